This design comes from an exercise in tuning for small area on the open sky130 flow, not from production work.
RTL that was checked went through simulation tests only; none was proved equivalent to the original.
The runs stand in the order in which they began. Some may have run side by side, so a run need not build on the results above it, and the first need not be the original design.
Some runs may be left out. An edit can pass the tests and still lose a function that they never use.
The RTL of runs 12 and 15 was laid out without a check of its function. The flow treats the clock pin as an ideal source, which a real chip does not have.

**flow/design.v**
```verilog
`default_nettype none
package stream_buffer_pkg;
	localparam int SAMPLE_W = 16;
	localparam int WORD_W   = 2 * SAMPLE_W;
	localparam int FILL_W   = 32;
	typedef logic [SAMPLE_W-1:0] sample_t;
	typedef struct packed {
		sample_t hi;
		sample_t lo;
	} half_pair_t;
	typedef union packed {
		logic [WORD_W-1:0] word;
		half_pair_t        halves;
	} mem_word_u;
	typedef struct packed {
		logic      valid;
		mem_word_u data;
	} stage_t;
	typedef logic [FILL_W-1:0] fill_t;
endpackage
`default_nettype wire
`default_nettype none
module word_packer (
	input  wire logic                       ti_clk,
	input  wire logic                       rst_n,
	input  wire logic                       write,
	input  wire stream_buffer_pkg::sample_t data_in,
	output stream_buffer_pkg::stage_t       pk_word,
	output logic                            pending
);
	stream_buffer_pkg::sample_t   hold_q;
	stream_buffer_pkg::mem_word_u pk_data;
	logic                         pk_valid;
	always_ff @(posedge ti_clk or negedge rst_n) begin
		if (!rst_n) begin
			pending  <= 1'b0;
			pk_valid <= 1'b0;
		end else begin
			pk_valid <= write & pending;
			if (write) begin
				pending <= ~pending;
			end
		end
	end
	always_ff @(posedge ti_clk) begin
		if (write && !pending) begin
			hold_q <= data_in;
		end
		if (write && pending) begin
			pk_data.halves.hi <= hold_q;
			pk_data.halves.lo <= data_in;
		end
	end
	assign pk_word.valid = pk_valid;
	assign pk_word.data  = pk_data;
endmodule
`default_nettype wire
`default_nettype none
module bulk_store #(
	parameter int STORE_ADDR_W = 4
) (
	input  wire logic                      ti_clk,
	input  wire logic                      rst_n,
	input  wire stream_buffer_pkg::stage_t pk_word,
	output stream_buffer_pkg::stage_t      st_word,
	input  wire logic                      st_ready,
	output logic [STORE_ADDR_W:0]          store_count
);
	localparam int DEPTH = 1 << STORE_ADDR_W;
	logic [stream_buffer_pkg::WORD_W-1:0] mem [DEPTH];
	logic [STORE_ADDR_W-1:0]      wr_ptr;
	logic [STORE_ADDR_W-1:0]      rd_ptr;
	logic                         full;
	logic                         push;
	logic                         pop;
	logic                         drop;
	assign full = (store_count == (STORE_ADDR_W + 1)'(DEPTH));
	assign push = pk_word.valid;
	assign pop  = st_word.valid & st_ready;
	assign drop = push & full & ~pop;
	always_ff @(posedge ti_clk) begin
		if (push) begin
			mem[wr_ptr] <= pk_word.data.word;
		end
	end
	assign st_word.valid     = (store_count != '0);
	assign st_word.data.word = mem[rd_ptr];
	always_ff @(posedge ti_clk or negedge rst_n) begin
		if (!rst_n) begin
			wr_ptr <= '0;
		end else if (push) begin
			wr_ptr <= wr_ptr + 1'b1;
		end
	end
	always_ff @(posedge ti_clk or negedge rst_n) begin
		if (!rst_n) begin
			rd_ptr <= '0;
		end else if (pop || drop) begin
			rd_ptr <= rd_ptr + 1'b1;
		end
	end
	always_ff @(posedge ti_clk or negedge rst_n) begin
		if (!rst_n) begin
			store_count <= '0;
		end else begin
			case ({push, pop})
				2'b10: begin
					if (!full) begin
						store_count <= store_count + 1'b1;
					end
				end
				2'b01: begin
					store_count <= store_count - 1'b1;
				end
				default: begin
					store_count <= store_count;
				end
			endcase
		end
	end
endmodule
`default_nettype wire
`default_nettype none
module out_queue #(
	parameter int QUEUE_DEPTH = 4
) (
	input  wire logic                              ti_clk,
	input  wire logic                              rst_n,
	input  wire stream_buffer_pkg::stage_t         st_word,
	output logic                                   st_ready,
	input  wire logic                              read,
	output logic [stream_buffer_pkg::WORD_W-1:0]   data_out,
	output logic [$clog2(QUEUE_DEPTH + 1)-1:0]     queue_count
);
	localparam int CNT_W = $clog2(QUEUE_DEPTH + 1);
	localparam int PTR_W = (QUEUE_DEPTH > 1) ? $clog2(QUEUE_DEPTH) : 1;
	logic [stream_buffer_pkg::WORD_W-1:0] q_mem [QUEUE_DEPTH];
	logic [stream_buffer_pkg::WORD_W-1:0] last_q;
	logic [PTR_W-1:0]                     wr_ptr;
	logic [PTR_W-1:0]                     rd_ptr;
	logic                                 empty;
	logic                                 push;
	logic                                 pop;
	function automatic logic [PTR_W-1:0] ptr_next(input logic [PTR_W-1:0] ptr);
		ptr_next = (ptr == PTR_W'(QUEUE_DEPTH - 1)) ? {PTR_W{1'b0}} : ptr + 1'b1;
	endfunction
	assign empty    = (queue_count == '0);
	assign st_ready = (queue_count != CNT_W'(QUEUE_DEPTH));
	assign push     = st_word.valid & st_ready;
	assign pop      = read & ~empty;
	always_ff @(posedge ti_clk) begin
		if (push) begin
			q_mem[wr_ptr] <= st_word.data.word;
		end
	end
	always_ff @(posedge ti_clk or negedge rst_n) begin
		if (!rst_n) begin
			wr_ptr      <= '0;
			rd_ptr      <= '0;
			queue_count <= '0;
			last_q      <= '0;
		end else begin
			if (push) begin
				wr_ptr <= ptr_next(wr_ptr);
			end
			if (pop) begin
				rd_ptr <= ptr_next(rd_ptr);
				last_q <= q_mem[rd_ptr];
			end
			if (push && !pop) begin
				queue_count <= queue_count + 1'b1;
			end else if (pop && !push) begin
				queue_count <= queue_count - 1'b1;
			end
		end
	end
	assign data_out = empty ? last_q : q_mem[rd_ptr];
endmodule
`default_nettype wire
`default_nettype none
module fill_monitor #(
	parameter int STORE_ADDR_W = 4,
	parameter int QUEUE_DEPTH  = 4
) (
	input  wire logic                          ti_clk,
	input  wire logic                          rst_n,
	input  wire logic                          pending,
	input  wire logic [STORE_ADDR_W:0]         store_count,
	input  wire logic [$clog2(QUEUE_DEPTH + 1)-1:0] queue_count,
	output stream_buffer_pkg::fill_t           fill_count
);
	stream_buffer_pkg::fill_t pending_w;
	stream_buffer_pkg::fill_t store_w;
	stream_buffer_pkg::fill_t queue_w;
	stream_buffer_pkg::fill_t fill_next;
	assign pending_w = stream_buffer_pkg::fill_t'(pending);
	assign store_w   = stream_buffer_pkg::fill_t'(store_count) << 1;
	assign queue_w   = stream_buffer_pkg::fill_t'(queue_count) << 1;
	assign fill_next = pending_w + store_w + queue_w;
	always_ff @(posedge ti_clk or negedge rst_n) begin
		if (!rst_n) begin
			fill_count <= '0;
		end else begin
			fill_count <= fill_next;
		end
	end
endmodule
`default_nettype wire
`default_nettype none
module stream_buffer #(
	parameter int STORE_ADDR_W = 4,
	parameter int QUEUE_DEPTH  = 4
) (
	input  wire logic                            ti_clk,
	input  wire logic                            rst_n,
	input  wire logic                            write,
	input  wire stream_buffer_pkg::sample_t      data_in,
	input  wire logic                            read,
	output logic [stream_buffer_pkg::WORD_W-1:0] data_out,
	output stream_buffer_pkg::fill_t             fill_count
);
	localparam int QCNT_W = $clog2(QUEUE_DEPTH + 1);
	stream_buffer_pkg::stage_t pk_word;
	stream_buffer_pkg::stage_t st_word;
	logic                      pending;
	logic                      st_ready;
	logic [STORE_ADDR_W:0]     store_count;
	logic [QCNT_W-1:0]         queue_count;
	word_packer u_packer (
		.ti_clk(ti_clk), .rst_n(rst_n), .write(write), .data_in(data_in),
		.pk_word(pk_word), .pending(pending)
	);
	bulk_store #(.STORE_ADDR_W(STORE_ADDR_W)) u_store (
		.ti_clk(ti_clk), .rst_n(rst_n), .pk_word(pk_word),
		.st_word(st_word), .st_ready(st_ready), .store_count(store_count)
	);
	out_queue #(.QUEUE_DEPTH(QUEUE_DEPTH)) u_queue (
		.ti_clk(ti_clk), .rst_n(rst_n), .st_word(st_word), .st_ready(st_ready),
		.read(read), .data_out(data_out), .queue_count(queue_count)
	);
	fill_monitor #(.STORE_ADDR_W(STORE_ADDR_W), .QUEUE_DEPTH(QUEUE_DEPTH)) u_fill (
		.ti_clk(ti_clk), .rst_n(rst_n), .pending(pending),
		.store_count(store_count), .queue_count(queue_count), .fill_count(fill_count)
	);
endmodule
`default_nettype wire
```
**flow/config.mk**
```make
export PLATFORM = sky130hd
export DESIGN_NAME = stream_buffer
export DESIGN_NICKNAME = stream_buffer
export VERILOG_FILES = /design/flow/design.v
export SDC_FILE = /design/flow/constraint.sdc
export NUM_CORES = 4
export LEC_CHECK = 0
export CAP_MARGIN = 20
export CORE_MARGIN = 2
export CORE_UTILIZATION = 40
export SLEW_MARGIN = 20
```
**flow/run.sh**
```bash
#!/bin/bash
# synth_recipe.tcl (not shown) runs the flow's synth.tcl, then flattens the netlist and writes it again
# the make line also repeats each setting of config.mk as NAME=value (left out here)
make -C /OpenROAD-flow-scripts/flow DESIGN_CONFIG=/design/flow/config.mk WORK_HOME=/design/flow/orfs CLKGATE_MAP_FILE= SYNTH_SCRIPT=/design/flow/synth_recipe.tcl finish
```
**flow/constraint.sdc**
```tcl
create_clock -name core_clock -period 4.0 [get_ports {ti_clk}]
set_input_delay 0.8000 -clock core_clock [delete_from_list [all_inputs] [get_ports {ti_clk}]]
set_output_delay 0.8000 -clock core_clock [all_outputs]
set_load 0.01 [all_outputs]
```
==> run_results.csv, run 1 <==
group,metric,value,unit
status,status,"timing/DRC/antenna clean",
job,cap_violations,0,
worst_setup_path,r2r_cells,3,
final_layout,utilization,46.31,%
global_routing,grt_antenna_before_repair,4,
drt,route.met3.wl,3.228,mm
global_routing,grt_max_degree,62,
worst_setup_path,crit_arrival,2.81,ns
clock_network,cts_tree,"built",
logic_synthesis,synth.most_common_cell,"edfxtp_1",
floorplanning,coreArea,71240,sq um
placement,dp_slack,0.9700,ns
timing,finalCriticalPeriod,3.610,ns
logic_synthesis,synthFlopType,"edfxtp_1",
timing,finClkSkew,0.01441,ns
global_routing,grt_usage,16.18,%
timing,fmax,277.0,MHz
clock_network,root_buffer,"clkbuf_16",
logic_synthesis,synth_common_cells,"688 x edfxtp_1, 192 x mux4_2, 66 x mux2_2",
timing,hold_viol_final,0,
timing,setup_slack,0.3904,ns
worst_setup_path,worstPathCellList,"buf_12 -> mux4_2 -> mux2_2 -> clkdlybuf4s50_1",
drt,routedWlPerCell,24.94,um
logic_synthesis,ys_types,38,
clock_network,cts.repair.resized,0,
logic_synthesis,yosysWarningCount,4,
worst_setup_path,setup.worst_path.start_class,"register",
timing,worst_pin_slew,1.001,ns
worst_setup_path,slowest_stage,"dfrtp_2",
clock_network,cts.clk_slew.worst_paths,0.06,ns
logic_synthesis,synth.top_cells.by_area,"edfxtp_1 72%, mux4_2 15%, dfrtp_1 5.3%, mux2_2 2.6%, buf_4 0.65%",
clock_network,clk_path_buf_depth,3,
logic_synthesis,syn_avg_cell_area,23.47,sq um
drt,vias,12480,
drt,wl_met1,25.18,mm
worst_setup_path,cp_data_required_time,3.20,ns
worst_setup_path,critPathCaptureType,"output pin",
drt,drtAntennaViolNets,0,
final_layout,syn_to_final_growth,14.93,%
timing,grt_setup_unrepaired,"no",
global_routing,grt_pass1_vias,13020,
floorplanning,ioPinCount,84,
global_routing,grt_overflow,0,
logic_synthesis,synthArstFlopShare,8.144,%
timing,drv_slew,0,
global_routing,grt_pass1_wl,87.18,mm
timing,post-route-period-util,90.24,%
timing,final.setup.tns,0,ns
final_layout,nNetsFinal,1381,
drt,wl_met2,29.22,mm
clock_network,hold_buffers,0,
logic_synthesis,synth_top_area_share,71.97,%
drt,wirelength,58.74,mm
floorplanning,start_util,40.29,%
drt,top_layer,"met4",
placement,place.gp.congestion,0.7226,
floorplanning,die_area,73920,sq um
clock_network,tritoncts.num_buffers,75,
final_layout,diodes,0,
logic_synthesis,netlist_area,28710,sq um
clock_network,cts_setup_buffers,0,
drt,routed_via_density,5.299,
timing,finalSetupViolCount,0,
floorplanning,num_rows,98,
logic_synthesis,syn_inst,1223,
clock_network,clock-sinks,749,
logic_synthesis,yosysTopAreaCell,"edfxtp_1",
logic_synthesis,yosysSeqAreaShare,77.29,%
drt,drt_first_pass_iters,5,
worst_setup_path,cp_max_fo,19,
placement,io_buffers,58,
floorplanning,die_w,271.9,um
timing,maxSlewHeadroom,33.24,%
worst_setup_path,timing_worst_setup_path_type,"register to output pin",
drt,drt-initial-drc-count,1212,
final_layout,drive_above_1_share,31.46,%
clock_network,insertion_delay,0.62,ns
min_path,hp-class,"primary input to asynchronous set/reset pin",
logic_synthesis,synth_edf_count,688,
clock_network,htreeDepth,3,
worst_setup_path,cp_slowest_stage_delay,0.62,ns
floorplanning,die_y,271.9,um
logic_synthesis,ys_ff_latch,749,
drt,drcViolationCount,0,
placement,hpwlAfterDp,34.49,mm
flip-flops by register name (all words and copies together) (netlist names):
signal,flops
u_store.mem,512
u_queue.q_mem,128
u_packer.pk_data,32
u_queue.last_q,32
u_packer.hold_q,16
u_fill.fill_count,7
u_store.store_count,5
u_store.rd_ptr,4
u_store.wr_ptr,4
u_queue.queue_count,3
u_queue.rd_ptr,2
u_queue.wr_ptr,2
u_packer.pending,1
u_packer.pk_valid,1
worst max-delay path: cells and delay by family, from the launching register on:
kind	cells	cell delay (ns)
flip-flops	1	0.62
multiplexers	2	0.82
buffers and inverters	2	0.73
final cells by class:
cell class / instances / area [sq um]
fill: 5808 / 38250
multi-input combinational: 401 / 6102
timing repair buffer: 104 / 1011
clock buffer: 107 / 2107
clock inverter: 31 / 336.6
sequential: 749 / 22200
inverter: 13 / 48.80
tap: 950 / 1189
stage by stage:
step	std cells	area [sq um]	hold WS (ns)
final	2355	32990	0.3275
after global routing	2355	32990	0.3766
after global placement	2217	30550	0.4181
after detailed placement	2217	30550	0.4105
after CTS	2355	32990	0.3388
after floorplan	1247	28800	0.4003
final timing paths:
kind | start | to | slack, ns
max in group asynchronous | rst_n | u_store.rd_ptr[1] | 2.99
hold / removal | rst_n | u_fill.fill_count[4] | 0.33
setup / recovery | u_queue.rd_ptr[0] | data_out[18] | 0.39
min in group core_clock | u_packer.hold_q[12] | u_packer.pk_data[28] | 0.43
hold reg to reg | u_packer.hold_q[12] | u_packer.pk_data[28] | 0.43
setup reg to reg | u_store.rd_ptr[1] | u_queue.q_mem[2][8] | 1.19
cell families (layout without fill, tap and decap cells):
kind of cell,count (synthesis),in the layout,synth area share [%]
and+or+nand+nor,60,60,1.190
xor gates and xnor gates,18,18,0.5492
adders and majority gates,17,17,0.7933
AOI/OAI and AO/OA,17,17,0.3574
muxes,264,264,17.87
other,1,25,0.01306
DFF,749,749,77.29
buffers and inverters,97,255,1.940
per-layer routing:
layer  GRT usage, %  vias to the layer above
met1          22.12                     6736
li1               -                     5289
met3          2.601                       85
met2          27.03                      369
met5              0                        -
met4          4.584                        0
layout by cell type (no fill, tap or decap), types with 11 or more instances in the layout:
| master | instances |
|---|---|
| clkbuf_8 | 11 |
| and2_2 | 13 |
| mux2_2 | 66 |
| clkbuf_1 | 21 |
| clkbuf_16 | 75 |
| ha_1 | 15 |
| dfrtp_1 | 56 |
| buf_4 | 40 |
| clkdlybuf4s50_1 | 57 |
| conb_1 | 25 |
| edfxtp_1 | 688 |
| inv_1 | 13 |
| mux4_2 | 192 |
Power of run 1 is not shown: the default activity estimate is doubtful for this run.
==> inputs of run 2 (changes only) <==
==> flow/design.v (replaced) <==
`default_nettype none
package stream_buffer_pkg;
	localparam int SAMPLE_W = 16;
	localparam int WORD_W   = 2 * SAMPLE_W;
	localparam int FILL_W   = 32;
	localparam int STORE_DEPTH = 16;
	localparam int QUEUE_DEPTH = 4;
	localparam int CHAIN_DEPTH = STORE_DEPTH + QUEUE_DEPTH;
	localparam int TOTAL_W     = $clog2(CHAIN_DEPTH + 1);
	localparam int QCNT_W      = $clog2(QUEUE_DEPTH + 1);
	typedef logic [SAMPLE_W-1:0] sample_t;
	typedef logic [WORD_W-1:0]   word_t;
	typedef logic [FILL_W-1:0]   fill_t;
endpackage
`default_nettype wire
`default_nettype none
module word_packer (
	input  wire logic                       ti_clk,
	input  wire logic                       rst_n,
	input  wire logic                       write,
	input  wire stream_buffer_pkg::sample_t data_in,
	output stream_buffer_pkg::word_t        pk_data,
	output logic                            pk_valid,
	output logic                            pending
);
	stream_buffer_pkg::sample_t hold_q;
	stream_buffer_pkg::sample_t lo_q;
	always_ff @(posedge ti_clk or negedge rst_n) begin
		if (!rst_n) begin
			pending  <= 1'b0;
			pk_valid <= 1'b0;
		end else begin
			pk_valid <= write & pending;
			if (write) begin
				pending <= ~pending;
			end
		end
	end
	always_ff @(posedge ti_clk) begin
		if (write && !pending) begin
			hold_q <= data_in;
		end
		lo_q <= data_in;
	end
	assign pk_data = {hold_q, lo_q};
endmodule
`default_nettype wire
`default_nettype none
module bulk_store (
	input  wire logic                                  ti_clk,
	input  wire stream_buffer_pkg::word_t              pk_data,
	input  wire logic                                  shift_lo,
	input  wire logic                                  shift_hi,
	output stream_buffer_pkg::word_t [stream_buffer_pkg::CHAIN_DEPTH-1:0] chain
);
	localparam int SD = stream_buffer_pkg::STORE_DEPTH;
	localparam int CD = stream_buffer_pkg::CHAIN_DEPTH;
	always_ff @(posedge ti_clk) begin
		if (shift_lo) begin
			chain[0] <= pk_data;
			for (int i = 1; i < SD; i++) begin
				chain[i] <= chain[i-1];
			end
		end
		if (shift_hi) begin
			for (int i = SD; i < CD; i++) begin
				chain[i] <= chain[i-1];
			end
		end
	end
endmodule
`default_nettype wire
`default_nettype none
module out_queue (
	input  wire logic                                  ti_clk,
	input  wire logic                                  rst_n,
	input  wire logic                                  push,
	input  wire logic                                  read,
	input  wire stream_buffer_pkg::word_t [stream_buffer_pkg::CHAIN_DEPTH-1:0] chain,
	output logic                                       shift_lo,
	output logic                                       shift_hi,
	output logic [stream_buffer_pkg::TOTAL_W-1:0]      total,
	output stream_buffer_pkg::word_t                   data_out
);
	localparam int CD     = stream_buffer_pkg::CHAIN_DEPTH;
	localparam int SD     = stream_buffer_pkg::STORE_DEPTH;
	localparam int QD     = stream_buffer_pkg::QUEUE_DEPTH;
	localparam int TW     = stream_buffer_pkg::TOTAL_W;
	localparam int QW     = stream_buffer_pkg::QCNT_W;
	logic [QW-1:0] qcount;
	logic          seen;
	logic          q_empty;
	logic          q_full;
	logic          st_empty;
	logic          st_full;
	logic          xfer;
	logic          drop;
	logic          pop;
	logic          grow;
	logic [TW-1:0] head;
	logic [CD-1:0] sel;
	assign q_empty  = (qcount == '0);
	assign q_full   = (qcount == QW'(QD));
	assign st_empty = (total == TW'(qcount));
	assign st_full  = (total == TW'(qcount) + TW'(SD));
	assign xfer     = ~st_empty & ~q_full;
	assign drop     = push & st_full & ~xfer;
	assign pop      = read & ~q_empty;
	assign shift_lo = push;
	assign shift_hi = push & ~drop;
	assign grow     = push & ~drop;
	always_ff @(posedge ti_clk or negedge rst_n) begin
		if (!rst_n) begin
			total  <= '0;
			qcount <= '0;
			seen   <= 1'b0;
		end else begin
			total  <= total + TW'(grow) - TW'(pop);
			qcount <= qcount + QW'(xfer) - QW'(pop);
			if (pop) begin
				seen <= 1'b1;
			end
		end
	end
	assign head = total - TW'(!q_empty);
	always_comb begin
		for (int i = 0; i < CD; i++) begin
			sel[i] = (head == TW'(i)) & (!q_empty | seen);
		end
		data_out = '0;
		for (int i = 0; i < CD; i++) begin
			data_out = data_out | ({stream_buffer_pkg::WORD_W{sel[i]}} & chain[i]);
		end
	end
endmodule
`default_nettype wire
`default_nettype none
module fill_monitor (
	input  wire logic                                  ti_clk,
	input  wire logic                                  rst_n,
	input  wire logic                                  pending,
	input  wire logic [stream_buffer_pkg::TOTAL_W-1:0] total,
	output stream_buffer_pkg::fill_t                   fill_count
);
	logic [stream_buffer_pkg::TOTAL_W:0] fill_q;
	always_ff @(posedge ti_clk or negedge rst_n) begin
		if (!rst_n) begin
			fill_q <= '0;
		end else begin
			fill_q <= {total, pending};
		end
	end
	assign fill_count = stream_buffer_pkg::fill_t'(fill_q);
endmodule
`default_nettype wire
`default_nettype none
module stream_buffer (
	input  wire logic                            ti_clk,
	input  wire logic                            rst_n,
	input  wire logic                            write,
	input  wire stream_buffer_pkg::sample_t      data_in,
	input  wire logic                            read,
	output logic [stream_buffer_pkg::WORD_W-1:0] data_out,
	output stream_buffer_pkg::fill_t             fill_count
);
	stream_buffer_pkg::word_t                                   pk_data;
	logic                                                       pk_valid;
	logic                                                       pending;
	logic                                                       shift_lo;
	logic                                                       shift_hi;
	logic [stream_buffer_pkg::TOTAL_W-1:0]                      total;
	stream_buffer_pkg::word_t [stream_buffer_pkg::CHAIN_DEPTH-1:0] chain;
	word_packer u_packer (
		.ti_clk(ti_clk), .rst_n(rst_n), .write(write), .data_in(data_in),
		.pk_data(pk_data), .pk_valid(pk_valid), .pending(pending)
	);
	bulk_store u_store (
		.ti_clk(ti_clk), .pk_data(pk_data), .shift_lo(shift_lo),
		.shift_hi(shift_hi), .chain(chain)
	);
	out_queue u_queue (
		.ti_clk(ti_clk), .rst_n(rst_n), .push(pk_valid), .read(read),
		.chain(chain), .shift_lo(shift_lo), .shift_hi(shift_hi),
		.total(total), .data_out(data_out)
	);
	fill_monitor u_fill (
		.ti_clk(ti_clk), .rst_n(rst_n), .pending(pending), .total(total),
		.fill_count(fill_count)
	);
endmodule
`default_nettype wire
==> run_results.csv, run 2 <==
group,metric,value,unit
clock_network,tritoncts.num_buffers,71,
job,cap_violations,0,
worst_setup_path,crit_arrival,3.70,ns
logic_synthesis,synth.top_cells.by_area,"edfxtp_1 74%, mux2i_1 2.3%, a22oi_1 2.1%, dfrtp_1 1.6%, a221oi_1 1.6%",
clock_network,clock-sinks,689,
final_layout,largest_reg_flops,640,
final_layout,reg_top3,"u_store.chain: 640 flops, u_packer.hold_q: 16 flops, u_packer.lo_q: 16 flops",
drt,vias,16960,
clock_network,cts_tree,"built",
final_layout,top_register,"u_store.chain",
drt,routed_via_density,5.850,
global_routing,grt_overflow,0,
logic_synthesis,synth_top_area_share,74.40,%
placement,hpwlAfterDp,51.29,mm
floorplanning,coreArea,65630,sq um
logic_synthesis,ys_types,70,
global_routing,grt_antenna_before_repair,1,
timing,grt_setup_unrepaired,"yes",
worst_setup_path,cp_data_required_time,3.20,ns
floorplanning,die_y,261.3,um
timing,hold_viol_final,0,
clock_network,insertion_delay,0.63,ns
status,so_faults,"setup timing",
final_layout,drive_above_1_share,36.90,%
logic_synthesis,yosysSeqAreaShare,77.22,%
floorplanning,num_rows,94,
logic_synthesis,synth_edf_count,656,
timing,setup_slack,-0.4998,ns
clock_network,clk_path_buf_depth,3,
logic_synthesis,ys_ff_latch,689,
final_layout,final_cell_mix,"656 x edfxtp_1, 243 x buf_4, 75 x clkbuf_16",
global_routing,grt_max_degree,166,
floorplanning,die_w,261.3,um
drt,drt-initial-drc-count,2138,
logic_synthesis,synthFlopType,"edfxtp_1",
drt,drt_first_pass_iters,5,
timing,finalCriticalPeriod,4.500,ns
clock_network,root_buffer,"clkbuf_16",
min_path,hp-class,"register to register",
logic_synthesis,netlist_area,26480,sq um
final_layout,nNetsFinal,2012,
worst_setup_path,setup.worst_path.start_class,"register",
final_layout,syn_to_final_growth,31.60,%
logic_synthesis,yosysWarningCount,4,
placement,place.gp.congestion,0.9120,
logic_synthesis,syn_avg_cell_area,17.00,sq um
drt,drcViolationCount,0,
logic_synthesis,synthArstFlopShare,2.467,%
logic_synthesis,yosysTopAreaCell,"edfxtp_1",
drt,routedWlPerCell,27.47,um
worst_setup_path,timing_worst_setup_path_type,"register to output pin",
final_layout,stdcell_area,34840,sq um
global_routing,grt_pass1_vias,16910,
global_routing,grt_usage,22.98,%
floorplanning,start_util,40.34,%
clock_network,cts.clk_slew.worst_paths,0.06,ns
timing,maxSlewHeadroom,31.31,%
drt,wirelength,79.65,mm
final_layout,final_common_cell,"edfxtp_1",
timing,finClkSkew,0.02011,ns
final_layout,diodes,0,
status,status,"complete, but fails checks",
timing,post-route-period-util,112.5,%
placement,io_buffers,57,
timing,fmax,222.2,MHz
timing,finalSetupViolCount,32,
timing,worst_pin_slew,1.030,ns
timing,drv_slew,0,
floorplanning,ioPinCount,84,
clock_network,hold_buffers,0,
logic_synthesis,syn_inst,1557,
worst_setup_path,cp_max_fo,6,
logic_synthesis,synth.most_common_cell,"edfxtp_1",
placement,place_area,30130,sq um
global_routing,grt_pass1_wl,113.8,mm
drt,drtAntennaViolNets,0,
clock_network,htreeDepth,3,
worst_setup_path,critPathCaptureType,"output pin",
floorplanning,die_area,68260,sq um
logic_synthesis,synth_common_cells,"656 x edfxtp_1, 74 x a22oi_1, 70 x nand2_1",
run 2: changes by cell type after synthesis, sizes merged, moves of 38 or more:
cell and delta:
nand3 +64, dfrtp -44, a21oi +40, mux2 -48, a22oi +74, nor2 +46
mux2i +56, a22o +38, mux4 -189, a221oi +47, nand2 +65
run 2: stage by stage:
stage	hold slack, ns	setup WS (ns)	setup TNS [ns]	instances	util, %
6_report	0.3942	-0.4998	-11.99	2899	53.09
5_1_grt	0.4070	-0.5717	-14.75	2899	53.09
4_1_cts	0.3987	-0.4581	-11.74	2863	51.66
3_5_place_dp	0.3887	-0.6132	-12.95	2680	45.90
3_3_place_gp	0.3883	-0.5489	-12.37	2680	45.90
2_1_floorplan	0.3487	-3.970	-516.37	1582	-
run 2: logic make-up (layout without fill, tap and decap cells):
kind of cell | after synthesis | in the layout | share of synthesized area [%]
AND/OR/NAND/NOR | 292 | 293 | 5.629
buffers and inverters | 118 | 570 | 2.391
adder cells (fa/ha/maj) | 13 | 13 | 0.6711
multiplexers | 83 | 83 | 3.374
XOR/XNOR | 13 | 13 | 0.5010
AO/OA/AOI/OAI | 348 | 348 | 10.20
other | 1 | 26 | 0.01416
flip-flops | 689 | 689 | 77.22
run 2: critical path, cell delays in order, from the launching register on:
cell      delay [ns]
dfrtp_1         0.37
or3_4           0.40
ha_4            0.19
ha_4            0.21
buf_6           0.13
and3b_2         0.25
o211ai_4        0.23
buf_6           0.14
nor2_4          0.04
buf_6           0.13
buf_6           0.13
a221o_1         0.35
or3_4           0.39
buf_6           0.13
run 2: area by class of cell:
cell class,instances,area [sq um]
clock buffer,97,2049
clock inverter,32,216.5
fill,5143,30790
inverter,14,52.55
multi-input combinational,776,6879
sequential,689,20450
tap,864,1081
timing repair buffer,427,4114
run 2: layer usage:
layer	share of wire (%)	vias to the layer above	global-route usage (%)
li1	-	7174	-
met1	41	8685	32.57
met2	46	929	34.88
met3	8.9	170	5.014
met4	3.4	2	8.649
met5	0.011	-	0
run 2: path summary, 6_finish.rpt:
check | endpoint | slack [ns] | cells after the start | startpoint
worst max-delay path | data_out[14] | -0.50 | 13 | u_queue.qcount[1]
worst min-delay path | u_store.chain[0] | 0.39 | 0 | u_packer.lo_q[0]
worst max register to register | u_queue.total[4] | 1.32 | 14 | u_queue.qcount[2]
worst min register to register | u_store.chain[0] | 0.39 | 0 | u_packer.lo_q[0]
max in group asynchronous | u_packer.pk_valid | 2.77 | 1 | rst_n
min in group asynchronous | u_queue.seen | 0.64 | 1 | rst_n
run 2: timing repair:
item                       in CTS  in global routing
setup endpoints to repair      32                 32
gates cloned                    2                  1
pin swaps                      85                 79
resized for setup             372                127
setup buffers                  54                 41
Power of run 2 is not shown: the default activity estimate is doubtful for this run.
==> inputs of run 3 (changes only) <==
--- a/flow/design.v
+++ b/flow/design.v
@@ -20,17 +20,18 @@
 	input  wire logic                       write,
 	input  wire stream_buffer_pkg::sample_t data_in,
 	output stream_buffer_pkg::word_t        pk_data,
+	output logic                            pair_done,
 	output logic                            pk_valid,
 	output logic                            pending
 );
 	stream_buffer_pkg::sample_t hold_q;
-	stream_buffer_pkg::sample_t lo_q;
+	assign pair_done = write & pending;
 	always_ff @(posedge ti_clk or negedge rst_n) begin
 		if (!rst_n) begin
 			pending  <= 1'b0;
 			pk_valid <= 1'b0;
 		end else begin
-			pk_valid <= write & pending;
+			pk_valid <= pair_done;
 			if (write) begin
 				pending <= ~pending;
 			end
@@ -40,9 +41,8 @@
 		if (write && !pending) begin
 			hold_q <= data_in;
 		end
-		lo_q <= data_in;
-	end
-	assign pk_data = {hold_q, lo_q};
+	end
+	assign pk_data = {hold_q, data_in};
 endmodule
 `default_nettype wire
 `default_nettype none
@@ -75,6 +75,7 @@
 	input  wire logic                                  ti_clk,
 	input  wire logic                                  rst_n,
 	input  wire logic                                  push,
+	input  wire logic                                  pair_done,
 	input  wire logic                                  read,
 	input  wire stream_buffer_pkg::word_t [stream_buffer_pkg::CHAIN_DEPTH-1:0] chain,
 	output logic                                       shift_lo,
@@ -88,45 +89,61 @@
 	localparam int TW     = stream_buffer_pkg::TOTAL_W;
 	localparam int QW     = stream_buffer_pkg::QCNT_W;
 	logic [QW-1:0] qcount;
-	logic          seen;
+	logic          shown;
 	logic          q_empty;
 	logic          q_full;
+	logic          q_last;
 	logic          st_empty;
 	logic          st_full;
 	logic          xfer;
 	logic          drop;
 	logic          pop;
 	logic          grow;
-	logic [TW-1:0] head;
+	logic          head_dn;
+	logic          head_up;
+	logic          head_down;
+	logic [TW-1:0] total_next;
+	logic [CD-1:0] head_q;
 	logic [CD-1:0] sel;
 	assign q_empty  = (qcount == '0);
 	assign q_full   = (qcount == QW'(QD));
+	assign q_last   = (qcount == QW'(1));
 	assign st_empty = (total == TW'(qcount));
 	assign st_full  = (total == TW'(qcount) + TW'(SD));
 	assign xfer     = ~st_empty & ~q_full;
 	assign drop     = push & st_full & ~xfer;
 	assign pop      = read & ~q_empty;
-	assign shift_lo = push;
-	assign shift_hi = push & ~drop;
 	assign grow     = push & ~drop;
+	assign total_next = total + TW'(grow) - TW'(pop);
+	assign shift_lo = pair_done;
+	assign shift_hi = pair_done & (total_next != TW'(CD));
 	always_ff @(posedge ti_clk or negedge rst_n) begin
 		if (!rst_n) begin
 			total  <= '0;
 			qcount <= '0;
-			seen   <= 1'b0;
+			shown  <= 1'b0;
 		end else begin
-			total  <= total + TW'(grow) - TW'(pop);
+			total  <= total_next;
 			qcount <= qcount + QW'(xfer) - QW'(pop);
-			if (pop) begin
-				seen <= 1'b1;
-			end
-		end
-	end
-	assign head = total - TW'(!q_empty);
+			if (xfer) begin
+				shown <= 1'b1;
+			end
+		end
+	end
+	assign head_dn   = q_empty ? xfer : (pop & ~(q_last & ~xfer));
+	assign head_up   = shift_hi & ~head_dn;
+	assign head_down = head_dn & ~shift_hi;
+	always_ff @(posedge ti_clk or negedge rst_n) begin
+		if (!rst_n) begin
+			head_q <= CD'(1);
+		end else if (head_up) begin
+			head_q <= {head_q[CD-2:0], 1'b0};
+		end else if (head_down) begin
+			head_q <= {1'b0, head_q[CD-1:1]};
+		end
+	end
+	assign sel = {head_q[CD-1:3], head_q[2:0] & {3{shown}}};
 	always_comb begin
-		for (int i = 0; i < CD; i++) begin
-			sel[i] = (head == TW'(i)) & (!q_empty | seen);
-		end
 		data_out = '0;
 		for (int i = 0; i < CD; i++) begin
 			data_out = data_out | ({stream_buffer_pkg::WORD_W{sel[i]}} & chain[i]);
@@ -165,6 +182,7 @@
 );
 	stream_buffer_pkg::word_t                                   pk_data;
 	logic                                                       pk_valid;
+	logic                                                       pair_done;
 	logic                                                       pending;
 	logic                                                       shift_lo;
 	logic                                                       shift_hi;
@@ -172,14 +190,14 @@
 	stream_buffer_pkg::word_t [stream_buffer_pkg::CHAIN_DEPTH-1:0] chain;
 	word_packer u_packer (
 		.ti_clk(ti_clk), .rst_n(rst_n), .write(write), .data_in(data_in),
-		.pk_data(pk_data), .pk_valid(pk_valid), .pending(pending)
+		.pk_data(pk_data), .pair_done(pair_done), .pk_valid(pk_valid), .pending(pending)
 	);
 	bulk_store u_store (
 		.ti_clk(ti_clk), .pk_data(pk_data), .shift_lo(shift_lo),
 		.shift_hi(shift_hi), .chain(chain)
 	);
 	out_queue u_queue (
-		.ti_clk(ti_clk), .rst_n(rst_n), .push(pk_valid), .read(read),
+		.ti_clk(ti_clk), .rst_n(rst_n), .push(pk_valid), .pair_done(pair_done), .read(read),
 		.chain(chain), .shift_lo(shift_lo), .shift_hi(shift_hi),
 		.total(total), .data_out(data_out)
 	);
==> run_results.csv, run 3 <==
group,metric,value,unit
logic_synthesis,netlist_area,25210,sq um
placement,place.gp.congestion,0.8073,
timing,final.setup.tns,0,ns
worst_setup_path,critPathCaptureType,"output pin",
placement,io_buffers,57,
worst_setup_path,worstPathCellList,"buf_4 -> a221oi_1 -> and4_1 -> nand4_1 -> clkdlybuf4s50_1",
drt,drtAntennaViolNets,0,
drt,drt_first_pass_iters,8,
timing,drv_slew,0,
drt,drcViolationCount,0,
timing,grt_setup_unrepaired,"no",
worst_setup_path,cp_data_required_time,3.20,ns
final_layout,instances_no_fill,2274,
logic_synthesis,synth_top_area_share,78.14,%
logic_synthesis,synth.most_common_cell,"edfxtp_1",
logic_synthesis,yosysWarningCount,4,
worst_setup_path,crit_arrival,3.04,ns
logic_synthesis,synthFlopType,"edfxtp_1",
drt,drt-initial-drc-count,1710,
timing,timing.hold.ws,0.3240,ns
final_layout,diodes,0,
logic_synthesis,synth.top_cells.by_area,"edfxtp_1 78%, dfrtp_1 3.6%, a22oi_1 2.9%, a222oi_1 2.5%, a22o_1 2.2%",
global_routing,grt_usage,18.30,%
floorplanning,die_w,255.1,um
timing,finClkSkew,0.02710,ns
global_routing,grt_pass1_vias,13300,
final_layout,syn_to_final_growth,15.87,%
timing,finalSetupViolCount,0,
worst_setup_path,timing_worst_setup_path_type,"register to output pin",
final_layout,drive_above_1_share,13.38,%
final_layout,final_cell_mix,"656 x edfxtp_1, 96 x a22oi_1, 74 x clkbuf_16",
clock_network,insertion_delay,0.61,ns
worst_setup_path,cp_slowest_stage_delay,0.96,ns
logic_synthesis,syn_avg_cell_area,19.76,sq um
global_routing,grt_overflow,0,
final_layout,final_common_cell,"edfxtp_1",
worst_setup_path,cp_max_fo,23,
drt,routedWlPerCell,26.25,um
placement,hpwlAfterDp,33.78,mm
timing,hold_viol_final,0,
timing,maxSlewHeadroom,37.29,%
floorplanning,start_util,40.19,%
logic_synthesis,syn_inst,1276,
clock_network,clk_path_buf_depth,3,
status,status,"timing/DRC/antenna clean",
worst_setup_path,setup.worst_path.start_class,"register",
final_layout,nNetsFinal,1401,
drt,vias,13210,
logic_synthesis,synth_common_cells,"656 x edfxtp_1, 96 x a22oi_1, 64 x a222oi_1, 64 x a22o_1, 54 x a221oi_1",
drt,routed_via_density,5.810,
logic_synthesis,ys_types,38,
final_layout,stdcell_area,29210,sq um
clock_network,root_buffer,"clkbuf_16",
clock_network,hold_buffers,0,
logic_synthesis,yosysTopAreaCell,"edfxtp_1",
clock_network,cts_setup_buffers,0,
floorplanning,ioPinCount,84,
logic_synthesis,synth_edf_count,656,
min_path,hp-class,"primary input to asynchronous set/reset pin",
final_layout,reg_top3,"u_store.chain: 640 flops, u_queue.head_q: 20 flops, u_packer.hold_q: 16 flops",
placement,dpl.cell_count,2145,
worst_setup_path,slowest_stage,"dfrtp_2",
global_routing,grt_max_degree,94,
logic_synthesis,ys_ff_latch,693,
timing,post-route-period-util,95.90,%
floorplanning,die_area,65050,sq um
global_routing,grt_antenna_before_repair,0,
timing,worst_pin_slew,0.9407,ns
worst_setup_path,crit_family,"buffers and inverters",
clock_network,htreeDepth,3,
clock_network,cts.repair.resized,0,
floorplanning,coreArea,62740,sq um
clock_network,tritoncts.num_buffers,70,
clock_network,cts_tree,"built",
timing,fmax,260.7,MHz
logic_synthesis,yosysSeqAreaShare,81.82,%
final_layout,fillers,5254,
worst_setup_path,cp.buffers_inverters,2,
clock_network,clock-sinks,693,
floorplanning,num_rows,92,
global_routing,grt_pass1_wl,87.21,mm
clock_network,cts.clk_slew.worst_paths,0.06,ns
timing,finalCriticalPeriod,3.836,ns
final_layout,top_register,"u_store.chain",
floorplanning,die_y,255.1,um
drt,wirelength,59.70,mm
placement,place_area,26940,sq um
job,cap_violations,0,
logic_synthesis,synthArstFlopShare,5.339,%
final_layout,largest_reg_flops,640,
[run 3: cell count changes after synthesis, moves of 26 or more]
cell / before / now
a21oi_1: 45 / 2
a222oi_1: 1 / 64
a22o_1: 38 / 64
and4_1: 3 / 32
mux2i_1: 60 / 18
nand2_1: 70 / 22
nand3_1: 61 / 1
nor2_1: 53 / 4
nor3_1: 29 / 1
o22ai_1: 32 / 0
[run 3: stage by stage]
| step | util (%) | setup slack (ns) |
|---|---|---|
| after floorplan | - | -4.965 |
| after global placement | 42.94 | 0.09587 |
| after detailed placement | 42.94 | 0.02370 |
| after CTS | 46.56 | 0.1627 |
| after global routing | 46.56 | 0.1391 |
| final | 46.56 | 0.1639 |
[run 3: cell families after synthesis]
family | Yosys count | synth area share [%]
AND/OR/NAND/NOR | 102 | 2.586
XOR/XNOR | 10 | 0.3474
flip-flops | 693 | 81.82
adder cells (fa/ha/maj) | 10 | 0.5559
buffers and inverters | 127 | 3.286
multiplexers | 18 | 0.7147
AO/OA/AOI/OAI | 315 | 10.68
other | 1 | 0.01487
[run 3: path summary, 6_finish.rpt]
path                            slack [ns]  cells after the start           endpoint               start
max in group asynchronous             3.05                      1  u_queue.head_q[4]               rst_n
worst max-delay path                  0.16                      5       data_out[10]  u_queue.head_q[13]
worst min register to register        0.41                      0  u_store.chain[20]  u_packer.hold_q[4]
worst min-delay path                  0.32                      1   u_fill.fill_q[0]               rst_n
worst max register to register        0.70                     15  u_queue.head_q[6]   u_queue.qcount[1]
min in group core_clock               0.41                      0  u_store.chain[20]  u_packer.hold_q[4]
[run 3: area by class of cell]
class                      count  area, sq um  area share [%]
timing repair buffer         111         1284           4.395
sequential                   693        20650           70.68
clock buffer                  88         1904           6.519
tap                          846         1059           3.624
clock inverter                41        369.1           1.264
multi-input combinational    481         3891           13.32
inverter                      14        56.30          0.1928
[run 3: metal layers]
layer,part of all wire [%],track usage [%]
met3,8.2,3.122
met5,0,0
met4,3.2,6.951
met2,48,29.06
met1,41,25.40
Power of run 3 is not shown: the default activity estimate is doubtful for this run.
==> inputs of run 4 (changes only) <==
--- a/flow/config.mk
+++ b/flow/config.mk
@@ -8,4 +8,6 @@
 export CAP_MARGIN = 20
 export CORE_MARGIN = 2
 export CORE_UTILIZATION = 40
+export CTS_CLUSTER_DIAMETER = 100
+export CTS_CLUSTER_SIZE = 30
 export SLEW_MARGIN = 20
==> run_results.csv, run 4 <==
group,metric,value,unit
floorplanning,start_util,40.19,%
logic_synthesis,synthSimpleGateAreaFrac,2.586,%
worst_setup_path,cp_data_required_time,3.20,ns
logic_synthesis,synth_mux_area_share,0.7147,%
timing,maxSlewHeadroom,36.55,%
drt,wirelength,58.36,mm
logic_synthesis,synth_compound_area_share,10.68,%
timing,hold_viol_final,0,
drt,drt-initial-drc-count,1722,
timing,drv_slew,0,
placement,place.gp.congestion,0.8073,
status,status,"timing/DRC/antenna clean",
timing,post-route-period-util,96.86,%
timing,finalSetupViolCount,0,
worst_setup_path,cp_slowest_stage_delay,0.99,ns
job,cap_violations,0,
clock_network,tritoncts.num_buffers,27,
floorplanning,coreArea,62740,sq um
placement,dpl.cell_count,2145,
timing,finalCriticalPeriod,3.874,ns
logic_synthesis,synthFlopType,"edfxtp_1",
final_layout,nNetsFinal,1358,
logic_synthesis,synth_comb_area_leader,"compound AO/OA/AOI/OAI gates",
worst_setup_path,crit_arrival,3.07,ns
logic_synthesis,yosysTopAreaCell,"edfxtp_1",
placement,io_buffers,57,
worst_setup_path,r2r-end,"u_queue.head_q[6]",
logic_synthesis,yosysSeqAreaShare,81.82,%
clock_network,cts_tree,"built",
worst_setup_path,r2r_setup_slack,0.70,ns
logic_synthesis,yosysWarningCount,4,
final_layout,syn_to_final_growth,9.931,%
logic_synthesis,synthArstFlopShare,5.339,%
logic_synthesis,synth.most_common_cell,"edfxtp_1",
drt,drtAntennaViolNets,0,
drt,vias,12840,
worst_setup_path,cp.buffers_inverters,2,
final_layout,reg_top3,"u_store.chain: 640 flops, u_queue.head_q: 20 flops, u_packer.hold_q: 16 flops",
worst_setup_path,timing_worst_setup_path_type,"register to output pin",
global_routing,grt_usage,17.64,%
drt,drcViolationCount,0,
clock_network,clk_path_buf_depth,3,
final_layout,instances_no_fill,2194,
clock_network,root_buffer,"clkbuf_16",
clock_network,insertion_delay,0.60,ns
placement,hpwlAfterDp,33.78,mm
logic_synthesis,synth-xor-area-share,0.3474,%
worst_setup_path,r2r_cells,15,
drt,routedWlPerCell,26.60,um
global_routing,grt_antenna_before_repair,0,
worst_setup_path,critPathCaptureType,"output pin",
logic_synthesis,syn_avg_cell_area,19.76,sq um
clock_network,htreeDepth,1,
timing,worst_pin_slew,0.9517,ns
floorplanning,die_y,255.1,um
clock_network,cts.repair.resized,0,
logic_synthesis,netlist_area,25210,sq um
final_layout,diodes,0,
timing,finClkSkew,0.03354,ns
logic_synthesis,synth_common_cells,"656 x edfxtp_1, 96 x a22oi_1, 64 x a222oi_1, 64 x a22o_1, 54 x a221oi_1",
timing,fmax,258.1,MHz
worst_setup_path,worstPathCellList,"buf_4 -> a221oi_1 -> and4_1 -> nand4_1 -> clkdlybuf4s50_1",
clock_network,cts_setup_buffers,0,
floorplanning,ioPinCount,84,
logic_synthesis,ys_ff_latch,693,
worst_setup_path,slowest_stage,"dfrtp_2",
clock_network,cts.clk_slew.worst_paths,0.12,ns
floorplanning,die_w,255.1,um
final_layout,top_register,"u_store.chain",
global_routing,grt_overflow,0,
worst_setup_path,worst-path-stages,5,
timing,grt_setup_unrepaired,"no",
floorplanning,die_area,65050,sq um
worst_setup_path,crit_family,"flip-flops",
final_layout,final_common_cell,"edfxtp_1",
global_routing,grt_pass1_wl,84.93,mm
clock_network,hold_buffers,0,
logic_synthesis,synth_top_area_share,78.14,%
worst_setup_path,crit_start,"u_queue.head_q[13]",
clock_network,clock-sinks,693,
min_path,hp-class,"primary input to asynchronous set/reset pin",
logic_synthesis,syn_inst,1276,
logic_synthesis,synthAdderAreaFrac,0.5559,%
worst_setup_path,setup.worst_path.start_class,"register",
logic_synthesis,synth_edf_count,656,
worst_setup_path,cp_max_fo,23,
floorplanning,num_rows,92,
logic_synthesis,synth.top_cells.by_area,"edfxtp_1 78%, dfrtp_1 3.6%, a22oi_1 2.9%, a222oi_1 2.5%, a22o_1 2.2%",
worst_setup_path,worstReg2RegStart,"u_queue.qcount[1]",
logic_synthesis,ys_types,38,
final_layout,final_cell_mix,"656 x edfxtp_1, 96 x a22oi_1, 64 x a22o_1, 64 x a222oi_1, 56 x clkdlybuf4s50_1",
worst_setup_path,crit_end,"data_out[10]",
drt,routed_via_density,5.850,
global_routing,grt_max_degree,94,
final_layout,drive_above_1_share,8.976,%
global_routing,grt_pass1_vias,12760,
final_layout,largest_reg_flops,640,
drt,drt_first_pass_iters,8,
## run 4: cell counts after synthesis
Identical to the previous run, type by type.
## run 4: how the worst min path moves through the flow
stage	start	endpoint	cells past startpoint
after floorplan	u_queue.total[3]	u_fill.fill_q[4]	0
after detailed placement	u_packer.hold_q[11]	u_store.chain[27]	0
after global routing	rst_n	u_packer.pending	1
after CTS	rst_n	u_fill.fill_q[0]	1
final	rst_n	u_fill.fill_q[0]	1
after global placement	u_packer.hold_q[10]	u_store.chain[26]	0
## run 4: kinds of logic (layout without fill, tap and decap cells)
family / Yosys count / in the layout
muxes: 18 / 18
and+or+nand+nor: 102 / 102
other: 1 / 26
xor gates and xnor gates: 10 / 10
buffers and inverters: 127 / 174
AOI/OAI and AO/OA: 315 / 315
DFF: 693 / 693
adders and majority gates: 10 / 10
## run 4: per-layer routing
layer  routed length, um  vias up  track usage (%)
li1                    -     5433                -
met5                   0        -                0
met3                4259       95            2.034
met2               28440      570            28.94
met4                1588        0            4.829
met1               24070     6737            25.10
## run 4: cell type report
class | count | area, sq um
Inverter | 14 | 56.30
Multi-Input combinational cell | 481 | 3891
Clock buffer | 46 | 747.0
Clock inverter | 3 | 30.03
Tap cell | 846 | 1059
Sequential cell | 693 | 20650
Timing Repair Buffer | 111 | 1284
Fill cell | 5383 | 35020
## run 4: worst register-to-register path, cell delays in order (launching register included)
cell	delay [ns]
dfrtp_1	0.47
nor3_1	0.26
nor2b_1	0.11
ha_1	0.28
inv_1	0.05
ha_1	0.15
inv_1	0.06
fa_1	0.41
nand2b_1	0.16
a21oi_1	0.15
xnor2_1	0.20
a41oi_4	0.18
ha_1	0.27
buf_12	0.17
mux2i_1	0.13
o21ai_0	0.18
## run 4: per-stage QoR
stage	setup TNS, ns	utilization (%)	hold WS, ns	setup slack, ns	instance area, sq um
after CTS	0	44.18	0.3024	0.1428	27710
after detailed placement	0	42.94	0.4045	0.02370	26940
final	0	44.18	0.2994	0.1257	27710
after global placement	0	42.94	0.4007	0.09587	26940
after floorplan	-2913.20	-	0.3919	-4.965	25330
after global routing	0	44.18	0.3457	0.09463	27710
Power of run 4 is not shown: the default activity estimate is doubtful for this run.
==> inputs of run 5 (changes only) <==
==> flow/flow/run.sh (new file) <==
#!/bin/bash
# The standard layout (standard.sh: the ORFS flow, standard synthesis) with
# three settings changed:
#  - ports are buffered with sky130_fd_sc_hd__buf_1 instead of the default cell
#  - clock tree sinks are clustered into groups of up to 30 within 100 um
#  - clock tree synthesis inserts no dummy loads
# Full make output goes to flow_make.log; ORFS's per-step logs are under orfs/logs.
set -euo pipefail
cd "$(dirname "${BASH_SOURCE[0]}")/.."
bash standard.sh \
  "BUFFER_PORTS_ARGS=-buffer_cell sky130_fd_sc_hd__buf_1" \
  "CTS_ARGS=-sink_clustering_enable -repair_clock_nets -sink_clustering_size 30 -sink_clustering_max_diameter 100 -dont_use_dummy_load" \
  finish > flow_make.log 2>&1
==> flow/standard.sh (new file) <==
#!/bin/bash
# synth_recipe.tcl (not shown) runs the flow's synth.tcl, then flattens the netlist and writes it again
# the make line also repeats each setting of config.mk as NAME=value (left out here)
make -C /OpenROAD-flow-scripts/flow DESIGN_CONFIG=/design/flow/config.mk WORK_HOME=/design/flow/orfs CLKGATE_MAP_FILE= SYNTH_SCRIPT=/design/flow/synth_recipe.tcl "${@:-finish}"
--- a/flow/config.mk
+++ b/flow/config.mk
@@ -8,6 +8,4 @@
 export CAP_MARGIN = 20
 export CORE_MARGIN = 2
 export CORE_UTILIZATION = 40
-export CTS_CLUSTER_DIAMETER = 100
-export CTS_CLUSTER_SIZE = 30
 export SLEW_MARGIN = 20
removed: flow/run.sh
==> run_results.csv, run 5 <==
group,metric,value,unit
status,status,"timing/DRC/antenna clean",
worst_setup_path,timing_worst_setup_path_type,"register to register",
drt,drt-initial-drc-count,1984,
floorplanning,start_util,40.19,%
logic_synthesis,synthFlopType,"edfxtp_1",
logic_synthesis,syn_inst,1276,
logic_synthesis,synthSimpleGateAreaFrac,2.586,%
worst_setup_path,setup.worst_path.start_class,"register",
worst_setup_path,crit_path_frequent_cell,"ha_1",
global_routing,grt_pass1_wl,86.93,mm
logic_synthesis,synth_common_cells,"656 x edfxtp_1, 96 x a22oi_1, 64 x a222oi_1, 64 x a22o_1, 54 x a221oi_1",
global_routing,grt_pass1_vias,12910,
clock_network,htreeDepth,1,
logic_synthesis,yosysSeqAreaShare,81.82,%
logic_synthesis,synth_comb_area_leader,"compound AO/OA/AOI/OAI gates",
floorplanning,ioPinCount,84,
clock_network,root_buffer,"clkbuf_16",
logic_synthesis,synth_top_area_share,78.14,%
clock_network,insertion_delay,0.59,ns
job,cap_violations,0,
logic_synthesis,synthArstFlopShare,5.339,%
global_routing,grt_usage,18.03,%
worst_setup_path,cp_data_required_time,4.46,ns
final_layout,reg_top3,"u_store.chain: 640 flops, u_queue.head_q: 20 flops, u_packer.hold_q: 16 flops",
drt,wirelength,58.67,mm
drt,vias,12850,
clock_network,cts.repair.resized,0,
timing,maxSlewHeadroom,19.81,%
timing,fmax,283.6,MHz
final_layout,top_register,"u_store.chain",
floorplanning,die_y,255.1,um
worst_setup_path,worstPathCellList,"nor3_1 -> nor2b_1 -> ha_1 -> inv_1 -> ha_1 -> inv_1 -> fa_1 -> nand2b_1 -> a21oi_1 -> xnor2_1 -> a41oi_4 -> ha_1 -> buf_4 -> mux2i_1 -> o21ai_0",
final_layout,largest_reg_flops,640,
global_routing,grt_overflow,0,
timing,worst_pin_slew,1.203,ns
clock_network,cts_tree,"built",
logic_synthesis,syn_avg_cell_area,19.76,sq um
final_layout,final_cell_mix,"656 x edfxtp_1, 96 x a22oi_1, 64 x a22o_1, 64 x a222oi_1, 56 x buf_1",
timing,hold_viol_final,0,
drt,drtAntennaViolNets,0,
clock_network,cts_setup_buffers,0,
worst_setup_path,cp_max_fo,20,
clock_network,clock-sinks,693,
logic_synthesis,synth_compound_area_share,10.68,%
final_layout,stdcell_area,27030,sq um
floorplanning,coreArea,62740,sq um
placement,place_area,26350,sq um
timing,drv_slew,0,
timing,finClkSkew,0.05376,ns
logic_synthesis,yosysWarningCount,4,
final_layout,syn_to_final_growth,7.206,%
floorplanning,num_rows,92,
timing,post-route-period-util,88.16,%
final_layout,seq_area,20650,sq um
final_layout,multiInputGateArea,3891,sq um
final_layout,nNetsFinal,1345,
logic_synthesis,yosysTopAreaCell,"edfxtp_1",
final_layout,final_common_cell,"edfxtp_1",
logic_synthesis,synth_mux_area_share,0.7147,%
drt,routedWlPerCell,27.18,um
placement,io_buffers,57,
placement,hpwlAfterDp,32.48,mm
drt,drcViolationCount,0,
min_path,hp-class,"primary input to asynchronous set/reset pin",
worst_setup_path,crit_arrival,3.99,ns
drt,routed_via_density,5.953,
clock_network,cts.clk_slew.worst_paths,0.11,ns
final_layout,diodes,0,
clock_network,tritoncts.num_buffers,27,
logic_synthesis,synth.most_common_cell,"edfxtp_1",
worst_setup_path,cp_slowest_stage_delay,0.48,ns
drt,drt_first_pass_iters,6,
logic_synthesis,synth-xor-area-share,0.3474,%
global_routing,grt_max_degree,175,
final_layout,drive_above_1_share,7.997,%
floorplanning,die_area,65050,sq um
timing,finalCriticalPeriod,3.527,ns
logic_synthesis,ys_types,38,
placement,place.gp.congestion,0.7833,
logic_synthesis,synth.top_cells.by_area,"edfxtp_1 78%, dfrtp_1 3.6%, a22oi_1 2.9%, a222oi_1 2.5%, a22o_1 2.2%",
logic_synthesis,ys_ff_latch,693,
worst_setup_path,critPathCaptureType,"register",
global_routing,grt_antenna_before_repair,0,
floorplanning,die_w,255.1,um
clock_network,hold_buffers,0,
timing,finalSetupViolCount,0,
logic_synthesis,netlist_area,25210,sq um
clock_network,clk_path_buf_depth,3,
logic_synthesis,synth_edf_count,656,
worst_setup_path,slowest_stage,"dfrtp_1",
logic_synthesis,synthAdderAreaFrac,0.5559,%
final_layout,fillers,5410,
timing,grt_setup_unrepaired,"no",
[run 5: cell types whose count changed in the layout (fill, tap and decap cells not counted)]
cell             previous run  this run
clkdlybuf4s50_1            56         0
clkbuf_1                   19         0
buf_12                     25        14
clkbuf_2                    0         1
buf_1                       0        56
inv_16                      1         0
buf_4                      29        27
buf_2                       1         0
clkinv_2                    2         0
[run 5: path summary, 6_finish.rpt]
| path | slack, ns | start | to | depth (start not counted) |
|---|---|---|---|---|
| min in group core_clock | 0.40 | data_in[12] | u_store.chain[12] | 1 |
| worst max register to register | 0.47 | u_queue.qcount[1] | u_queue.head_q[1] | 15 |
| max in group asynchronous | 3.02 | rst_n | u_queue.head_q[5] | 1 |
| worst max-delay path | 0.47 | u_queue.qcount[1] | u_queue.head_q[1] | 15 |
| worst min-delay path | 0.33 | rst_n | u_queue.head_q[16] | 1 |
| worst min register to register | 0.41 | u_store.chain[32] | u_store.chain[64] | 0 |
[run 5: layout make-up]
| type | instances | area share [%] |
|---|---|---|
| Clock buffer | 27 | 2.500 |
| Inverter | 14 | 0.2083 |
| Tap cell | 846 | 3.916 |
| Multi-Input combinational cell | 481 | 14.40 |
| Sequential cell | 693 | 76.39 |
| Timing Repair Buffer | 98 | 2.583 |
[run 5: layer usage]
| layer | part of all wire, % | vias up | global-route usage, % |
|---|---|---|---|
| met5 | 0 | - | 0 |
| met4 | 1.7 | 0 | 3.124 |
| met3 | 7.4 | 66 | 2.248 |
| met2 | 48 | 593 | 29.52 |
| met1 | 43 | 6794 | 26.34 |
| li1 | - | 5400 | - |
[run 5: worst max-delay path: cells and delay by family, from the launching register on]
kind                       cells  cell delay [ns]
AOI/OAI and AO/OA              3             0.50
adders and majority gates      4             1.07
DFF                            1             0.48
buffers and inverters          3             0.44
xor gates and xnor gates       1             0.13
muxes                          1             0.24
and+or+nand+nor                3             0.52
[run 5: cell families after synthesis]
logic type               Yosys count
AO/OA/AOI/OAI                    315
XOR/XNOR                          10
adder cells (fa/ha/maj)           10
buffers and inverters            127
flip-flops                       693
multiplexers                      18
other                              1
AND/OR/NAND/NOR                  102
[run 5: stage by stage]
| stage | util (%) | std cells | setup slack (ns) | TNS, ns | hold slack [ns] |
|---|---|---|---|---|---|
| after floorplan | - | 1301 | -4.965 | -2913.20 | 0.3919 |
| after global routing | 43.08 | 2159 | 0.2016 | 0 | 0.3738 |
| after global placement | 42.00 | 2132 | 0.3539 | 0 | 0.4032 |
| final | 43.08 | 2159 | 0.4735 | 0 | 0.3290 |
| after detailed placement | 42.00 | 2132 | 0.2148 | 0 | 0.4065 |
| after CTS | 43.08 | 2159 | 0.4440 | 0 | 0.3253 |
Power of run 5 is not shown: the default activity estimate is doubtful for this run.
==> inputs of run 6 (changes only) <==
==> flow/flow/run.sh (replaced) <==
#!/bin/bash
# The standard layout (standard.sh: the ORFS flow, standard synthesis) with
# three settings changed:
#  - ports are buffered with sky130_fd_sc_hd__buf_1 instead of the default cell
#  - clock tree sinks are clustered into groups of up to 40 within 60 um
#  - clock tree synthesis inserts no dummy loads
# Full make output goes to flow_make.log; ORFS's per-step logs are under orfs/logs.
set -euo pipefail
cd "$(dirname "${BASH_SOURCE[0]}")/.."
bash standard.sh \
  "BUFFER_PORTS_ARGS=-buffer_cell sky130_fd_sc_hd__buf_1" \
  "CTS_ARGS=-sink_clustering_enable -repair_clock_nets -sink_clustering_size 40 -sink_clustering_max_diameter 60 -dont_use_dummy_load" \
  finish > flow_make.log 2>&1
==> run_results.csv, run 6 <==
group,metric,value,unit
clock_network,root_buffer,"clkbuf_16",
logic_synthesis,synth_edf_count,656,
final_layout,largest_reg_flops,640,
placement,place.gp.congestion,0.7833,
worst_setup_path,cp_max_fo,20,
global_routing,grt_usage,18.28,%
logic_synthesis,synth_comb_area_leader,"compound AO/OA/AOI/OAI gates",
min_path,hp-class,"primary input to asynchronous set/reset pin",
logic_synthesis,yosysWarningCount,4,
logic_synthesis,ys_types,38,
global_routing,grt_max_degree,175,
drt,wl_met2,28.51,mm
logic_synthesis,synth_mux_area_share,0.7147,%
logic_synthesis,netlist_area,25210,sq um
worst_setup_path,critPathCaptureType,"register",
floorplanning,die_w,255.1,um
job,cap_violations,0,
timing,drv_slew,0,
global_routing,grt_pass1_vias,13080,
final_layout,reg_top3,"u_store.chain: 640 flops, u_queue.head_q: 20 flops, u_packer.hold_q: 16 flops",
timing,timing.hold.ws,0.3487,ns
final_layout,seq_area,20650,sq um
logic_synthesis,syn_inst,1276,
logic_synthesis,synthFlopType,"edfxtp_1",
logic_synthesis,synth-xor-area-share,0.3474,%
drt,route.met3.wl,4.318,mm
logic_synthesis,yosysTopAreaCell,"edfxtp_1",
final_layout,drive_above_1_share,8.968,%
clock_network,cts_tree,"built",
clock_network,insertion_delay,0.58,ns
drt,drcViolationCount,0,
timing,fmax,283.6,MHz
worst_setup_path,timing_worst_setup_path_type,"register to register",
worst_setup_path,setup.worst_path.start_class,"register",
timing,worst_pin_slew,1.192,ns
global_routing,grt_antenna_before_repair,0,
clock_network,htreeDepth,2,
worst_setup_path,crit_arrival,3.98,ns
floorplanning,die_area,65050,sq um
worst_setup_path,slowest_stage,"dfrtp_1",
status,status,"timing/DRC/antenna clean",
clock_network,cts.repair.resized,0,
logic_synthesis,synth_top_area_share,78.14,%
logic_synthesis,synth.most_common_cell,"edfxtp_1",
logic_synthesis,yosysSeqAreaShare,81.82,%
drt,drt-initial-drc-count,1805,
floorplanning,num_rows,92,
floorplanning,start_util,40.19,%
drt,routedWlPerCell,27.18,um
final_layout,multiInputGateArea,3891,sq um
worst_setup_path,crit_family,"adder cells",
clock_network,cts.clk_slew.worst_paths,0.08,ns
worst_setup_path,worstPathCellList,"nor3_1 -> nor2b_1 -> ha_1 -> inv_1 -> ha_1 -> inv_1 -> fa_1 -> nand2b_1 -> a21oi_1 -> xnor2_1 -> a41oi_4 -> ha_1 -> buf_4 -> mux2i_1 -> o21ai_0",
floorplanning,die_y,255.1,um
global_routing,grt_overflow,0,
final_layout,top_register,"u_store.chain",
final_layout,final_common_cell,"edfxtp_1",
final_layout,fillers,5381,
floorplanning,ioPinCount,84,
clock_network,tritoncts.num_buffers,41,
clock_network,clk_path_buf_depth,3,
logic_synthesis,syn_avg_cell_area,19.76,sq um
final_layout,nNetsFinal,1359,
timing,maxSlewHeadroom,20.54,%
logic_synthesis,synthSimpleGateAreaFrac,2.586,%
worst_setup_path,cp_data_required_time,4.46,ns
timing,hold_viol_final,0,
drt,top_layer,"met4",
logic_synthesis,ys_ff_latch,693,
worst_setup_path,cp_slowest_stage_delay,0.48,ns
global_routing,grt_pass1_wl,87.44,mm
timing,finClkSkew,0.03951,ns
drt,wl_met1,25.20,mm
logic_synthesis,synth_common_cells,"656 x edfxtp_1, 96 x a22oi_1, 64 x a222oi_1, 64 x a22o_1, 54 x a221oi_1",
drt,vias,12900,
timing,finalCriticalPeriod,3.526,ns
logic_synthesis,synth.top_cells.by_area,"edfxtp_1 78%, dfrtp_1 3.6%, a22oi_1 2.9%, a222oi_1 2.5%, a22o_1 2.2%",
placement,io_buffers,57,
final_layout,syn_to_final_growth,8.596,%
drt,wirelength,59.07,mm
clock_network,hold_buffers,0,
clock_network,clock-sinks,693,
worst_setup_path,cp.buffers_inverters,3,
drt,routed_via_density,5.935,
worst_setup_path,crit_path_frequent_cell,"ha_1",
placement,hpwlAfterDp,32.48,mm
logic_synthesis,synth_compound_area_share,10.68,%
final_layout,final_cell_mix,"656 x edfxtp_1, 96 x a22oi_1, 64 x a22o_1, 64 x a222oi_1, 56 x buf_1",
logic_synthesis,synthArstFlopShare,5.339,%
drt,drt_first_pass_iters,6,
timing,post-route-period-util,88.16,%
timing,finalSetupViolCount,0,
floorplanning,coreArea,62740,sq um
final_layout,diodes,0,
logic_synthesis,synthAdderAreaFrac,0.5559,%
timing,grt_setup_unrepaired,"no",
clock_network,cts_setup_buffers,0,
drt,drtAntennaViolNets,0,
## run 6: cell counts after synthesis
Identical to the previous run, type by type.
## run 6: stage by stage
stage          area, sq um  setup WS [ns]  instances  utilization [%]  TNS (ns)
6_report             27380         0.4737       2173            43.64         0
5_1_grt              27380         0.1831       2173            43.64         0
4_1_cts              27380         0.4584       2173            43.64         0
3_5_place_dp         26350         0.2148       2132            42.00         0
3_3_place_gp         26350         0.3539       2132            42.00         0
2_1_floorplan        25330         -4.965       1301                -  -2913.20
## run 6: path summary, 6_finish.rpt
path                            slack (ns)           endpoint                from  cells after the start
worst min-delay path                  0.35   u_fill.fill_q[4]               rst_n                      1
max in group asynchronous             2.98  u_queue.head_q[9]               rst_n                      1
worst max register to register        0.47  u_queue.head_q[1]   u_queue.qcount[1]                     15
worst max-delay path                  0.47  u_queue.head_q[1]   u_queue.qcount[1]                     15
worst min register to register        0.40  u_store.chain[20]  u_packer.hold_q[4]                      0
min in group core_clock               0.40  u_store.chain[20]  u_packer.hold_q[4]                      0
## run 6: cell families after synthesis
group,count (synthesis)
AO/OA/AOI/OAI,315
XOR/XNOR,10
adder cells (fa/ha/maj),10
buffers and inverters,127
flip-flops,693
multiplexers,18
other,1
AND/OR/NAND/NOR,102
## run 6: routing by layer
| layer | global-route usage (%) | vias up |
|---|---|---|
| li1 | - | 5432 |
| met1 | 26.29 | 6827 |
| met2 | 29.46 | 552 |
| met3 | 2.756 | 86 |
| met4 | 4.361 | 0 |
| met5 | 0 | - |
## run 6: worst register-to-register path, cell delays in order, from the launching register on
cell      delay, ns
dfrtp_1        0.48
nor3_1         0.26
nor2b_1        0.11
ha_1           0.28
inv_1          0.06
ha_1           0.15
inv_1          0.06
fa_1           0.44
nand2b_1       0.16
a21oi_1        0.15
xnor2_1        0.14
a41oi_4        0.26
ha_1           0.20
buf_4          0.32
mux2i_1        0.24
o21ai_0        0.10
## run 6: final cells by class
type | instances | share of cell area [%]
Clock buffer | 41 | 3.748
Inverter | 14 | 0.2057
Tap cell | 846 | 3.866
Multi-Input combinational cell | 481 | 14.21
Timing Repair Buffer | 98 | 2.550
Sequential cell | 693 | 75.42
Power of run 6 is not shown: the default activity estimate is doubtful for this run.
==> inputs of run 7 (changes only) <==
==> flow/flow/run.sh (replaced) <==
#!/bin/bash
# The standard layout (standard.sh: the ORFS flow, standard synthesis) with
# three settings changed:
#  - ports are buffered with sky130_fd_sc_hd__buf_1 instead of the default cell
#  - clock tree sinks are clustered into groups of up to 30 within 100 um
#  - clock tree synthesis inserts no dummy loads
# Full make output goes to flow_make.log; ORFS's per-step logs are under orfs/logs.
set -euo pipefail
cd "$(dirname "${BASH_SOURCE[0]}")/.."
bash standard.sh \
  "BUFFER_PORTS_ARGS=-buffer_cell sky130_fd_sc_hd__buf_1" \
  "CTS_ARGS=-sink_clustering_enable -repair_clock_nets -sink_clustering_size 30 -sink_clustering_max_diameter 100 -dont_use_dummy_load" \
  CAP_MARGIN=5 SLEW_MARGIN=5 \
  finish > flow_make.log 2>&1
==> run_results.csv, run 7 <==
group,metric,value,unit
status,status,"timing/DRC/antenna clean",
logic_synthesis,synth.most_common_cell,"edfxtp_1",
final_layout,diodes,0,
drt,routed_via_density,5.953,
timing,worst_pin_slew,1.203,ns
drt,drcViolationCount,0,
drt,drt-initial-drc-count,1984,
global_routing,grt_max_degree,175,
worst_setup_path,cp_max_fo,20,
logic_synthesis,syn_avg_cell_area,19.76,sq um
logic_synthesis,netlist_area,25210,sq um
timing,finClkSkew,0.05376,ns
timing,hold_viol_final,0,
final_layout,drive_above_1_share,7.997,%
logic_synthesis,yosysSeqAreaShare,81.82,%
timing,post-route-period-util,88.16,%
clock_network,cts_setup_buffers,0,
logic_synthesis,yosysTopAreaCell,"edfxtp_1",
placement,hpwlAfterDp,32.48,mm
floorplanning,ioPinCount,84,
logic_synthesis,synthArstFlopShare,5.339,%
clock_network,insertion_delay,0.59,ns
clock_network,root_buffer,"clkbuf_16",
logic_synthesis,synth_common_cells,"656 x edfxtp_1, 96 x a22oi_1, 64 x a222oi_1, 64 x a22o_1, 54 x a221oi_1",
logic_synthesis,synth_edf_count,656,
final_layout,reg_top3,"u_store.chain: 640 flops, u_queue.head_q: 20 flops, u_packer.hold_q: 16 flops",
final_layout,instances_no_fill,2159,
clock_network,clock-sinks,693,
placement,io_buffers,57,
placement,dpl.cell_count,2132,
logic_synthesis,ys_types,38,
drt,routedWlPerCell,27.18,um
timing,final.setup.tns,0,ns
min_path,hp-class,"primary input to asynchronous set/reset pin",
final_layout,top_register,"u_store.chain",
clock_network,cts_tree,"built",
timing,maxSlewHeadroom,19.81,%
final_layout,final_cell_mix,"656 x edfxtp_1, 96 x a22oi_1, 64 x a22o_1, 64 x a222oi_1, 56 x buf_1",
floorplanning,start_util,40.19,%
timing,fmax,283.6,MHz
global_routing,grt_overflow,0,
global_routing,grt_pass1_vias,12910,
placement,place.gp.congestion,0.7833,
job,cap_violations,0,
final_layout,largest_reg_flops,640,
clock_network,htreeDepth,1,
logic_synthesis,syn_inst,1276,
logic_synthesis,ys_ff_latch,693,
floorplanning,coreArea,62740,sq um
clock_network,tritoncts.num_buffers,27,
placement,dp_slack,0.2148,ns
logic_synthesis,yosysWarningCount,4,
drt,wirelength,58.67,mm
final_layout,final_common_cell,"edfxtp_1",
clock_network,cts.repair.resized,0,
final_layout,fillers,5410,
logic_synthesis,synthFlopType,"edfxtp_1",
worst_setup_path,timing_worst_setup_path_type,"register to register",
logic_synthesis,synth_top_area_share,78.14,%
floorplanning,die_area,65050,sq um
clock_network,clk_path_buf_depth,3,
floorplanning,die_y,255.1,um
worst_setup_path,critPathCaptureType,"register",
timing,finalSetupViolCount,0,
floorplanning,num_rows,92,
drt,drtAntennaViolNets,0,
floorplanning,die_w,255.1,um
timing,setup_slack,0.4735,ns
worst_setup_path,cp_data_required_time,4.46,ns
worst_setup_path,crit_arrival,3.99,ns
drt,drt_first_pass_iters,6,
clock_network,hold_buffers,0,
timing,grt_setup_unrepaired,"no",
drt,vias,12850,
timing,finalCriticalPeriod,3.527,ns
clock_network,cts.clk_slew.worst_paths,0.11,ns
placement,place_area,26350,sq um
timing,drv_slew,0,
final_layout,syn_to_final_growth,7.206,%
final_layout,stdcell_area,27030,sq um
global_routing,grt_antenna_before_repair,0,
global_routing,grt_pass1_wl,86.93,mm
worst_setup_path,setup.worst_path.start_class,"register",
final_layout,nNetsFinal,1345,
global_routing,grt_usage,18.03,%
logic_synthesis,synth.top_cells.by_area,"edfxtp_1 78%, dfrtp_1 3.6%, a22oi_1 2.9%, a222oi_1 2.5%, a22o_1 2.2%",
## run 7: cell type report
class	count	area, sq um	area share, %
sequential	693	20650	76.39
clock buffer	27	675.6	2.500
multi-input combinational	481	3891	14.40
tap	846	1059	3.916
timing repair buffer	98	698.2	2.583
inverter	14	56.30	0.2083
## run 7: cells by family after synthesis
logic type	Yosys count	share of synthesized area [%]
DFF	693	81.82
AOI/OAI and AO/OA	315	10.68
buffers and inverters	127	3.286
and+or+nand+nor	102	2.586
muxes	18	0.7147
adders and majority gates	10	0.5559
xor gates and xnor gates	10	0.3474
other	1	0.01487
## run 7: routing by layer
metal | vias up | routed length, um | track usage (%)
met3 | 66 | 4322 | 2.248
met5 | - | 0 | 0
met1 | 6794 | 24980 | 26.34
met2 | 593 | 28390 | 29.52
met4 | 0 | 987 | 3.124
li1 | 5400 | - | -
## run 7: worst paths after layout
check | start | depth (start not counted) | endpoint | slack [ns]
worst max-delay path | u_queue.qcount[1] | 15 | u_queue.head_q[1] | 0.47
worst min-delay path | rst_n | 1 | u_queue.head_q[16] | 0.33
worst max register to register | u_queue.qcount[1] | 15 | u_queue.head_q[1] | 0.47
worst min register to register | u_store.chain[32] | 0 | u_store.chain[64] | 0.41
max in group asynchronous | rst_n | 1 | u_queue.head_q[5] | 3.02
min in group core_clock | data_in[12] | 1 | u_store.chain[12] | 0.40
## run 7: metrics by stage
stage | hold slack (ns) | util [%]
finish | 0.3290 | 43.08
floorplan | 0.3919 | -
global placement | 0.4032 | 42.00
CTS | 0.3253 | 43.08
global route | 0.3738 | 43.08
detailed placement | 0.4065 | 42.00
## run 7: critical path, stage by stage, from the launching register on
cell      delay, ns
dfrtp_1        0.48
nor3_1         0.26
nor2b_1        0.10
ha_1           0.28
inv_1          0.06
ha_1           0.15
inv_1          0.06
fa_1           0.44
nand2b_1       0.16
a21oi_1        0.15
xnor2_1        0.13
a41oi_4        0.25
ha_1           0.20
buf_4          0.32
mux2i_1        0.24
o21ai_0        0.10
Power of run 7 is not shown: the default activity estimate is doubtful for this run.
==> inputs of run 8 (changes only) <==
--- a/flow/flow/run.sh
+++ b/flow/flow/run.sh
@@ -10,5 +10,5 @@
 bash standard.sh \
   "BUFFER_PORTS_ARGS=-buffer_cell sky130_fd_sc_hd__buf_1" \
   "CTS_ARGS=-sink_clustering_enable -repair_clock_nets -sink_clustering_size 30 -sink_clustering_max_diameter 100 -dont_use_dummy_load" \
-  CAP_MARGIN=5 SLEW_MARGIN=5 \
+  MATCH_CELL_FOOTPRINT=0 \
   finish > flow_make.log 2>&1
==> run_results.csv, run 8 <==
group,metric,value,unit
timing,setup_slack,0.4735,ns
clock_network,cts.repair.resized,0,
clock_network,root_buffer,"clkbuf_16",
clock_network,insertion_delay,0.59,ns
worst_setup_path,worstPathCellList,"nor3_1 -> nor2b_1 -> ha_1 -> inv_1 -> ha_1 -> inv_1 -> fa_1 -> nand2b_1 -> a21oi_1 -> xnor2_1 -> a41oi_4 -> ha_1 -> buf_4 -> mux2i_1 -> o21ai_0",
logic_synthesis,ys_types,38,
clock_network,clock-sinks,693,
logic_synthesis,netlist_area,25210,sq um
timing,drv_slew,0,
worst_setup_path,r2r_cells,15,
logic_synthesis,synth.most_common_cell,"edfxtp_1",
final_layout,largest_reg_flops,640,
final_layout,diodes,0,
final_layout,fillers,5410,
drt,routed_via_density,5.953,
drt,vias,12850,
logic_synthesis,synth_edf_count,656,
worst_setup_path,worst-path-stages,15,
status,status,"timing/DRC/antenna clean",
final_layout,final_common_cell,"edfxtp_1",
clock_network,tritoncts.num_buffers,27,
worst_setup_path,critPathCaptureType,"register",
final_layout,final_cell_mix,"656 x edfxtp_1, 96 x a22oi_1, 64 x a22o_1, 64 x a222oi_1, 56 x buf_1",
logic_synthesis,synthFlopType,"edfxtp_1",
worst_setup_path,cp_slowest_stage_delay,0.48,ns
drt,drtAntennaViolNets,0,
drt,drt_first_pass_iters,6,
worst_setup_path,crit_family,"adder cells",
logic_synthesis,synth_top_area_share,78.14,%
clock_network,clk_path_buf_depth,3,
timing,fmax,283.6,MHz
clock_network,cts.clk_slew.worst_paths,0.11,ns
placement,io_buffers,57,
clock_network,cts_setup_buffers,0,
timing,post-route-period-util,88.16,%
floorplanning,num_rows,92,
floorplanning,ioPinCount,84,
worst_setup_path,crit_arrival,3.99,ns
global_routing,grt_usage,18.03,%
drt,routedWlPerCell,27.18,um
drt,drcViolationCount,0,
placement,hpwlAfterDp,32.48,mm
global_routing,grt_max_degree,175,
final_layout,syn_to_final_growth,7.206,%
timing,hold_viol_final,0,
timing,final.setup.tns,0,ns
clock_network,hold_buffers,0,
final_layout,top_register,"u_store.chain",
global_routing,grt_pass1_wl,86.93,mm
global_routing,grt_overflow,0,
timing,finalCriticalPeriod,3.527,ns
logic_synthesis,yosysSeqAreaShare,81.82,%
final_layout,stdcell_area,27030,sq um
logic_synthesis,synth.top_cells.by_area,"edfxtp_1 78%, dfrtp_1 3.6%, a22oi_1 2.9%, a222oi_1 2.5%, a22o_1 2.2%",
floorplanning,die_area,65050,sq um
timing,finClkSkew,0.05376,ns
final_layout,utilization,43.08,%
placement,place_area,26350,sq um
logic_synthesis,syn_inst,1276,
logic_synthesis,syn_avg_cell_area,19.76,sq um
worst_setup_path,slowest_stage,"dfrtp_1",
worst_setup_path,timing_worst_setup_path_type,"register to register",
timing,maxSlewHeadroom,19.81,%
placement,dp_slack,0.2148,ns
worst_setup_path,crit_path_frequent_cell,"ha_1",
logic_synthesis,yosysTopAreaCell,"edfxtp_1",
timing,grt_setup_unrepaired,"no",
worst_setup_path,cp_data_required_time,4.46,ns
floorplanning,coreArea,62740,sq um
worst_setup_path,setup.worst_path.start_class,"register",
floorplanning,start_util,40.19,%
job,cap_violations,0,
worst_setup_path,cp_max_fo,20,
clock_network,cts_tree,"built",
global_routing,grt_antenna_before_repair,0,
final_layout,reg_top3,"u_store.chain: 640 flops, u_queue.head_q: 20 flops, u_packer.hold_q: 16 flops",
final_layout,nNetsFinal,1345,
worst_setup_path,cp.buffers_inverters,3,
final_layout,drive_above_1_share,7.997,%
min_path,hp-class,"primary input to asynchronous set/reset pin",
drt,drt-initial-drc-count,1984,
logic_synthesis,synth_common_cells,"656 x edfxtp_1, 96 x a22oi_1, 64 x a222oi_1, 64 x a22o_1, 54 x a221oi_1",
global_routing,grt_pass1_vias,12910,
floorplanning,die_w,255.1,um
logic_synthesis,synthArstFlopShare,5.339,%
placement,place.gp.congestion,0.7833,
clock_network,htreeDepth,1,
logic_synthesis,yosysWarningCount,4,
floorplanning,die_y,255.1,um
logic_synthesis,ys_ff_latch,693,
drt,wirelength,58.67,mm
timing,worst_pin_slew,1.203,ns
timing,finalSetupViolCount,0,
-- run 8: cell counts in the layout (fill, tap and decap cells not counted) --
No cell type changed its count.
-- run 8: cells by family (layout without fill, tap and decap cells) --
family	Yosys count	count (layout)	share of synthesized area (%)
fa+ha+maj	10	10	0.5559
flops	693	693	81.82
xor+xnor	10	10	0.3474
mux	18	18	0.7147
compound gates	315	315	10.68
buf+inv	127	139	3.286
simple gates	102	102	2.586
other cells	1	26	0.01487
-- run 8: layer usage --
metal	global-route usage (%)	wire length (um)	vias up
li1	-	-	5400
met1	26.34	24980	6794
met2	29.52	28390	593
met3	2.248	4322	66
met4	3.124	987	0
met5	0	0	-
-- run 8: area by class of cell --
class,count,area [sq um],share of cell area [%]
inverter,14,56.30,0.2083
tap,846,1059,3.916
sequential,693,20650,76.39
clock buffer,27,675.6,2.500
timing repair buffer,98,698.2,2.583
multi-input combinational,481,3891,14.40
-- run 8: through the flow --
step           hold slack, ns  instances
3_3_place_gp           0.4032       2132
4_1_cts                0.3253       2159
3_5_place_dp           0.4065       2132
6_report               0.3290       2159
2_1_floorplan          0.3919       1301
5_1_grt                0.3738       2159
-- run 8: final timing paths --
kind,end,slack [ns],start
min reg2reg,u_store.chain[64],0.41,u_store.chain[32]
min in group core_clock,u_store.chain[12],0.40,data_in[12]
max,u_queue.head_q[1],0.47,u_queue.qcount[1]
max reg2reg,u_queue.head_q[1],0.47,u_queue.qcount[1]
min,u_queue.head_q[16],0.33,rst_n
max in group asynchronous,u_queue.head_q[5],3.02,rst_n
Power of run 8 is not shown: the default activity estimate is doubtful for this run.
==> inputs of run 9 (changes only) <==
--- a/flow/flow/run.sh
+++ b/flow/flow/run.sh
@@ -10,5 +10,5 @@
 bash standard.sh \
   "BUFFER_PORTS_ARGS=-buffer_cell sky130_fd_sc_hd__buf_1" \
   "CTS_ARGS=-sink_clustering_enable -repair_clock_nets -sink_clustering_size 30 -sink_clustering_max_diameter 100 -dont_use_dummy_load" \
-  MATCH_CELL_FOOTPRINT=0 \
+  CORE_UTILIZATION=55 \
   finish > flow_make.log 2>&1
==> run_results.csv, run 9 <==
group,metric,value,unit
floorplanning,die_area,47570,sq um
clock_network,cts_tree,"built",
status,status,"timing/DRC/antenna clean",
global_routing,grt_pass1_vias,12420,
logic_synthesis,synth_top_area_share,78.14,%
drt,routed_via_density,6.576,
logic_synthesis,synth_edf_count,656,
job,cap_violations,0,
placement,io_buffers,57,
placement,place.gp.congestion,0.7818,
clock_network,tritoncts.num_buffers,27,
logic_synthesis,synth_mux_area_share,0.7147,%
clock_network,clock-sinks,693,
floorplanning,ioPinCount,84,
global_routing,grt_overflow,0,
clock_network,cts.clk_slew.worst_paths,0.11,ns
global_routing,grt_pass1_wl,82.59,mm
logic_synthesis,synth.top_cells.by_area,"edfxtp_1 78%, dfrtp_1 3.6%, a22oi_1 2.9%, a222oi_1 2.5%, a22o_1 2.2%",
final_layout,final_common_cell,"edfxtp_1",
logic_synthesis,synthArstFlopShare,5.339,%
logic_synthesis,synth.most_common_cell,"edfxtp_1",
global_routing,grt_max_degree,215,
drt,drt_first_pass_iters,9,
final_layout,diodes,0,
drt,wirelength,56.10,mm
final_layout,largest_reg_flops,640,
logic_synthesis,syn_inst,1276,
timing,finalSetupViolCount,0,
floorplanning,die_y,218.1,um
clock_network,insertion_delay,0.60,ns
final_layout,final_cell_mix,"656 x edfxtp_1, 96 x a22oi_1, 64 x a22o_1, 64 x a222oi_1, 56 x buf_1",
logic_synthesis,synthSimpleGateAreaFrac,2.586,%
timing,post-route-period-util,87.56,%
logic_synthesis,synth_comb_area_leader,"compound AO/OA/AOI/OAI gates",
timing,fmax,285.5,MHz
logic_synthesis,netlist_area,25210,sq um
placement,dpl.cell_count,1884,
logic_synthesis,ys_ff_latch,693,
drt,drt-initial-drc-count,1784,
timing,finalCriticalPeriod,3.502,ns
min_path,hp-class,"primary input to asynchronous set/reset pin",
final_layout,fillers,3329,
final_layout,syn_to_final_growth,6.184,%
final_layout,drive_above_1_share,7.927,%
clock_network,cts_setup_buffers,0,
timing,finClkSkew,0.05122,ns
floorplanning,coreArea,45280,sq um
clock_network,hold_buffers,0,
logic_synthesis,synth_common_cells,"656 x edfxtp_1, 96 x a22oi_1, 64 x a222oi_1, 64 x a22o_1, 54 x a221oi_1",
timing,grt_setup_unrepaired,"no",
timing,maxSlewHeadroom,27.45,%
logic_synthesis,synthAdderAreaFrac,0.5559,%
logic_synthesis,syn_avg_cell_area,19.76,sq um
timing,drv_slew,0,
clock_network,clk_path_buf_depth,3,
drt,vias,12570,
logic_synthesis,yosysSeqAreaShare,81.82,%
logic_synthesis,synthFlopType,"edfxtp_1",
drt,drcViolationCount,0,
floorplanning,num_rows,78,
clock_network,root_buffer,"clkbuf_16",
worst_setup_path,critPathCaptureType,"register",
floorplanning,die_w,218.1,um
worst_setup_path,timing_worst_setup_path_type,"register to register",
drt,drtAntennaViolNets,0,
timing,timing.hold.ws,0.3086,ns
timing,worst_pin_slew,1.088,ns
clock_network,htreeDepth,1,
logic_synthesis,synth_compound_area_share,10.68,%
global_routing,grt_antenna_before_repair,0,
global_routing,grt_usage,23.72,%
clock_network,cts.repair.resized,0,
final_layout,top_register,"u_store.chain",
floorplanning,start_util,55.67,%
worst_setup_path,cp_data_required_time,4.25,ns
worst_setup_path,cp_max_fo,100,
logic_synthesis,yosysWarningCount,4,
worst_setup_path,setup.worst_path.start_class,"register",
final_layout,nNetsFinal,1344,
logic_synthesis,ys_types,38,
final_layout,instances_no_fill,1912,
drt,routedWlPerCell,29.34,um
logic_synthesis,synth-xor-area-share,0.3474,%
logic_synthesis,yosysTopAreaCell,"edfxtp_1",
placement,hpwlAfterDp,31.09,mm
worst_setup_path,crit_arrival,3.75,ns
final_layout,reg_top3,"u_store.chain: 640 flops, u_queue.head_q: 20 flops, u_packer.hold_q: 16 flops",
timing,hold_viol_final,0,
[run 9: cells by family (layout without fill, tap and decap cells)]
group,count (synthesis),after routing
buffers and inverters,127,138
other,1,26
AO/OA/AOI/OAI,315,315
multiplexers,18,18
adder cells (fa/ha/maj),10,10
AND/OR/NAND/NOR,102,102
XOR/XNOR,10,10
flip-flops,693,693
[run 9: area by class of cell]
| cell class | instances | area [sq um] | area share [%] |
|---|---|---|---|
| well taps | 600 | 750.7 | 2.804 |
| flip-flops and latches | 693 | 20650 | 77.13 |
| repair buffers | 97 | 748.2 | 2.795 |
| multi-input cells | 481 | 3891 | 14.54 |
| clock buffers | 27 | 675.6 | 2.524 |
| inverters | 14 | 56.30 | 0.2103 |
[run 9: routing by layer]
layer  track usage (%)  wire, um  vias to the layer above
li1                  -         -                     5400
met1             35.92     24250                     6577
met2             37.21     26540                      527
met3             3.577      4326                       69
met4             4.762       981                        0
met5                 0         0                        -
[run 9: path summary, 6_finish.rpt]
kind,from,endpoint,slack (ns),cells after the start
worst min register to register,u_store.chain[226],u_store.chain[258],0.40,0
max in group asynchronous,rst_n,u_queue.head_q[14],3.04,1
worst max-delay path,u_queue.qcount[1],u_store.chain[537],0.50,12
worst min-delay path,rst_n,u_queue.qcount[2],0.31,1
worst max register to register,u_queue.qcount[1],u_store.chain[537],0.50,12
min in group core_clock,data_in[14],u_packer.hold_q[14],0.37,1
[run 9: per-stage QoR]
step                setup TNS, ns  area (sq um)  util (%)  setup slack [ns]
floorplan                -2913.20         25330         -            -4.965
global placement                0         26070     57.56            0.3878
detailed placement              0         26070     57.56            0.2357
CTS                             0         26740     59.05            0.4848
global route                    0         26770     59.12            0.2056
finish                          0         26770     59.12            0.4977
[run 9: critical path, stage by stage (launching register included)]
cell and delay [ns]:
dfrtp_1 0.48, nor3_1 0.27, nor2b_1 0.11, ha_1 0.28, inv_1 0.05, ha_1 0.15, inv_1 0.06, fa_1 0.43
nand2b_1 0.16, a21oi_1 0.15, xnor2_1 0.14, a41oi_4 0.22, buf_12 0.39
Power of run 9 is not shown: the default activity estimate is doubtful for this run.
==> inputs of run 10 (changes only) <==
--- a/flow/flow/run.sh
+++ b/flow/flow/run.sh
@@ -10,5 +10,5 @@
 bash standard.sh \
   "BUFFER_PORTS_ARGS=-buffer_cell sky130_fd_sc_hd__buf_1" \
   "CTS_ARGS=-sink_clustering_enable -repair_clock_nets -sink_clustering_size 30 -sink_clustering_max_diameter 100 -dont_use_dummy_load" \
-  CORE_UTILIZATION=55 \
+  MATCH_CELL_FOOTPRINT=0 GPL_KEEP_OVERFLOW=0 \
   finish > flow_make.log 2>&1
==> run_results.csv, run 10 <==
group,metric,value,unit
timing,finClkSkew,0.09097,ns
logic_synthesis,yosysTopAreaCell,"edfxtp_1",
final_layout,final_cell_mix,"656 x edfxtp_1, 96 x a22oi_1, 64 x a22o_1, 64 x a222oi_1, 56 x buf_1",
clock_network,hold_buffers,0,
timing,finalCriticalPeriod,3.690,ns
drt,drtAntennaViolNets,0,
drt,drt-initial-drc-count,1767,
final_layout,reg_top3,"u_store.chain: 640 flops, u_queue.head_q: 20 flops, u_packer.hold_q: 16 flops",
logic_synthesis,synth_top_area_share,78.14,%
logic_synthesis,yosysWarningCount,4,
floorplanning,ioPinCount,84,
clock_network,cts_tree,"built",
global_routing,grt_overflow,0,
final_layout,syn_to_final_growth,8.095,%
logic_synthesis,synth_edf_count,656,
clock_network,htreeDepth,1,
logic_synthesis,syn_avg_cell_area,19.76,sq um
floorplanning,start_util,40.19,%
logic_synthesis,netlist_area,25210,sq um
logic_synthesis,synth.most_common_cell,"edfxtp_1",
placement,place.gp.congestion,0.7865,
timing,maxSlewHeadroom,47.36,%
final_layout,diodes,0,
timing,worst_pin_slew,0.7896,ns
floorplanning,die_w,255.1,um
worst_setup_path,setup.worst_path.start_class,"register",
clock_network,cts_setup_buffers,0,
drt,wirelength,57.29,mm
final_layout,drive_above_1_share,7.154,%
min_path,hp-class,"primary input to asynchronous set/reset pin",
clock_network,insertion_delay,0.62,ns
logic_synthesis,synthArstFlopShare,5.339,%
drt,drt_first_pass_iters,6,
global_routing,grt_pass1_wl,84.57,mm
clock_network,clock-sinks,693,
worst_setup_path,timing_worst_setup_path_type,"register to register",
worst_setup_path,critPathCaptureType,"register",
job,cap_violations,0,
logic_synthesis,synth_common_cells,"656 x edfxtp_1, 96 x a22oi_1, 64 x a222oi_1, 64 x a22o_1, 54 x a221oi_1",
worst_setup_path,cp_data_required_time,4.47,ns
logic_synthesis,synth.top_cells.by_area,"edfxtp_1 78%, dfrtp_1 3.6%, a22oi_1 2.9%, a222oi_1 2.5%, a22o_1 2.2%",
timing,grt_setup_unrepaired,"no",
logic_synthesis,synthFlopType,"edfxtp_1",
final_layout,final_common_cell,"edfxtp_1",
global_routing,grt_pass1_vias,12680,
global_routing,grt_usage,17.47,%
drt,routed_via_density,5.938,
floorplanning,die_area,65050,sq um
final_layout,utilization,43.44,%
logic_synthesis,yosysSeqAreaShare,81.82,%
drt,drcViolationCount,0,
floorplanning,num_rows,92,
drt,routedWlPerCell,26.70,um
final_layout,nNetsFinal,1332,
global_routing,grt_antenna_before_repair,0,
timing,fmax,271.0,MHz
final_layout,top_register,"u_store.chain",
clock_network,cts.clk_slew.worst_paths,0.11,ns
floorplanning,coreArea,62740,sq um
logic_synthesis,ys_ff_latch,693,
clock_network,tritoncts.num_buffers,27,
timing,hold_viol_final,0,
worst_setup_path,crit_arrival,4.16,ns
timing,finalSetupViolCount,0,
floorplanning,die_y,255.1,um
drt,vias,12740,
logic_synthesis,syn_inst,1276,
final_layout,largest_reg_flops,640,
worst_setup_path,cp_max_fo,20,
placement,hpwlAfterDp,29.63,mm
timing,drv_slew,0,
placement,io_buffers,57,
status,status,"timing/DRC/antenna clean",
clock_network,clk_path_buf_depth,3,
timing,post-route-period-util,92.25,%
logic_synthesis,ys_types,38,
worst_setup_path,r2r_setup_slack,0.31,ns
global_routing,grt_max_degree,41,
clock_network,root_buffer,"clkbuf_16",
clock_network,cts.repair.resized,1,
run 10: per-stage QoR:
stage / setup TNS (ns) / setup slack (ns) / instance area (sq um) / std cells / hold slack [ns]
after floorplan: -2913.20 / -4.965 / 25330 / 1301 / 0.3919
final: 0 / 0.3099 / 27250 / 2146 / 0.09421
after global placement: -4854.64 / -8.182 / 25830 / 2091 / 0.4032
after CTS: 0 / 0.05631 / 27240 / 2146 / 0.08350
after global routing: 0 / 0.04363 / 27250 / 2146 / 0.09658
after detailed placement: -11.34 / -0.6081 / 26560 / 2119 / 0.4044
run 10: logic make-up (layout without fill, tap and decap cells):
family	count (synthesis)	after routing	synth area share, %
buffers and inverters	127	126	3.286
adders and majority gates	10	10	0.5559
muxes	18	18	0.7147
DFF	693	693	81.82
and+or+nand+nor	102	102	2.586
AOI/OAI and AO/OA	315	315	10.68
other	1	26	0.01487
xor gates and xnor gates	10	10	0.3474
run 10: critical path, cell delays in order, from the launching register on:
cell      delay (ns)
dfrtp_1         0.43
nor3_1          0.27
nor2b_1         0.11
ha_1            0.28
inv_1           0.05
ha_1            0.15
inv_1           0.06
fa_1            0.42
nand2b_1        0.16
a21oi_1         0.15
xnor2_1         0.13
a41oi_4         0.41
buf_16          0.22
ha_4            0.37
mux2i_1         0.23
o21ai_0         0.11
run 10: path summary, 6_finish.rpt:
kind,startpoint,endpoint,cells after the start
max,u_queue.qcount[0],u_queue.head_q[10],15
min reg2reg,u_packer.hold_q[0],u_store.chain[16],0
min,rst_n,u_fill.fill_q[0],1
min in group core_clock,u_packer.hold_q[0],u_store.chain[16],0
max in group asynchronous,rst_n,u_queue.head_q[0],2
max reg2reg,u_queue.qcount[0],u_queue.head_q[10],15
run 10: final cells by class:
class	count	area [sq um]
fillers	5368	35480
flip-flops and latches	693	20690
well taps	846	1059
inverters	14	56.30
clock buffers	27	675.6
repair buffers	85	860.8
multi-input cells	481	3913
run 10: layer usage:
| layer | track usage (%) | vias to the layer above | share of wire, % |
|---|---|---|---|
| li1 | - | 5384 | - |
| met2 | 27.90 | 610 | 47 |
| met5 | 0 | - | 0 |
| met3 | 2.634 | 53 | 9.0 |
| met4 | 3.091 | 0 | 1.5 |
| met1 | 25.83 | 6695 | 42 |
Power of run 10 is not shown: the default activity estimate is doubtful for this run.
==> inputs of run 11 (changes only) <==
--- a/flow/flow/run.sh
+++ b/flow/flow/run.sh
@@ -10,5 +10,5 @@
 bash standard.sh \
   "BUFFER_PORTS_ARGS=-buffer_cell sky130_fd_sc_hd__buf_1" \
   "CTS_ARGS=-sink_clustering_enable -repair_clock_nets -sink_clustering_size 30 -sink_clustering_max_diameter 100 -dont_use_dummy_load" \
-  MATCH_CELL_FOOTPRINT=0 GPL_KEEP_OVERFLOW=0 \
+  PLACE_DENSITY=0.85 \
   finish > flow_make.log 2>&1
==> run_results.csv, run 11 <==
group,metric,value,unit
status,status,"timing/DRC/antenna clean",
final_layout,drive_above_1_share,7.541,%
global_routing,grt_usage,17.35,%
global_routing,grt_pass1_wl,84.95,mm
floorplanning,ioPinCount,84,
logic_synthesis,yosysTopAreaCell,"edfxtp_1",
drt,top_layer,"met4",
clock_network,insertion_delay,0.62,ns
global_routing,grt_pass1_vias,13310,
logic_synthesis,synth.most_common_cell,"edfxtp_1",
floorplanning,die_y,255.1,um
placement,dp_slack,0.2005,ns
floorplanning,die_area,65050,sq um
final_layout,utilization,43.22,%
drt,drtAntennaViolNets,0,
clock_network,root_buffer,"clkbuf_16",
worst_setup_path,timing_worst_setup_path_type,"register to output pin",
timing,finalSetupViolCount,0,
clock_network,cts.clk_slew.worst_paths,0.11,ns
clock_network,clock-sinks,693,
logic_synthesis,synthFlopType,"edfxtp_1",
final_layout,multiInputGateArea,3890,sq um
clock_network,clk_path_buf_depth,3,
logic_synthesis,syn_inst,1276,
floorplanning,coreArea,62740,sq um
timing,maxSlewHeadroom,17.76,%
worst_setup_path,setup.worst_path.start_class,"register",
final_layout,nNetsFinal,1358,
timing,fmax,268.1,MHz
clock_network,htreeDepth,1,
worst_setup_path,crit_family,"flip-flops",
clock_network,cts_tree,"built",
placement,hpwlAfterDp,34.50,mm
floorplanning,num_rows,92,
worst_setup_path,cp_data_required_time,3.20,ns
clock_network,tritoncts.num_buffers,27,
final_layout,diodes,0,
floorplanning,die_w,255.1,um
min_path,hp-class,"primary input to asynchronous set/reset pin",
final_layout,final_cell_mix,"656 x edfxtp_1, 96 x a22oi_1, 64 x a22o_1, 64 x a222oi_1, 56 x buf_1",
drt,wirelength,57.22,mm
global_routing,grt_overflow,0,
timing,finClkSkew,0.08556,ns
worst_setup_path,worstPathCellList,"buf_4 -> a22o_1 -> a221oi_1 -> and4_1 -> nand4_1 -> buf_1",
placement,place.gp.congestion,0.8522,
worst_setup_path,slowest_stage,"dfrtp_1",
timing,drv_slew,0,
logic_synthesis,netlist_area,25210,sq um
placement,io_buffers,57,
drt,routedWlPerCell,26.34,um
drt,drt_first_pass_iters,8,
drt,vias,13320,
drt,routed_via_density,6.131,
final_layout,syn_to_final_growth,7.554,%
final_layout,top_register,"u_store.chain",
clock_network,cts_setup_buffers,0,
drt,wl_met1,21.01,mm
logic_synthesis,synth_common_cells,"656 x edfxtp_1, 96 x a22oi_1, 64 x a222oi_1, 64 x a22o_1, 54 x a221oi_1",
floorplanning,start_util,40.19,%
timing,setup_slack,0.2700,ns
logic_synthesis,ys_ff_latch,693,
worst_setup_path,cp.buffers_inverters,2,
timing,hold_viol_final,0,
worst_setup_path,cp_max_fo,13,
logic_synthesis,yosysSeqAreaShare,81.82,%
logic_synthesis,synthArstFlopShare,5.339,%
final_layout,largest_reg_flops,640,
worst_setup_path,crit_arrival,2.93,ns
timing,finalCriticalPeriod,3.730,ns
logic_synthesis,ys_types,38,
timing,post-route-period-util,93.25,%
logic_synthesis,syn_avg_cell_area,19.76,sq um
timing,worst_pin_slew,1.234,ns
logic_synthesis,synth_top_area_share,78.14,%
logic_synthesis,yosysWarningCount,4,
drt,drcViolationCount,0,
logic_synthesis,synth_edf_count,656,
timing,grt_setup_unrepaired,"no",
drt,drt-initial-drc-count,2458,
drt,wl_met2,26.62,mm
final_layout,seq_area,20630,sq um
final_layout,fillers,5183,
drt,route.met3.wl,7.605,mm
job,cap_violations,0,
worst_setup_path,cp_slowest_stage_delay,0.80,ns
clock_network,cts.repair.resized,0,
clock_network,hold_buffers,0,
global_routing,grt_max_degree,164,
worst_setup_path,critPathCaptureType,"output pin",
logic_synthesis,synth.top_cells.by_area,"edfxtp_1 78%, dfrtp_1 3.6%, a22oi_1 2.9%, a222oi_1 2.5%, a22o_1 2.2%",
final_layout,final_common_cell,"edfxtp_1",
global_routing,grt_antenna_before_repair,0,
final_layout,reg_top3,"u_store.chain: 640 flops, u_queue.head_q: 20 flops, u_packer.hold_q: 16 flops",
run 11: cell counts after synthesis:
Identical to the previous run, type by type.
run 11: routing by layer:
layer | vias to the layer above | track usage, %
li1 | 5426 | -
met1 | 6722 | 24.09
met2 | 1025 | 27.55
met3 | 143 | 3.631
met4 | 0 | 5.480
met5 | - | 0
run 11: path summary, 6_finish.rpt:
kind	start	end	slack (ns)	depth (start not counted)
hold / removal	rst_n	u_fill.fill_q[4]	0.32	1
setup reg to reg	u_queue.qcount[1]	u_queue.head_q[12]	0.40	15
min in group core_clock	u_queue.total[3]	u_fill.fill_q[4]	0.37	0
max in group asynchronous	rst_n	u_queue.total[4]	3.07	1
hold reg to reg	u_queue.total[3]	u_fill.fill_q[4]	0.37	0
setup / recovery	u_queue.head_q[3]	data_out[3]	0.27	6
run 11: logic make-up after synthesis:
kind of cell    share of synthesized area [%]
other cells                           0.01487
compound gates                          10.68
fa+ha+maj                              0.5559
simple gates                            2.586
flops                                   81.82
mux                                    0.7147
xor+xnor                               0.3474
buf+inv                                 3.286
run 11: worst reg2reg max path: cells and delay by family (launching register included):
kind	cells	cell delay (ns)
adder cells (fa/ha/maj)	4	1.07
AO/OA/AOI/OAI	3	0.54
AND/OR/NAND/NOR	3	0.56
flip-flops	1	0.48
buffers and inverters	3	0.44
multiplexers	1	0.26
XOR/XNOR	1	0.15
run 11: area by class of cell:
type / count / area share, %
timing repair buffer: 111 / 2.981
sequential: 693 / 76.07
multi-input combinational: 481 / 14.35
clock buffer: 27 / 2.492
tap: 846 / 3.904
inverter: 14 / 0.2077
run 11: per-stage QoR:
stage | instance area (sq um) | hold WS, ns | instances | setup TNS (ns)
2_1_floorplan | 25330 | 0.3919 | 1301 | -2913.20
3_3_place_gp | 26440 | 0.4022 | 2145 | 0
3_5_place_dp | 26440 | 0.4046 | 2145 | 0
4_1_cts | 27110 | 0.3327 | 2172 | 0
5_1_grt | 27110 | 0.3667 | 2172 | 0
6_report | 27110 | 0.3175 | 2172 | 0
Power of run 11 is not shown: the default activity estimate is doubtful for this run.
==> inputs of run 12 (changes only) <==
--- a/flow/design.v
+++ b/flow/design.v
@@ -143,11 +143,15 @@
 		end
 	end
 	assign sel = {head_q[CD-1:3], head_q[2:0] & {3{shown}}};
+	stream_buffer_pkg::word_t [6:0] part;
 	always_comb begin
-		data_out = '0;
-		for (int i = 0; i < CD; i++) begin
-			data_out = data_out | ({stream_buffer_pkg::WORD_W{sel[i]}} & chain[i]);
-		end
+		for (int k = 0; k < 7; k++) begin
+			part[k] = '0;
+			for (int j = 0; j < 3; j++) begin
+				if (3*k+j < CD) part[k] = part[k] | ({stream_buffer_pkg::WORD_W{sel[3*k+j]}} & chain[3*k+j]);
+			end
+		end
+		data_out = ((part[0] | part[1]) | (part[2] | part[3])) | ((part[4] | part[5]) | part[6]);
 	end
 endmodule
 `default_nettype wire
--- a/flow/flow/run.sh
+++ b/flow/flow/run.sh
@@ -10,5 +10,4 @@
 bash standard.sh \
   "BUFFER_PORTS_ARGS=-buffer_cell sky130_fd_sc_hd__buf_1" \
   "CTS_ARGS=-sink_clustering_enable -repair_clock_nets -sink_clustering_size 30 -sink_clustering_max_diameter 100 -dont_use_dummy_load" \
-  PLACE_DENSITY=0.85 \
   finish > flow_make.log 2>&1
==> run_results.csv, run 12 <==
group,metric,value,unit
status,status,"timing/DRC/antenna clean",
logic_synthesis,synth_common_cells,"656 x edfxtp_1, 96 x a22oi_1, 64 x a222oi_1, 64 x a22o_1, 58 x a221oi_1",
floorplanning,die_area,64960,sq um
placement,dp_slack,0.3435,ns
clock_network,cts.clk_slew.worst_paths,0.12,ns
timing,grt_setup_unrepaired,"no",
worst_setup_path,critPathCaptureType,"output pin",
drt,routed_via_density,5.928,
logic_synthesis,synth_top_area_share,78.25,%
global_routing,grt_pass1_wl,85.28,mm
timing,drv_slew,0,
worst_setup_path,setup.worst_path.start_class,"register",
drt,vias,12820,
logic_synthesis,synth_edf_count,656,
logic_synthesis,ys_ff_latch,693,
clock_network,hold_buffers,0,
clock_network,cts.repair.resized,0,
global_routing,grt_overflow,0,
worst_setup_path,cp.buffers_inverters,2,
clock_network,clk_path_buf_depth,3,
final_layout,largest_reg_flops,640,
logic_synthesis,netlist_area,25180,sq um
worst_setup_path,slowest_stage,"dfrtp_2",
floorplanning,die_w,254.9,um
timing,timing.hold.ws,0.3159,ns
placement,place_area,26390,sq um
global_routing,grt_pass1_vias,12660,
worst_setup_path,timing_worst_setup_path_type,"register to output pin",
final_layout,top_register,"u_store.chain",
final_layout,reg_top3,"u_store.chain: 640 flops, u_queue.head_q: 20 flops, u_packer.hold_q: 16 flops",
timing,finClkSkew,0.07349,ns
floorplanning,coreArea,61940,sq um
floorplanning,ioPinCount,84,
clock_network,cts_tree,"built",
timing,finalCriticalPeriod,3.555,ns
clock_network,clock-sinks,693,
worst_setup_path,r2r_cells,14,
timing,worst_pin_slew,1.073,ns
worst_setup_path,crit_arrival,2.76,ns
worst_setup_path,worst-path-stages,6,
timing,maxSlewHeadroom,28.46,%
drt,drt-initial-drc-count,1988,
logic_synthesis,yosysWarningCount,4,
timing,finalSetupViolCount,0,
placement,place.gp.congestion,0.7926,
global_routing,grt_antenna_before_repair,0,
logic_synthesis,ys_types,38,
worst_setup_path,cp_data_required_time,3.20,ns
clock_network,root_buffer,"clkbuf_16",
final_layout,syn_to_final_growth,7.500,%
drt,routedWlPerCell,27.21,um
final_layout,final_cell_mix,"656 x edfxtp_1, 96 x a22oi_1, 64 x a22o_1, 64 x a222oi_1, 58 x a221oi_1",
job,cap_violations,0,
final_layout,diodes,0,
timing,post-route-period-util,88.88,%
logic_synthesis,syn_inst,1276,
min_path,hp-class,"primary input to asynchronous set/reset pin",
final_layout,final_common_cell,"edfxtp_1",
clock_network,htreeDepth,1,
worst_setup_path,crit_family,"flip-flops",
timing,hold_viol_final,0,
drt,drt_first_pass_iters,9,
final_layout,stdcell_area,27060,sq um
final_layout,drive_above_1_share,8.597,%
placement,hpwlAfterDp,34.27,mm
logic_synthesis,yosysSeqAreaShare,81.93,%
drt,drcViolationCount,0,
logic_synthesis,synth.most_common_cell,"edfxtp_1",
drt,drtAntennaViolNets,0,
timing,setup_slack,0.4450,ns
global_routing,grt_max_degree,99,
logic_synthesis,syn_avg_cell_area,19.73,sq um
floorplanning,num_rows,91,
worst_setup_path,cp_max_fo,30,
placement,io_buffers,57,
logic_synthesis,yosysTopAreaCell,"edfxtp_1",
drt,wirelength,58.85,mm
logic_synthesis,synthArstFlopShare,5.339,%
floorplanning,die_y,254.9,um
timing,fmax,281.3,MHz
clock_network,tritoncts.num_buffers,27,
clock_network,insertion_delay,0.60,ns
clock_network,cts_setup_buffers,0,
floorplanning,start_util,40.65,%
logic_synthesis,synthFlopType,"edfxtp_1",
final_layout,nNetsFinal,1358,
logic_synthesis,synth.top_cells.by_area,"edfxtp_1 78%, dfrtp_1 3.6%, a22oi_1 2.9%, a222oi_1 2.5%, a22o_1 2.2%",
worst_setup_path,cp_slowest_stage_delay,1.10,ns
global_routing,grt_usage,17.78,%
worst_setup_path,worstPathCellList,"buf_4 -> a22o_1 -> a221oi_2 -> and4_1 -> nand4_1 -> buf_1",
-- run 12: changes by cell type after synthesis --
cell and delta:
a221oi_2 -4, buf_2 -7, a221oi_1 +4, buf_6 -1
o21ai_1 -1, buf_4 +1, clkbuf_2 +2, clkbuf_1 +5
o21ai_0 +1
-- run 12: area by class of cell --
| cell class | count | area (sq um) |
|---|---|---|
| timing repair buffer | 111 | 770.7 |
| inverter | 14 | 56.30 |
| tap | 837 | 1047 |
| clock buffer | 27 | 675.6 |
| multi-input combinational | 481 | 3866 |
| sequential | 693 | 20650 |
| fill | 5346 | 34880 |
-- run 12: routing by layer --
metal	vias to the layer above	share of wire [%]	global-route usage [%]	wire, um
met5	-	0	0	0
met4	0	2.0	4.194	1201
met3	79	9.1	2.532	5363
met2	647	47	28.06	27500
met1	6671	42	26.25	24790
li1	5426	-	-	-
-- run 12: cells by family (layout without fill, tap and decap cells) --
group           Yosys count  count (layout)  share of synthesized area, %
simple gates            102             102                         2.589
mux                      18              18                        0.7157
buf+inv                 127             152                         3.250
xor+xnor                 10              10                        0.3479
fa+ha+maj                10              10                        0.5567
compound gates          315             315                         10.60
flops                   693             693                         81.93
other cells               1              26                       0.01490
-- run 12: stage by stage --
step	cells	setup TNS (ns)	utilization, %
final	2163	0	43.69
after global routing	2163	0	43.69
after global placement	2136	0	42.60
after floorplan	1301	-2912.95	-
after detailed placement	2136	0	42.60
after CTS	2163	0	43.69
-- run 12: final timing paths --
kind | end | startpoint | slack (ns)
hold reg to reg | u_store.chain[98] | u_store.chain[66] | 0.39
max in group asynchronous | u_queue.head_q[6] | rst_n | 3.04
hold / removal | u_fill.fill_q[0] | rst_n | 0.32
setup reg to reg | u_queue.head_q[9] | u_queue.qcount[1] | 0.54
min in group core_clock | u_store.chain[98] | u_store.chain[66] | 0.39
setup / recovery | data_out[31] | u_queue.head_q[8] | 0.44
-- run 12: worst register-to-register path: stages, from the launching register on --
cell and delay, ns:
dfrtp_1 0.49, nor3_1 0.28, nor2b_1 0.11, ha_1 0.28, inv_1 0.06, ha_1 0.17
inv_1 0.07, fa_1 0.43, nand2b_1 0.16, a21oi_1 0.16, xnor2_1 0.20, a41oi_4 0.16
ha_1 0.31, buf_4 0.31, o21ai_0 0.17
Power of run 12 is not shown: the default activity estimate is doubtful for this run.
==> inputs of run 13 (changes only) <==
--- a/flow/design.v
+++ b/flow/design.v
@@ -143,15 +143,11 @@
 		end
 	end
 	assign sel = {head_q[CD-1:3], head_q[2:0] & {3{shown}}};
-	stream_buffer_pkg::word_t [6:0] part;
 	always_comb begin
-		for (int k = 0; k < 7; k++) begin
-			part[k] = '0;
-			for (int j = 0; j < 3; j++) begin
-				if (3*k+j < CD) part[k] = part[k] | ({stream_buffer_pkg::WORD_W{sel[3*k+j]}} & chain[3*k+j]);
-			end
-		end
-		data_out = ((part[0] | part[1]) | (part[2] | part[3])) | ((part[4] | part[5]) | part[6]);
+		data_out = '0;
+		for (int i = 0; i < CD; i++) begin
+			data_out = data_out | ({stream_buffer_pkg::WORD_W{sel[i]}} & chain[i]);
+		end
 	end
 endmodule
 `default_nettype wire
--- a/flow/flow/run.sh
+++ b/flow/flow/run.sh
@@ -9,5 +9,5 @@
 cd "$(dirname "${BASH_SOURCE[0]}")/.."
 bash standard.sh \
   "BUFFER_PORTS_ARGS=-buffer_cell sky130_fd_sc_hd__buf_1" \
-  "CTS_ARGS=-sink_clustering_enable -repair_clock_nets -sink_clustering_size 30 -sink_clustering_max_diameter 100 -dont_use_dummy_load" \
+  "CTS_ARGS=-sink_clustering_enable -repair_clock_nets -sink_clustering_size 34 -sink_clustering_max_diameter 110 -dont_use_dummy_load" \
   finish > flow_make.log 2>&1
==> run_results.csv, run 13 <==
group,metric,value,unit
logic_synthesis,ys_types,38,
clock_network,cts_setup_buffers,0,
clock_network,clk_path_buf_depth,3,
placement,io_buffers,57,
timing,final.setup.tns,0,ns
drt,vias,12770,
logic_synthesis,synth-xor-area-share,0.3474,%
clock_network,clock-sinks,693,
clock_network,cts_tree,"built",
worst_setup_path,cp_slowest_stage_delay,0.49,ns
status,status,"timing/DRC/antenna clean",
logic_synthesis,synth_edf_count,656,
final_layout,largest_reg_flops,640,
global_routing,grt_antenna_before_repair,0,
final_layout,instances_no_fill,2156,
floorplanning,num_rows,92,
clock_network,cts.repair.resized,0,
clock_network,htreeDepth,1,
worst_setup_path,worstPathCellList,"nor3_1 -> nor2b_1 -> ha_1 -> inv_1 -> ha_1 -> inv_1 -> fa_1 -> nand2b_1 -> a21oi_1 -> xnor2_1 -> a41oi_4 -> ha_1 -> buf_4 -> mux2i_1 -> o21ai_0",
logic_synthesis,ys_ff_latch,693,
placement,dpl.cell_count,2132,
final_layout,diodes,0,
final_layout,final_cell_mix,"656 x edfxtp_1, 96 x a22oi_1, 64 x a22o_1, 64 x a222oi_1, 56 x buf_1",
timing,grt_setup_unrepaired,"no",
global_routing,grt_pass1_wl,86.64,mm
logic_synthesis,syn_inst,1276,
final_layout,stdcell_area,26950,sq um
logic_synthesis,syn_avg_cell_area,19.76,sq um
worst_setup_path,crit_path_frequent_cell,"ha_1",
drt,drtAntennaViolNets,0,
timing,fmax,282.3,MHz
worst_setup_path,critPathCaptureType,"register",
logic_synthesis,yosysSeqAreaShare,81.82,%
placement,place.gp.congestion,0.7833,
final_layout,drive_above_1_share,7.786,%
floorplanning,die_y,255.1,um
logic_synthesis,synth.most_common_cell,"edfxtp_1",
timing,maxSlewHeadroom,20.38,%
global_routing,grt_pass1_vias,12880,
drt,drt_first_pass_iters,5,
timing,finClkSkew,0.04578,ns
worst_setup_path,cp_max_fo,20,
drt,drt-initial-drc-count,2049,
floorplanning,coreArea,62740,sq um
clock_network,insertion_delay,0.59,ns
worst_setup_path,timing_worst_setup_path_type,"register to register",
clock_network,cts.clk_slew.worst_paths,0.12,ns
job,cap_violations,0,
logic_synthesis,synthAdderAreaFrac,0.5559,%
floorplanning,start_util,40.19,%
timing,timing.hold.ws,0.3209,ns
worst_setup_path,crit_arrival,4.01,ns
clock_network,root_buffer,"clkbuf_16",
timing,post-route-period-util,88.57,%
min_path,hp-class,"primary input to asynchronous set/reset pin",
logic_synthesis,netlist_area,25210,sq um
floorplanning,ioPinCount,84,
drt,routedWlPerCell,27.18,um
clock_network,hold_buffers,0,
final_layout,final_common_cell,"edfxtp_1",
worst_setup_path,cp.buffers_inverters,3,
worst_setup_path,slowest_stage,"dfrtp_1",
clock_network,tritoncts.num_buffers,24,
timing,finalCriticalPeriod,3.543,ns
floorplanning,die_area,65050,sq um
final_layout,top_register,"u_store.chain",
logic_synthesis,synth_top_area_share,78.14,%
logic_synthesis,yosysTopAreaCell,"edfxtp_1",
timing,finalSetupViolCount,0,
global_routing,grt_max_degree,175,
logic_synthesis,synthArstFlopShare,5.339,%
logic_synthesis,synthFlopType,"edfxtp_1",
timing,drv_slew,0,
logic_synthesis,synth_mux_area_share,0.7147,%
drt,routed_via_density,5.922,
logic_synthesis,yosysWarningCount,4,
logic_synthesis,synth_common_cells,"656 x edfxtp_1, 96 x a22oi_1, 64 x a222oi_1, 64 x a22o_1, 54 x a221oi_1",
logic_synthesis,synth_compound_area_share,10.68,%
floorplanning,die_w,255.1,um
worst_setup_path,cp_data_required_time,4.47,ns
drt,drcViolationCount,0,
global_routing,grt_overflow,0,
placement,hpwlAfterDp,32.48,mm
logic_synthesis,synth.top_cells.by_area,"edfxtp_1 78%, dfrtp_1 3.6%, a22oi_1 2.9%, a222oi_1 2.5%, a22o_1 2.2%",
logic_synthesis,synthSimpleGateAreaFrac,2.586,%
final_layout,nNetsFinal,1342,
final_layout,reg_top3,"u_store.chain: 640 flops, u_queue.head_q: 20 flops, u_packer.hold_q: 16 flops",
worst_setup_path,crit_family,"adder cells",
timing,worst_pin_slew,1.194,ns
global_routing,grt_usage,17.98,%
worst_setup_path,setup.worst_path.start_class,"register",
placement,place_area,26350,sq um
final_layout,syn_to_final_growth,6.909,%
timing,hold_viol_final,0,
drt,wirelength,58.60,mm
logic_synthesis,synth_comb_area_leader,"compound AO/OA/AOI/OAI gates",
## run 13: cell count changes after synthesis, sizes merged
cell,previous run,this run
buf,93,100
clkbuf,20,13
## run 13: final cells by class
type / instances / area [sq um]
fillers: 5412 / 35780
multi-input cells: 481 / 3891
inverters: 14 / 56.30
well taps: 846 / 1059
repair buffers: 98 / 698.2
clock buffers: 24 / 600.6
flip-flops and latches: 693 / 20650
## run 13: logic make-up (layout without fill, tap and decap cells)
family                   count (synthesis)  in the layout
XOR/XNOR                                10             10
buffers and inverters                  127            136
flip-flops                             693            693
AND/OR/NAND/NOR                        102            102
other                                    1             26
adder cells (fa/ha/maj)                 10             10
multiplexers                            18             18
AO/OA/AOI/OAI                          315            315
## run 13: final timing paths
check / from / end / slack, ns / cells after the start
max in group asynchronous: rst_n / u_queue.head_q[12] / 3.03 / 1
worst min register to register: u_store.chain[546] / u_store.chain[578] / 0.41 / 0
worst min-delay path: rst_n / u_fill.fill_q[0] / 0.32 / 1
worst max-delay path: u_queue.qcount[1] / u_queue.head_q[1] / 0.46 / 15
min in group core_clock: data_in[12] / u_store.chain[12] / 0.40 / 1
worst max register to register: u_queue.qcount[1] / u_queue.head_q[1] / 0.46 / 15
## run 13: worst reg2reg max path: stages (launching register included)
cell and delay [ns]:
dfrtp_1 0.49, nor3_1 0.26, nor2b_1 0.11, ha_1 0.28
inv_1 0.06, ha_1 0.15, inv_1 0.06, fa_1 0.44
nand2b_1 0.16, a21oi_1 0.15, xnor2_1 0.13, a41oi_4 0.26
ha_1 0.20, buf_4 0.32, mux2i_1 0.24, o21ai_0 0.11
## run 13: per-stage QoR
step           util (%)  setup slack (ns)
6_report          42.96            0.4571
5_1_grt           42.96            0.1988
3_3_place_gp      42.00            0.3539
4_1_cts           42.96            0.4288
2_1_floorplan         -            -4.965
3_5_place_dp      42.00            0.2148
## run 13: per-layer routing
layer | up-vias | global-route usage, % | part of all wire [%]
li1 | 5389 | - | -
met1 | 6798 | 26.35 | 43
met2 | 516 | 29.18 | 48
met3 | 65 | 2.339 | 6.9
met4 | 0 | 3.275 | 1.7
met5 | - | 0 | 0
Power of run 13 is not shown: the default activity estimate is doubtful for this run.
==> inputs of run 14 (changes only) <==
--- a/flow/flow/run.sh
+++ b/flow/flow/run.sh
@@ -9,5 +9,6 @@
 cd "$(dirname "${BASH_SOURCE[0]}")/.."
 bash standard.sh \
   "BUFFER_PORTS_ARGS=-buffer_cell sky130_fd_sc_hd__buf_1" \
-  "CTS_ARGS=-sink_clustering_enable -repair_clock_nets -sink_clustering_size 34 -sink_clustering_max_diameter 110 -dont_use_dummy_load" \
+  "CTS_ARGS=-sink_clustering_enable -repair_clock_nets -sink_clustering_size 30 -sink_clustering_max_diameter 100 -dont_use_dummy_load" \
+  SKIP_REPAIR_TIE_FANOUT=1 \
   finish > flow_make.log 2>&1
==> run_results.csv, run 14 <==
group,metric,value,unit
timing,post-route-period-util,89.22,%
clock_network,cts.clk_slew.worst_paths,0.12,ns
global_routing,grt_usage,17.58,%
drt,vias,12650,
logic_synthesis,synth.most_common_cell,"edfxtp_1",
placement,place.gp.congestion,0.7968,
drt,drtAntennaViolNets,0,
clock_network,clock-sinks,693,
floorplanning,die_area,65050,sq um
worst_setup_path,crit_arrival,4.02,ns
timing,drv_slew,0,
timing,finClkSkew,0.06054,ns
timing,fmax,280.2,MHz
logic_synthesis,ys_ff_latch,693,
worst_setup_path,slowest_stage,"dfrtp_1",
logic_synthesis,syn_avg_cell_area,19.76,sq um
clock_network,cts_tree,"built",
clock_network,cts.repair.resized,0,
timing,finalSetupViolCount,0,
placement,io_buffers,57,
global_routing,grt_antenna_before_repair,2,
timing,worst_pin_slew,0.9456,ns
logic_synthesis,synth_top_area_share,78.14,%
final_layout,syn_to_final_growth,7.067,%
drt,drt-initial-drc-count,1700,
worst_setup_path,cp_slowest_stage_delay,0.48,ns
worst_setup_path,crit_path_frequent_cell,"ha_1",
global_routing,grt_overflow,0,
drt,wirelength,57.22,mm
logic_synthesis,syn_inst,1276,
placement,hpwlAfterDp,32.13,mm
timing,finalCriticalPeriod,3.569,ns
logic_synthesis,synth_edf_count,656,
floorplanning,coreArea,62740,sq um
min_path,hp-class,"primary input to asynchronous set/reset pin",
drt,routed_via_density,5.930,
logic_synthesis,synth_common_cells,"656 x edfxtp_1, 96 x a22oi_1, 64 x a222oi_1, 64 x a22o_1, 54 x a221oi_1",
timing,maxSlewHeadroom,36.96,%
clock_network,htreeDepth,1,
worst_setup_path,cp_data_required_time,4.45,ns
clock_network,clk_path_buf_depth,3,
worst_setup_path,worstPathCellList,"nor3_1 -> nor2b_1 -> ha_1 -> inv_1 -> ha_1 -> inv_1 -> fa_1 -> nand2b_1 -> a21oi_1 -> xnor2_1 -> a41oi_4 -> ha_1 -> buf_4 -> mux2i_1 -> o21ai_0",
worst_setup_path,timing_worst_setup_path_type,"register to register",
final_layout,nNetsFinal,1319,
drt,routedWlPerCell,26.82,um
clock_network,tritoncts.num_buffers,27,
global_routing,top_usage_layer,"met2",
drt,drt_first_pass_iters,7,
clock_network,hold_buffers,0,
job,cap_violations,0,
placement,dpl.cell_count,2106,
floorplanning,start_util,40.19,%
global_routing,grt_pass1_vias,12960,
worst_setup_path,r2r_setup_slack,0.43,ns
worst_setup_path,worst-path-stages,15,
worst_setup_path,cp.buffers_inverters,3,
worst_setup_path,cp_max_fo,20,
timing,grt_setup_unrepaired,"no",
logic_synthesis,synth.top_cells.by_area,"edfxtp_1 78%, dfrtp_1 3.6%, a22oi_1 2.9%, a222oi_1 2.5%, a22o_1 2.2%",
final_layout,final_cell_mix,"656 x edfxtp_1, 96 x a22oi_1, 64 x a22o_1, 64 x a222oi_1, 56 x buf_1",
final_layout,top_register,"u_store.chain",
status,status,"timing/DRC/antenna clean",
final_layout,reg_top3,"u_store.chain: 640 flops, u_queue.head_q: 20 flops, u_packer.hold_q: 16 flops",
final_layout,drive_above_1_share,8.081,%
worst_setup_path,critPathCaptureType,"register",
timing,timing.hold.ws,0.3144,ns
logic_synthesis,yosysWarningCount,4,
clock_network,root_buffer,"clkbuf_16",
final_layout,final_common_cell,"edfxtp_1",
floorplanning,num_rows,92,
floorplanning,die_y,255.1,um
global_routing,use_met3,2.593,%
logic_synthesis,ys_types,38,
logic_synthesis,yosysTopAreaCell,"edfxtp_1",
clock_network,insertion_delay,0.61,ns
floorplanning,die_w,255.1,um
global_routing,grt.met2_usage,28.40,%
global_routing,grt_pass1_wl,85.08,mm
final_layout,diodes,0,
worst_setup_path,r2r_cells,15,
worst_setup_path,setup.worst_path.start_class,"register",
drt,drcViolationCount,0,
floorplanning,ioPinCount,84,
final_layout,instances_no_fill,2133,
logic_synthesis,yosysSeqAreaShare,81.82,%
timing,hold_viol_final,0,
placement,dp_slack,0.2015,ns
global_routing,met1_usage,24.88,%
logic_synthesis,netlist_area,25210,sq um
worst_setup_path,crit_family,"adder cells",
final_layout,largest_reg_flops,640,
clock_network,cts_setup_buffers,0,
logic_synthesis,synthFlopType,"edfxtp_1",
timing,setup_slack,0.4314,ns
global_routing,grt_max_degree,96,
logic_synthesis,synthArstFlopShare,5.339,%
## run 14: layout make-up
cell class,instances,area [sq um]
clock buffers,27,675.6
fillers,5399,35740
inverters,14,56.30
multi-input cells,456,3797
flip-flops and latches,693,20650
well taps,846,1059
repair buffers,97,757.0
## run 14: path summary, 6_finish.rpt
check,start,to
setup / recovery,u_queue.qcount[1],u_queue.head_q[1]
hold / removal,rst_n,u_queue.head_q[11]
setup reg to reg,u_queue.qcount[1],u_queue.head_q[1]
hold reg to reg,u_packer.hold_q[3],u_store.chain[19]
max in group asynchronous,rst_n,u_queue.head_q[9]
min in group core_clock,u_packer.hold_q[3],u_store.chain[19]
## run 14: kinds of logic after synthesis
logic type,after synthesis,synth area share [%]
AO/OA/AOI/OAI,315,10.68
XOR/XNOR,10,0.3474
adder cells (fa/ha/maj),10,0.5559
buffers and inverters,127,3.286
flip-flops,693,81.82
multiplexers,18,0.7147
other,1,0.01487
AND/OR/NAND/NOR,102,2.586
## run 14: routing by layer
layer / vias up / routed length, um
li1: 5374 / -
met1: 6568 / 23420
met2: 599 / 27320
met3: 105 / 4879
met4: 2 / 1592
met5: - / 10
## run 14: worst register-to-register path, delay by kind of cell (launching register included)
family                   cells  cell delay (ns)
buffers and inverters        3             0.42
AO/OA/AOI/OAI                3             0.57
AND/OR/NAND/NOR              3             0.52
XOR/XNOR                     1             0.14
adder cells (fa/ha/maj)      4             1.06
multiplexers                 1             0.26
flip-flops                   1             0.48
## run 14: metrics by stage
step | util [%] | setup TNS, ns | instance area, sq um
detailed placement | 41.94 | 0 | 26310
global route | 43.03 | 0 | 26990
finish | 43.03 | 0 | 26990
floorplan | - | -2913.20 | 25240
CTS | 43.02 | 0 | 26990
global placement | 41.94 | 0 | 26310
Power of run 14 is not shown: the default activity estimate is doubtful for this run.
==> inputs of run 15 (changes only) <==
--- a/flow/design.v
+++ b/flow/design.v
@@ -135,14 +135,18 @@
 	assign head_down = head_dn & ~shift_hi;
 	always_ff @(posedge ti_clk or negedge rst_n) begin
 		if (!rst_n) begin
-			head_q <= CD'(1);
+			head_q <= '0;
+		end else if (!shown) begin
+			if (xfer) begin
+				head_q <= CD'(1) << (TW'(grow) + TW'(shift_hi));
+			end
 		end else if (head_up) begin
 			head_q <= {head_q[CD-2:0], 1'b0};
 		end else if (head_down) begin
 			head_q <= {1'b0, head_q[CD-1:1]};
 		end
 	end
-	assign sel = {head_q[CD-1:3], head_q[2:0] & {3{shown}}};
+	assign sel = head_q;
 	always_comb begin
 		data_out = '0;
 		for (int i = 0; i < CD; i++) begin
--- a/flow/flow/run.sh
+++ b/flow/flow/run.sh
@@ -10,5 +10,4 @@
 bash standard.sh \
   "BUFFER_PORTS_ARGS=-buffer_cell sky130_fd_sc_hd__buf_1" \
   "CTS_ARGS=-sink_clustering_enable -repair_clock_nets -sink_clustering_size 30 -sink_clustering_max_diameter 100 -dont_use_dummy_load" \
-  SKIP_REPAIR_TIE_FANOUT=1 \
   finish > flow_make.log 2>&1
==> run_results.csv, run 15 <==
group,metric,value,unit
status,status,"timing/DRC/antenna clean",
timing,drv_slew,0,
clock_network,htreeDepth,1,
placement,io_buffers,57,
final_layout,diodes,0,
worst_setup_path,crit_arrival,4.05,ns
timing,worst_pin_slew,1.046,ns
logic_synthesis,synthFlopType,"edfxtp_1",
drt,drtAntennaViolNets,0,
floorplanning,start_util,40.25,%
global_routing,grt_pass1_wl,87.59,mm
floorplanning,ioPinCount,84,
logic_synthesis,synth_top_area_share,78.01,%
clock_network,tritoncts.num_buffers,27,
logic_synthesis,netlist_area,25250,sq um
logic_synthesis,ys_ff_latch,693,
timing,finalCriticalPeriod,3.773,ns
worst_setup_path,cp_data_required_time,4.28,ns
logic_synthesis,syn_inst,1319,
worst_setup_path,critPathCaptureType,"register",
drt,vias,13190,
global_routing,grt_antenna_before_repair,0,
worst_setup_path,slowest_stage,"fa_1",
clock_network,clk_path_buf_depth,3,
worst_setup_path,setup.worst_path.start_class,"register",
final_layout,stdcell_area,27430,sq um
logic_synthesis,synth_edf_count,656,
global_routing,grt_usage,18.22,%
placement,hpwlAfterDp,33.96,mm
clock_network,insertion_delay,0.61,ns
min_path,hp-class,"primary input to asynchronous set/reset pin",
timing,final.setup.tns,0,ns
floorplanning,die_area,65150,sq um
logic_synthesis,yosysTopAreaCell,"edfxtp_1",
clock_network,cts_tree,"built",
logic_synthesis,synth-xor-area-share,0.3815,%
drt,routedWlPerCell,27.12,um
global_routing,grt_overflow,0,
timing,hold_viol_final,0,
logic_synthesis,yosysSeqAreaShare,81.68,%
drt,wirelength,60.12,mm
drt,drt-initial-drc-count,1696,
final_layout,multiInputGateArea,4185,sq um
logic_synthesis,synth.top_cells.by_area,"edfxtp_1 78%, a221oi_1 4.5%, a22o_1 4.4%, dfrtp_1 3.7%, a22oi_1 1.9%",
final_layout,syn_to_final_growth,8.627,%
timing,finalSetupViolCount,0,
floorplanning,die_w,255.3,um
final_layout,instances_no_fill,2217,
worst_setup_path,timing_worst_setup_path_type,"register to register",
final_layout,drive_above_1_share,8.680,%
worst_setup_path,worstPathCellList,"buf_4 -> nor3_1 -> nor2b_1 -> ha_1 -> inv_1 -> ha_1 -> fa_1 -> a21o_1 -> a21oi_2 -> xnor2_2 -> a41oi_4 -> buf_6 -> buf_16 -> buf_12",
worst_setup_path,cp.buffers_inverters,5,
timing,setup_slack,0.2271,ns
clock_network,cts.clk_slew.worst_paths,0.11,ns
logic_synthesis,synth_common_cells,"656 x edfxtp_1, 129 x a221oi_1, 128 x a22o_1",
logic_synthesis,synthSimpleGateAreaFrac,2.334,%
drt,drt_first_pass_iters,5,
logic_synthesis,synthAdderAreaFrac,0.7036,%
logic_synthesis,synthArstFlopShare,5.339,%
clock_network,clock-sinks,693,
floorplanning,die_y,255.3,um
worst_setup_path,crit_path_frequent_cell,"ha_1",
placement,dp_slack,-0.002993,ns
worst_setup_path,cp_max_fo,56,
clock_network,root_buffer,"clkbuf_16",
placement,dpl.cell_count,2184,
final_layout,final_common_cell,"edfxtp_1",
timing,post-route-period-util,94.32,%
final_layout,top_register,"u_store.chain",
logic_synthesis,yosysWarningCount,4,
logic_synthesis,synth_compound_area_share,11.67,%
floorplanning,coreArea,62740,sq um
final_layout,reg_top3,"u_store.chain: 640 flops, u_queue.head_q: 20 flops, u_packer.hold_q: 16 flops",
final_layout,largest_reg_flops,640,
drt,drcViolationCount,0,
logic_synthesis,syn_avg_cell_area,19.14,sq um
placement,place_area,26630,sq um
final_layout,final_cell_mix,"656 x edfxtp_1, 129 x a221oi_1, 128 x a22o_1",
worst_setup_path,cp_slowest_stage_delay,0.44,ns
logic_synthesis,synth.most_common_cell,"edfxtp_1",
timing,fmax,265.0,MHz
clock_network,hold_buffers,0,
timing,finClkSkew,0.05268,ns
final_layout,nNetsFinal,1406,
logic_synthesis,synth_comb_area_leader,"compound AO/OA/AOI/OAI gates",
drt,routed_via_density,5.950,
job,cap_violations,0,
floorplanning,num_rows,92,
logic_synthesis,synth_mux_area_share,0.7581,%
global_routing,grt_pass1_vias,13100,
final_layout,seq_area,20650,sq um
final_layout,fillers,5394,
logic_synthesis,ys_types,40,
placement,place.gp.congestion,0.8172,
timing,maxSlewHeadroom,30.28,%
worst_setup_path,crit_family,"buffers and inverters",
global_routing,grt_max_degree,174,
==> run 15: path summary, 6_finish.rpt <==
kind                            depth (start not counted)             endpoint           startpoint  slack (ns)
worst max-delay path                                   14   u_store.chain[569]    u_queue.qcount[1]        0.23
worst min-delay path                                    1     u_fill.fill_q[3]                rst_n        0.31
worst max register to register                         14   u_store.chain[569]    u_queue.qcount[1]        0.23
worst min register to register                          0    u_store.chain[29]  u_packer.hold_q[13]        0.42
max in group asynchronous                               1   u_queue.head_q[12]                rst_n        2.97
min in group core_clock                                 1  u_packer.hold_q[12]          data_in[12]        0.39
==> run 15: through the flow <==
step,hold slack [ns],utilization (%)
global placement,0.4013,42.45
finish,0.3131,43.72
global route,0.3760,43.72
CTS,0.3324,43.54
floorplan,0.4003,-
detailed placement,0.4081,42.45
==> run 15: routing by layer <==
layer | part of all wire (%) | GRT usage [%]
met1 | 42 | 26.27
met3 | 8.6 | 3.051
met5 | 0 | 0
met4 | 2.6 | 4.645
met2 | 47 | 28.93
==> run 15: final cells by class <==
cell class	count	share of cell area [%]
sequential	693	75.29
multi-input combinational	523	15.26
inverter	16	0.2326
tap	846	3.859
clock buffer	27	2.463
timing repair buffer	112	2.901
==> run 15: logic make-up (layout without fill, tap and decap cells) <==
| kind of cell | after synthesis | after routing |
|---|---|---|
| AOI/OAI and AO/OA | 352 | 352 |
| muxes | 19 | 19 |
| adders and majority gates | 13 | 13 |
| other | 1 | 26 |
| DFF | 693 | 693 |
| xor gates and xnor gates | 11 | 11 |
| and+or+nand+nor | 102 | 102 |
| buffers and inverters | 128 | 155 |
==> run 15: timing repair <==
item | 4_1_cts | 5_1_grt
pin swaps | 0 | 3
setup buffers | 0 | 5
endpoints found under the setup margin | 14 | 100
gates cloned | 0 | 1
resized for setup | 2 | 8
Power of run 15 is not shown: the default activity estimate is doubtful for this run.
==> inputs of run 16 (changes only) <==
--- a/flow/design.v
+++ b/flow/design.v
@@ -135,18 +135,14 @@
 	assign head_down = head_dn & ~shift_hi;
 	always_ff @(posedge ti_clk or negedge rst_n) begin
 		if (!rst_n) begin
-			head_q <= '0;
-		end else if (!shown) begin
-			if (xfer) begin
-				head_q <= CD'(1) << (TW'(grow) + TW'(shift_hi));
-			end
+			head_q <= CD'(1);
 		end else if (head_up) begin
 			head_q <= {head_q[CD-2:0], 1'b0};
 		end else if (head_down) begin
 			head_q <= {1'b0, head_q[CD-1:1]};
 		end
 	end
-	assign sel = head_q;
+	assign sel = {head_q[CD-1:3], head_q[2:0] & {3{shown}}};
 	always_comb begin
 		data_out = '0;
 		for (int i = 0; i < CD; i++) begin
--- a/flow/flow/run.sh
+++ b/flow/flow/run.sh
@@ -10,4 +10,5 @@
 bash standard.sh \
   "BUFFER_PORTS_ARGS=-buffer_cell sky130_fd_sc_hd__buf_1" \
   "CTS_ARGS=-sink_clustering_enable -repair_clock_nets -sink_clustering_size 30 -sink_clustering_max_diameter 100 -dont_use_dummy_load" \
+  GPL_KEEP_OVERFLOW=0 \
   finish > flow_make.log 2>&1
==> run_results.csv, run 16 <==
group,metric,value,unit
clock_network,htreeDepth,1,
logic_synthesis,syn_inst,1276,
floorplanning,start_util,40.19,%
global_routing,grt_overflow,0,
logic_synthesis,synthArstFlopShare,5.339,%
drt,drt_first_pass_iters,7,
worst_setup_path,crit_start,"u_queue.qcount[0]",
job,cap_violations,0,
logic_synthesis,synth_edf_count,656,
global_routing,grt_pass1_vias,12680,
worst_setup_path,slowest_stage,"dfrtp_1",
drt,vias,12770,
final_layout,reg_top3,"u_store.chain: 640 flops, u_queue.head_q: 20 flops, u_packer.hold_q: 16 flops",
final_layout,nNetsFinal,1332,
final_layout,top_register,"u_store.chain",
timing,finClkSkew,0.09112,ns
global_routing,grt_antenna_before_repair,0,
worst_setup_path,setup.worst_path.start_class,"register",
final_layout,utilization,43.44,%
timing,worst_pin_slew,0.7992,ns
global_routing,grt_usage,17.47,%
clock_network,clk_path_buf_depth,3,
timing,grt_setup_unrepaired,"no",
clock_network,root_buffer,"clkbuf_16",
worst_setup_path,crit_arrival,4.16,ns
worst_setup_path,worstPathCellList,"nor3_1 -> nor2b_1 -> ha_1 -> inv_1 -> ha_1 -> inv_1 -> fa_1 -> nand2b_1 -> a21oi_1 -> xnor2_1 -> a41oi_4 -> buf_16 -> ha_4 -> mux2i_1 -> o21ai_0",
clock_network,insertion_delay,0.62,ns
clock_network,clock-sinks,693,
final_layout,final_common_cell,"edfxtp_1",
placement,dpl.cell_count,2119,
final_layout,instances_no_fill,2146,
worst_setup_path,worstReg2RegStart,"u_queue.qcount[0]",
final_layout,diodes,0,
logic_synthesis,ys_ff_latch,693,
timing,timing.hold.ws,0.08401,ns
worst_setup_path,cp_slowest_stage_delay,0.43,ns
min_path,hp-class,"primary input to asynchronous set/reset pin",
floorplanning,num_rows,92,
logic_synthesis,synth_top_area_share,78.14,%
floorplanning,die_area,65050,sq um
floorplanning,die_y,255.1,um
drt,routed_via_density,5.949,
worst_setup_path,cp_data_required_time,4.47,ns
floorplanning,coreArea,62740,sq um
logic_synthesis,synth.top_cells.by_area,"edfxtp_1 78%, dfrtp_1 3.6%, a22oi_1 2.9%, a222oi_1 2.5%, a22o_1 2.2%",
worst_setup_path,critPathCaptureType,"register",
logic_synthesis,yosysSeqAreaShare,81.82,%
logic_synthesis,yosysTopAreaCell,"edfxtp_1",
drt,drcViolationCount,0,
placement,place.gp.congestion,0.7865,
logic_synthesis,synth.most_common_cell,"edfxtp_1",
final_layout,drive_above_1_share,7.154,%
clock_network,tritoncts.num_buffers,27,
worst_setup_path,timing_worst_setup_path_type,"register to register",
final_layout,largest_reg_flops,640,
timing,fmax,270.8,MHz
timing,maxSlewHeadroom,46.72,%
floorplanning,die_w,255.1,um
logic_synthesis,netlist_area,25210,sq um
global_routing,grt_pass1_wl,84.57,mm
timing,finalCriticalPeriod,3.693,ns
drt,wirelength,57.25,mm
placement,io_buffers,57,
logic_synthesis,synthFlopType,"edfxtp_1",
timing,drv_slew,0,
timing,post-route-period-util,92.32,%
worst_setup_path,crit_family,"adder cells",
drt,drtAntennaViolNets,0,
logic_synthesis,syn_avg_cell_area,19.76,sq um
final_layout,final_cell_mix,"656 x edfxtp_1, 96 x a22oi_1, 64 x a22o_1, 64 x a222oi_1, 56 x buf_1",
logic_synthesis,ys_types,38,
final_layout,syn_to_final_growth,8.095,%
clock_network,hold_buffers,0,
logic_synthesis,yosysWarningCount,4,
clock_network,cts.clk_slew.worst_paths,0.11,ns
floorplanning,ioPinCount,84,
global_routing,grt_max_degree,41,
timing,hold_viol_final,0,
status,status,"timing/DRC/antenna clean",
worst_setup_path,cp.buffers_inverters,3,
placement,hpwlAfterDp,29.63,mm
final_layout,fillers,5368,
worst_setup_path,cp_max_fo,20,
clock_network,cts_tree,"built",
timing,finalSetupViolCount,0,
drt,routedWlPerCell,26.68,um
drt,drt-initial-drc-count,1746,
logic_synthesis,synth_common_cells,"656 x edfxtp_1, 96 x a22oi_1, 64 x a222oi_1, 64 x a22o_1, 54 x a221oi_1",
[run 16: cell count changes after synthesis, sizes merged, moves of 32 or more]
cell    previous run  this run
and3              32         0
clkbuf            52        13
a221oi           129        64
a22o             128        64
a222oi             0        64
buf               60       100
[run 16: timing repair]
item,in CTS,in global routing
setup buffers,0,0
gates cloned,0,0
endpoints found under the setup margin,20,20
resized for setup,1,1
[run 16: cells by family after synthesis]
logic type      Yosys count  share of synthesized area, %
compound gates          315                         10.68
xor+xnor                 10                        0.3474
fa+ha+maj                10                        0.5559
buf+inv                 127                         3.286
flops                   693                         81.82
mux                      18                        0.7147
other cells               1                       0.01487
simple gates            102                         2.586
[run 16: path summary, 6_finish.rpt]
path | slack [ns] | cells past startpoint | endpoint
min | 0.08 | 1 | u_fill.fill_q[5]
max in group asynchronous | 3.40 | 2 | u_queue.head_q[0]
max reg2reg | 0.31 | 15 | u_queue.head_q[10]
min in group core_clock | 0.36 | 0 | u_store.chain[16]
max | 0.31 | 15 | u_queue.head_q[10]
min reg2reg | 0.36 | 0 | u_store.chain[16]
[run 16: final cells by class]
| type | instances | area [sq um] | share of cell area [%] |
|---|---|---|---|
| clock buffers | 27 | 675.6 | 2.479 |
| inverters | 14 | 56.30 | 0.2066 |
| multi-input cells | 481 | 3913 | 14.36 |
| flip-flops and latches | 693 | 20690 | 75.91 |
| well taps | 846 | 1059 | 3.884 |
| repair buffers | 85 | 860.8 | 3.159 |
[run 16: worst register-to-register path, stage by stage, from the launching register on]
cell and delay [ns]:
dfrtp_1 0.43, nor3_1 0.27, nor2b_1 0.11, ha_1 0.28, inv_1 0.05, ha_1 0.15
inv_1 0.06, fa_1 0.42, nand2b_1 0.16, a21oi_1 0.15, xnor2_1 0.13, a41oi_4 0.41
buf_16 0.23, ha_4 0.38, mux2i_1 0.24, o21ai_0 0.11
[run 16: layer usage]
metal	vias to the layer above	track usage, %	part of all wire, %
li1	5387	-	-
met5	-	0	0
met3	57	2.634	8.8
met2	613	27.90	47
met4	0	3.091	1.6
met1	6709	25.83	42
[run 16: stage by stage]
stage	setup WS [ns]	instance area [sq um]	setup TNS (ns)
after floorplan	-4.965	25330	-2913.20
after global placement	-8.182	25830	-4854.64
after detailed placement	-0.6081	26560	-11.34
after CTS	0.05631	27240	0
after global routing	0.04363	27250	0
final	0.3071	27250	0
Power of run 16 is not shown: the default activity estimate is doubtful for this run.
==> inputs of run 17 (changes only) <==
--- a/flow/flow/run.sh
+++ b/flow/flow/run.sh
@@ -9,6 +9,5 @@
 cd "$(dirname "${BASH_SOURCE[0]}")/.."
 bash standard.sh \
   "BUFFER_PORTS_ARGS=-buffer_cell sky130_fd_sc_hd__buf_1" \
-  "CTS_ARGS=-sink_clustering_enable -repair_clock_nets -sink_clustering_size 30 -sink_clustering_max_diameter 100 -dont_use_dummy_load" \
-  GPL_KEEP_OVERFLOW=0 \
+  "CTS_ARGS=-sink_clustering_enable -repair_clock_nets -sink_clustering_size 32 -sink_clustering_max_diameter 100 -dont_use_dummy_load" \
   finish > flow_make.log 2>&1
==> run_results.csv, run 17 <==
group,metric,value,unit
logic_synthesis,yosysSeqAreaShare,81.82,%
clock_network,cts_setup_buffers,0,
timing,finClkSkew,0.02238,ns
clock_network,cts.repair.resized,0,
placement,dp_slack,0.2148,ns
logic_synthesis,synth_top_area_share,78.14,%
final_layout,drive_above_1_share,7.857,%
logic_synthesis,synthFlopType,"edfxtp_1",
global_routing,grt_pass1_wl,86.74,mm
timing,finalCriticalPeriod,3.546,ns
logic_synthesis,ys_types,38,
worst_setup_path,timing_worst_setup_path_type,"register to register",
placement,place.gp.congestion,0.7833,
timing,setup_slack,0.4538,ns
final_layout,fillers,5418,
worst_setup_path,setup.worst_path.start_class,"register",
logic_synthesis,syn_avg_cell_area,19.76,sq um
floorplanning,coreArea,62740,sq um
timing,worst_pin_slew,1.176,ns
worst_setup_path,cp.buffers_inverters,3,
drt,vias,12780,
clock_network,htreeDepth,1,
logic_synthesis,synth.top_cells.by_area,"edfxtp_1 78%, dfrtp_1 3.6%, a22oi_1 2.9%, a222oi_1 2.5%, a22o_1 2.2%",
worst_setup_path,worstReg2RegStart,"u_queue.qcount[1]",
global_routing,grt_usage,17.99,%
status,status,"timing/DRC/antenna clean",
min_path,hp-class,"primary input to asynchronous set/reset pin",
logic_synthesis,yosysWarningCount,4,
placement,io_buffers,57,
drt,drt_first_pass_iters,6,
worst_setup_path,crit_arrival,4.00,ns
global_routing,grt_antenna_before_repair,0,
worst_setup_path,crit_family,"adder cells",
clock_network,tritoncts.num_buffers,25,
logic_synthesis,synth_edf_count,656,
worst_setup_path,cp_max_fo,20,
final_layout,top_register,"u_store.chain",
floorplanning,ioPinCount,84,
timing,drv_slew,0,
floorplanning,num_rows,92,
worst_setup_path,cp_data_required_time,4.45,ns
timing,post-route-period-util,88.66,%
global_routing,grt_overflow,0,
global_routing,grt_pass1_vias,12870,
clock_network,clock-sinks,693,
timing,finalSetupViolCount,0,
drt,drt-initial-drc-count,1848,
final_layout,largest_reg_flops,640,
logic_synthesis,synth_common_cells,"656 x edfxtp_1, 96 x a22oi_1, 64 x a222oi_1, 64 x a22o_1, 54 x a221oi_1",
worst_setup_path,worstPathCellList,"nor3_1 -> nor2b_1 -> ha_1 -> inv_1 -> ha_1 -> inv_1 -> fa_1 -> nand2b_1 -> a21oi_1 -> xnor2_1 -> a41oi_4 -> ha_1 -> buf_4 -> mux2i_1 -> o21ai_0",
worst_setup_path,slowest_stage,"dfrtp_1",
job,cap_violations,0,
worst_setup_path,crit_path_frequent_cell,"ha_1",
logic_synthesis,syn_inst,1276,
final_layout,syn_to_final_growth,7.008,%
clock_network,insertion_delay,0.59,ns
final_layout,final_cell_mix,"656 x edfxtp_1, 96 x a22oi_1, 64 x a22o_1, 64 x a222oi_1, 56 x buf_1",
clock_network,root_buffer,"clkbuf_16",
timing,fmax,282.0,MHz
drt,drtAntennaViolNets,0,
global_routing,grt_max_degree,175,
final_layout,instances_no_fill,2157,
logic_synthesis,ys_ff_latch,693,
timing,maxSlewHeadroom,21.58,%
worst_setup_path,critPathCaptureType,"register",
worst_setup_path,cp_slowest_stage_delay,0.49,ns
clock_network,cts.clk_slew.worst_paths,0.12,ns
final_layout,multiInputGateArea,3891,sq um
timing,hold_viol_final,0,
timing,grt_setup_unrepaired,"no",
drt,routedWlPerCell,27.18,um
final_layout,seq_area,20650,sq um
final_layout,diodes,0,
placement,hpwlAfterDp,32.48,mm
worst_setup_path,crit_start,"u_queue.qcount[1]",
drt,wirelength,58.63,mm
clock_network,clk_path_buf_depth,3,
final_layout,nNetsFinal,1343,
floorplanning,die_y,255.1,um
final_layout,final_common_cell,"edfxtp_1",
clock_network,hold_buffers,0,
drt,drcViolationCount,0,
logic_synthesis,netlist_area,25210,sq um
floorplanning,start_util,40.19,%
floorplanning,die_area,65050,sq um
clock_network,cts_tree,"built",
floorplanning,die_w,255.1,um
logic_synthesis,synthArstFlopShare,5.339,%
placement,dpl.cell_count,2132,
logic_synthesis,yosysTopAreaCell,"edfxtp_1",
final_layout,reg_top3,"u_store.chain: 640 flops, u_queue.head_q: 20 flops, u_packer.hold_q: 16 flops",
drt,routed_via_density,5.924,
logic_synthesis,synth.most_common_cell,"edfxtp_1",
run 17: cell types whose count changed in the layout (fill, tap and decap cells not counted), sizes merged:
cell    before  now
clkbuf      27   26
buf         85   97
run 17: cell families (layout without fill, tap and decap cells):
family / count (synthesis) / after routing / share of synthesized area, %
flip-flops: 693 / 693 / 81.82
AO/OA/AOI/OAI: 315 / 315 / 10.68
buffers and inverters: 127 / 137 / 3.286
AND/OR/NAND/NOR: 102 / 102 / 2.586
multiplexers: 18 / 18 / 0.7147
adder cells (fa/ha/maj): 10 / 10 / 0.5559
XOR/XNOR: 10 / 10 / 0.3474
other: 1 / 26 / 0.01487
run 17: stage by stage:
stage	cell area, sq um	utilization, %	hold WS (ns)	setup TNS [ns]
finish	26980	43.00	0.3228	0
global route	26980	43.00	0.3767	0
global placement	26350	42.00	0.4032	0
CTS	26980	43.00	0.3320	0
detailed placement	26350	42.00	0.4065	0
floorplan	25330	-	0.3919	-2913.20
run 17: area by class of cell:
| class | instances | share of cell area (%) |
|---|---|---|
| tap | 846 | 3.924 |
| inverter | 14 | 0.2087 |
| clock buffer | 25 | 2.319 |
| timing repair buffer | 98 | 2.588 |
| sequential | 693 | 76.54 |
| multi-input combinational | 481 | 14.42 |
run 17: worst paths after layout:
kind	to	slack [ns]	depth (start not counted)
setup / recovery	u_queue.head_q[1]	0.45	15
hold / removal	u_queue.qcount[1]	0.32	1
setup reg to reg	u_queue.head_q[1]	0.45	15
hold reg to reg	u_store.chain[16]	0.42	0
max in group asynchronous	u_queue.head_q[5]	3.02	1
min in group core_clock	u_packer.hold_q[11]	0.40	1
run 17: worst register-to-register path, delay by kind of cell (launching register included):
| family | cells | cell delay [ns] |
|---|---|---|
| fa+ha+maj | 4 | 1.07 |
| xor+xnor | 1 | 0.13 |
| simple gates | 3 | 0.53 |
| compound gates | 3 | 0.50 |
| buf+inv | 3 | 0.44 |
| mux | 1 | 0.24 |
| flops | 1 | 0.49 |
run 17: routing by layer:
metal | global-route usage, % | wire (um) | vias up
met5 | 0 | 0 | -
met4 | 3.108 | 997 | 0
met3 | 2.176 | 4396 | 59
met2 | 29.39 | 28340 | 603
met1 | 26.38 | 24890 | 6726
li1 | - | - | 5391
Power of run 17 is not shown: the default activity estimate is doubtful for this run.
==> inputs of run 18 (changes only) <==
--- a/flow/flow/run.sh
+++ b/flow/flow/run.sh
@@ -9,5 +9,5 @@
 cd "$(dirname "${BASH_SOURCE[0]}")/.."
 bash standard.sh \
   "BUFFER_PORTS_ARGS=-buffer_cell sky130_fd_sc_hd__buf_1" \
-  "CTS_ARGS=-sink_clustering_enable -repair_clock_nets -sink_clustering_size 32 -sink_clustering_max_diameter 100 -dont_use_dummy_load" \
+  "CTS_ARGS=-sink_clustering_enable -repair_clock_nets -sink_clustering_size 16 -sink_clustering_max_diameter 80 -buf_list sky130_fd_sc_hd__clkbuf_8 -root_buf sky130_fd_sc_hd__clkbuf_16 -dont_use_dummy_load" \
   finish > flow_make.log 2>&1
==> run_results.csv, run 18 <==
group,metric,value,unit
floorplanning,die_y,255.1,um
drt,vias,12880,
worst_setup_path,crit_family,"adder cells",
timing,fmax,282.8,MHz
timing,hold_viol_final,0,
placement,dpl.cell_count,2132,
final_layout,syn_to_final_growth,7.425,%
floorplanning,start_util,40.19,%
final_layout,fillers,5414,
worst_setup_path,timing_worst_setup_path_type,"register to register",
worst_setup_path,slowest_stage,"dfrtp_1",
timing,maxSlewHeadroom,20.94,%
timing,finClkSkew,0.03899,ns
global_routing,grt_pass1_wl,88.13,mm
placement,hpwlAfterDp,32.48,mm
clock_network,hold_buffers,0,
final_layout,nNetsFinal,1367,
clock_network,clk_path_buf_depth,3,
worst_setup_path,crit_path_frequent_cell,"ha_1",
timing,finalCriticalPeriod,3.536,ns
drt,wirelength,59.54,mm
final_layout,utilization,43.17,%
final_layout,multiInputGateArea,3891,sq um
worst_setup_path,cp_data_required_time,4.45,ns
placement,io_buffers,57,
clock_network,clock-sinks,693,
global_routing,grt_pass1_vias,13160,
worst_setup_path,cp.buffers_inverters,3,
floorplanning,num_rows,92,
logic_synthesis,netlist_area,25210,sq um
timing,grt_setup_unrepaired,"no",
status,status,"timing/DRC/antenna clean",
final_layout,largest_reg_flops,640,
logic_synthesis,synth_edf_count,656,
final_layout,final_cell_mix,"656 x edfxtp_1, 96 x a22oi_1, 64 x a22o_1, 64 x a222oi_1, 56 x buf_1",
job,cap_violations,0,
logic_synthesis,synth.most_common_cell,"edfxtp_1",
min_path,hp-class,"primary input to asynchronous set/reset pin",
logic_synthesis,synthFlopType,"edfxtp_1",
timing,post-route-period-util,88.41,%
global_routing,grt_antenna_before_repair,0,
timing,worst_pin_slew,1.186,ns
clock_network,tritoncts.num_buffers,49,
timing,finalSetupViolCount,0,
final_layout,seq_area,20650,sq um
logic_synthesis,yosysWarningCount,4,
final_layout,instances_no_fill,2181,
worst_setup_path,cp_slowest_stage_delay,0.48,ns
placement,place.gp.congestion,0.7833,
global_routing,grt_usage,18.43,%
logic_synthesis,syn_avg_cell_area,19.76,sq um
clock_network,cts_tree,"built",
worst_setup_path,worstPathCellList,"nor3_1 -> nor2b_1 -> ha_1 -> inv_1 -> ha_1 -> inv_1 -> fa_1 -> nand2b_1 -> a21oi_1 -> xnor2_1 -> a41oi_4 -> ha_1 -> buf_4 -> mux2i_1 -> o21ai_0",
logic_synthesis,synth_top_area_share,78.14,%
clock_network,root_buffer,"clkbuf_16",
clock_network,htreeDepth,2,
logic_synthesis,syn_inst,1276,
floorplanning,die_area,65050,sq um
clock_network,cts.repair.resized,0,
worst_setup_path,cp_max_fo,20,
logic_synthesis,ys_types,38,
worst_setup_path,setup.worst_path.start_class,"register",
floorplanning,coreArea,62740,sq um
drt,drtAntennaViolNets,0,
logic_synthesis,synth_common_cells,"656 x edfxtp_1, 96 x a22oi_1, 64 x a222oi_1, 64 x a22o_1, 54 x a221oi_1",
final_layout,diodes,0,
clock_network,insertion_delay,0.58,ns
drt,drt_first_pass_iters,8,
global_routing,grt_max_degree,175,
logic_synthesis,ys_ff_latch,693,
drt,drt-initial-drc-count,1669,
final_layout,final_common_cell,"edfxtp_1",
drt,routedWlPerCell,27.30,um
floorplanning,die_w,255.1,um
timing,timing.hold.ws,0.3525,ns
final_layout,reg_top3,"u_store.chain: 640 flops, u_queue.head_q: 20 flops, u_packer.hold_q: 16 flops",
global_routing,grt_overflow,0,
final_layout,drive_above_1_share,9.513,%
logic_synthesis,yosysSeqAreaShare,81.82,%
final_layout,top_register,"u_store.chain",
clock_network,cts_setup_buffers,0,
worst_setup_path,critPathCaptureType,"register",
drt,drcViolationCount,0,
clock_network,cts.clk_slew.worst_paths,0.11,ns
worst_setup_path,crit_arrival,3.99,ns
floorplanning,ioPinCount,84,
logic_synthesis,synthArstFlopShare,5.339,%
timing,drv_slew,0,
logic_synthesis,yosysTopAreaCell,"edfxtp_1",
logic_synthesis,synth.top_cells.by_area,"edfxtp_1 78%, dfrtp_1 3.6%, a22oi_1 2.9%, a222oi_1 2.5%, a22o_1 2.2%",
drt,routed_via_density,5.907,
-- run 18: cell counts after synthesis --
Identical to the previous run, type by type.
-- run 18: cell families after synthesis --
group,synth area share [%]
buffers and inverters,3.286
adders and majority gates,0.5559
and+or+nand+nor,2.586
DFF,81.82
other,0.01487
muxes,0.7147
AOI/OAI and AO/OA,10.68
xor gates and xnor gates,0.3474
-- run 18: layer usage --
| metal | part of all wire, % | vias up | track usage, % |
|---|---|---|---|
| met5 | 0 | - | 0 |
| met2 | 48 | 614 | 29.50 |
| met3 | 8.7 | 85 | 2.980 |
| met1 | 42 | 6756 | 26.45 |
| met4 | 1.9 | 0 | 4.662 |
| li1 | - | 5429 | - |
-- run 18: stage by stage --
stage	setup TNS, ns	area [sq um]	worst slack (ns)
after floorplan	-2913.20	25330	-4.965
after global placement	0	26350	0.3539
after detailed placement	0	26350	0.2148
after CTS	0	27080	0.4583
after global routing	0	27080	0.1941
final	0	27080	0.4637
-- run 18: area by class of cell --
cell class	instances	share of cell area [%]
flip-flops and latches	693	76.24
multi-input cells	481	14.37
well taps	846	3.909
clock buffers	49	2.698
repair buffers	98	2.578
inverters	14	0.2079
-- run 18: path summary, 6_finish.rpt --
| check | startpoint | endpoint | depth (start not counted) | slack (ns) |
|---|---|---|---|---|
| hold reg to reg | u_store.chain[386] | u_store.chain[418] | 0 | 0.41 |
| max in group asynchronous | rst_n | u_queue.head_q[17] | 1 | 3.00 |
| setup reg to reg | u_queue.qcount[1] | u_queue.head_q[1] | 15 | 0.46 |
| setup / recovery | u_queue.qcount[1] | u_queue.head_q[1] | 15 | 0.46 |
| hold / removal | rst_n | u_queue.qcount[1] | 1 | 0.35 |
| min in group core_clock | u_store.chain[386] | u_store.chain[418] | 0 | 0.41 |
Power of run 18 is not shown: the default activity estimate is doubtful for this run.
==> inputs of run 19 (changes only) <==
--- a/flow/design.v
+++ b/flow/design.v
@@ -102,29 +102,45 @@
 	logic          head_dn;
 	logic          head_up;
 	logic          head_down;
-	logic [TW-1:0] total_next;
+	logic          t_inc;
+	logic          t_dec;
+	logic          q_inc;
+	logic          q_dec;
+	logic          full_next;
 	logic [CD-1:0] head_q;
 	logic [CD-1:0] sel;
 	assign q_empty  = (qcount == '0);
-	assign q_full   = (qcount == QW'(QD));
+	assign q_full   = qcount[2];
 	assign q_last   = (qcount == QW'(1));
-	assign st_empty = (total == TW'(qcount));
-	assign st_full  = (total == TW'(qcount) + TW'(SD));
+	assign st_empty = (total[4:3] == 2'b00) & (total[2:0] == qcount);
+	assign st_full  = total[4] & (total[3:0] == {1'b0, qcount});
 	assign xfer     = ~st_empty & ~q_full;
 	assign drop     = push & st_full & ~xfer;
 	assign pop      = read & ~q_empty;
 	assign grow     = push & ~drop;
-	assign total_next = total + TW'(grow) - TW'(pop);
-	assign shift_lo = pair_done;
-	assign shift_hi = pair_done & (total_next != TW'(CD));
+	assign t_inc = grow & ~pop;
+	assign t_dec = pop & ~grow;
+	assign q_inc = xfer & ~pop;
+	assign q_dec = pop & ~xfer;
+	assign full_next = (total[4] & total[2] & ~pop) | (total[4] & total[1] & total[0] & t_inc);
+	assign shift_lo  = pair_done;
+	assign shift_hi  = pair_done & ~full_next;
 	always_ff @(posedge ti_clk or negedge rst_n) begin
 		if (!rst_n) begin
 			total  <= '0;
 			qcount <= '0;
 			shown  <= 1'b0;
 		end else begin
-			total  <= total_next;
-			qcount <= qcount + QW'(xfer) - QW'(pop);
+			if (t_inc) begin
+				total <= total + 1'b1;
+			end else if (t_dec) begin
+				total <= total - 1'b1;
+			end
+			if (q_inc) begin
+				qcount <= qcount + 1'b1;
+			end else if (q_dec) begin
+				qcount <= qcount - 1'b1;
+			end
 			if (xfer) begin
 				shown <= 1'b1;
 			end
--- a/flow/flow/run.sh
+++ b/flow/flow/run.sh
@@ -9,5 +9,5 @@
 cd "$(dirname "${BASH_SOURCE[0]}")/.."
 bash standard.sh \
   "BUFFER_PORTS_ARGS=-buffer_cell sky130_fd_sc_hd__buf_1" \
-  "CTS_ARGS=-sink_clustering_enable -repair_clock_nets -sink_clustering_size 16 -sink_clustering_max_diameter 80 -buf_list sky130_fd_sc_hd__clkbuf_8 -root_buf sky130_fd_sc_hd__clkbuf_16 -dont_use_dummy_load" \
+  "CTS_ARGS=-sink_clustering_enable -repair_clock_nets -sink_clustering_size 30 -sink_clustering_max_diameter 100 -dont_use_dummy_load" \
   finish > flow_make.log 2>&1
==> run_results.csv, run 19 <==
group,metric,value,unit
status,status,"timing/DRC/antenna clean",
floorplanning,start_util,40.23,%
worst_setup_path,cp_slowest_stage_delay,1.15,ns
drt,vias,12710,
floorplanning,die_area,65120,sq um
drt,wirelength,58.49,mm
logic_synthesis,syn_inst,1279,
timing,maxSlewHeadroom,23.60,%
worst_setup_path,setup.worst_path.start_class,"register",
clock_network,htreeDepth,1,
drt,routedWlPerCell,27.09,um
drt,drt-initial-drc-count,1759,
clock_network,clock-sinks,693,
logic_synthesis,synth_common_cells,"656 x edfxtp_1, 96 x a22oi_1, 64 x a222oi_1, 64 x a22o_1, 55 x a221oi_1",
clock_network,hold_buffers,0,
logic_synthesis,netlist_area,25240,sq um
final_layout,nNetsFinal,1346,
final_layout,drive_above_1_share,7.845,%
timing,finalCriticalPeriod,3.493,ns
floorplanning,num_rows,92,
clock_network,root_buffer,"clkbuf_16",
timing,grt_setup_unrepaired,"no",
logic_synthesis,yosysTopAreaCell,"edfxtp_1",
worst_setup_path,r2r_setup_slack,0.95,ns
logic_synthesis,synth_edf_count,656,
min_path,hp-class,"primary input to asynchronous set/reset pin",
final_layout,multiInputGateArea,3949,sq um
clock_network,clk_path_buf_depth,3,
final_layout,reg_top3,"u_store.chain: 640 flops, u_queue.head_q: 20 flops, u_packer.hold_q: 16 flops",
global_routing,grt_overflow,0,
placement,hpwlAfterDp,32.59,mm
timing,worst_pin_slew,1.146,ns
worst_setup_path,crit_arrival,2.69,ns
worst_setup_path,cp.buffers_inverters,1,
worst_setup_path,timing_worst_setup_path_type,"register to output pin",
global_routing,grt_pass1_wl,85.77,mm
final_layout,top_register,"u_store.chain",
timing,setup_slack,0.5068,ns
final_layout,final_common_cell,"edfxtp_1",
global_routing,grt_max_degree,195,
final_layout,fillers,5395,
final_layout,instances_no_fill,2159,
global_routing,grt_usage,17.86,%
worst_setup_path,crit_family,"flip-flops",
placement,dpl.cell_count,2132,
timing,post-route-period-util,87.33,%
timing,final.setup.tns,0,ns
clock_network,insertion_delay,0.60,ns
global_routing,grt_antenna_before_repair,0,
logic_synthesis,synth.top_cells.by_area,"edfxtp_1 78%, dfrtp_1 3.6%, a22oi_1 2.9%, a222oi_1 2.5%, a22o_1 2.2%",
drt,drtAntennaViolNets,0,
placement,dp_slack,0.7719,ns
logic_synthesis,syn_avg_cell_area,19.73,sq um
clock_network,cts.clk_slew.worst_paths,0.12,ns
logic_synthesis,yosysWarningCount,4,
drt,routed_via_density,5.888,
placement,io_buffers,57,
floorplanning,coreArea,62740,sq um
logic_synthesis,ys_types,43,
worst_setup_path,critPathCaptureType,"output pin",
logic_synthesis,synthFlopType,"edfxtp_1",
global_routing,grt_pass1_vias,12720,
clock_network,cts_setup_buffers,0,
worst_setup_path,cp_data_required_time,3.20,ns
placement,place.gp.congestion,0.7859,
clock_network,cts.repair.resized,0,
final_layout,largest_reg_flops,640,
worst_setup_path,slowest_stage,"dfrtp_2",
timing,finClkSkew,0.05731,ns
timing,hold_viol_final,0,
worst_setup_path,worstPathCellList,"a22o_1 -> a221oi_1 -> and4_1 -> nand4_1 -> buf_1",
timing,finalSetupViolCount,0,
logic_synthesis,yosysSeqAreaShare,81.73,%
floorplanning,die_w,255.2,um
logic_synthesis,ys_ff_latch,693,
floorplanning,ioPinCount,84,
logic_synthesis,synth_top_area_share,78.05,%
job,cap_violations,0,
drt,drt_first_pass_iters,8,
final_layout,syn_to_final_growth,6.841,%
clock_network,tritoncts.num_buffers,27,
final_layout,diodes,0,
drt,drcViolationCount,0,
clock_network,cts_tree,"built",
logic_synthesis,synthArstFlopShare,5.339,%
timing,drv_slew,0,
logic_synthesis,synth.most_common_cell,"edfxtp_1",
timing,fmax,286.3,MHz
worst_setup_path,cp_max_fo,30,
floorplanning,die_y,255.2,um
final_layout,final_cell_mix,"656 x edfxtp_1, 96 x a22oi_1, 64 x a222oi_1, 64 x a22o_1, 56 x buf_1",
final_layout,seq_area,20650,sq um
run 19: cell families (layout without fill, tap and decap cells):
logic type	after synthesis	in the layout	synth area share, %
xor+xnor	10	10	0.3470
mux	20	20	0.7982
flops	693	693	81.73
buf+inv	118	127	3.084
fa+ha+maj	11	11	0.5751
simple gates	102	102	2.583
other cells	1	26	0.01486
compound gates	324	324	10.87
run 19: final cells by class:
class,count,share of cell area [%]
sequential,693,76.58
tap,846,3.926
inverter,5,0.06960
timing repair buffer,95,2.274
multi-input combinational,493,14.64
clock buffer,27,2.506
run 19: final timing paths:
kind / from / to / cells after the start
hold reg to reg: u_packer.hold_q[9] / u_store.chain[25] / 0
setup / recovery: u_queue.head_q[7] / data_out[6] / 5
setup reg to reg: u_queue.total[1] / u_store.chain[538] / 7
min in group core_clock: data_in[7] / u_packer.hold_q[7] / 1
max in group asynchronous: rst_n / u_queue.head_q[18] / 1
hold / removal: rst_n / u_queue.qcount[1] / 1
run 19: worst register-to-register path, stage by stage (launching register included):
cell and delay, ns:
dfrtp_1 0.48, xor2_1 0.21, a211o_1 0.32, o31a_1 0.31
ha_1 0.19, a32o_1 0.26, a21boi_4 0.21, buf_12 0.54
run 19: metrics by stage:
step                      utilization [%]  cell area, sq um  hold WS, ns
after global routing                42.98             26960       0.3414
final                               42.98             26960       0.2953
after floorplan                         -             25360       0.4003
after CTS                           42.98             26960       0.3300
after detailed placement            41.90             26290       0.4045
after global placement              41.90             26280       0.4011
run 19: routing by layer:
layer	global-route usage [%]	up-vias	wire length [um]
li1	-	5411	-
met1	26.18	6626	24910
met2	28.04	614	27320
met3	3.203	61	5274
met4	3.826	0	982
met5	0	-	0
Power of run 19 is not shown: the default activity estimate is doubtful for this run.
==> inputs of run 20 (changes only) <==
--- a/flow/flow/run.sh
+++ b/flow/flow/run.sh
@@ -10,4 +10,5 @@
 bash standard.sh \
   "BUFFER_PORTS_ARGS=-buffer_cell sky130_fd_sc_hd__buf_1" \
   "CTS_ARGS=-sink_clustering_enable -repair_clock_nets -sink_clustering_size 30 -sink_clustering_max_diameter 100 -dont_use_dummy_load" \
+  GPL_ROUTABILITY_DRIVEN=0 \
   finish > flow_make.log 2>&1
==> run_results.csv, run 20 <==
group,metric,value,unit
clock_network,clk_path_buf_depth,3,
global_routing,grt_usage,17.86,%
global_routing,grt_antenna_before_repair,0,
logic_synthesis,yosysTopAreaCell,"edfxtp_1",
timing,finalSetupViolCount,0,
worst_setup_path,cp.buffers_inverters,1,
clock_network,cts.clk_slew.worst_paths,0.12,ns
timing,fmax,286.3,MHz
logic_synthesis,synth_top_area_share,78.05,%
logic_synthesis,synthFlopType,"edfxtp_1",
clock_network,cts_tree,"built",
drt,routedWlPerCell,27.09,um
clock_network,hold_buffers,0,
clock_network,tritoncts.num_buffers,27,
worst_setup_path,critPathCaptureType,"output pin",
worst_setup_path,crit_arrival,2.69,ns
clock_network,cts.repair.resized,0,
logic_synthesis,syn_avg_cell_area,19.73,sq um
global_routing,grt_pass1_wl,85.77,mm
global_routing,top_usage_layer,"met2",
min_path,hp-class,"primary input to asynchronous set/reset pin",
logic_synthesis,syn_inst,1279,
placement,dpl.cell_count,2132,
final_layout,instances_no_fill,2159,
final_layout,nNetsFinal,1346,
placement,io_buffers,57,
job,cap_violations,0,
drt,vias,12710,
global_routing,grt_pass1_vias,12720,
global_routing,met1_usage,26.18,%
timing,finalCriticalPeriod,3.493,ns
logic_synthesis,synth.most_common_cell,"edfxtp_1",
worst_setup_path,timing_worst_setup_path_type,"register to output pin",
logic_synthesis,synth_common_cells,"656 x edfxtp_1, 96 x a22oi_1, 64 x a222oi_1, 64 x a22o_1, 55 x a221oi_1",
timing,final.setup.tns,0,ns
global_routing,grt.met2_usage,28.04,%
drt,drt-initial-drc-count,1759,
final_layout,final_common_cell,"edfxtp_1",
floorplanning,die_w,255.2,um
final_layout,reg_top3,"u_store.chain: 640 flops, u_queue.head_q: 20 flops, u_packer.hold_q: 16 flops",
drt,drcViolationCount,0,
floorplanning,coreArea,62740,sq um
drt,drt_first_pass_iters,8,
worst_setup_path,slowest_stage,"dfrtp_2",
floorplanning,die_area,65120,sq um
floorplanning,die_y,255.2,um
global_routing,use_met3,3.203,%
clock_network,root_buffer,"clkbuf_16",
timing,hold_viol_final,0,
worst_setup_path,cp_max_fo,30,
logic_synthesis,synth.top_cells.by_area,"edfxtp_1 78%, dfrtp_1 3.6%, a22oi_1 2.9%, a222oi_1 2.5%, a22o_1 2.2%",
drt,routed_via_density,5.888,
logic_synthesis,yosysSeqAreaShare,81.73,%
logic_synthesis,synthArstFlopShare,5.339,%
worst_setup_path,crit_family,"flip-flops",
logic_synthesis,netlist_area,25240,sq um
logic_synthesis,yosysWarningCount,4,
status,status,"timing/DRC/antenna clean",
drt,wirelength,58.49,mm
logic_synthesis,ys_ff_latch,693,
clock_network,insertion_delay,0.60,ns
timing,finClkSkew,0.05731,ns
final_layout,largest_reg_flops,640,
worst_setup_path,worstPathCellList,"a22o_1 -> a221oi_1 -> and4_1 -> nand4_1 -> buf_1",
worst_setup_path,worst-path-stages,5,
clock_network,htreeDepth,1,
timing,grt_setup_unrepaired,"no",
worst_setup_path,cp_slowest_stage_delay,1.15,ns
timing,maxSlewHeadroom,23.60,%
final_layout,drive_above_1_share,7.845,%
clock_network,cts_setup_buffers,0,
floorplanning,ioPinCount,84,
timing,post-route-period-util,87.33,%
logic_synthesis,synth_edf_count,656,
global_routing,grt_overflow,0,
timing,worst_pin_slew,1.146,ns
clock_network,clock-sinks,693,
timing,drv_slew,0,
global_routing,grt_max_degree,195,
final_layout,top_register,"u_store.chain",
placement,hpwlAfterDp,32.59,mm
logic_synthesis,ys_types,43,
final_layout,syn_to_final_growth,6.841,%
worst_setup_path,setup.worst_path.start_class,"register",
worst_setup_path,r2r_cells,7,
worst_setup_path,cp_data_required_time,3.20,ns
floorplanning,start_util,40.23,%
floorplanning,num_rows,92,
drt,drtAntennaViolNets,0,
final_layout,final_cell_mix,"656 x edfxtp_1, 96 x a22oi_1, 64 x a222oi_1, 64 x a22o_1, 56 x buf_1",
final_layout,diodes,0,
==> run 20: cell counts after synthesis <==
No cell type changed its count.
==> run 20: kinds of logic (layout without fill, tap and decap cells) <==
family / after synthesis / count (layout) / share of synthesized area, %
other: 1 / 26 / 0.01486
AOI/OAI and AO/OA: 324 / 324 / 10.87
and+or+nand+nor: 102 / 102 / 2.583
DFF: 693 / 693 / 81.73
xor gates and xnor gates: 10 / 10 / 0.3470
adders and majority gates: 11 / 11 / 0.5751
muxes: 20 / 20 / 0.7982
buffers and inverters: 118 / 127 / 3.084
==> run 20: metal layers <==
metal  share of wire (%)  vias to the layer above
met5                   0                        -
met4                 1.7                        0
li1                    -                     5411
met3                 9.0                       61
met2                  47                      614
met1                  43                     6626
==> run 20: path summary, 6_finish.rpt <==
| kind | startpoint | end | slack [ns] |
|---|---|---|---|
| max | u_queue.head_q[7] | data_out[6] | 0.51 |
| min | rst_n | u_queue.qcount[1] | 0.30 |
| max reg2reg | u_queue.total[1] | u_store.chain[538] | 0.95 |
| min reg2reg | u_packer.hold_q[9] | u_store.chain[25] | 0.39 |
| max in group asynchronous | rst_n | u_queue.head_q[18] | 3.05 |
| min in group core_clock | data_in[7] | u_packer.hold_q[7] | 0.38 |
==> run 20: layout make-up <==
cell class / count / area [sq um]
clock buffer: 27 / 675.6
fill: 5395 / 35770
inverter: 5 / 18.77
multi-input combinational: 493 / 3949
sequential: 693 / 20650
tap: 846 / 1059
timing repair buffer: 95 / 613.1
==> run 20: through the flow <==
step	setup WS (ns)	hold WS (ns)	util (%)	area, sq um
2_1_floorplan	-11.61	0.4003	-	25360
3_3_place_gp	0.8829	0.4011	41.90	26280
3_5_place_dp	0.7719	0.4045	41.90	26290
4_1_cts	0.4705	0.3300	42.98	26960
5_1_grt	0.3788	0.3414	42.98	26960
6_report	0.5068	0.2953	42.98	26960
Power of run 20 is not shown: the default activity estimate is doubtful for this run.
==> inputs of run 21 (changes only) <==
--- a/flow/flow/run.sh
+++ b/flow/flow/run.sh
@@ -10,5 +10,5 @@
 bash standard.sh \
   "BUFFER_PORTS_ARGS=-buffer_cell sky130_fd_sc_hd__buf_1" \
   "CTS_ARGS=-sink_clustering_enable -repair_clock_nets -sink_clustering_size 30 -sink_clustering_max_diameter 100 -dont_use_dummy_load" \
-  GPL_ROUTABILITY_DRIVEN=0 \
+  PLACE_DENSITY=0.7 \
   finish > flow_make.log 2>&1
==> run_results.csv, run 21 <==
group,metric,value,unit
worst_setup_path,cp_data_required_time,3.20,ns
logic_synthesis,syn_inst,1279,
logic_synthesis,netlist_area,25240,sq um
worst_setup_path,setup.worst_path.start_class,"register",
global_routing,grt_usage,17.27,%
drt,routed_via_density,5.933,
timing,finalSetupViolCount,0,
timing,timing.hold.ws,0.05948,ns
timing,worst_pin_slew,1.220,ns
final_layout,nNetsFinal,1339,
clock_network,insertion_delay,0.60,ns
timing,maxSlewHeadroom,18.67,%
placement,dpl.cell_count,2124,
timing,final.setup.tns,0,ns
logic_synthesis,syn_avg_cell_area,19.73,sq um
placement,hpwlAfterDp,31.67,mm
placement,io_buffers,57,
logic_synthesis,synthAdderAreaFrac,0.5751,%
logic_synthesis,synth-xor-area-share,0.3470,%
global_routing,grt_pass1_vias,12670,
logic_synthesis,yosysSeqAreaShare,81.73,%
logic_synthesis,synth_edf_count,656,
floorplanning,coreArea,62740,sq um
logic_synthesis,synth_mux_area_share,0.7982,%
drt,wirelength,56.64,mm
floorplanning,die_w,255.2,um
logic_synthesis,synth_compound_area_share,10.87,%
floorplanning,die_y,255.2,um
logic_synthesis,synthFlopType,"edfxtp_1",
logic_synthesis,ys_types,43,
timing,grt_setup_unrepaired,"no",
logic_synthesis,synthSimpleGateAreaFrac,2.583,%
floorplanning,die_area,65120,sq um
drt,vias,12770,
clock_network,htreeDepth,1,
logic_synthesis,ys_ff_latch,693,
timing,fmax,279.1,MHz
logic_synthesis,yosysTopAreaCell,"edfxtp_1",
final_layout,diodes,0,
final_layout,final_common_cell,"edfxtp_1",
logic_synthesis,synth_top_area_share,78.05,%
final_layout,reg_top3,"u_store.chain: 640 flops, u_queue.head_q: 20 flops, u_packer.hold_q: 16 flops",
timing,finalCriticalPeriod,3.583,ns
final_layout,instances_no_fill,2152,
clock_network,cts.clk_slew.worst_paths,0.12,ns
min_path,hp-class,"primary input to asynchronous set/reset pin",
placement,place.gp.congestion,0.7824,
worst_setup_path,crit_arrival,2.78,ns
logic_synthesis,synth_comb_area_leader,"compound AO/OA/AOI/OAI gates",
final_layout,fillers,5310,
timing,finClkSkew,0.05411,ns
logic_synthesis,synth.top_cells.by_area,"edfxtp_1 78%, dfrtp_1 3.6%, a22oi_1 2.9%, a222oi_1 2.5%, a22o_1 2.2%",
clock_network,tritoncts.num_buffers,27,
clock_network,clock-sinks,693,
worst_setup_path,cp_max_fo,17,
timing,post-route-period-util,89.59,%
logic_synthesis,synth_common_cells,"656 x edfxtp_1, 96 x a22oi_1, 64 x a222oi_1, 64 x a22o_1, 55 x a221oi_1",
clock_network,cts.repair.resized,0,
floorplanning,ioPinCount,84,
drt,drtAntennaViolNets,0,
final_layout,syn_to_final_growth,6.772,%
global_routing,grt_overflow,0,
drt,drcViolationCount,0,
timing,drv_slew,0,
final_layout,drive_above_1_share,7.351,%
worst_setup_path,timing_worst_setup_path_type,"register to output pin",
final_layout,top_register,"u_store.chain",
job,cap_violations,0,
clock_network,cts_setup_buffers,0,
global_routing,grt_max_degree,181,
logic_synthesis,synth.most_common_cell,"edfxtp_1",
drt,drt_first_pass_iters,6,
global_routing,grt_antenna_before_repair,2,
clock_network,cts_tree,"built",
logic_synthesis,synthArstFlopShare,5.339,%
timing,hold_viol_final,0,
clock_network,hold_buffers,0,
clock_network,root_buffer,"clkbuf_16",
floorplanning,num_rows,92,
final_layout,utilization,42.95,%
logic_synthesis,yosysWarningCount,4,
final_layout,largest_reg_flops,640,
status,status,"timing/DRC/antenna clean",
final_layout,final_cell_mix,"656 x edfxtp_1, 96 x a22oi_1, 64 x a222oi_1, 64 x a22o_1, 56 x buf_1",
clock_network,clk_path_buf_depth,3,
worst_setup_path,critPathCaptureType,"output pin",
drt,drt-initial-drc-count,1674,
floorplanning,start_util,40.23,%
global_routing,grt_pass1_wl,83.23,mm
drt,routedWlPerCell,26.32,um
-- run 21: cell count changes in the layout (fill, tap and decap cells not counted), sizes merged --
| cell | delta |
|---|---|
| buf | -8 |
| clkbuf | +1 |
-- run 21: area by class of cell --
class	instances	area (sq um)	area share, %
sequential	693	20650	76.62
multi-input combinational	493	3949	14.65
tap	846	1059	3.928
clock buffer	27	675.6	2.507
timing repair buffer	88	598.1	2.219
inverter	5	18.77	0.06965
-- run 21: logic make-up after synthesis --
kind of cell,after synthesis
flops,693
compound gates,324
buf+inv,118
simple gates,102
mux,20
fa+ha+maj,11
xor+xnor,10
other cells,1
-- run 21: path summary, 6_finish.rpt --
kind / slack (ns) / cells after the start / end / from
max: 0.42 / 6 / data_out[30] / u_queue.head_q[0]
min: 0.06 / 1 / u_queue.total[0] / rst_n
max reg2reg: 0.99 / 7 / u_store.chain[526] / u_queue.total[1]
min reg2reg: 0.40 / 0 / u_store.chain[128] / u_store.chain[96]
max in group asynchronous: 3.42 / 2 / u_queue.head_q[0] / rst_n
min in group core_clock: 0.39 / 1 / u_packer.hold_q[12] / data_in[12]
-- run 21: routing by layer --
layer	global-route usage, %	routed length (um)	vias up	part of all wire [%]
met5	0	13	-	0.023
met4	3.442	979	2	1.7
met3	3.987	5924	76	10
met2	27.26	26440	734	47
met1	24.69	23280	6552	41
li1	-	-	5403	-
-- run 21: critical path: stages (launching register included) --
cell and delay, ns:
dfstp_2 0.56, and2_2 0.57, buf_4 0.31, a222oi_1 0.10
and4_1 0.25, nand4_1 0.18, buf_1 0.19
-- run 21: metrics by stage --
step	worst slack (ns)	area, sq um
floorplan	-11.61	25360
global placement	0.9256	26250
detailed placement	0.8344	26250
CTS	0.4082	26920
global route	0.3519	26950
finish	0.4165	26950
Power of run 21 is not shown: the default activity estimate is doubtful for this run.

## port drivers added, routing unchanged
The results above use ideal ports. As a check the final layouts listed here were re-extracted and re-timed, cells and wires unchanged. Step 1 sets driving cells, clkbuf_16 on the clock port and buf_2 on the other inputs (assumed; they add their load-dependent delay and slew). Step 2 also shifts input and output timing later by t, the mid clock arrival at the registers, as if the neighbouring blocks saw the same clock. a / b / c = ideal / step 1 / step 2; a / b = the first two.
| run | t, ns | setup WS [ns] | worst setup path after step 2 | worst register clock-pin slew, ns | worst data-port slew with drivers (ns) |
|---|---|---|---|---|---|
| run 1 | 0.673 | 0.390 / 0.326 / 0.999 | register to output | 0.06 / 0.06 | 0.08 |
| run 2 | 0.685 | -0.500 / -0.566 / 0.120 | register to output | 0.07 / 0.07 | 0.05 |
| run 3 | 0.651 | 0.164 / 0.107 / 0.036 | input to register | 0.07 / 0.07 | 0.06 |
| run 4 | 0.645 | 0.126 / 0.069 / 0.041 | input to register | 0.12 / 0.12 | 0.06 |
| run 5 | 0.637 | 0.473 / 0.423 / 0.250 | input to register | 0.12 / 0.12 | 0.06 |
| run 6 | 0.627 | 0.474 / 0.471 / 0.237 | input to register | 0.11 / 0.11 | 0.06 |
| run 7 | 0.637 | 0.473 / 0.423 / 0.250 | input to register | 0.12 / 0.12 | 0.06 |
| run 8 | 0.637 | 0.473 / 0.423 / 0.250 | input to register | 0.12 / 0.12 | 0.06 |
| run 9 | 0.645 | 0.498 / 0.471 / 0.274 | input to register | 0.12 / 0.12 | 0.06 |
| run 10 | 0.634 | 0.310 / 0.310 / 0.053 | input to register | 0.12 / 0.12 | 0.05 |
| run 11 | 0.633 | 0.270 / 0.217 / 0.165 | input to register | 0.11 / 0.11 | 0.06 |
| run 12 | 0.621 | 0.445 / 0.390 / 0.374 | input to register | 0.12 / 0.12 | 0.04 |
| run 13 | 0.639 | 0.457 / 0.420 / 0.239 | input to register | 0.12 / 0.12 | 0.06 |
| run 14 | 0.635 | 0.431 / 0.431 / 0.191 | input to register | 0.12 / 0.12 | 0.05 |
| run 15 | 0.639 | 0.227 / 0.227 / 0.106 | input to register | 0.12 / 0.12 | 0.07 |
| run 16 | 0.634 | 0.307 / 0.307 / 0.050 | input to register | 0.12 / 0.12 | 0.05 |
| run 17 | 0.643 | 0.454 / 0.408 / 0.236 | input to register | 0.12 / 0.12 | 0.06 |
| run 18 | 0.617 | 0.464 / 0.442 / 0.239 | input to register | 0.11 / 0.11 | 0.06 |
| run 19 | 0.637 | 0.507 / 0.446 / 0.952 | register to register | 0.12 / 0.12 | 0.06 |
| run 20 | 0.637 | 0.507 / 0.446 / 0.952 | register to register | 0.12 / 0.12 | 0.06 |
| run 21 | 0.638 | 0.417 / 0.356 / 0.986 | register to register | 0.12 / 0.12 | 0.08 |
